This design comes from an exercise in tuning for small area, a short achievable clock period and few clock cycles per item on the open sky130 flow, not from production work. At most, simulation tests tie the RTL to the original design; equivalence was not proved. The runs stand in the order in which they began. Some may have run side by side, so a run need not build on the results above it, and the first need not be the original design. The series may have gaps, and a smaller design here may also do less where the tests do not look. Function not checked in runs 4 and 10: the RTL went through the layout flow alone.

$ cat flow/run.sh
#!/bin/bash
# synth_recipe.tcl (not shown) runs the flow's synth.tcl, then flattens the netlist and writes it again
# the make line also repeats each setting of config.mk as NAME=value (left out here)
make -C /OpenROAD-flow-scripts/flow DESIGN_CONFIG=/design/flow/config.mk WORK_HOME=/design/flow/orfs CLKGATE_MAP_FILE= SYNTH_SCRIPT=/design/flow/synth_recipe.tcl finish
$ cat flow/design.v
`timescale 1ns/1ps
package bfly_pkg;
    localparam int SAMPLE_W = 16;
    typedef logic signed [SAMPLE_W-1:0] sample_t;
    typedef logic signed [SAMPLE_W:0]   sum_t;
    typedef struct packed {
        sample_t re;
        sample_t im;
    } cplx_t;
    typedef enum logic {
        MODE_IFFT = 1'b0,
        MODE_FFT  = 1'b1
    } bfly_mode_e;
    typedef struct packed {
        bfly_mode_e mode;
        cplx_t      a;
        cplx_t      b;
        cplx_t      w;
    } bfly_in_t;
    typedef struct packed {
        logic       valid;
        bfly_mode_e mode;
        cplx_t      a;
        sample_t    b_re;
        sample_t    b_im;
        sample_t    w_re;
        sum_t       sum_k;
        sum_t       sum_re;
        sum_t       sum_im;
    } preadd_t;
    typedef struct packed {
        logic       valid;
        bfly_mode_e mode;
        cplx_t      a;
        cplx_t      y;
    } prod_t;
endpackage
`timescale 1ns/1ps
module bfly_credit_ctrl #(
    parameter int unsigned CREDIT_DEPTH = 4
) (
    input  logic clk,
    input  logic rst_n,
    input  logic in_vld_i,
    input  logic credit_i,
    output logic in_rdy_o,
    output logic accept_o
);
    localparam int unsigned      CNT_W    = $clog2(CREDIT_DEPTH + 1);
    localparam logic [CNT_W-1:0] CNT_FULL = CNT_W'(CREDIT_DEPTH);
    logic [CNT_W-1:0] credit_cnt;
    assign in_rdy_o = (credit_cnt != '0);
    assign accept_o = in_vld_i & in_rdy_o;
    always_ff @(posedge clk or negedge rst_n) begin
        if (!rst_n) begin
            credit_cnt <= CNT_FULL;
        end else begin
            case ({accept_o, credit_i})
                2'b10: credit_cnt <= credit_cnt - CNT_W'(1);
                2'b01: credit_cnt <= credit_cnt + CNT_W'(1);
                default: credit_cnt <= credit_cnt;
            endcase
        end
    end
endmodule
`timescale 1ns/1ps
module bfly_preadd (
    input  logic               clk,
    input  logic               rst_n,
    input  logic               accept_i,
    input  bfly_pkg::bfly_in_t in_i,
    output bfly_pkg::preadd_t  pre_o
);
    logic     in_vld_q;
    bfly_pkg::bfly_in_t in_q;
    bfly_pkg::sample_t  w_im_c;
    always_ff @(posedge clk or negedge rst_n) begin
        if (!rst_n) begin
            in_vld_q <= 1'b0;
        end else begin
            in_vld_q <= accept_i;
        end
    end
    always_ff @(posedge clk) begin
        if (accept_i) begin
            in_q <= in_i;
        end
    end
    always_comb begin
        if (in_q.mode == bfly_pkg::MODE_IFFT) begin
            w_im_c = bfly_pkg::sample_t'(-in_q.w.im);
        end else begin
            w_im_c = in_q.w.im;
        end
    end
    always_ff @(posedge clk or negedge rst_n) begin
        if (!rst_n) begin
            pre_o <= '0;
        end else begin
            pre_o.valid  <= in_vld_q;
            pre_o.mode   <= in_q.mode;
            pre_o.a      <= in_q.a;
            pre_o.b_re   <= in_q.b.re;
            pre_o.b_im   <= in_q.b.im;
            pre_o.w_re   <= in_q.w.re;
            pre_o.sum_k  <= bfly_pkg::sum_t'(in_q.b.re) + bfly_pkg::sum_t'(in_q.b.im);
            pre_o.sum_re <= bfly_pkg::sum_t'(in_q.w.re) + bfly_pkg::sum_t'(w_im_c);
            pre_o.sum_im <= bfly_pkg::sum_t'(w_im_c) - bfly_pkg::sum_t'(in_q.w.re);
        end
    end
endmodule
`timescale 1ns/1ps
module bfly_cmul3 #(
    parameter int unsigned FRAC_W = 14
) (
    input  logic              clk,
    input  logic              rst_n,
    input  bfly_pkg::preadd_t pre_i,
    output bfly_pkg::prod_t   prod_o
);
    localparam int unsigned PROD_W = 2 * bfly_pkg::SAMPLE_W + 1;
    localparam int unsigned YFUL_W = PROD_W + 1;
    logic                     mul_vld_q;
    bfly_pkg::bfly_mode_e               mul_mode_q;
    bfly_pkg::cplx_t                    mul_a_q;
    logic signed [PROD_W-1:0] k_q;
    logic signed [PROD_W-1:0] c_re_q;
    logic signed [PROD_W-1:0] c_im_q;
    logic signed [YFUL_W-1:0] y_re_full;
    logic signed [YFUL_W-1:0] y_im_full;
    always_ff @(posedge clk or negedge rst_n) begin
        if (!rst_n) begin
            mul_vld_q <= 1'b0;
        end else begin
            mul_vld_q <= pre_i.valid;
        end
    end
    always_ff @(posedge clk) begin
        mul_mode_q <= pre_i.mode;
        mul_a_q    <= pre_i.a;
        k_q        <= PROD_W'(pre_i.w_re) * PROD_W'(pre_i.sum_k);
        c_re_q     <= PROD_W'(pre_i.b_im) * PROD_W'(pre_i.sum_re);
        c_im_q     <= PROD_W'(pre_i.b_re) * PROD_W'(pre_i.sum_im);
    end
    assign y_re_full = YFUL_W'(k_q) - YFUL_W'(c_re_q);
    assign y_im_full = YFUL_W'(k_q) + YFUL_W'(c_im_q);
    always_ff @(posedge clk or negedge rst_n) begin
        if (!rst_n) begin
            prod_o <= '0;
        end else begin
            prod_o.valid <= mul_vld_q;
            prod_o.mode  <= mul_mode_q;
            prod_o.a     <= mul_a_q;
            prod_o.y.re  <= bfly_pkg::sample_t'(y_re_full >>> FRAC_W);
            prod_o.y.im  <= bfly_pkg::sample_t'(y_im_full >>> FRAC_W);
        end
    end
endmodule
`timescale 1ns/1ps
module bfly_combine (
    input  logic            clk,
    input  logic            rst_n,
    input  bfly_pkg::prod_t prod_i,
    output bfly_pkg::cplx_t ao_o,
    output bfly_pkg::cplx_t bo_o,
    output logic            out_vld_o
);
    bfly_pkg::sum_t add_re;
    bfly_pkg::sum_t add_im;
    bfly_pkg::sum_t sub_re;
    bfly_pkg::sum_t sub_im;
    function automatic logic [15:0] fold_out(input logic [16:0] x, input logic mode);
        if (mode == bfly_pkg::MODE_IFFT) begin
            fold_out = x[16:1];
        end else begin
            fold_out = x[15:0];
        end
    endfunction
    always_comb begin
        add_re = bfly_pkg::sum_t'(prod_i.a.re) + bfly_pkg::sum_t'(prod_i.y.re);
        add_im = bfly_pkg::sum_t'(prod_i.a.im) + bfly_pkg::sum_t'(prod_i.y.im);
        sub_re = bfly_pkg::sum_t'(prod_i.a.re) - bfly_pkg::sum_t'(prod_i.y.re);
        sub_im = bfly_pkg::sum_t'(prod_i.a.im) - bfly_pkg::sum_t'(prod_i.y.im);
    end
    always_ff @(posedge clk or negedge rst_n) begin
        if (!rst_n) begin
            out_vld_o <= 1'b0;
        end else begin
            out_vld_o <= prod_i.valid;
        end
    end
    always_ff @(posedge clk) begin
        ao_o.re <= fold_out(add_re, prod_i.mode);
        ao_o.im <= fold_out(add_im, prod_i.mode);
        bo_o.re <= fold_out(sub_re, prod_i.mode);
        bo_o.im <= fold_out(sub_im, prod_i.mode);
    end
endmodule
`timescale 1ns/1ps
module butterfly_top #(
    parameter int unsigned FRAC_W       = 14,
    parameter int unsigned CREDIT_DEPTH = 4
) (
    input  logic               clk,
    input  logic               rst_n,
    input  logic [96:0]        in_i,
    input  logic               in_vld_i,
    output logic               in_rdy_o,
    input  logic               credit_i,
    output logic [31:0]        ao_o,
    output logic [31:0]        bo_o,
    output logic               out_vld_o
);
    logic     accept;
    bfly_pkg::bfly_in_t in_s;
    bfly_pkg::cplx_t    ao_s;
    bfly_pkg::cplx_t    bo_s;
    bfly_pkg::preadd_t  pre;
    bfly_pkg::prod_t    prod;
    assign in_s = in_i;
    assign ao_o = ao_s;
    assign bo_o = bo_s;
    bfly_credit_ctrl #(
        .CREDIT_DEPTH (CREDIT_DEPTH)
    ) u_credit (
        .clk      (clk),
        .rst_n    (rst_n),
        .in_vld_i (in_vld_i),
        .credit_i (credit_i),
        .in_rdy_o (in_rdy_o),
        .accept_o (accept)
    );
    bfly_preadd u_preadd (
        .clk      (clk),
        .rst_n    (rst_n),
        .accept_i (accept),
        .in_i     (in_s),
        .pre_o    (pre)
    );
    bfly_cmul3 #(
        .FRAC_W (FRAC_W)
    ) u_cmul3 (
        .clk    (clk),
        .rst_n  (rst_n),
        .pre_i  (pre),
        .prod_o (prod)
    );
    bfly_combine u_combine (
        .clk       (clk),
        .rst_n     (rst_n),
        .prod_i    (prod),
        .ao_o      (ao_s),
        .bo_o      (bo_s),
        .out_vld_o (out_vld_o)
    );
endmodule
$ cat flow/constraint.sdc
create_clock -name core_clock -period 6.7 [get_ports {clk}]
set_input_delay 1.3400 -clock core_clock [delete_from_list [all_inputs] [get_ports {clk}]]
set_output_delay 1.3400 -clock core_clock [all_outputs]
set_load 0.01 [all_outputs]
$ cat flow/config.mk
export PLATFORM = sky130hd
export DESIGN_NAME = butterfly_top
export DESIGN_NICKNAME = butterfly_top
export VERILOG_FILES = /design/flow/design.v
export SDC_FILE = /design/flow/constraint.sdc
export NUM_CORES = 4
export LEC_CHECK = 0
export CAP_MARGIN = 20
export CORE_MARGIN = 2
export CORE_UTILIZATION = 40
export SLEW_MARGIN = 20
==> impl_results.md, run 1 <==
- EDFF count, synth: 97
- Crit Path Max Fanout: 17
- Minimum clock period: 6350 ps
- DIE WIDTH: approximately 350 um
- DRT Pass-1 Iters: 5
- Hold crit path type: flip-flop to flip-flop
- CTS Buf Count: 59
- Detailed Place HPWL: 101000 um
- Top Usage Layer GRT: met2
- Clock latency at the later pin of the worst-skew pair: 670 ps
- Multi-input gate area: 32700 um^2
- Global-route wire length before repair: 196000 um
- Total grt overflow: 0
- I/O Buffers: 166
- Post-synth ARST share: 0.418
- P&R area growth vs syn: 11.9%
- Initial DRC Count: 1778
- Number of global-route vias before repair: around 35000
- Final hold vios: 0
- Max-cap violations: 0
- Final Cell Area: 54700 um^2
- CTS HTree Levels: 2
- Syn_area_per_cell: 10.0 um^2
- Cell row count: 128
- Max-slew headroom: 0.365
- DRC: 0
- Netlist Area Pre-Place: 48900 um^2
- Worst Path Arrival: 6950 ps
- Placed instance count: 6572
- Clock-pin slew on the worst setup and hold paths: 60 ps
- GR Util met3: 0.0372
- Die height: 354 um
- CP delay by family, top: adder cells
- Post-place instance area: 52500 um^2
- Outcome: finished clean
- Setup ws final: ~350 ps
- Top_reg_cell synth: dfrtp_1
- Sequential area share after synthesis: 0.241
- Antenna-violating nets left: 0
- Setup CP Type: flip-flop to flip-flop
- CTS tree: built
- Final Setup Violations: 0
- Data required time of the worst path: 7300 ps
- M2 GR Usage: 0.323
- Post-route clock period utilization: 0.947
- Clk_skew: 28.9 ps
- Final WL: 122000 um
- Fmax: 158 MHz
- Antenna violations before repair: 5
- Slew @ Worst Pin: between 900 and 1000 ps
- CP Launch Type: flip-flop
- Initial Util: 0.402
- Final Max Slew Viols: 0
- Root Buffer: clkbuf_16
- Fraction of layout cells with a size suffix above 1: 0.0468
- Nets@finish: approximately 6300
- N_diodes: 0
- CP peak stage delay: 770 ps
- Yosys Warn Count: 4
- Final Non-Filler Cells: 6684
- Clk sink count: 488
- RSZ-0062 raised after global routing: false
- Routed vias: 32500
- Wire per inst: 18.3 um
- Met1 GRT Util: 0.269
- Num ports: 167
- Pre-CTS setup slack: 304 ps
- Synth Instances: 4868
- Most used cell along the critical path: fa_1
- Largest net degree at the start of global routing: 106
- Die ar.: 125000 um^2
- CP Cell Sequence: nand2_1 > fa_1 > inv_1 > fa_1 > inv_1 > fa_1 > inv_1 > fa_1 > fa_1 > inv_1 > fa_1 > inv_1 > ha_1 > and4_1 > a41oi_1 > o21ai_0 > o21ai_0 > a21oi_2 > a211oi_1 > o31ai_1 > a21oi_1 > xnor2_1
- Maximum buffer depth of the clock tree: 3
- Seq. cell area: 11800 um^2
- Post-CTS setup buffer count: 0
- Library cells used by synthesis: 87
- All-Layer GR Usage: 0.202
- Worst Path Buf+Inv: 5
- #FFs+latches synth: 488
- Critical Path End Type: flip-flop
- Final RePlAce weighted congestion: 0.870
- CORE AREA: 122000 um^2
- Fillcell total: around 11000
- Mean number of vias per cell: 4.86
- Slowest cell on crit path: dfrtp_1
- Sum Neg Setup Slack: 0 ps
synthesized netlist by cell type (5+ instances only):
cell type	number	area share
o311ai_0	5	0.00090
nand4_1	6	0.00077
o21bai_1	34	0.0052
o2111ai_1	5	0.00090
mux2i_1	33	0.0068
dfrtp_1	203	0.10
a21o_1	37	0.0057
nor2b_1	26	0.0033
inv_1	1023	0.079
a211oi_1	14	0.0022
xnor2_1	185	0.033
or2_2	8	0.0010
and3_1	19	0.0024
or3_1	19	0.0024
fa_1	767	0.31
o21ai_1	15	0.0015
nor2_1	168	0.013
a311oi_1	5	0.00090
xor2_1	65	0.012
nand2b_1	39	0.0050
a21oi_1	164	0.017
a41o_1	5	0.0010
edfxtp_1	97	0.060
buf_1	5	0.00038
ha_1	410	0.10
o21a_1	25	0.0038
nand3_1	28	0.0029
o21ai_0	68	0.0070
dfxtp_1	187	0.077
a31oi_1	18	0.0023
mux2_2	21	0.0048
clkbuf_1	134	0.010
o211a_1	7	0.0014
nor3_1	58	0.0059
nand2_1	442	0.034
a21boi_0	9	0.0014
and2_1	394	0.050
o211ai_1	6	0.00092
o31ai_1	12	0.0018
cell usage in the layout (no fill, tap or decap), types with 34 or more instances in the layout:
cell,netlist,layout
fa_1,767,767
o21bai_1,34,34
nor2_1,168,168
xor2_1,65,65
clkdlybuf4s50_1,0,165
clkbuf_16,0,61
ha_1,410,410
edfxtp_1,97,97
and2_1,394,394
buf_4,1,55
inv_1,1023,1022
o21ai_0,68,68
dfxtp_1,187,187
xnor2_1,185,185
a21o_1,37,37
nor3_1,58,58
a21oi_1,164,164
nand2b_1,39,39
nand2_1,442,442
dfrtp_1,203,190
cell families after synthesis:
group	Yosys count	share of synthesized area
flops	488	0.241
simple gates	1226	0.124
buf+inv	1170	0.0901
xor+xnor	250	0.0448
mux	55	0.0118
compound gates	502	0.0692
fa+ha+maj	1177	0.419
cell type report:
type / instances / area share
flip-flops and latches: 488 / 0.215
clock buffers: 75 / 0.0307
clock inverters: 37 / 0.00965
repair buffers: 223 / 0.0387
multi-input cells: 3210 / 0.598
well taps: 1625 / 0.0372
inverters: 1026 / 0.0704
final timing paths:
check                                 endpoint  slack, ps               start  cells after the start
setup / recovery            u_cmul3.c_re_q[28]        350  u_preadd.pre_o[76]                     22
hold / removal              u_cmul3.prod_o[36]        320  u_cmul3.mul_a_q[4]                      0
setup reg to reg            u_cmul3.c_re_q[28]        350  u_preadd.pre_o[76]                     22
hold reg to reg             u_cmul3.prod_o[36]        320  u_cmul3.mul_a_q[4]                      0
max in group asynchronous  u_preadd.pre_o[102]       4850               rst_n                      2
min in group asynchronous   u_preadd.pre_o[69]        740               rst_n                      1
worst reg2reg max path: cells and delay by family (launching register included):
family	cells	cell delay, ps
compound gates	7	1410
xor+xnor	1	140
fa+ha+maj	7	3310
buf+inv	5	250
flops	1	770
simple gates	2	400
flip-flops by register name, indices dropped and copies added (netlist names):
signal	cells
u_preadd.pre_o	132
u_preadd.in_q	97
u_cmul3.prod_o	66
u_cmul3.mul_a_q	32
u_combine.ao_o	32
u_combine.bo_o	32
u_cmul3.c_im_q	30
u_cmul3.c_re_q	30
u_cmul3.k_q	30
u_credit.credit_cnt	3
u_cmul3.mul_mode_q	1
u_cmul3.mul_vld_q	1
u_combine.out_vld_o	1
u_preadd.in_vld_q	1
stage by stage:
step	utilization	hold slack, ps
after global routing	0.450	327
after CTS	0.450	324
after floorplan	-	316
final	0.450	323
after detailed placement	0.432	317
after global placement	0.432	315
layer usage:
layer	wire, um	vias up
met3	7400	188
met2	55500	792
met5	43	-
met1	53700	16300
met4	5580	6
li1	-	15200
what timing repair did:
item / 4_1_cts / 5_1_grt
setup endpoints to repair: 0 / 3
hold endpoints to repair: 0 / 0
hold buffers: 0 / 0
gates resized for setup: 0 / 12
Testbench counts, summed over its fixed seeds: cycles 9,668, items 4,800.
Power of run 1 is left out: the tool's default activity adds up to more than one toggle a clock period on the data nets, which glitch-free logic cannot reach.
## Run 2: large edit since run 1, in outline
flow/design.v: 256 -> 2245 lines; modules unchanged: 0
  bfly_fa: new, 4 lines
  bfly_benc: new, 6 lines
  bfly_gp: new, 4 lines
  bfly_ha: new, 4 lines
  butterfly_top: edited, 57 -> 2223 lines, shown in part
  removed: bfly_credit_ctrl, bfly_preadd, bfly_cmul3, bfly_combine
  code outside the modules changed too, not shown
==> module bfly_fa as of run 2 <==
module bfly_fa (input logic a, input logic b, input logic c, output logic s, output logic co);
    assign s  = a ^ b ^ c;
    assign co = (a & b) | (a & c) | (b & c);
endmodule
==> module bfly_benc as of run 2 <==
module bfly_benc (input logic x2, input logic x1, input logic x0, input logic flip,
                  output logic one, output logic two, output logic neg);
    assign one = x1 ^ x0;
    assign two = (x2 & ~x1 & ~x0) | (~x2 & x1 & x0);
    assign neg = x2 ^ flip;
endmodule
==> module bfly_gp as of run 2 <==
module bfly_gp (input logic gl, input logic pl, input logic gr, input logic pr, output logic g, output logic p);
    assign g = gl | (pl & gr);
    assign p = pl & pr;
endmodule
==> module bfly_ha as of run 2 <==
module bfly_ha (input logic a, input logic b, output logic s, output logic co);
    assign s  = a ^ b;
    assign co = a & b;
endmodule
==> module butterfly_top, changes in run 2, first 63 of 2279 lines <==
@@ -1,57 +1,2223 @@
-module butterfly_top #(
-    parameter int unsigned FRAC_W       = 14,
-    parameter int unsigned CREDIT_DEPTH = 4
-) (
-    input  logic               clk,
-    input  logic               rst_n,
-    input  logic [96:0]        in_i,
-    input  logic               in_vld_i,
-    output logic               in_rdy_o,
-    input  logic               credit_i,
-    output logic [31:0]        ao_o,
-    output logic [31:0]        bo_o,
-    output logic               out_vld_o
+module butterfly_top (
+    input  logic        clk,
+    input  logic        rst_n,
+    input  logic [96:0] in_i,
+    input  logic        in_vld_i,
+    output logic        in_rdy_o,
+    input  logic        credit_i,
+    output logic [31:0] ao_o,
+    output logic [31:0] bo_o,
+    output logic        out_vld_o
 );
-    logic     accept;
-    bfly_pkg::bfly_in_t in_s;
-    bfly_pkg::cplx_t    ao_s;
-    bfly_pkg::cplx_t    bo_s;
-    bfly_pkg::preadd_t  pre;
-    bfly_pkg::prod_t    prod;
-    assign in_s = in_i;
-    assign ao_o = ao_s;
-    assign bo_o = bo_s;
-    bfly_credit_ctrl #(
-        .CREDIT_DEPTH (CREDIT_DEPTH)
-    ) u_credit (
-        .clk      (clk),
-        .rst_n    (rst_n),
-        .in_vld_i (in_vld_i),
-        .credit_i (credit_i),
-        .in_rdy_o (in_rdy_o),
-        .accept_o (accept)
-    );
-    bfly_preadd u_preadd (
-        .clk      (clk),
-        .rst_n    (rst_n),
-        .accept_i (accept),
-        .in_i     (in_s),
-        .pre_o    (pre)
-    );
-    bfly_cmul3 #(
-        .FRAC_W (FRAC_W)
-    ) u_cmul3 (
-        .clk    (clk),
-        .rst_n  (rst_n),
-        .pre_i  (pre),
-        .prod_o (prod)
-    );
-    bfly_combine u_combine (
-        .clk       (clk),
-        .rst_n     (rst_n),
-        .prod_i    (prod),
--- a/flow/config.mk
+++ b/flow/config.mk
@@ -5,7 +5,11 @@
 export SDC_FILE = /design/flow/constraint.sdc
 export NUM_CORES = 4
 export LEC_CHECK = 0
+export ABC_CLOCK_PERIOD_IN_PS = 5000
 export CAP_MARGIN = 20
 export CORE_MARGIN = 2
 export CORE_UTILIZATION = 40
+export SETUP_SLACK_MARGIN = 1.0
 export SLEW_MARGIN = 20
+export SYNTH_HIERARCHICAL = 1
+export SYNTH_MINIMUM_KEEP_SIZE = 0
==> run 2 against run 1 <==
Non-clock buffer count is 106 higher. Largest cell class unchanged. Highest routed layer unchanged. Still clean on timing, DRC and antenna. Critical endpoint is now s0_im[9]. Sequential share of layout area is 15 points lower. Final cell count is 37% lower.
==> impl_results.md, run 2 <==
- CP Cell Sequence: clkdlybuf4s50_1 > nand2b_1 > o22ai_2 > buf_6 > o21ai_0 > xnor2_1 > fa_1 > fa_1 > fa_1 > fa_1 > fa_1 > fa_1
- CTS Buf Count: 17 (-71%)
- Largest net degree at the start of global routing: 42 (-60%)
- Detailed Place HPWL: 76500 um (-25%)
- Commonest non-fill, non-tap cell in the layout: xnor2_1
- Die ar.: 79600 um^2 (-36%)
- Post-place instance area: 34600 um^2 (-34%)
- Worst Path Arrival: 6040 ps (-910 ps)
- CP delay by family, top: adder cells
- Final WL: 104000 um (-15%)
- Final RePlAce weighted congestion: 0.897 (+3.1%)
- All-Layer GR Usage: 0.266 (+0.0640)
- Synth Instances: 3134 (-36%)
- CTS tree: built
- Final Cell Area: 35400 um^2 (-35%)
- Hold crit path type: flip-flop to flip-flop
- Number of global-route vias before repair: 25400 (-27%)
- DRT Pass-1 Iters: 6 (+1)
- Final Setup Violations: 0 (unchanged)
- Maximum buffer depth of the clock tree: 2 (-1)
- Reg2reg setup slack: 4780 ps (+4430 ps)
- Final Max Slew Viols: 0 (unchanged)
- Antenna-violating nets left: 0 (unchanged)
- Critical Path End Type: flip-flop
- Minimum clock period: 5680 ps (-669 ps)
- Slowest cell on crit path: clkdlybuf4s50_1
- Die height: 282 um (-20%)
- CTS HTree Levels: 4 (+2)
- Fmax: 176 MHz (+12%)
- Outcome: finished clean
- Commonest non-fill, non-tap cells in the layout: 590 x xnor2_1, 522 x fa_1, 480 x a22oi_1, 206 x a21o_1, 201 x ha_1
- Setup CP Type: input pin to flip-flop
- Root Buffer: clkbuf_16
- Max-cap violations: 0 (unchanged)
- Routed vias: 24900 (-24%)
- Wire per inst: 24.6 um (+35%)
- DRC: 0 (unchanged)
- Worst Path Buf+Inv: 2 (-3)
- Slew @ Worst Pin: 1030 ps (+82.0 ps)
- Clk_skew: 0.342 ps (-28.6 ps)
- Sum Neg Setup Slack: 0 ps (unchanged)
- Clock-pin slew on the worst setup and hold paths: 60 ps (about the same)
- Initial DRC Count: 2492 (+40%)
- Cell row count: 101 (-21%)
- Syn_area_per_cell: 9.87 um^2 (-1.7%)
- I/O Buffers: 166 (unchanged)
- Num ports: 167 (unchanged)
- Initial Util: 0.406 (+0.00391)
- Multi-input gate area: 27500 um^2 (-16%)
- CORE AREA: 76200 um^2 (-37%)
- Most used cell along the critical path: fa_1
- Max-slew headroom: 0.309 (-0.0568)
- Mean number of vias per cell: 5.86 (+20%)
- Fillcell total: 7222 (-37%)
- CP peak stage delay: 590 ps (-180 ps)
- Global-route wire length before repair: 159000 um (-19%)
- Nets@finish: 4024 (-36%)
- Fraction of layout cells with a size suffix above 1: 0.0878 (+0.0409)
- DIE WIDTH: 282 um (-20%)
- CP Launch Type: input pin
- Yosys Warn Count: 7 (+3)
- N_diodes: 0 (unchanged)
- Netlist Area Pre-Place: 30900 um^2 (-37%)
- P&R area growth vs syn: 14.3%
- Clock latency at the later pin of the worst-skew pair: 480 ps (-190 ps)
- Final hold vios: 0 (unchanged)
- Crit Path Max Fanout: 19 (+2)
- Antenna violations before repair: 8 (+3)
- Post-route clock period utilization: 0.847 (-0.0998)
- Clk sink count: 119 (-76%)
- Total grt overflow: 0 (unchanged)
- Data required time of the worst path: 7060 ps (-240 ps)
- RSZ-0062 raised after global routing: true
- Seq. cell area: 2400 um^2 (-80%)
run 2: layout make-up:
type	count	share of cell area
clock buffer	17	0.0120
clock inverter	15	0.00502
inverter	83	0.00895
multi-input combinational	2650	0.778
sequential	119	0.0680
tap	1030	0.0364
timing repair buffer	329	0.0917
run 2: routing by layer:
| layer | global-route usage | vias up | share of wire |
|---|---|---|---|
| li1 | - | 10700 | - |
| met1 | 0.369 | 12500 | 0.43 |
| met2 | 0.393 | 1398 | 0.43 |
| met3 | 0.0653 | 279 | 0.098 |
| met4 | 0.114 | 10 | 0.041 |
| met5 | 0 | - | 0.00072 |
run 2: path summary, 6_finish.rpt:
check,from,endpoint,depth (start not counted)
worst max-delay path,in_i[2],s0_im[9],12
worst max register to register,credit_cnt[2],credit_cnt[2],8
worst min register to register,credit_cnt[0],credit_cnt[0],1
min in group asynchronous,rst_n,credit_cnt[0],1
worst min-delay path,credit_cnt[0],credit_cnt[0],1
max in group asynchronous,rst_n,credit_cnt[2],1
run 2: timing repair:
item | in CTS | in global routing
pin swaps | 0 | 3
hold buffers | 0 | 0
setup endpoints to repair | 2 | 38
setup buffers | 2 | 8
resized for setup | 2 | 19
run 2: stage by stage:
stage                     hold slack [ps]   util  std cells  setup WS (ps)
after global routing                  520  0.464       4243            986
after detailed placement              484  0.454       4201            442
final                                 497  0.464       4243           1020
after CTS                             497  0.462       4235           1020
after global placement                479  0.454       4201            482
after floorplan                       460      -       3162           1190
Testbench counts for the RTL of run 2, summed over its fixed seeds: cycles 5,472, items 4,800.
Power of run 2 is not shown: the default activity estimate is doubtful for this run.
==> inputs of run 3 (changes only) <==
--- a/flow/config.mk
+++ b/flow/config.mk
@@ -9,7 +9,7 @@
 export CAP_MARGIN = 20
 export CORE_MARGIN = 2
 export CORE_UTILIZATION = 40
-export SETUP_SLACK_MARGIN = 1.0
+export SETUP_SLACK_MARGIN = 1.5
 export SLEW_MARGIN = 20
 export SYNTH_HIERARCHICAL = 1
 export SYNTH_MINIMUM_KEEP_SIZE = 0
==> run 3 against run 2 <==
Clock skew is essentially flat. Non-clock buffer count grew 84. Maximum frequency grew 9.6%. Area after synthesis is the same. Synthesized cell count is the same. Via count grew 2.0%. First-iteration DRC count grew 8.0%. Count of clock-buffer cells in the layout grew 5. Final cell count grew 2.1%. Register-to-register slack gained 20 ps. Critical endpoint is now s0_im[6].
==> impl_results.md, run 3 <==
- RSZ-0062 raised after global routing: true
- Final Setup Violations: 0 (unchanged)
- Slew @ Worst Pin: 984 ps (-50.2 ps)
- Hold wc startpoint: credit_cnt[0]
- RR Endpoint: credit_cnt[2]
- Hold path depth: 1 (unchanged)
- Yosys Warn Count: 7 (unchanged)
- Antenna-violating nets left: 0 (unchanged)
- Final hold vios: 0 (unchanged)
- DIE WIDTH: 282 um (unchanged)
- Nets@finish: 4108 (+2.1%)
- Cell row count: 101 (unchanged)
- Outcome: finished clean
- CTS Buf Count: 17 (unchanged)
- CORE AREA: 76200 um^2 (unchanged)
- Netlist Area Pre-Place: 30900 um^2 (unchanged)
- Maximum buffer depth of the clock tree: 2 (unchanged)
- CTS tree: built
- Synth Instances: 3134 (unchanged)
- Worst Hold End: credit_cnt[0]
- Cell count of the worst reg-to-reg path: 8 (unchanged)
- Most used cell along the critical path: fa_1
- Final Max Slew Viols: 0 (unchanged)
- Hold_ws: 513 ps (+16.0 ps)
- Max-slew headroom: 0.343 (+0.0345)
- CP Cell Sequence: clkdlybuf4s15_2 > xor2_4 > buf_4 > xnor2_1 > fa_1 > fa_2 > fa_1 > fa_1 > fa_1
- Wire per inst: 24.4 um (-0.87%)
- Post-route clock period utilization: 0.773 (-0.0743)
- Worst Path Buf+Inv: 2 (unchanged)
- Die height: 282 um (unchanged)
- Reg2reg setup slack: 4800 ps (+20 ps)
- Cts hold-fix bufs: 0 (unchanged)
- DRC: 0 (unchanged)
- Final Non-Filler Cells: 4330 (+2.1%)
- DRT Pass-1 Iters: 8 (+2)
- Largest net degree at the start of global routing: 60 (+43%)
- CP Launch Type: input pin
- Total grt overflow: 0 (unchanged)
- Number of global-route vias before repair: 26200 (+3.0%)
- CTS HTree Levels: 4 (unchanged)
- Minimum clock period: 5180 ps (-498 ps)
- Setup CP Type: input pin to flip-flop
- Commonest non-fill, non-tap cell in the layout: xnor2_1
- Initial DRC Count: 2692 (+8.0%)
- Sum Neg Setup Slack: 0 ps (unchanged)
- WP depth: 9 (-3)
- Clock latency at the later pin of the worst-skew pair: 490 ps (about the same)
- Detailed Place HPWL: 76600 um (about the same)
- P&R area growth vs syn: 19.5%
- Clk_skew: 0.514 ps (+0.172 ps)
- Crit Path Max Fanout: 12 (-7)
- CP delay by family, top: adder cells
- Num ports: 167 (unchanged)
- Die ar.: 79600 um^2 (unchanged)
- Worst Path Arrival: 5540 ps (-500 ps)
- I/O Buffers: 166 (unchanged)
- Critical Path End Type: flip-flop
- Final RePlAce weighted congestion: 0.921 (+2.7%)
- FF-to-FF Start: credit_cnt[2]
- Global-route wire length before repair: 161000 um (+1.1%)
- Antenna violations before repair: 4 (-4)
- Syn_area_per_cell: 9.87 um^2 (unchanged)
- Max-cap violations: 0 (unchanged)
- Mean number of vias per cell: 5.86 (about the same)
- All-Layer GR Usage: 0.268 (+0.00207)
- Commonest non-fill, non-tap cells in the layout: 577 x xnor2_1, 500 x fa_1, 480 x a22oi_1, 202 x a21o_1, 194 x ha_1
- Initial Util: 0.406 (unchanged)
- Final WL: 106000 um (+1.2%)
- Hold crit path type: flip-flop to flip-flop
- Clock-pin slew on the worst setup and hold paths: 70 ps (about the same)
- Slowest cell on crit path: fa_2
- Root Buffer: clkbuf_16
- Fmax: 193 MHz (+9.6%)
- Fraction of layout cells with a size suffix above 1: 0.145 (+0.0569)
- Placed instance count: 4217 (+0.38%)
- CP peak stage delay: 650 ps (+60 ps)
- Routed vias: 25400 (+2.0%)
- Data required time of the worst path: 7060 ps (about the same)
- Clk sink count: 119 (unchanged)
-- run 3: worst max path at each step --
stage,startpoint,end,slack [ps]
3_3_place_gp,in_i[96],s0_re[11],390
2_1_floorplan,in_i[29],s0_re[10],1480
4_1_cts,s1_im[5],bo_o[15],1500
6_report,in_i[29],s0_im[6],1520
3_5_place_dp,in_i[96],s0_re[6],370
5_1_grt,in_i[7],s0_im[8],1470
-- run 3: timing repair --
action	in CTS	in global routing
setup endpoints to repair	78	58
setup buffers	47	21
pin swaps	45	28
resized for setup	150	149
cloned	9	1
-- run 3: final cells by class --
| type | instances | area (um^2) |
|---|---|---|
| Antenna cell | 3 | 7.51 |
| Clock buffer | 22 | 464 |
| Multi-Input combinational cell | 2650 | 28100 |
| Inverter | 83 | 340 |
| Fill cell | 7054 | 39200 |
| Sequential cell | 119 | 2430 |
| Clock inverter | 10 | 73.8 |
| Tap cell | 1030 | 1290 |
| Timing Repair Buffer | 413 | 4240 |
-- run 3: per-layer routing --
metal | up-vias | GRT usage | share of wire
li1 | 10900 | - | -
met1 | 12800 | 0.357 | 0.41
met2 | 1408 | 0.418 | 0.45
met3 | 294 | 0.0538 | 0.085
met4 | 2 | 0.127 | 0.052
met5 | - | 0 | 0.00012
-- run 3: stage by stage --
step                      worst slack (ps)  area, um^2  utilization
after floorplan                       1480       31200            -
after global placement                 391       34700        0.455
after detailed placement               366       34700        0.455
after CTS                             1500       36400        0.477
after global routing                  1470       37000        0.485
final                                 1520       37000        0.485
Power of run 3 is not shown: the default activity estimate is doubtful for this run.
==> inputs of run 4 (changes only) <==
--- a/flow/design.v
+++ b/flow/design.v
@@ -12,6 +12,9 @@
     assign two = (x2 & ~x1 & ~x0) | (~x2 & x1 & x0);
     assign neg = x2 ^ flip;
 endmodule
+module bfly_wrap (input logic mode, input logic [15:0] w, output logic wrap);
+    assign wrap = ~mode & w[15] & ~(|w[14:0]);
+endmodule
 module bfly_gp (input logic gl, input logic pl, input logic gr, input logic pr, output logic g, output logic p);
     assign g = gl | (pl & gr);
     assign p = pl & pr;
@@ -52,7 +55,7 @@
     assign w_re_in = in_i[31:16];
     assign w_im_in = in_i[15:0];
     logic wrap_in;
-    assign wrap_in = ~mode_in & (w_im_in == 16'h8000);
+    bfly_wrap u_wrap (.mode(mode_in), .w(w_im_in), .wrap(wrap_in));
     assign wi_flip = ~mode_in;
     assign wr_ext  = {w_re_in, 1'b0};
     assign wi_ext  = {w_im_in, 1'b0};
@@ -426,29 +429,29 @@
     bfly_fa u_tre_f43 (.a(tre_h4_s), .b(tre_f2_c), .c(tre_f3_c), .s(tre_f43_s), .co(tre_f43_c));
     bfly_fa u_tre_f44 (.a(tre_f4_c), .b(tre_f5_s), .c(tre_f6_s), .s(tre_f44_s), .co(tre_f44_c));
     bfly_fa u_tre_f45 (.a((((wi_one[4] & b1_im[8]) | (wi_two[4] & b1_im[7])) ^ wi_negm[4])), .b((((wi_one[5] & b1_im[6]) | (wi_two[5] & b1_im[5])) ^ wi_negm[5])), .c((((wi_one[6] & b1_im[4]) | (wi_two[6] & b1_im[3])) ^ wi_negm[6])), .s(tre_f45_s), .co(tre_f45_c));
-    bfly_fa u_tre_f46 (.a((((wi_one[7] & b1_im[2]) | (wi_two[7] & b1_im[1])) ^ wi_negm[7])), .b((wrap1 & b1_im[0])), .c(tre_h4_c), .s(tre_f46_s), .co(tre_f46_c));
-    bfly_fa u_tre_f47 (.a(tre_f5_c), .b(tre_f6_c), .c(tre_f7_c), .s(tre_f47_s), .co(tre_f47_c));
-    bfly_fa u_tre_f48 (.a(tre_f8_s), .b(tre_f9_s), .c(tre_f10_s), .s(tre_f48_s), .co(tre_f48_c));
+    bfly_fa u_tre_f46 (.a((((wi_one[7] & b1_im[2]) | (wi_two[7] & b1_im[1])) ^ wi_negm[7])), .b(tre_h4_c), .c(tre_f5_c), .s(tre_f46_s), .co(tre_f46_c));
+    bfly_fa u_tre_f47 (.a(tre_f6_c), .b(tre_f7_c), .c(tre_f8_s), .s(tre_f47_s), .co(tre_f47_c));
+    bfly_fa u_tre_f48 (.a(tre_f9_s), .b(tre_f10_s), .c(tre_f11_s), .s(tre_f48_s), .co(tre_f48_c));
     bfly_fa u_tre_f49 (.a((((wi_one[4] & b1_im[9]) | (wi_two[4] & b1_im[8])) ^ wi_negm[4])), .b((((wi_one[5] & b1_im[7]) | (wi_two[5] & b1_im[6])) ^ wi_negm[5])), .c((((wi_one[6] & b1_im[5]) | (wi_two[6] & b1_im[4])) ^ wi_negm[6])), .s(tre_f49_s), .co(tre_f49_c));
-    bfly_fa u_tre_f50 (.a((((wi_one[7] & b1_im[3]) | (wi_two[7] & b1_im[2])) ^ wi_negm[7])), .b((wrap1 & b1_im[1])), .c(tre_h5_s), .s(tre_f50_s), .co(tre_f50_c));
-    bfly_fa u_tre_f51 (.a(tre_f8_c), .b(tre_f9_c), .c(tre_f10_c), .s(tre_f51_s), .co(tre_f51_c));
-    bfly_fa u_tre_f52 (.a(tre_f11_c), .b(tre_f12_s), .c(tre_f13_s), .s(tre_f52_s), .co(tre_f52_c));
+    bfly_fa u_tre_f50 (.a((((wi_one[7] & b1_im[3]) | (wi_two[7] & b1_im[2])) ^ wi_negm[7])), .b(tre_h5_s), .c(tre_f8_c), .s(tre_f50_s), .co(tre_f50_c));
+    bfly_fa u_tre_f51 (.a(tre_f9_c), .b(tre_f10_c), .c(tre_f11_c), .s(tre_f51_s), .co(tre_f51_c));
+    bfly_fa u_tre_f52 (.a(tre_f12_s), .b(tre_f13_s), .c(tre_f14_s), .s(tre_f52_s), .co(tre_f52_c));
     bfly_fa u_tre_f53 (.a((((wi_one[4] & b1_im[10]) | (wi_two[4] & b1_im[9])) ^ wi_negm[4])), .b((((wi_one[5] & b1_im[8]) | (wi_two[5] & b1_im[7])) ^ wi_negm[5])), .c((((wi_one[6] & b1_im[6]) | (wi_two[6] & b1_im[5])) ^ wi_negm[6])), .s(tre_f53_s), .co(tre_f53_c));
-    bfly_fa u_tre_f54 (.a((((wi_one[7] & b1_im[4]) | (wi_two[7] & b1_im[3])) ^ wi_negm[7])), .b((wrap1 & b1_im[2])), .c(tre_h5_c), .s(tre_f54_s), .co(tre_f54_c));
-    bfly_fa u_tre_f55 (.a(tre_h6_s), .b(tre_f12_c), .c(tre_f13_c), .s(tre_f55_s), .co(tre_f55_c));
-    bfly_fa u_tre_f56 (.a(tre_f14_c), .b(tre_f15_s), .c(tre_f16_s), .s(tre_f56_s), .co(tre_f56_c));
+    bfly_fa u_tre_f54 (.a((((wi_one[7] & b1_im[4]) | (wi_two[7] & b1_im[3])) ^ wi_negm[7])), .b(tre_h5_c), .c(tre_h6_s), .s(tre_f54_s), .co(tre_f54_c));
+    bfly_fa u_tre_f55 (.a(tre_f12_c), .b(tre_f13_c), .c(tre_f14_c), .s(tre_f55_s), .co(tre_f55_c));
+    bfly_fa u_tre_f56 (.a(tre_f15_s), .b(tre_f16_s), .c(tre_f17_s), .s(tre_f56_s), .co(tre_f56_c));
     bfly_fa u_tre_f57 (.a((((wi_one[2] & b1_im[15]) | (wi_two[2] & b1_im[14])) ^ wi_negm[2])), .b((((wi_one[3] & b1_im[13]) | (wi_two[3] & b1_im[12])) ^ wi_negm[3])), .c((((wi_one[4] & b1_im[11]) | (wi_two[4] & b1_im[10])) ^ wi_negm[4])), .s(tre_f57_s), .co(tre_f57_c));
     bfly_fa u_tre_f58 (.a((((wi_one[5] & b1_im[9]) | (wi_two[5] & b1_im[8])) ^ wi_negm[5])), .b((((wi_one[6] & b1_im[7]) | (wi_two[6] & b1_im[6])) ^ wi_negm[6])), .c((((wi_one[7] & b1_im[5]) | (wi_two[7] & b1_im[4])) ^ wi_negm[7])), .s(tre_f58_s), .co(tre_f58_c));
-    bfly_fa u_tre_f59 (.a((wrap1 & b1_im[3])), .b(tre_h6_c), .c(tre_f15_c), .s(tre_f59_s), .co(tre_f59_c));
-    bfly_fa u_tre_f60 (.a(tre_f16_c), .b(tre_f17_c), .c(tre_f18_s), .s(tre_f60_s), .co(tre_f60_c));
+    bfly_fa u_tre_f59 (.a(tre_h6_c), .b(tre_f15_c), .c(tre_f16_c), .s(tre_f59_s), .co(tre_f59_c));
+    bfly_fa u_tre_f60 (.a(tre_f17_c), .b(tre_f18_s), .c(tre_f19_s), .s(tre_f60_s), .co(tre_f60_c));
     bfly_fa u_tre_f61 (.a((((wr_one[6] & b1_re[8]) | (wr_two[6] & b1_re[7])) ^ wr_neg[6])), .b((((wr_one[7] & b1_re[6]) | (wr_two[7] & b1_re[5])) ^ wr_neg[7])), .c((~(((wi_one[2] & b1_im[15]) | (wi_two[2] & b1_im[15])) ^ wi_negm[2]))), .s(tre_f61_s), .co(tre_f61_c));
     bfly_fa u_tre_f62 (.a((((wi_one[3] & b1_im[14]) | (wi_two[3] & b1_im[13])) ^ wi_negm[3])), .b((((wi_one[4] & b1_im[12]) | (wi_two[4] & b1_im[11])) ^ wi_negm[4])), .c((((wi_one[5] & b1_im[10]) | (wi_two[5] & b1_im[9])) ^ wi_negm[5])), .s(tre_f62_s), .co(tre_f62_c));
-    bfly_fa u_tre_f63 (.a((((wi_one[6] & b1_im[8]) | (wi_two[6] & b1_im[7])) ^ wi_negm[6])), .b((((wi_one[7] & b1_im[6]) | (wi_two[7] & b1_im[5])) ^ wi_negm[7])), .c((wrap1 & b1_im[4])), .s(tre_f63_s), .co(tre_f63_c));
-    bfly_fa u_tre_f64 (.a(tre_h7_s), .b(tre_f18_c), .c(tre_f19_c), .s(tre_f64_s), .co(tre_f64_c));
+    bfly_fa u_tre_f63 (.a((((wi_one[6] & b1_im[8]) | (wi_two[6] & b1_im[7])) ^ wi_negm[6])), .b((((wi_one[7] & b1_im[6]) | (wi_two[7] & b1_im[5])) ^ wi_negm[7])), .c(tre_h7_s), .s(tre_f63_s), .co(tre_f63_c));
+    bfly_fa u_tre_f64 (.a(tre_f18_c), .b(tre_f19_c), .c(tre_f20_s), .s(tre_f64_s), .co(tre_f64_c));
     bfly_fa u_tre_f65 (.a((((wr_one[3] & b1_re[15]) | (wr_two[3] & b1_re[14])) ^ wr_neg[3])), .b((((wr_one[4] & b1_re[13]) | (wr_two[4] & b1_re[12])) ^ wr_neg[4])), .c((((wr_one[5] & b1_re[11]) | (wr_two[5] & b1_re[10])) ^ wr_neg[5])), .s(tre_f65_s), .co(tre_f65_c));
     bfly_fa u_tre_f66 (.a((((wr_one[6] & b1_re[9]) | (wr_two[6] & b1_re[8])) ^ wr_neg[6])), .b((((wr_one[7] & b1_re[7]) | (wr_two[7] & b1_re[6])) ^ wr_neg[7])), .c((((wi_one[3] & b1_im[15]) | (wi_two[3] & b1_im[14])) ^ wi_negm[3])), .s(tre_f66_s), .co(tre_f66_c));
     bfly_fa u_tre_f67 (.a((((wi_one[4] & b1_im[13]) | (wi_two[4] & b1_im[12])) ^ wi_negm[4])), .b((((wi_one[5] & b1_im[11]) | (wi_two[5] & b1_im[10])) ^ wi_negm[5])), .c((((wi_one[6] & b1_im[9]) | (wi_two[6] & b1_im[8])) ^ wi_negm[6])), .s(tre_f67_s), .co(tre_f67_c));
-    bfly_fa u_tre_f68 (.a((((wi_one[7] & b1_im[7]) | (wi_two[7] & b1_im[6])) ^ wi_negm[7])), .b((wrap1 & b1_im[5])), .c(tre_h7_c), .s(tre_f68_s), .co(tre_f68_c));
+    bfly_fa u_tre_f68 (.a((((wi_one[7] & b1_im[7]) | (wi_two[7] & b1_im[6])) ^ wi_negm[7])), .b(tre_h7_c), .c(tre_f20_c), .s(tre_f68_s), .co(tre_f68_c));
     bfly_fa u_tre_f69 (.a(1'b1), .b((~(((wr_one[3] & b1_re[15]) | (wr_two[3] & b1_re[15])) ^ wr_neg[3]))), .c((((wr_one[4] & b1_re[14]) | (wr_two[4] & b1_re[13])) ^ wr_neg[4])), .s(tre_f69_s), .co(tre_f69_c));
     bfly_fa u_tre_f70 (.a((((wr_one[5] & b1_re[12]) | (wr_two[5] & b1_re[11])) ^ wr_neg[5])), .b((((wr_one[6] & b1_re[10]) | (wr_two[6] & b1_re[9])) ^ wr_neg[6])), .c((((wr_one[7] & b1_re[8]) | (wr_two[7] & b1_re[7])) ^ wr_neg[7])), .s(tre_f70_s), .co(tre_f70_c));
     bfly_fa u_tre_f71 (.a((~(((wi_one[3] & b1_im[15]) | (wi_two[3] & b1_im[15])) ^ wi_negm[3]))), .b((((wi_one[4] & b1_im[14]) | (wi_two[4] & b1_im[13])) ^ wi_negm[4])), .c((((wi_one[5] & b1_im[12]) | (wi_two[5] & b1_im[11])) ^ wi_negm[5])), .s(tre_f71_s), .co(tre_f71_c));
@@ -488,36 +491,36 @@
     bfly_fa u_tre_f101 (.a(tre_f37_c), .b(tre_f38_c), .c(tre_f7_s), .s(tre_f101_s), .co(tre_f101_c));
     bfly_fa u_tre_f102 (.a(tre_f41_s), .b(tre_f39_c), .c(tre_f42_s), .s(tre_f102_s), .co(tre_f102_c));
     bfly_fa u_tre_f103 (.a(tre_f43_s), .b(tre_f40_c), .c(tre_f44_s), .s(tre_f103_s), .co(tre_f103_c));
-    bfly_fa u_tre_f104 (.a(tre_f41_c), .b(tre_f11_s), .c(tre_f45_s), .s(tre_f104_s), .co(tre_f104_c));
-    bfly_fa u_tre_f105 (.a(tre_f42_c), .b(tre_f46_s), .c(tre_f43_c), .s(tre_f105_s), .co(tre_f105_c));
-    bfly_fa u_tre_f106 (.a(tre_f47_s), .b(tre_f44_c), .c(tre_f48_s), .s(tre_f106_s), .co(tre_f106_c));
-    bfly_fa u_tre_f107 (.a(tre_f45_c), .b(tre_f14_s), .c(tre_f49_s), .s(tre_f107_s), .co(tre_f107_c));
-    bfly_fa u_tre_f108 (.a(tre_f46_c), .b(tre_f50_s), .c(tre_f47_c), .s(tre_f108_s), .co(tre_f108_c));
-    bfly_fa u_tre_f109 (.a(tre_f51_s), .b(tre_f48_c), .c(tre_f52_s), .s(tre_f109_s), .co(tre_f109_c));
-    bfly_fa u_tre_f110 (.a(tre_f49_c), .b(tre_f17_s), .c(tre_f53_s), .s(tre_f110_s), .co(tre_f110_c));
-    bfly_fa u_tre_f111 (.a(tre_f50_c), .b(tre_f54_s), .c(tre_f51_c), .s(tre_f111_s), .co(tre_f111_c));
+    bfly_fa u_tre_f104 (.a(tre_f41_c), .b(tre_f45_s), .c((wrap1 & b1_im[0])), .s(tre_f104_s), .co(tre_f104_c));
+    bfly_fa u_tre_f105 (.a(tre_f42_c), .b(tre_f43_c), .c(tre_f46_s), .s(tre_f105_s), .co(tre_f105_c));
+    bfly_fa u_tre_f106 (.a(tre_f44_c), .b(tre_f47_s), .c(tre_f48_s), .s(tre_f106_s), .co(tre_f106_c));
+    bfly_fa u_tre_f107 (.a(tre_f45_c), .b(tre_f49_s), .c((wrap1 & b1_im[1])), .s(tre_f107_s), .co(tre_f107_c));
+    bfly_fa u_tre_f108 (.a(tre_f46_c), .b(tre_f50_s), .c(tre_f51_s), .s(tre_f108_s), .co(tre_f108_c));
+    bfly_fa u_tre_f109 (.a(tre_f47_c), .b(tre_f48_c), .c(tre_f52_s), .s(tre_f109_s), .co(tre_f109_c));
+    bfly_fa u_tre_f110 (.a(tre_f49_c), .b(tre_f53_s), .c((wrap1 & b1_im[2])), .s(tre_f110_s), .co(tre_f110_c));
+    bfly_fa u_tre_f111 (.a(tre_f54_s), .b(tre_f50_c), .c(tre_f51_c), .s(tre_f111_s), .co(tre_f111_c));
     bfly_fa u_tre_f112 (.a(tre_f55_s), .b(tre_f52_c), .c(tre_f56_s), .s(tre_f112_s), .co(tre_f112_c));
-    bfly_fa u_tre_f113 (.a(tre_f53_c), .b(tre_f19_s), .c(tre_f57_s), .s(tre_f113_s), .co(tre_f113_c));
-    bfly_fa u_tre_f114 (.a(tre_f58_s), .b(tre_f54_c), .c(tre_f55_c), .s(tre_f114_s), .co(tre_f114_c));
+    bfly_fa u_tre_f113 (.a(tre_f53_c), .b(tre_f57_s), .c(tre_f58_s), .s(tre_f113_s), .co(tre_f113_c));
+    bfly_fa u_tre_f114 (.a((wrap1 & b1_im[3])), .b(tre_f54_c), .c(tre_f55_c), .s(tre_f114_s), .co(tre_f114_c));
     bfly_fa u_tre_f115 (.a(tre_f59_s), .b(tre_f56_c), .c(tre_f60_s), .s(tre_f115_s), .co(tre_f115_c));
-    bfly_fa u_tre_f116 (.a(tre_f57_c), .b(tre_f58_c), .c(tre_f20_s), .s(tre_f116_s), .co(tre_f116_c));
-    bfly_fa u_tre_f117 (.a(tre_f61_s), .b(tre_f62_s), .c(tre_f63_s), .s(tre_f117_s), .co(tre_f117_c));
-    bfly_fa u_tre_f118 (.a(tre_f59_c), .b(tre_f64_s), .c(tre_f60_c), .s(tre_f118_s), .co(tre_f118_c));
-    bfly_fa u_tre_f119 (.a(tre_f20_c), .b(tre_f61_c), .c(tre_f62_c), .s(tre_f119_s), .co(tre_f119_c));
-    bfly_fa u_tre_f120 (.a(tre_f65_s), .b(tre_f66_s), .c(tre_f67_s), .s(tre_f120_s), .co(tre_f120_c));
+    bfly_fa u_tre_f116 (.a(tre_f57_c), .b(tre_f58_c), .c(tre_f61_s), .s(tre_f116_s), .co(tre_f116_c));
+    bfly_fa u_tre_f117 (.a(tre_f62_s), .b((wrap1 & b1_im[4])), .c(tre_f63_s), .s(tre_f117_s), .co(tre_f117_c));
+    bfly_fa u_tre_f118 (.a(tre_f59_c), .b(tre_f60_c), .c(tre_f64_s), .s(tre_f118_s), .co(tre_f118_c));
+    bfly_fa u_tre_f119 (.a(tre_f61_c), .b(tre_f62_c), .c(tre_f65_s), .s(tre_f119_s), .co(tre_f119_c));
+    bfly_fa u_tre_f120 (.a(tre_f66_s), .b(tre_f67_s), .c((wrap1 & b1_im[5])), .s(tre_f120_s), .co(tre_f120_c));
     bfly_fa u_tre_f121 (.a(tre_f63_c), .b(tre_f68_s), .c(tre_f64_c), .s(tre_f121_s), .co(tre_f121_c));
-    bfly_fa u_tre_f122 (.a((wrap1 & b1_im[6])), .b(tre_h12_s), .c(tre_f65_c), .s(tre_f122_s), .co(tre_f122_c));
-    bfly_fa u_tre_f123 (.a(tre_f66_c), .b(tre_f67_c), .c(tre_f69_s), .s(tre_f123_s), .co(tre_f123_c));
-    bfly_fa u_tre_f124 (.a(tre_f70_s), .b(tre_f71_s), .c(tre_f68_c), .s(tre_f124_s), .co(tre_f124_c));
-    bfly_fa u_tre_f125 (.a((((wi_one[6] & b1_im[11]) | (wi_two[6] & b1_im[10])) ^ wi_negm[6])), .b((((wi_one[7] & b1_im[9]) | (wi_two[7] & b1_im[8])) ^ wi_negm[7])), .c((wrap1 & b1_im[7])), .s(tre_f125_s), .co(tre_f125_c));
-    bfly_fa u_tre_f126 (.a(tre_h12_c), .b(tre_f69_c), .c(tre_f70_c), .s(tre_f126_s), .co(tre_f126_c));
-    bfly_fa u_tre_f127 (.a(tre_f71_c), .b(tre_f72_s), .c(tre_f73_s), .s(tre_f127_s), .co(tre_f127_c));
+    bfly_fa u_tre_f122 (.a(tre_h12_s), .b(tre_f65_c), .c(tre_f66_c), .s(tre_f122_s), .co(tre_f122_c));
+    bfly_fa u_tre_f123 (.a(tre_f67_c), .b(tre_f69_s), .c(tre_f70_s), .s(tre_f123_s), .co(tre_f123_c));
+    bfly_fa u_tre_f124 (.a(tre_f71_s), .b((wrap1 & b1_im[6])), .c(tre_f68_c), .s(tre_f124_s), .co(tre_f124_c));
+    bfly_fa u_tre_f125 (.a((((wi_one[6] & b1_im[11]) | (wi_two[6] & b1_im[10])) ^ wi_negm[6])), .b((((wi_one[7] & b1_im[9]) | (wi_two[7] & b1_im[8])) ^ wi_negm[7])), .c(tre_h12_c), .s(tre_f125_s), .co(tre_f125_c));
+    bfly_fa u_tre_f126 (.a(tre_f69_c), .b(tre_f70_c), .c(tre_f71_c), .s(tre_f126_s), .co(tre_f126_c));
+    bfly_fa u_tre_f127 (.a(tre_f72_s), .b(tre_f73_s), .c((wrap1 & b1_im[7])), .s(tre_f127_s), .co(tre_f127_c));
     bfly_fa u_tre_f128 (.a((~(((wi_one[4] & b1_im[15]) | (wi_two[4] & b1_im[15])) ^ wi_negm[4]))), .b((((wi_one[5] & b1_im[14]) | (wi_two[5] & b1_im[13])) ^ wi_negm[5])), .c((((wi_one[6] & b1_im[12]) | (wi_two[6] & b1_im[11])) ^ wi_negm[6])), .s(tre_f128_s), .co(tre_f128_c));
-    bfly_fa u_tre_f129 (.a((((wi_one[7] & b1_im[10]) | (wi_two[7] & b1_im[9])) ^ wi_negm[7])), .b((wrap1 & b1_im[8])), .c(tre_h13_s), .s(tre_f129_s), .co(tre_f129_c));
-    bfly_fa u_tre_f130 (.a(tre_f72_c), .b(tre_f73_c), .c(tre_f74_s), .s(tre_f130_s), .co(tre_f130_c));
+    bfly_fa u_tre_f129 (.a((((wi_one[7] & b1_im[10]) | (wi_two[7] & b1_im[9])) ^ wi_negm[7])), .b(tre_h13_s), .c(tre_f72_c), .s(tre_f129_s), .co(tre_f129_c));
+    bfly_fa u_tre_f130 (.a(tre_f73_c), .b(tre_f74_s), .c((wrap1 & b1_im[8])), .s(tre_f130_s), .co(tre_f130_c));
     bfly_fa u_tre_f131 (.a((((wr_one[5] & b1_re[15]) | (wr_two[5] & b1_re[14])) ^ wr_neg[5])), .b((((wr_one[6] & b1_re[13]) | (wr_two[6] & b1_re[12])) ^ wr_neg[6])), .c((((wr_one[7] & b1_re[11]) | (wr_two[7] & b1_re[10])) ^ wr_neg[7])), .s(tre_f131_s), .co(tre_f131_c));
     bfly_fa u_tre_f132 (.a((((wi_one[5] & b1_im[15]) | (wi_two[5] & b1_im[14])) ^ wi_negm[5])), .b((((wi_one[6] & b1_im[13]) | (wi_two[6] & b1_im[12])) ^ wi_negm[6])), .c((((wi_one[7] & b1_im[11]) | (wi_two[7] & b1_im[10])) ^ wi_negm[7])), .s(tre_f132_s), .co(tre_f132_c));
-    bfly_fa u_tre_f133 (.a((wrap1 & b1_im[9])), .b(tre_h13_c), .c(tre_f74_c), .s(tre_f133_s), .co(tre_f133_c));
+    bfly_fa u_tre_f133 (.a(tre_h13_c), .b(tre_f74_c), .c((wrap1 & b1_im[9])), .s(tre_f133_s), .co(tre_f133_c));
     bfly_fa u_tre_f134 (.a(1'b1), .b((~(((wr_one[5] & b1_re[15]) | (wr_two[5] & b1_re[15])) ^ wr_neg[5]))), .c((((wr_one[6] & b1_re[14]) | (wr_two[6] & b1_re[13])) ^ wr_neg[6])), .s(tre_f134_s), .co(tre_f134_c));
     bfly_fa u_tre_f135 (.a((((wr_one[7] & b1_re[12]) | (wr_two[7] & b1_re[11])) ^ wr_neg[7])), .b((~(((wi_one[5] & b1_im[15]) | (wi_two[5] & b1_im[15])) ^ wi_negm[5]))), .c((((wi_one[6] & b1_im[14]) | (wi_two[6] & b1_im[13])) ^ wi_negm[6])), .s(tre_f135_s), .co(tre_f135_c));
     bfly_ha u_tre_h16 (.a((((wi_one[7] & b1_im[12]) | (wi_two[7] & b1_im[11])) ^ wi_negm[7])), .b((wrap1 & b1_im[10])), .s(tre_h16_s), .co(tre_h16_c));
@@ -553,29 +556,29 @@
     bfly_fa u_tre_f162 (.a(tre_f105_s), .b(tre_f103_c), .c(tre_f106_s), .s(tre_f162_s), .co(tre_f162_c));
     bfly_fa u_tre_f163 (.a(tre_f104_c), .b(tre_f107_s), .c(tre_f105_c), .s(tre_f163_s), .co(tre_f163_c));
     bfly_fa u_tre_f164 (.a(tre_f108_s), .b(tre_f106_c), .c(tre_f109_s), .s(tre_f164_s), .co(tre_f164_c));
-    bfly_fa u_tre_f165 (.a(tre_f107_c), .b(tre_f110_s), .c(tre_f108_c), .s(tre_f165_s), .co(tre_f165_c));
-    bfly_fa u_tre_f166 (.a(tre_f111_s), .b(tre_f109_c), .c(tre_f112_s), .s(tre_f166_s), .co(tre_f166_c));
-    bfly_fa u_tre_f167 (.a(tre_f110_c), .b(tre_f113_s), .c(tre_f111_c), .s(tre_f167_s), .co(tre_f167_c));
+    bfly_fa u_tre_f165 (.a(tre_f107_c), .b(tre_f110_s), .c(tre_f111_s), .s(tre_f165_s), .co(tre_f165_c));
+    bfly_fa u_tre_f166 (.a(tre_f108_c), .b(tre_f109_c), .c(tre_f112_s), .s(tre_f166_s), .co(tre_f166_c));
+    bfly_fa u_tre_f167 (.a(tre_f113_s), .b(tre_f110_c), .c(tre_f111_c), .s(tre_f167_s), .co(tre_f167_c));
     bfly_fa u_tre_f168 (.a(tre_f114_s), .b(tre_f112_c), .c(tre_f115_s), .s(tre_f168_s), .co(tre_f168_c));
-    bfly_fa u_tre_f169 (.a(tre_f113_c), .b(tre_f116_s), .c(tre_f117_s), .s(tre_f169_s), .co(tre_f169_c));
-    bfly_fa u_tre_f170 (.a(tre_f114_c), .b(tre_f118_s), .c(tre_f115_c), .s(tre_f170_s), .co(tre_f170_c));
-    bfly_fa u_tre_f171 (.a(tre_f119_s), .b(tre_f116_c), .c(tre_f120_s), .s(tre_f171_s), .co(tre_f171_c));
+    bfly_fa u_tre_f169 (.a(tre_f113_c), .b(tre_f116_s), .c(tre_f114_c), .s(tre_f169_s), .co(tre_f169_c));
+    bfly_fa u_tre_f170 (.a(tre_f117_s), .b(tre_f115_c), .c(tre_f118_s), .s(tre_f170_s), .co(tre_f170_c));
+    bfly_fa u_tre_f171 (.a(tre_f116_c), .b(tre_f119_s), .c(tre_f120_s), .s(tre_f171_s), .co(tre_f171_c));
     bfly_fa u_tre_f172 (.a(tre_f117_c), .b(tre_f121_s), .c(tre_f118_c), .s(tre_f172_s), .co(tre_f172_c));
-    bfly_fa u_tre_f173 (.a(tre_f119_c), .b(tre_f122_s), .c(tre_f120_c), .s(tre_f173_s), .co(tre_f173_c));
-    bfly_fa u_tre_f174 (.a(tre_f123_s), .b(tre_f124_s), .c(tre_f121_c), .s(tre_f174_s), .co(tre_f174_c));
+    bfly_fa u_tre_f173 (.a(tre_f122_s), .b(tre_f119_c), .c(tre_f123_s), .s(tre_f173_s), .co(tre_f173_c));
+    bfly_fa u_tre_f174 (.a(tre_f120_c), .b(tre_f124_s), .c(tre_f121_c), .s(tre_f174_s), .co(tre_f174_c));
     bfly_fa u_tre_f175 (.a(tre_f125_s), .b(tre_f122_c), .c(tre_f126_s), .s(tre_f175_s), .co(tre_f175_c));
     bfly_fa u_tre_f176 (.a(tre_f123_c), .b(tre_f127_s), .c(tre_f124_c), .s(tre_f176_s), .co(tre_f176_c));
-    bfly_fa u_tre_f177 (.a(tre_f128_s), .b(tre_f125_c), .c(tre_f129_s), .s(tre_f177_s), .co(tre_f177_c));
-    bfly_fa u_tre_f178 (.a(tre_f126_c), .b(tre_f127_c), .c(tre_f130_s), .s(tre_f178_s), .co(tre_f178_c));
+    bfly_fa u_tre_f177 (.a(tre_f128_s), .b(tre_f125_c), .c(tre_f126_c), .s(tre_f177_s), .co(tre_f177_c));
+    bfly_fa u_tre_f178 (.a(tre_f129_s), .b(tre_f127_c), .c(tre_f130_s), .s(tre_f178_s), .co(tre_f178_c));
     bfly_fa u_tre_f179 (.a(tre_f128_c), .b(tre_f131_s), .c(tre_f132_s), .s(tre_f179_s), .co(tre_f179_c));
-    bfly_fa u_tre_f180 (.a(tre_f129_c), .b(tre_f133_s), .c(tre_f130_c), .s(tre_f180_s), .co(tre_f180_c));
+    bfly_fa u_tre_f180 (.a(tre_f129_c), .b(tre_f130_c), .c(tre_f133_s), .s(tre_f180_s), .co(tre_f180_c));
     bfly_fa u_tre_f181 (.a(tre_f131_c), .b(tre_f132_c), .c(tre_f134_s), .s(tre_f181_s), .co(tre_f181_c));
     bfly_fa u_tre_f182 (.a(tre_f135_s), .b(tre_h16_s), .c(tre_f133_c), .s(tre_f182_s), .co(tre_f182_c));
-    bfly_fa u_tre_f183 (.a((((wi_one[7] & b1_im[13]) | (wi_two[7] & b1_im[12])) ^ wi_negm[7])), .b((wrap1 & b1_im[11])), .c(tre_f134_c), .s(tre_f183_s), .co(tre_f183_c));
-    bfly_fa u_tre_f184 (.a(tre_f135_c), .b(tre_h16_c), .c(tre_f136_s), .s(tre_f184_s), .co(tre_f184_c));
+    bfly_fa u_tre_f183 (.a((((wi_one[7] & b1_im[13]) | (wi_two[7] & b1_im[12])) ^ wi_negm[7])), .b(tre_f134_c), .c(tre_f135_c), .s(tre_f183_s), .co(tre_f183_c));
+    bfly_fa u_tre_f184 (.a(tre_f136_s), .b((wrap1 & b1_im[11])), .c(tre_h16_c), .s(tre_f184_s), .co(tre_f184_c));
     bfly_fa u_tre_f185 (.a((((wr_one[7] & b1_re[14]) | (wr_two[7] & b1_re[13])) ^ wr_neg[7])), .b((~(((wi_one[6] & b1_im[15]) | (wi_two[6] & b1_im[15])) ^ wi_negm[6]))), .c((((wi_one[7] & b1_im[14]) | (wi_two[7] & b1_im[13])) ^ wi_negm[7])), .s(tre_f185_s), .co(tre_f185_c));
-    bfly_fa u_tre_f186 (.a((wrap1 & b1_im[12])), .b(tre_h17_s), .c(tre_f136_c), .s(tre_f186_s), .co(tre_f186_c));
-    bfly_fa u_tre_f187 (.a((((wr_one[7] & b1_re[15]) | (wr_two[7] & b1_re[14])) ^ wr_neg[7])), .b((((wi_one[7] & b1_im[15]) | (wi_two[7] & b1_im[14])) ^ wi_negm[7])), .c((wrap1 & b1_im[13])), .s(tre_f187_s), .co(tre_f187_c));
+    bfly_fa u_tre_f186 (.a(tre_h17_s), .b(tre_f136_c), .c((wrap1 & b1_im[12])), .s(tre_f186_s), .co(tre_f186_c));
+    bfly_fa u_tre_f187 (.a((((wr_one[7] & b1_re[15]) | (wr_two[7] & b1_re[14])) ^ wr_neg[7])), .b((((wi_one[7] & b1_im[15]) | (wi_two[7] & b1_im[14])) ^ wi_negm[7])), .c(tre_h17_c), .s(tre_f187_s), .co(tre_f187_c));
     bfly_ha u_tre_h20 (.a(wr_neg[0]), .b(wi_negm[0]), .s(tre_h20_s), .co(tre_h20_c));
     bfly_ha u_tre_h21 (.a(((wr_one[1] & b1_re[0]) ^ wr_neg[1])), .b((((wi_one[0] & b1_im[2]) | (wi_two[0] & b1_im[1])) ^ wi_negm[0])), .s(tre_h21_s), .co(tre_h21_c));
     bfly_fa u_tre_f188 (.a((((wi_one[0] & b1_im[3]) | (wi_two[0] & b1_im[2])) ^ wi_negm[0])), .b((((wi_one[1] & b1_im[1]) | (wi_two[1] & b1_im[0])) ^ wi_negm[1])), .c(tre_h18_s), .s(tre_f188_s), .co(tre_f188_c));
@@ -595,16 +598,16 @@
     bfly_fa u_tre_f202 (.a(tre_f161_c), .b(tre_f163_s), .c(tre_f162_c), .s(tre_f202_s), .co(tre_f202_c));
     bfly_fa u_tre_f203 (.a(tre_f163_c), .b(tre_f165_s), .c(tre_f164_c), .s(tre_f203_s), .co(tre_f203_c));
     bfly_fa u_tre_f204 (.a(tre_f165_c), .b(tre_f167_s), .c(tre_f166_c), .s(tre_f204_s), .co(tre_f204_c));
-    bfly_fa u_tre_f205 (.a(tre_f167_c), .b(tre_f169_s), .c(tre_f170_s), .s(tre_f205_s), .co(tre_f205_c));
+    bfly_fa u_tre_f205 (.a(tre_f167_c), .b(tre_f169_s), .c(tre_f168_c), .s(tre_f205_s), .co(tre_f205_c));
     bfly_fa u_tre_f206 (.a(tre_f171_s), .b(tre_f169_c), .c(tre_f172_s), .s(tre_f206_s), .co(tre_f206_c));
-    bfly_fa u_tre_f207 (.a(tre_f173_s), .b(tre_f171_c), .c(tre_f172_c), .s(tre_f207_s), .co(tre_f207_c));
-    bfly_fa u_tre_f208 (.a(tre_f173_c), .b(tre_f175_s), .c(tre_f176_s), .s(tre_f208_s), .co(tre_f208_c));
+    bfly_fa u_tre_f207 (.a(tre_f173_s), .b(tre_f171_c), .c(tre_f174_s), .s(tre_f207_s), .co(tre_f207_c));
+    bfly_fa u_tre_f208 (.a(tre_f175_s), .b(tre_f173_c), .c(tre_f174_c), .s(tre_f208_s), .co(tre_f208_c));
     bfly_fa u_tre_f209 (.a(tre_f177_s), .b(tre_f175_c), .c(tre_f178_s), .s(tre_f209_s), .co(tre_f209_c));
-    bfly_fa u_tre_f210 (.a(tre_f179_s), .b(tre_f177_c), .c(tre_f180_s), .s(tre_f210_s), .co(tre_f210_c));
+    bfly_fa u_tre_f210 (.a(tre_f179_s), .b(tre_f177_c), .c(tre_f178_c), .s(tre_f210_s), .co(tre_f210_c));
     bfly_fa u_tre_f211 (.a(tre_f179_c), .b(tre_f181_s), .c(tre_f182_s), .s(tre_f211_s), .co(tre_f211_c));
     bfly_fa u_tre_f212 (.a(tre_f183_s), .b(tre_f181_c), .c(tre_f184_s), .s(tre_f212_s), .co(tre_f212_c));
     bfly_fa u_tre_f213 (.a(tre_f185_s), .b(tre_f183_c), .c(tre_f186_s), .s(tre_f213_s), .co(tre_f213_c));
-    bfly_fa u_tre_f214 (.a(tre_h17_c), .b(tre_f185_c), .c(tre_f187_s), .s(tre_f214_s), .co(tre_f214_c));
+    bfly_fa u_tre_f214 (.a(tre_f185_c), .b((wrap1 & b1_im[13])), .c(tre_f187_s), .s(tre_f214_s), .co(tre_f214_c));
     bfly_ha u_tre_h22 (.a(((wr_one[0] & b1_re[0]) ^ wr_neg[0])), .b(((wi_one[0] & b1_im[0]) ^ wi_negm[0])), .s(tre_h22_s), .co(tre_h22_c));
     bfly_fa u_tre_f215 (.a(tre_h20_c), .b((((wr_one[0] & b1_re[1]) | (wr_two[0] & b1_re[0])) ^ wr_neg[0])), .c((((wi_one[0] & b1_im[1]) | (wi_two[0] & b1_im[0])) ^ wi_negm[0])), .s(tre_f215_s), .co(tre_f215_c));
     bfly_fa u_tre_f216 (.a(((wi_one[1] & b1_im[0]) ^ wi_negm[1])), .b(tre_h21_s), .c(tre_f137_s), .s(tre_f216_s), .co(tre_f216_c));
@@ -625,13 +628,13 @@
     bfly_fa u_tre_f231 (.a(tre_f164_s), .b(tre_f201_c), .c(tre_f202_s), .s(tre_f231_s), .co(tre_f231_c));
     bfly_fa u_tre_f232 (.a(tre_f166_s), .b(tre_f202_c), .c(tre_f203_s), .s(tre_f232_s), .co(tre_f232_c));
     bfly_fa u_tre_f233 (.a(tre_f168_s), .b(tre_f203_c), .c(tre_f204_s), .s(tre_f233_s), .co(tre_f233_c));
-    bfly_fa u_tre_f234 (.a(tre_f168_c), .b(tre_f204_c), .c(tre_f205_s), .s(tre_f234_s), .co(tre_f234_c));
-    bfly_fa u_tre_f235 (.a(tre_f170_c), .b(tre_f206_s), .c(tre_f205_c), .s(tre_f235_s), .co(tre_f235_c));
-    bfly_fa u_tre_f236 (.a(tre_f174_s), .b(tre_f207_s), .c(tre_f206_c), .s(tre_f236_s), .co(tre_f236_c));
-    bfly_fa u_tre_f237 (.a(tre_f174_c), .b(tre_f208_s), .c(tre_f207_c), .s(tre_f237_s), .co(tre_f237_c));
+    bfly_fa u_tre_f234 (.a(tre_f170_s), .b(tre_f204_c), .c(tre_f205_s), .s(tre_f234_s), .co(tre_f234_c));
+    bfly_fa u_tre_f235 (.a(tre_f170_c), .b(tre_f205_c), .c(tre_f206_s), .s(tre_f235_s), .co(tre_f235_c));
+    bfly_fa u_tre_f236 (.a(tre_f172_c), .b(tre_f207_s), .c(tre_f206_c), .s(tre_f236_s), .co(tre_f236_c));
+    bfly_fa u_tre_f237 (.a(tre_f176_s), .b(tre_f208_s), .c(tre_f207_c), .s(tre_f237_s), .co(tre_f237_c));
     bfly_fa u_tre_f238 (.a(tre_f176_c), .b(tre_f209_s), .c(tre_f208_c), .s(tre_f238_s), .co(tre_f238_c));
-    bfly_fa u_tre_f239 (.a(tre_f178_c), .b(tre_f210_s), .c(tre_f209_c), .s(tre_f239_s), .co(tre_f239_c));
-    bfly_fa u_tre_f240 (.a(tre_f180_c), .b(tre_f211_s), .c(tre_f210_c), .s(tre_f240_s), .co(tre_f240_c));
+    bfly_fa u_tre_f239 (.a(tre_f180_s), .b(tre_f210_s), .c(tre_f209_c), .s(tre_f239_s), .co(tre_f239_c));
+    bfly_fa u_tre_f240 (.a(tre_f180_c), .b(tre_f210_c), .c(tre_f211_s), .s(tre_f240_s), .co(tre_f240_c));
     bfly_fa u_tre_f241 (.a(tre_f182_c), .b(tre_f212_s), .c(tre_f211_c), .s(tre_f241_s), .co(tre_f241_c));
     bfly_fa u_tre_f242 (.a(tre_f184_c), .b(tre_f213_s), .c(tre_f212_c), .s(tre_f242_s), .co(tre_f242_c));
     bfly_fa u_tre_f243 (.a(tre_f186_c), .b(tre_f214_s), .c(tre_f213_c), .s(tre_f243_s), .co(tre_f243_c));
@@ -961,30 +964,30 @@
     bfly_fa u_tim_f43 (.a((((wr_one[6] & b1_im[3]) | (wr_two[6] & b1_im[2])) ^ wr_neg[6])), .b((((wr_one[7] & b1_im[1]) | (wr_two[7] & b1_im[0])) ^ wr_neg[7])), .c(tim_h3_c), .s(tim_f43_s), .co(tim_f43_c));
     bfly_fa u_tim_f44 (.a(tim_h4_s), .b(tim_f2_c), .c(tim_f3_c), .s(tim_f44_s), .co(tim_f44_c));
     bfly_fa u_tim_f45 (.a(tim_f4_c), .b(tim_f5_s), .c(tim_f6_s), .s(tim_f45_s), .co(tim_f45_c));
-    bfly_fa u_tim_f46 (.a((((wr_one[6] & b1_im[4]) | (wr_two[6] & b1_im[3])) ^ wr_neg[6])), .b((((wr_one[7] & b1_im[2]) | (wr_two[7] & b1_im[1])) ^ wr_neg[7])), .c(wrap1), .s(tim_f46_s), .co(tim_f46_c));
-    bfly_fa u_tim_f47 (.a((wrap1 & ~b1_re[0])), .b(tim_h4_c), .c(tim_h5_s), .s(tim_f47_s), .co(tim_f47_c));
-    bfly_fa u_tim_f48 (.a(tim_f5_c), .b(tim_f6_c), .c(tim_f7_c), .s(tim_f48_s), .co(tim_f48_c));
-    bfly_fa u_tim_f49 (.a(tim_f8_s), .b(tim_f9_s), .c(tim_f10_s), .s(tim_f49_s), .co(tim_f49_c));
+    bfly_fa u_tim_f46 (.a((((wr_one[6] & b1_im[4]) | (wr_two[6] & b1_im[3])) ^ wr_neg[6])), .b((((wr_one[7] & b1_im[2]) | (wr_two[7] & b1_im[1])) ^ wr_neg[7])), .c(tim_h4_c), .s(tim_f46_s), .co(tim_f46_c));
+    bfly_fa u_tim_f47 (.a(tim_h5_s), .b(wrap1), .c(tim_f5_c), .s(tim_f47_s), .co(tim_f47_c));
+    bfly_fa u_tim_f48 (.a(tim_f6_c), .b(tim_f7_c), .c(tim_f8_s), .s(tim_f48_s), .co(tim_f48_c));
+    bfly_fa u_tim_f49 (.a(tim_f9_s), .b(tim_f10_s), .c(tim_f11_s), .s(tim_f49_s), .co(tim_f49_c));
     bfly_fa u_tim_f50 (.a((((wr_one[5] & b1_im[7]) | (wr_two[5] & b1_im[6])) ^ wr_neg[5])), .b((((wr_one[6] & b1_im[5]) | (wr_two[6] & b1_im[4])) ^ wr_neg[6])), .c((((wr_one[7] & b1_im[3]) | (wr_two[7] & b1_im[2])) ^ wr_neg[7])), .s(tim_f50_s), .co(tim_f50_c));
-    bfly_fa u_tim_f51 (.a((wrap1 & ~b1_re[1])), .b(tim_h5_c), .c(tim_f8_c), .s(tim_f51_s), .co(tim_f51_c));
-    bfly_fa u_tim_f52 (.a(tim_f9_c), .b(tim_f10_c), .c(tim_f11_c), .s(tim_f52_s), .co(tim_f52_c));
-    bfly_fa u_tim_f53 (.a(tim_f12_s), .b(tim_f13_s), .c(tim_f14_s), .s(tim_f53_s), .co(tim_f53_c));
+    bfly_fa u_tim_f51 (.a(tim_h5_c), .b(tim_f8_c), .c(tim_f9_c), .s(tim_f51_s), .co(tim_f51_c));
+    bfly_fa u_tim_f52 (.a(tim_f10_c), .b(tim_f11_c), .c(tim_f12_s), .s(tim_f52_s), .co(tim_f52_c));
+    bfly_fa u_tim_f53 (.a(tim_f13_s), .b(tim_f14_s), .c(tim_f15_s), .s(tim_f53_s), .co(tim_f53_c));
     bfly_fa u_tim_f54 (.a((((wr_one[4] & b1_im[10]) | (wr_two[4] & b1_im[9])) ^ wr_neg[4])), .b((((wr_one[5] & b1_im[8]) | (wr_two[5] & b1_im[7])) ^ wr_neg[5])), .c((((wr_one[6] & b1_im[6]) | (wr_two[6] & b1_im[5])) ^ wr_neg[6])), .s(tim_f54_s), .co(tim_f54_c));
-    bfly_fa u_tim_f55 (.a((((wr_one[7] & b1_im[4]) | (wr_two[7] & b1_im[3])) ^ wr_neg[7])), .b((wrap1 & ~b1_re[2])), .c(tim_h6_s), .s(tim_f55_s), .co(tim_f55_c));
-    bfly_fa u_tim_f56 (.a(tim_f12_c), .b(tim_f13_c), .c(tim_f14_c), .s(tim_f56_s), .co(tim_f56_c));
-    bfly_fa u_tim_f57 (.a(tim_f15_c), .b(tim_f16_s), .c(tim_f17_s), .s(tim_f57_s), .co(tim_f57_c));
+    bfly_fa u_tim_f55 (.a((((wr_one[7] & b1_im[4]) | (wr_two[7] & b1_im[3])) ^ wr_neg[7])), .b(tim_h6_s), .c(tim_f12_c), .s(tim_f55_s), .co(tim_f55_c));
+    bfly_fa u_tim_f56 (.a(tim_f13_c), .b(tim_f14_c), .c(tim_f15_c), .s(tim_f56_s), .co(tim_f56_c));
+    bfly_fa u_tim_f57 (.a(tim_f16_s), .b(tim_f17_s), .c(tim_f18_s), .s(tim_f57_s), .co(tim_f57_c));
     bfly_fa u_tim_f58 (.a((((wr_one[2] & b1_im[15]) | (wr_two[2] & b1_im[14])) ^ wr_neg[2])), .b((((wr_one[3] & b1_im[13]) | (wr_two[3] & b1_im[12])) ^ wr_neg[3])), .c((((wr_one[4] & b1_im[11]) | (wr_two[4] & b1_im[10])) ^ wr_neg[4])), .s(tim_f58_s), .co(tim_f58_c));
     bfly_fa u_tim_f59 (.a((((wr_one[5] & b1_im[9]) | (wr_two[5] & b1_im[8])) ^ wr_neg[5])), .b((((wr_one[6] & b1_im[7]) | (wr_two[6] & b1_im[6])) ^ wr_neg[6])), .c((((wr_one[7] & b1_im[5]) | (wr_two[7] & b1_im[4])) ^ wr_neg[7])), .s(tim_f59_s), .co(tim_f59_c));
-    bfly_fa u_tim_f60 (.a((wrap1 & ~b1_re[3])), .b(tim_h6_c), .c(tim_f16_c), .s(tim_f60_s), .co(tim_f60_c));
-    bfly_fa u_tim_f61 (.a(tim_f17_c), .b(tim_f18_c), .c(tim_f19_s), .s(tim_f61_s), .co(tim_f61_c));
+    bfly_fa u_tim_f60 (.a(tim_h6_c), .b(tim_f16_c), .c(tim_f17_c), .s(tim_f60_s), .co(tim_f60_c));
+    bfly_fa u_tim_f61 (.a(tim_f18_c), .b(tim_f19_s), .c(tim_f20_s), .s(tim_f61_s), .co(tim_f61_c));
     bfly_fa u_tim_f62 (.a((((wi_one[6] & b1_re[8]) | (wi_two[6] & b1_re[7])) ^ wi_neg[6])), .b((((wi_one[7] & b1_re[6]) | (wi_two[7] & b1_re[5])) ^ wi_neg[7])), .c((~(((wr_one[2] & b1_im[15]) | (wr_two[2] & b1_im[15])) ^ wr_neg[2]))), .s(tim_f62_s), .co(tim_f62_c));
     bfly_fa u_tim_f63 (.a((((wr_one[3] & b1_im[14]) | (wr_two[3] & b1_im[13])) ^ wr_neg[3])), .b((((wr_one[4] & b1_im[12]) | (wr_two[4] & b1_im[11])) ^ wr_neg[4])), .c((((wr_one[5] & b1_im[10]) | (wr_two[5] & b1_im[9])) ^ wr_neg[5])), .s(tim_f63_s), .co(tim_f63_c));
-    bfly_fa u_tim_f64 (.a((((wr_one[6] & b1_im[8]) | (wr_two[6] & b1_im[7])) ^ wr_neg[6])), .b((((wr_one[7] & b1_im[6]) | (wr_two[7] & b1_im[5])) ^ wr_neg[7])), .c((wrap1 & ~b1_re[4])), .s(tim_f64_s), .co(tim_f64_c));
-    bfly_fa u_tim_f65 (.a(tim_h7_s), .b(tim_f19_c), .c(tim_f20_c), .s(tim_f65_s), .co(tim_f65_c));
+    bfly_fa u_tim_f64 (.a((((wr_one[6] & b1_im[8]) | (wr_two[6] & b1_im[7])) ^ wr_neg[6])), .b((((wr_one[7] & b1_im[6]) | (wr_two[7] & b1_im[5])) ^ wr_neg[7])), .c(tim_h7_s), .s(tim_f64_s), .co(tim_f64_c));
+    bfly_fa u_tim_f65 (.a(tim_f19_c), .b(tim_f20_c), .c(tim_f21_s), .s(tim_f65_s), .co(tim_f65_c));
     bfly_fa u_tim_f66 (.a((((wi_one[3] & b1_re[15]) | (wi_two[3] & b1_re[14])) ^ wi_neg[3])), .b((((wi_one[4] & b1_re[13]) | (wi_two[4] & b1_re[12])) ^ wi_neg[4])), .c((((wi_one[5] & b1_re[11]) | (wi_two[5] & b1_re[10])) ^ wi_neg[5])), .s(tim_f66_s), .co(tim_f66_c));
     bfly_fa u_tim_f67 (.a((((wi_one[6] & b1_re[9]) | (wi_two[6] & b1_re[8])) ^ wi_neg[6])), .b((((wi_one[7] & b1_re[7]) | (wi_two[7] & b1_re[6])) ^ wi_neg[7])), .c((((wr_one[3] & b1_im[15]) | (wr_two[3] & b1_im[14])) ^ wr_neg[3])), .s(tim_f67_s), .co(tim_f67_c));
     bfly_fa u_tim_f68 (.a((((wr_one[4] & b1_im[13]) | (wr_two[4] & b1_im[12])) ^ wr_neg[4])), .b((((wr_one[5] & b1_im[11]) | (wr_two[5] & b1_im[10])) ^ wr_neg[5])), .c((((wr_one[6] & b1_im[9]) | (wr_two[6] & b1_im[8])) ^ wr_neg[6])), .s(tim_f68_s), .co(tim_f68_c));
-    bfly_fa u_tim_f69 (.a((((wr_one[7] & b1_im[7]) | (wr_two[7] & b1_im[6])) ^ wr_neg[7])), .b((wrap1 & ~b1_re[5])), .c(tim_h7_c), .s(tim_f69_s), .co(tim_f69_c));
+    bfly_fa u_tim_f69 (.a((((wr_one[7] & b1_im[7]) | (wr_two[7] & b1_im[6])) ^ wr_neg[7])), .b(tim_h7_c), .c(tim_f21_c), .s(tim_f69_s), .co(tim_f69_c));
     bfly_fa u_tim_f70 (.a(1'b1), .b((~(((wi_one[3] & b1_re[15]) | (wi_two[3] & b1_re[15])) ^ wi_neg[3]))), .c((((wi_one[4] & b1_re[14]) | (wi_two[4] & b1_re[13])) ^ wi_neg[4])), .s(tim_f70_s), .co(tim_f70_c));
     bfly_fa u_tim_f71 (.a((((wi_one[5] & b1_re[12]) | (wi_two[5] & b1_re[11])) ^ wi_neg[5])), .b((((wi_one[6] & b1_re[10]) | (wi_two[6] & b1_re[9])) ^ wi_neg[6])), .c((((wi_one[7] & b1_re[8]) | (wi_two[7] & b1_re[7])) ^ wi_neg[7])), .s(tim_f71_s), .co(tim_f71_c));
     bfly_fa u_tim_f72 (.a((~(((wr_one[3] & b1_im[15]) | (wr_two[3] & b1_im[15])) ^ wr_neg[3]))), .b((((wr_one[4] & b1_im[14]) | (wr_two[4] & b1_im[13])) ^ wr_neg[4])), .c((((wr_one[5] & b1_im[12]) | (wr_two[5] & b1_im[11])) ^ wr_neg[5])), .s(tim_f72_s), .co(tim_f72_c));
@@ -1024,36 +1027,36 @@
     bfly_fa u_tim_f102 (.a(tim_f38_c), .b(tim_f39_c), .c(tim_f7_s), .s(tim_f102_s), .co(tim_f102_c));
     bfly_fa u_tim_f103 (.a(tim_f42_s), .b(tim_f40_c), .c(tim_f43_s), .s(tim_f103_s), .co(tim_f103_c));
     bfly_fa u_tim_f104 (.a(tim_f44_s), .b(tim_f41_c), .c(tim_f45_s), .s(tim_f104_s), .co(tim_f104_c));
-    bfly_fa u_tim_f105 (.a(tim_f42_c), .b(tim_f11_s), .c(tim_f46_s), .s(tim_f105_s), .co(tim_f105_c));
-    bfly_fa u_tim_f106 (.a(tim_f43_c), .b(tim_f47_s), .c(tim_f44_c), .s(tim_f106_s), .co(tim_f106_c));
-    bfly_fa u_tim_f107 (.a(tim_f48_s), .b(tim_f45_c), .c(tim_f49_s), .s(tim_f107_s), .co(tim_f107_c));
-    bfly_fa u_tim_f108 (.a(tim_f46_c), .b(tim_f15_s), .c(tim_f50_s), .s(tim_f108_s), .co(tim_f108_c));
-    bfly_fa u_tim_f109 (.a(tim_f47_c), .b(tim_f48_c), .c(tim_f51_s), .s(tim_f109_s), .co(tim_f109_c));
-    bfly_fa u_tim_f110 (.a(tim_f52_s), .b(tim_f49_c), .c(tim_f53_s), .s(tim_f110_s), .co(tim_f110_c));
-    bfly_fa u_tim_f111 (.a(tim_f50_c), .b(tim_f18_s), .c(tim_f54_s), .s(tim_f111_s), .co(tim_f111_c));
-    bfly_fa u_tim_f112 (.a(tim_f55_s), .b(tim_f51_c), .c(tim_f52_c), .s(tim_f112_s), .co(tim_f112_c));
-    bfly_fa u_tim_f113 (.a(tim_f56_s), .b(tim_f53_c), .c(tim_f57_s), .s(tim_f113_s), .co(tim_f113_c));
-    bfly_fa u_tim_f114 (.a(tim_f54_c), .b(tim_f20_s), .c(tim_f58_s), .s(tim_f114_s), .co(tim_f114_c));
-    bfly_fa u_tim_f115 (.a(tim_f59_s), .b(tim_f55_c), .c(tim_f56_c), .s(tim_f115_s), .co(tim_f115_c));
+    bfly_fa u_tim_f105 (.a(tim_f42_c), .b((wrap1 & ~b1_re[0])), .c(tim_f43_c), .s(tim_f105_s), .co(tim_f105_c));
+    bfly_fa u_tim_f106 (.a(tim_f46_s), .b(tim_f44_c), .c(tim_f47_s), .s(tim_f106_s), .co(tim_f106_c));
+    bfly_fa u_tim_f107 (.a(tim_f45_c), .b(tim_f48_s), .c(tim_f49_s), .s(tim_f107_s), .co(tim_f107_c));
+    bfly_fa u_tim_f108 (.a(tim_f50_s), .b((wrap1 & ~b1_re[1])), .c(tim_f46_c), .s(tim_f108_s), .co(tim_f108_c));
+    bfly_fa u_tim_f109 (.a(tim_f47_c), .b(tim_f51_s), .c(tim_f48_c), .s(tim_f109_s), .co(tim_f109_c));
+    bfly_fa u_tim_f110 (.a(tim_f49_c), .b(tim_f52_s), .c(tim_f53_s), .s(tim_f110_s), .co(tim_f110_c));
+    bfly_fa u_tim_f111 (.a(tim_f50_c), .b(tim_f54_s), .c((wrap1 & ~b1_re[2])), .s(tim_f111_s), .co(tim_f111_c));
+    bfly_fa u_tim_f112 (.a(tim_f51_c), .b(tim_f55_s), .c(tim_f56_s), .s(tim_f112_s), .co(tim_f112_c));
+    bfly_fa u_tim_f113 (.a(tim_f52_c), .b(tim_f53_c), .c(tim_f57_s), .s(tim_f113_s), .co(tim_f113_c));
+    bfly_fa u_tim_f114 (.a(tim_f54_c), .b(tim_f58_s), .c(tim_f59_s), .s(tim_f114_s), .co(tim_f114_c));
+    bfly_fa u_tim_f115 (.a((wrap1 & ~b1_re[3])), .b(tim_f55_c), .c(tim_f56_c), .s(tim_f115_s), .co(tim_f115_c));
     bfly_fa u_tim_f116 (.a(tim_f60_s), .b(tim_f57_c), .c(tim_f61_s), .s(tim_f116_s), .co(tim_f116_c));
-    bfly_fa u_tim_f117 (.a(tim_f58_c), .b(tim_f59_c), .c(tim_f21_s), .s(tim_f117_s), .co(tim_f117_c));
-    bfly_fa u_tim_f118 (.a(tim_f62_s), .b(tim_f63_s), .c(tim_f64_s), .s(tim_f118_s), .co(tim_f118_c));
-    bfly_fa u_tim_f119 (.a(tim_f60_c), .b(tim_f65_s), .c(tim_f61_c), .s(tim_f119_s), .co(tim_f119_c));
-    bfly_fa u_tim_f120 (.a(tim_f21_c), .b(tim_f62_c), .c(tim_f63_c), .s(tim_f120_s), .co(tim_f120_c));
-    bfly_fa u_tim_f121 (.a(tim_f66_s), .b(tim_f67_s), .c(tim_f68_s), .s(tim_f121_s), .co(tim_f121_c));
+    bfly_fa u_tim_f117 (.a(tim_f58_c), .b(tim_f59_c), .c(tim_f62_s), .s(tim_f117_s), .co(tim_f117_c));
+    bfly_fa u_tim_f118 (.a(tim_f63_s), .b((wrap1 & ~b1_re[4])), .c(tim_f64_s), .s(tim_f118_s), .co(tim_f118_c));
+    bfly_fa u_tim_f119 (.a(tim_f60_c), .b(tim_f61_c), .c(tim_f65_s), .s(tim_f119_s), .co(tim_f119_c));
+    bfly_fa u_tim_f120 (.a(tim_f62_c), .b(tim_f63_c), .c(tim_f66_s), .s(tim_f120_s), .co(tim_f120_c));
+    bfly_fa u_tim_f121 (.a(tim_f67_s), .b(tim_f68_s), .c((wrap1 & ~b1_re[5])), .s(tim_f121_s), .co(tim_f121_c));
     bfly_fa u_tim_f122 (.a(tim_f64_c), .b(tim_f69_s), .c(tim_f65_c), .s(tim_f122_s), .co(tim_f122_c));
-    bfly_fa u_tim_f123 (.a((wrap1 & ~b1_re[6])), .b(tim_h12_s), .c(tim_f66_c), .s(tim_f123_s), .co(tim_f123_c));
-    bfly_fa u_tim_f124 (.a(tim_f67_c), .b(tim_f68_c), .c(tim_f70_s), .s(tim_f124_s), .co(tim_f124_c));
-    bfly_fa u_tim_f125 (.a(tim_f71_s), .b(tim_f72_s), .c(tim_f69_c), .s(tim_f125_s), .co(tim_f125_c));
-    bfly_fa u_tim_f126 (.a((((wr_one[6] & b1_im[11]) | (wr_two[6] & b1_im[10])) ^ wr_neg[6])), .b((((wr_one[7] & b1_im[9]) | (wr_two[7] & b1_im[8])) ^ wr_neg[7])), .c((wrap1 & ~b1_re[7])), .s(tim_f126_s), .co(tim_f126_c));
-    bfly_fa u_tim_f127 (.a(tim_h12_c), .b(tim_f70_c), .c(tim_f71_c), .s(tim_f127_s), .co(tim_f127_c));
-    bfly_fa u_tim_f128 (.a(tim_f72_c), .b(tim_f73_s), .c(tim_f74_s), .s(tim_f128_s), .co(tim_f128_c));
+    bfly_fa u_tim_f123 (.a(tim_h12_s), .b(tim_f66_c), .c(tim_f67_c), .s(tim_f123_s), .co(tim_f123_c));
+    bfly_fa u_tim_f124 (.a(tim_f68_c), .b(tim_f70_s), .c(tim_f71_s), .s(tim_f124_s), .co(tim_f124_c));
+    bfly_fa u_tim_f125 (.a(tim_f72_s), .b((wrap1 & ~b1_re[6])), .c(tim_f69_c), .s(tim_f125_s), .co(tim_f125_c));
+    bfly_fa u_tim_f126 (.a((((wr_one[6] & b1_im[11]) | (wr_two[6] & b1_im[10])) ^ wr_neg[6])), .b((((wr_one[7] & b1_im[9]) | (wr_two[7] & b1_im[8])) ^ wr_neg[7])), .c(tim_h12_c), .s(tim_f126_s), .co(tim_f126_c));
+    bfly_fa u_tim_f127 (.a(tim_f70_c), .b(tim_f71_c), .c(tim_f72_c), .s(tim_f127_s), .co(tim_f127_c));
+    bfly_fa u_tim_f128 (.a(tim_f73_s), .b(tim_f74_s), .c((wrap1 & ~b1_re[7])), .s(tim_f128_s), .co(tim_f128_c));
     bfly_fa u_tim_f129 (.a((~(((wr_one[4] & b1_im[15]) | (wr_two[4] & b1_im[15])) ^ wr_neg[4]))), .b((((wr_one[5] & b1_im[14]) | (wr_two[5] & b1_im[13])) ^ wr_neg[5])), .c((((wr_one[6] & b1_im[12]) | (wr_two[6] & b1_im[11])) ^ wr_neg[6])), .s(tim_f129_s), .co(tim_f129_c));
-    bfly_fa u_tim_f130 (.a((((wr_one[7] & b1_im[10]) | (wr_two[7] & b1_im[9])) ^ wr_neg[7])), .b((wrap1 & ~b1_re[8])), .c(tim_h13_s), .s(tim_f130_s), .co(tim_f130_c));
-    bfly_fa u_tim_f131 (.a(tim_f73_c), .b(tim_f74_c), .c(tim_f75_s), .s(tim_f131_s), .co(tim_f131_c));
+    bfly_fa u_tim_f130 (.a((((wr_one[7] & b1_im[10]) | (wr_two[7] & b1_im[9])) ^ wr_neg[7])), .b(tim_h13_s), .c(tim_f73_c), .s(tim_f130_s), .co(tim_f130_c));
+    bfly_fa u_tim_f131 (.a(tim_f74_c), .b(tim_f75_s), .c((wrap1 & ~b1_re[8])), .s(tim_f131_s), .co(tim_f131_c));
     bfly_fa u_tim_f132 (.a((((wi_one[5] & b1_re[15]) | (wi_two[5] & b1_re[14])) ^ wi_neg[5])), .b((((wi_one[6] & b1_re[13]) | (wi_two[6] & b1_re[12])) ^ wi_neg[6])), .c((((wi_one[7] & b1_re[11]) | (wi_two[7] & b1_re[10])) ^ wi_neg[7])), .s(tim_f132_s), .co(tim_f132_c));
     bfly_fa u_tim_f133 (.a((((wr_one[5] & b1_im[15]) | (wr_two[5] & b1_im[14])) ^ wr_neg[5])), .b((((wr_one[6] & b1_im[13]) | (wr_two[6] & b1_im[12])) ^ wr_neg[6])), .c((((wr_one[7] & b1_im[11]) | (wr_two[7] & b1_im[10])) ^ wr_neg[7])), .s(tim_f133_s), .co(tim_f133_c));
-    bfly_fa u_tim_f134 (.a((wrap1 & ~b1_re[9])), .b(tim_h13_c), .c(tim_f75_c), .s(tim_f134_s), .co(tim_f134_c));
+    bfly_fa u_tim_f134 (.a(tim_h13_c), .b(tim_f75_c), .c((wrap1 & ~b1_re[9])), .s(tim_f134_s), .co(tim_f134_c));
     bfly_fa u_tim_f135 (.a(1'b1), .b((~(((wi_one[5] & b1_re[15]) | (wi_two[5] & b1_re[15])) ^ wi_neg[5]))), .c((((wi_one[6] & b1_re[14]) | (wi_two[6] & b1_re[13])) ^ wi_neg[6])), .s(tim_f135_s), .co(tim_f135_c));
     bfly_fa u_tim_f136 (.a((((wi_one[7] & b1_re[12]) | (wi_two[7] & b1_re[11])) ^ wi_neg[7])), .b((~(((wr_one[5] & b1_im[15]) | (wr_two[5] & b1_im[15])) ^ wr_neg[5]))), .c((((wr_one[6] & b1_im[14]) | (wr_two[6] & b1_im[13])) ^ wr_neg[6])), .s(tim_f136_s), .co(tim_f136_c));
     bfly_ha u_tim_h16 (.a((((wr_one[7] & b1_im[12]) | (wr_two[7] & b1_im[11])) ^ wr_neg[7])), .b((wrap1 & ~b1_re[10])), .s(tim_h16_s), .co(tim_h16_c));
@@ -1089,29 +1092,29 @@
     bfly_fa u_tim_f163 (.a(tim_f106_s), .b(tim_f104_c), .c(tim_f107_s), .s(tim_f163_s), .co(tim_f163_c));
     bfly_fa u_tim_f164 (.a(tim_f105_c), .b(tim_f108_s), .c(tim_f106_c), .s(tim_f164_s), .co(tim_f164_c));
     bfly_fa u_tim_f165 (.a(tim_f109_s), .b(tim_f107_c), .c(tim_f110_s), .s(tim_f165_s), .co(tim_f165_c));
-    bfly_fa u_tim_f166 (.a(tim_f108_c), .b(tim_f111_s), .c(tim_f112_s), .s(tim_f166_s), .co(tim_f166_c));
-    bfly_fa u_tim_f167 (.a(tim_f109_c), .b(tim_f110_c), .c(tim_f113_s), .s(tim_f167_s), .co(tim_f167_c));
-    bfly_fa u_tim_f168 (.a(tim_f111_c), .b(tim_f114_s), .c(tim_f112_c), .s(tim_f168_s), .co(tim_f168_c));
-    bfly_fa u_tim_f169 (.a(tim_f115_s), .b(tim_f113_c), .c(tim_f116_s), .s(tim_f169_s), .co(tim_f169_c));
-    bfly_fa u_tim_f170 (.a(tim_f114_c), .b(tim_f117_s), .c(tim_f118_s), .s(tim_f170_s), .co(tim_f170_c));
-    bfly_fa u_tim_f171 (.a(tim_f115_c), .b(tim_f119_s), .c(tim_f116_c), .s(tim_f171_s), .co(tim_f171_c));
-    bfly_fa u_tim_f172 (.a(tim_f120_s), .b(tim_f117_c), .c(tim_f121_s), .s(tim_f172_s), .co(tim_f172_c));
+    bfly_fa u_tim_f166 (.a(tim_f108_c), .b(tim_f111_s), .c(tim_f109_c), .s(tim_f166_s), .co(tim_f166_c));
+    bfly_fa u_tim_f167 (.a(tim_f112_s), .b(tim_f110_c), .c(tim_f113_s), .s(tim_f167_s), .co(tim_f167_c));
+    bfly_fa u_tim_f168 (.a(tim_f114_s), .b(tim_f111_c), .c(tim_f115_s), .s(tim_f168_s), .co(tim_f168_c));
+    bfly_fa u_tim_f169 (.a(tim_f112_c), .b(tim_f113_c), .c(tim_f116_s), .s(tim_f169_s), .co(tim_f169_c));
+    bfly_fa u_tim_f170 (.a(tim_f114_c), .b(tim_f117_s), .c(tim_f115_c), .s(tim_f170_s), .co(tim_f170_c));
+    bfly_fa u_tim_f171 (.a(tim_f118_s), .b(tim_f116_c), .c(tim_f119_s), .s(tim_f171_s), .co(tim_f171_c));
+    bfly_fa u_tim_f172 (.a(tim_f117_c), .b(tim_f120_s), .c(tim_f121_s), .s(tim_f172_s), .co(tim_f172_c));
     bfly_fa u_tim_f173 (.a(tim_f118_c), .b(tim_f122_s), .c(tim_f119_c), .s(tim_f173_s), .co(tim_f173_c));
-    bfly_fa u_tim_f174 (.a(tim_f120_c), .b(tim_f123_s), .c(tim_f121_c), .s(tim_f174_s), .co(tim_f174_c));
-    bfly_fa u_tim_f175 (.a(tim_f124_s), .b(tim_f125_s), .c(tim_f122_c), .s(tim_f175_s), .co(tim_f175_c));
+    bfly_fa u_tim_f174 (.a(tim_f123_s), .b(tim_f120_c), .c(tim_f124_s), .s(tim_f174_s), .co(tim_f174_c));
+    bfly_fa u_tim_f175 (.a(tim_f121_c), .b(tim_f125_s), .c(tim_f122_c), .s(tim_f175_s), .co(tim_f175_c));
     bfly_fa u_tim_f176 (.a(tim_f126_s), .b(tim_f123_c), .c(tim_f127_s), .s(tim_f176_s), .co(tim_f176_c));
     bfly_fa u_tim_f177 (.a(tim_f124_c), .b(tim_f128_s), .c(tim_f125_c), .s(tim_f177_s), .co(tim_f177_c));
-    bfly_fa u_tim_f178 (.a(tim_f129_s), .b(tim_f126_c), .c(tim_f130_s), .s(tim_f178_s), .co(tim_f178_c));
-    bfly_fa u_tim_f179 (.a(tim_f127_c), .b(tim_f128_c), .c(tim_f131_s), .s(tim_f179_s), .co(tim_f179_c));
+    bfly_fa u_tim_f178 (.a(tim_f129_s), .b(tim_f126_c), .c(tim_f127_c), .s(tim_f178_s), .co(tim_f178_c));
+    bfly_fa u_tim_f179 (.a(tim_f130_s), .b(tim_f128_c), .c(tim_f131_s), .s(tim_f179_s), .co(tim_f179_c));
     bfly_fa u_tim_f180 (.a(tim_f129_c), .b(tim_f132_s), .c(tim_f133_s), .s(tim_f180_s), .co(tim_f180_c));
-    bfly_fa u_tim_f181 (.a(tim_f130_c), .b(tim_f134_s), .c(tim_f131_c), .s(tim_f181_s), .co(tim_f181_c));
+    bfly_fa u_tim_f181 (.a(tim_f130_c), .b(tim_f131_c), .c(tim_f134_s), .s(tim_f181_s), .co(tim_f181_c));
     bfly_fa u_tim_f182 (.a(tim_f132_c), .b(tim_f133_c), .c(tim_f135_s), .s(tim_f182_s), .co(tim_f182_c));
     bfly_fa u_tim_f183 (.a(tim_f136_s), .b(tim_h16_s), .c(tim_f134_c), .s(tim_f183_s), .co(tim_f183_c));
-    bfly_fa u_tim_f184 (.a((((wr_one[7] & b1_im[13]) | (wr_two[7] & b1_im[12])) ^ wr_neg[7])), .b((wrap1 & ~b1_re[11])), .c(tim_f135_c), .s(tim_f184_s), .co(tim_f184_c));
-    bfly_fa u_tim_f185 (.a(tim_f136_c), .b(tim_h16_c), .c(tim_f137_s), .s(tim_f185_s), .co(tim_f185_c));
+    bfly_fa u_tim_f184 (.a((((wr_one[7] & b1_im[13]) | (wr_two[7] & b1_im[12])) ^ wr_neg[7])), .b(tim_f135_c), .c(tim_f136_c), .s(tim_f184_s), .co(tim_f184_c));
+    bfly_fa u_tim_f185 (.a(tim_f137_s), .b((wrap1 & ~b1_re[11])), .c(tim_h16_c), .s(tim_f185_s), .co(tim_f185_c));
     bfly_fa u_tim_f186 (.a((((wi_one[7] & b1_re[14]) | (wi_two[7] & b1_re[13])) ^ wi_neg[7])), .b((~(((wr_one[6] & b1_im[15]) | (wr_two[6] & b1_im[15])) ^ wr_neg[6]))), .c((((wr_one[7] & b1_im[14]) | (wr_two[7] & b1_im[13])) ^ wr_neg[7])), .s(tim_f186_s), .co(tim_f186_c));
-    bfly_fa u_tim_f187 (.a((wrap1 & ~b1_re[12])), .b(tim_h17_s), .c(tim_f137_c), .s(tim_f187_s), .co(tim_f187_c));
-    bfly_fa u_tim_f188 (.a((((wi_one[7] & b1_re[15]) | (wi_two[7] & b1_re[14])) ^ wi_neg[7])), .b((((wr_one[7] & b1_im[15]) | (wr_two[7] & b1_im[14])) ^ wr_neg[7])), .c((wrap1 & ~b1_re[13])), .s(tim_f188_s), .co(tim_f188_c));
+    bfly_fa u_tim_f187 (.a(tim_h17_s), .b(tim_f137_c), .c((wrap1 & ~b1_re[12])), .s(tim_f187_s), .co(tim_f187_c));
+    bfly_fa u_tim_f188 (.a((((wi_one[7] & b1_re[15]) | (wi_two[7] & b1_re[14])) ^ wi_neg[7])), .b((((wr_one[7] & b1_im[15]) | (wr_two[7] & b1_im[14])) ^ wr_neg[7])), .c(tim_h17_c), .s(tim_f188_s), .co(tim_f188_c));
     bfly_ha u_tim_h20 (.a(wi_neg[0]), .b(wr_neg[0]), .s(tim_h20_s), .co(tim_h20_c));
     bfly_ha u_tim_h21 (.a(((wi_one[1] & b1_re[0]) ^ wi_neg[1])), .b((((wr_one[0] & b1_im[2]) | (wr_two[0] & b1_im[1])) ^ wr_neg[0])), .s(tim_h21_s), .co(tim_h21_c));
     bfly_fa u_tim_f189 (.a((((wr_one[0] & b1_im[3]) | (wr_two[0] & b1_im[2])) ^ wr_neg[0])), .b((((wr_one[1] & b1_im[1]) | (wr_two[1] & b1_im[0])) ^ wr_neg[1])), .c(tim_h18_s), .s(tim_f189_s), .co(tim_f189_c));
@@ -1131,16 +1134,16 @@
     bfly_fa u_tim_f203 (.a(tim_f162_c), .b(tim_f164_s), .c(tim_f163_c), .s(tim_f203_s), .co(tim_f203_c));
     bfly_fa u_tim_f204 (.a(tim_f164_c), .b(tim_f166_s), .c(tim_f165_c), .s(tim_f204_s), .co(tim_f204_c));
     bfly_fa u_tim_f205 (.a(tim_f166_c), .b(tim_f168_s), .c(tim_f167_c), .s(tim_f205_s), .co(tim_f205_c));
-    bfly_fa u_tim_f206 (.a(tim_f168_c), .b(tim_f170_s), .c(tim_f171_s), .s(tim_f206_s), .co(tim_f206_c));
+    bfly_fa u_tim_f206 (.a(tim_f168_c), .b(tim_f170_s), .c(tim_f169_c), .s(tim_f206_s), .co(tim_f206_c));
     bfly_fa u_tim_f207 (.a(tim_f172_s), .b(tim_f170_c), .c(tim_f173_s), .s(tim_f207_s), .co(tim_f207_c));
-    bfly_fa u_tim_f208 (.a(tim_f174_s), .b(tim_f172_c), .c(tim_f173_c), .s(tim_f208_s), .co(tim_f208_c));
-    bfly_fa u_tim_f209 (.a(tim_f174_c), .b(tim_f176_s), .c(tim_f177_s), .s(tim_f209_s), .co(tim_f209_c));
+    bfly_fa u_tim_f208 (.a(tim_f174_s), .b(tim_f172_c), .c(tim_f175_s), .s(tim_f208_s), .co(tim_f208_c));
+    bfly_fa u_tim_f209 (.a(tim_f176_s), .b(tim_f174_c), .c(tim_f175_c), .s(tim_f209_s), .co(tim_f209_c));
     bfly_fa u_tim_f210 (.a(tim_f178_s), .b(tim_f176_c), .c(tim_f179_s), .s(tim_f210_s), .co(tim_f210_c));
-    bfly_fa u_tim_f211 (.a(tim_f180_s), .b(tim_f178_c), .c(tim_f181_s), .s(tim_f211_s), .co(tim_f211_c));
+    bfly_fa u_tim_f211 (.a(tim_f180_s), .b(tim_f178_c), .c(tim_f179_c), .s(tim_f211_s), .co(tim_f211_c));
     bfly_fa u_tim_f212 (.a(tim_f180_c), .b(tim_f182_s), .c(tim_f183_s), .s(tim_f212_s), .co(tim_f212_c));
     bfly_fa u_tim_f213 (.a(tim_f184_s), .b(tim_f182_c), .c(tim_f185_s), .s(tim_f213_s), .co(tim_f213_c));
     bfly_fa u_tim_f214 (.a(tim_f186_s), .b(tim_f184_c), .c(tim_f187_s), .s(tim_f214_s), .co(tim_f214_c));
-    bfly_fa u_tim_f215 (.a(tim_h17_c), .b(tim_f186_c), .c(tim_f188_s), .s(tim_f215_s), .co(tim_f215_c));
+    bfly_fa u_tim_f215 (.a(tim_f186_c), .b((wrap1 & ~b1_re[13])), .c(tim_f188_s), .s(tim_f215_s), .co(tim_f215_c));
     bfly_ha u_tim_h22 (.a(((wi_one[0] & b1_re[0]) ^ wi_neg[0])), .b(((wr_one[0] & b1_im[0]) ^ wr_neg[0])), .s(tim_h22_s), .co(tim_h22_c));
     bfly_fa u_tim_f216 (.a(tim_h20_c), .b((((wi_one[0] & b1_re[1]) | (wi_two[0] & b1_re[0])) ^ wi_neg[0])), .c((((wr_one[0] & b1_im[1]) | (wr_two[0] & b1_im[0])) ^ wr_neg[0])), .s(tim_f216_s), .co(tim_f216_c));
     bfly_fa u_tim_f217 (.a(((wr_one[1] & b1_im[0]) ^ wr_neg[1])), .b(tim_h21_s), .c(tim_f138_s), .s(tim_f217_s), .co(tim_f217_c));
@@ -1161,13 +1164,13 @@
     bfly_fa u_tim_f232 (.a(tim_f165_s), .b(tim_f202_c), .c(tim_f203_s), .s(tim_f232_s), .co(tim_f232_c));
     bfly_fa u_tim_f233 (.a(tim_f167_s), .b(tim_f203_c), .c(tim_f204_s), .s(tim_f233_s), .co(tim_f233_c));
     bfly_fa u_tim_f234 (.a(tim_f169_s), .b(tim_f204_c), .c(tim_f205_s), .s(tim_f234_s), .co(tim_f234_c));
-    bfly_fa u_tim_f235 (.a(tim_f169_c), .b(tim_f205_c), .c(tim_f206_s), .s(tim_f235_s), .co(tim_f235_c));
-    bfly_fa u_tim_f236 (.a(tim_f171_c), .b(tim_f207_s), .c(tim_f206_c), .s(tim_f236_s), .co(tim_f236_c));
-    bfly_fa u_tim_f237 (.a(tim_f175_s), .b(tim_f208_s), .c(tim_f207_c), .s(tim_f237_s), .co(tim_f237_c));
-    bfly_fa u_tim_f238 (.a(tim_f175_c), .b(tim_f209_s), .c(tim_f208_c), .s(tim_f238_s), .co(tim_f238_c));
+    bfly_fa u_tim_f235 (.a(tim_f171_s), .b(tim_f205_c), .c(tim_f206_s), .s(tim_f235_s), .co(tim_f235_c));
+    bfly_fa u_tim_f236 (.a(tim_f171_c), .b(tim_f206_c), .c(tim_f207_s), .s(tim_f236_s), .co(tim_f236_c));
+    bfly_fa u_tim_f237 (.a(tim_f173_c), .b(tim_f208_s), .c(tim_f207_c), .s(tim_f237_s), .co(tim_f237_c));
+    bfly_fa u_tim_f238 (.a(tim_f177_s), .b(tim_f209_s), .c(tim_f208_c), .s(tim_f238_s), .co(tim_f238_c));
     bfly_fa u_tim_f239 (.a(tim_f177_c), .b(tim_f210_s), .c(tim_f209_c), .s(tim_f239_s), .co(tim_f239_c));
-    bfly_fa u_tim_f240 (.a(tim_f179_c), .b(tim_f211_s), .c(tim_f210_c), .s(tim_f240_s), .co(tim_f240_c));
-    bfly_fa u_tim_f241 (.a(tim_f181_c), .b(tim_f212_s), .c(tim_f211_c), .s(tim_f241_s), .co(tim_f241_c));
+    bfly_fa u_tim_f240 (.a(tim_f181_s), .b(tim_f211_s), .c(tim_f210_c), .s(tim_f240_s), .co(tim_f240_c));
+    bfly_fa u_tim_f241 (.a(tim_f181_c), .b(tim_f211_c), .c(tim_f212_s), .s(tim_f241_s), .co(tim_f241_c));
     bfly_fa u_tim_f242 (.a(tim_f183_c), .b(tim_f213_s), .c(tim_f212_c), .s(tim_f242_s), .co(tim_f242_c));
     bfly_fa u_tim_f243 (.a(tim_f185_c), .b(tim_f214_s), .c(tim_f213_c), .s(tim_f243_s), .co(tim_f243_c));
     bfly_fa u_tim_f244 (.a(tim_f187_c), .b(tim_f215_s), .c(tim_f214_c), .s(tim_f244_s), .co(tim_f244_c));
==> flow/flow/run.sh (new file) <==
#!/bin/bash
# The standard layout (standard.sh: ORFS synthesis to final layout), with one change:
# the port buffers that ORFS's buffer_ports inserts are buf_4 cells instead of its default
# choice (clkdlybuf4s50_1, a slow delay cell). Every input and output keeps its buffer.
set -euo pipefail
export BUFFER_PORTS_ARGS="-buffer_cell sky130_fd_sc_hd__buf_4"
bash standard.sh > standard.log 2>&1
==> flow/standard.sh (new file) <==
#!/bin/bash
# synth_recipe.tcl (not shown) runs the flow's synth.tcl, then flattens the netlist and writes it again
# the make line also repeats each setting of config.mk as NAME=value (left out here)
make -C /OpenROAD-flow-scripts/flow DESIGN_CONFIG=/design/flow/config.mk WORK_HOME=/design/flow/orfs CLKGATE_MAP_FILE= SYNTH_SCRIPT=/design/flow/synth_recipe.tcl "${@:-finish}"
--- a/flow/config.mk
+++ b/flow/config.mk
@@ -9,7 +9,7 @@
 export CAP_MARGIN = 20
 export CORE_MARGIN = 2
 export CORE_UTILIZATION = 40
-export SETUP_SLACK_MARGIN = 1.5
+export SETUP_SLACK_MARGIN = 1.8
 export SLEW_MARGIN = 20
 export SYNTH_HIERARCHICAL = 1
 export SYNTH_MINIMUM_KEEP_SIZE = 0
removed: flow/run.sh
==> run 4 against run 3 <==
Still clean on timing, DRC and antenna. Register-to-register slack hardly changed. Non-clock buffer count is 21 lower. Wire length is 3.3% lower. Sequential cell count stayed put. Area after synthesis is 0.24% higher. Die area is 0.24% higher. First-iteration DRC count is 9.5% lower. Maximum frequency is 3.8% higher. Global-route usage is 1.2 points lower. Final cell count is 1.4% lower. Clock skew hardly changed. Highest routed layer unchanged.
==> impl_results.md, run 4 <==
- Slew @ Worst Pin: 1160 ps (+173 ps)
- Global-route wire length before repair: 154000 um (-4.1%)
- N_diodes: 0 (-3)
- Root Buffer: clkbuf_16
- Cell row count: 102 (+0.99%)
- Final Max Slew Viols: 0 (unchanged)
- Worst Path Buf+Inv: 6 (+4)
- Die ar.: 79800 um^2 (+0.24%)
- Sum Neg Setup Slack: 0 ps (unchanged)
- Setup CP Type: input pin to flip-flop
- Fmax: 200 MHz (+3.8%)
- Crit Path Max Fanout: 13 (+1)
- Nets@finish: 4042 (-1.6%)
- Outcome: finished clean
- CTS HTree Levels: 4 (unchanged)
- Minimum clock period: 4990 ps (-187 ps)
- Routed vias: 24800 (-2.3%)
- Final hold vios: 0 (unchanged)
- Number of global-route vias before repair: 25300 (-3.3%)
- Detailed Place HPWL: 72000 um (-5.9%)
- Largest net degree at the start of global routing: 64 (+6.7%)
- Netlist Area Pre-Place: 31000 um^2 (+0.24%)
- Fraction of layout cells with a size suffix above 1: 0.221 (+0.0767)
- Critical Path End Type: flip-flop
- Post-route clock period utilization: 0.745 (-0.0280)
- Synth Instances: 3085 (-1.6%)
- P&R area growth vs syn: 19.2%
- Wire per inst: 23.9 um (-2.0%)
- Clock-pin slew on the worst setup and hold paths: 60 ps (about the same)
- Clk sink count: 119 (unchanged)
- Clock latency at the later pin of the worst-skew pair: 470 ps (-20 ps)
- Yosys Warn Count: 7 (unchanged)
- Antenna violations before repair: 3 (-1)
- Total grt overflow: 0 (unchanged)
- CP delay by family, top: adder cells
- Commonest non-fill, non-tap cell in the layout: xnor2_1
- Antenna-violating nets left: 0 (unchanged)
- Maximum buffer depth of the clock tree: 2 (unchanged)
- DRC: 0 (unchanged)
- Mean number of vias per cell: 5.80 (-0.97%)
- All-Layer GR Usage: 0.255 (-0.0123)
- CTS Buf Count: 17 (unchanged)
- CORE AREA: 77100 um^2 (+1.2%)
- Initial DRC Count: 2436 (-9.5%)
- Final WL: 102000 um (-3.3%)
- Die height: 282 um (+0.12%)
- CTS tree: built
- Num ports: 167 (unchanged)
- Commonest non-fill, non-tap cells in the layout: 565 x xnor2_1, 474 x a22oi_1, 456 x fa_1, 302 x buf_4, 200 x a21o_1
- Initial Util: 0.402 (-0.00367)
- Max-slew headroom: 0.228 (-0.115)
- Hold crit path type: flip-flop to flip-flop
- I/O Buffers: 166 (unchanged)
- Final Setup Violations: 0 (unchanged)
- Clk_skew: 0.199 ps (-0.316 ps)
- CP peak stage delay: 540 ps (-110 ps)
- CP Cell Sequence: buf_4 > clkinvlp_4 > buf_12 > buf_4 > xor2_4 > buf_4 > buf_12 > xnor2_2 > fa_2 > fa_1 > fa_2 > fa_2 > fa_1 > fa_1
- DRT Pass-1 Iters: 6 (-2)
- Syn_area_per_cell: 10.1 um^2 (+1.8%)
- Worst Path Arrival: 5350 ps (-190 ps)
- CP Launch Type: input pin
- DIE WIDTH: 282 um (+0.12%)
- Data required time of the worst path: 7060 ps (about the same)
- RSZ-0062 raised after global routing: true
- Max-cap violations: 0 (unchanged)
- Slowest cell on crit path: fa_1
- Final RePlAce weighted congestion: 0.902 (-2.1%)
==> run 4: cell count changes in the layout (fill, tap and decap cells not counted), sizes merged, moves of 14 or more <==
cell,previous run,this run
buf,246,388
clkdlybuf4s50,117,0
dlymetal6s2s,14,0
mux2,24,48
nand2,173,98
nor2,17,3
nor2b,0,15
==> run 4: what timing repair did <==
item,CTS,global route
gates resized for setup,111,137
pin swaps,44,89
hold buffers,0,0
gates cloned,0,4
endpoints found under the setup margin,72,48
setup buffers,72,54
==> run 4: worst register-to-register path, cell delays in order (launching register included) <==
cell	delay (ps)
dfstp_2	530
or3_1	110
and2_1	150
ha_1	190
inv_1	60
fa_1	370
xor2_1	150
nor2_1	110
xor2_1	150
==> run 4: worst paths after layout <==
check	startpoint	end	slack, ps	cells after the start
max in group asynchronous	rst_n	credit_cnt[2]	5870	1
max	in_i[96]	s0_im[6]	1710	14
min	credit_cnt[0]	credit_cnt[0]	500	1
min in group asynchronous	rst_n	credit_cnt[0]	650	1
max reg2reg	credit_cnt[2]	credit_cnt[2]	4810	8
min reg2reg	credit_cnt[0]	credit_cnt[0]	500	1
==> run 4: per-stage QoR <==
stage / area [um^2] / instances / hold WS (ps) / setup slack (ps) / utilization
6_report: 37000 / 4270 / 499 / 1710 / 0.480
5_1_grt: 37000 / 4270 / 535 / 1670 / 0.480
4_1_cts: 35700 / 4212 / 506 / 1790 / 0.463
3_5_place_dp: 33900 / 4109 / 496 / 755 / 0.439
3_3_place_gp: 33900 / 4109 / 493 / 792 / 0.439
2_1_floorplan: 31800 / 3113 / 460 / 1500 / -
==> run 4: metal layers <==
metal,track usage,share of wire,vias to the layer above
li1,-,-,10700
met4,0.0909,0.030,4
met3,0.0506,0.089,196
met5,0,0.00026,-
met2,0.408,0.46,1279
met1,0.344,0.42,12600
==> run 4: final cells by class <==
| type | count | area (um^2) |
|---|---|---|
| Clock inverter | 9 | 126 |
| Inverter | 82 | 357 |
| Tap cell | 1040 | 1300 |
| Multi-Input combinational cell | 2606 | 28600 |
| Clock buffer | 22 | 454 |
| Fill cell | 7170 | 40100 |
| Timing Repair Buffer | 392 | 3680 |
| Sequential cell | 119 | 2450 |
Power of run 4 is not shown: the default activity estimate is doubtful for this run.
==> run 5: too many edits to list; what changed since run 4 <==
flow/design.v: 2248 -> 2195 lines; modules unchanged: 5
  butterfly_top: edited, 2223 -> 2170 lines, shown in part
==> module butterfly_top, changes in run 5, first 45 of 1574 lines <==
@@ -25,13 +25,14 @@
     logic               mode_in;
     logic signed [15:0] w_re_in, w_im_in;
     logic        [16:0] wr_ext, wi_ext;
-    logic               wi_flip;
+    logic               wi_flip, wi_flip7;
     assign mode_in = in_i[96];
     assign w_re_in = in_i[31:16];
     assign w_im_in = in_i[15:0];
     logic wrap_in;
     bfly_wrap u_wrap (.mode(mode_in), .w(w_im_in), .wrap(wrap_in));
     assign wi_flip = ~mode_in;
+    assign wi_flip7 = ~mode_in & ~wrap_in;
     assign wr_ext  = {w_re_in, 1'b0};
     assign wi_ext  = {w_im_in, 1'b0};
     logic       vld1, mode1;
@@ -76,7 +77,7 @@
                     .one(wi_one[6]), .two(wi_two[6]), .neg(wi_neg[6]));
     bfly_benc u_encr7 (.x2(wr_ext[16]), .x1(wr_ext[15]), .x0(wr_ext[14]), .flip(1'b0),
                     .one(wr_one[7]), .two(wr_two[7]), .neg(wr_neg[7]));
-    bfly_benc u_enci7 (.x2(wi_ext[16]), .x1(wi_ext[15]), .x0(wi_ext[14]), .flip(wi_flip),
+    bfly_benc u_enci7 (.x2(wi_ext[16]), .x1(wi_ext[15]), .x0(wi_ext[14]), .flip(wi_flip7),
                     .one(wi_one[7]), .two(wi_two[7]), .neg(wi_neg[7]));
     assign wi_negm = ~wi_neg;
     logic tre_h0_s, tre_h0_c;
@@ -95,31 +96,31 @@
     logic tre_f8_s, tre_f8_c;
     logic tre_f9_s, tre_f9_c;
     logic tre_f10_s, tre_f10_c;
+    logic tre_h5_s, tre_h5_c;
     logic tre_f11_s, tre_f11_c;
     logic tre_f12_s, tre_f12_c;
     logic tre_f13_s, tre_f13_c;
     logic tre_f14_s, tre_f14_c;
-    logic tre_h5_s, tre_h5_c;
     logic tre_f15_s, tre_f15_c;
+    logic tre_h6_s, tre_h6_c;
     logic tre_f16_s, tre_f16_c;
+    logic tre_h7_s, tre_h7_c;
+    logic tre_h8_s, tre_h8_c;
     logic tre_f17_s, tre_f17_c;
-    logic tre_h6_s, tre_h6_c;
+    logic tre_h9_s, tre_h9_c;
     logic tre_f18_s, tre_f18_c;
+    logic tre_h10_s, tre_h10_c;
==> run 5 against run 4 <==
Still clean on timing, DRC and antenna. Die area is 2.6% lower. First-iteration DRC count is 11% higher. Register-to-register slack hardly changed. Design area is 3.6% lower. Sequential cell count stayed put. Non-clock buffer count is 49 lower. Final cell count is 3.1% lower. Maximum frequency is 1.1% higher. Synthesized cell count is 1.3% lower. Count of clock-buffer cells in the layout is 1 lower. Critical endpoint is now s0_re[10]. Highest routed layer unchanged.
==> impl_results.md, run 5 <==
- Commonest non-fill, non-tap cell in the layout: xnor2_1
- N_diodes: 0 (unchanged)
- DIE WIDTH: 279 um (-1.3%)
- Cell row count: 100 (-2.0%)
- Die ar.: 77700 um^2 (-2.6%)
- Final Max Slew Viols: 0 (unchanged)
- CTS HTree Levels: 4 (unchanged)
- Fmax: 203 MHz (+1.1%)
- CP Cell Sequence: buf_4 > xor2_2 > a22oi_1 > xnor2_4 > fa_2 > fa_2 > fa_1 > fa_2 > fa_2
- Yosys Warn Count: 7 (unchanged)
- Initial Util: 0.405 (+0.00257)
- Clock latency at the later pin of the worst-skew pair: 470 ps (about the same)
- Detailed Place HPWL: 71300 um (-0.97%)
- Worst Path Buf+Inv: 1 (-5)
- Total grt overflow: 0 (unchanged)
- Slew @ Worst Pin: 968 ps (-188 ps)
- Commonest non-fill, non-tap cells in the layout: 562 x xnor2_1, 479 x a22oi_1, 440 x fa_1, 266 x buf_4, 204 x a21o_1
- CP delay by family, top: adder cells
- Max-slew headroom: 0.354 (+0.126)
- DRC: 0 (unchanged)
- RSZ-0062 raised after global routing: true
- Post-route clock period utilization: 0.737 (-0.00811)
- Antenna-violating nets left: 0 (unchanged)
- Nets@finish: 3952 (-2.2%)
- Slowest cell on crit path: xor2_2
- Wire per inst: 24.7 um (+3.2%)
- CTS tree: built
- FF-to-FF Start: credit_cnt[2]
- Netlist Area Pre-Place: 30200 um^2 (-2.6%)
- Routed vias: 24400 (-1.5%)
- Maximum buffer depth of the clock tree: 2 (unchanged)
- Setup CP Type: input pin to flip-flop
- Final RePlAce weighted congestion: 0.893 (-1.0%)
- Synth Instances: 3044 (-1.3%)
- Final Setup Violations: 0 (unchanged)
- Setup crit start: in_i[13]
- Initial DRC Count: 2710 (+11%)
- Outcome: finished clean
- P&R area growth vs syn: 18.1%
- CTS Buf Count: 17 (unchanged)
- Die height: 279 um (-1.3%)
- Final core utilization: 0.478 (-0.00161)
- Final WL: 102000 um (about the same)
- Data required time of the worst path: 7050 ps (about the same)
- Crit Path Max Fanout: 14 (+1)
- Hold wc startpoint: credit_cnt[0]
- I/O Buffers: 166 (unchanged)
- Reg2reg setup slack: 4810 ps (about the same)
- Clock-pin slew on the worst setup and hold paths: 60 ps (about the same)
- DRT Pass-1 Iters: 6 (unchanged)
- Antenna violations before repair: 2 (-1)
- Most used cell along the critical path: fa_2
- Num ports: 167 (unchanged)
- Fraction of layout cells with a size suffix above 1: 0.187 (-0.0342)
- Critical Path End Type: flip-flop
- Clk sink count: 119 (unchanged)
- Global-route wire length before repair: 154000 um (-0.12%)
- Clk_skew: 0.293 ps (+0.0939 ps)
- Number of global-route vias before repair: 25000 (-1.1%)
- Sum Neg Setup Slack: 0 ps (unchanged)
- Largest net degree at the start of global routing: 60 (-6.3%)
- Syn_area_per_cell: 9.92 um^2 (-1.3%)
- Max-cap violations: 0 (unchanged)
- Cts hold-fix bufs: 0 (unchanged)
- CORE AREA: 74600 um^2 (-3.3%)
- CP Launch Type: input pin
- Mean number of vias per cell: 5.90 (+1.6%)
- Minimum clock period: 4940 ps (-54.4 ps)
- All-Layer GR Usage: 0.259 (+0.00332)
- Hold crit path type: flip-flop to flip-flop
- Worst Path Arrival: 5280 ps (-70 ps)
- Final hold vios: 0 (unchanged)
- CP peak stage delay: 770 ps (+230 ps)
- Root Buffer: clkbuf_16
run 5: area by class of cell:
class | count | area, um^2
multi-input cells | 2592 | 27700
repair buffers | 343 | 3310
inverters | 82 | 353
well taps | 969 | 1210
flip-flops and latches | 119 | 2430
clock buffers | 21 | 460
fillers | 6969 | 38900
clock inverters | 11 | 196
run 5: path summary, 6_finish.rpt:
kind,to,cells past startpoint
min in group asynchronous,vld2,1
worst min-delay path,credit_cnt[0],1
worst min register to register,credit_cnt[0],1
max in group asynchronous,credit_cnt[2],1
worst max register to register,credit_cnt[2],8
worst max-delay path,s0_re[10],9
run 5: per-layer routing:
metal | track usage | share of wire | vias up
li1 | - | - | 10600
met1 | 0.355 | 0.42 | 12300
met2 | 0.407 | 0.45 | 1321
met3 | 0.0486 | 0.089 | 246
met4 | 0.0958 | 0.041 | 4
met5 | 0 | 0.00022 | -
run 5: through the flow:
stage | instances | area (um^2) | worst slack [ps] | hold WS [ps]
2_1_floorplan | 3072 | 30900 | 1580 | 462
3_3_place_gp | 4017 | 33000 | 886 | 494
3_5_place_dp | 4017 | 33000 | 847 | 484
4_1_cts | 4081 | 34500 | 1750 | 493
5_1_grt | 4137 | 35700 | 1730 | 517
6_report | 4137 | 35700 | 1760 | 489
run 5: what timing repair did:
item,in CTS,in global routing
setup endpoints to repair,59,50
pin swaps,33,58
cloned,1,5
gates resized for setup,84,113
setup buffers,31,51
Testbench counts for the RTL of run 5, summed over its fixed seeds: cycles 5,472, items 4,800.
Power of run 5 is not shown: the default activity estimate is doubtful for this run.
==> inputs of run 6 (changes only) <==
--- a/flow/config.mk
+++ b/flow/config.mk
@@ -8,7 +8,7 @@
 export ABC_CLOCK_PERIOD_IN_PS = 5000
 export CAP_MARGIN = 20
 export CORE_MARGIN = 2
-export CORE_UTILIZATION = 40
+export CORE_UTILIZATION = 55
 export SETUP_SLACK_MARGIN = 1.8
 export SLEW_MARGIN = 20
 export SYNTH_HIERARCHICAL = 1
==> run 6 against run 5 <==
First-iteration DRC count increased by 9.9%. Wire length increased by 9.2%. Worst setup slack got worse by 57 ps. Sequential share of layout area decreased by 0.13 points. Maximum frequency decreased by 1.1%. Non-clock buffer count increased by 61. Clock skew about the same. Global-route usage increased by 12 points. Hold slack improved by 13 ps. Critical path depth increased by 3. Via count increased by 5.5%. Final cell count decreased by 5.1%.
==> impl_results.md, run 6 <==
- Outcome: finished clean
- Nets@finish: 4013 (+1.5%)
- CP Cell Sequence: buf_12 > buf_4 > xor2_4 > buf_12 > a22oi_1 > xnor2_1 > fa_2 > fa_2 > fa_2 > fa_1 > fa_1 > fa_1
- Setup crit start: in_i[6]
- Max-cap violations: 0 (unchanged)
- Final Max Slew Viols: 0 (unchanged)
- CP delay by family, top: adder cells
- Setup CP Type: input pin to flip-flop
- Final WL: 111000 um (+9.2%)
- Cell row count: 85 (-15%)
- Routed vias: 25700 (+5.5%)
- Fraction of layout cells with a size suffix above 1: 0.213 (+0.0257)
- Initial Util: 0.559 (+0.154)
- Worst Path Buf+Inv: 3 (+2)
- Mean number of vias per cell: 6.56 (+11%)
- Slew @ Worst Pin: 742 ps (-226 ps)
- DIE WIDTH: 238 um (-15%)
- Fmax: 200 MHz (-1.1%)
- P&R area growth vs syn: 20.6%
- Max-slew headroom: 0.504 (+0.150)
- Worst Path Arrival: 5340 ps (+60 ps)
- Minimum clock period: 4990 ps (+56.7 ps)
- DRC: 0 (unchanged)
- Data required time of the worst path: 7040 ps (about the same)
- DRT Pass-1 Iters: 7 (+1)
- Clock-pin slew on the worst setup and hold paths: 60 ps (about the same)
- Syn_area_per_cell: 9.92 um^2 (unchanged)
- Hold crit path type: flip-flop to flip-flop
- CTS HTree Levels: 4 (unchanged)
- Cts hold-fix bufs: 0 (unchanged)
- CP peak stage delay: 600 ps (-170 ps)
- FF-to-FF Start: credit_cnt[2]
- Crit Path Max Fanout: 17 (+3)
- Clk_skew: 0.210 ps (-0.0827 ps)
- Clk sink count: 119 (unchanged)
- Global-route wire length before repair: 161000 um (+4.2%)
- Yosys Warn Count: 7 (unchanged)
- All-Layer GR Usage: 0.378 (+0.119)
- Commonest non-fill, non-tap cells in the layout: 556 x xnor2_1, 469 x a22oi_1, 429 x fa_1, 283 x buf_4, 204 x a21o_1
- I/O Buffers: 166 (unchanged)
- Detailed Place HPWL: 71600 um (+0.44%)
- Antenna-violating nets left: 0 (unchanged)
- Synth Instances: 3044 (unchanged)
- Largest net degree at the start of global routing: 59 (-1.7%)
- Antenna violations before repair: 1 (-1)
- Clock latency at the later pin of the worst-skew pair: 480 ps (about the same)
- CP Launch Type: input pin
- Final Cell Area: 36400 um^2 (+2.1%)
- Total grt overflow: 0 (unchanged)
- Post-route clock period utilization: 0.745 (+0.00846)
- Netlist Area Pre-Place: 30200 um^2 (unchanged)
- Maximum buffer depth of the clock tree: 2 (unchanged)
- CTS Buf Count: 17 (unchanged)
- Critical Path End Type: flip-flop
- Commonest non-fill, non-tap cell in the layout: xnor2_1
- CTS tree: built
- Final Setup Violations: 0 (unchanged)
- Sum Neg Setup Slack: 0 ps (unchanged)
- Num ports: 167 (unchanged)
- RSZ-0062 raised after global routing: true
- Hold wc startpoint: credit_cnt[0]
- Root Buffer: clkbuf_16
- Final RePlAce weighted congestion: 0.919 (+2.9%)
- CORE AREA: 54000 um^2 (-28%)
- Post-place instance area: 32700 um^2 (-0.85%)
- Number of global-route vias before repair: 26200 (+5.0%)
- Wire per inst: 28.4 um (+15%)
- Slowest cell on crit path: fa_1
- Die ar.: 56800 um^2 (-27%)
- Die height: 238 um (-15%)
- Fillcell total: 4172 (-40%)
- Final hold vios: 0 (unchanged)
- Initial DRC Count: 2978 (+9.9%)
==> run 6: what timing repair did <==
item,4_1_cts,5_1_grt
endpoints found under the setup margin,69,37
pin swaps,32,96
setup buffers,51,81
gates cloned,3,11
resized for setup,99,183
==> run 6: final cells by class <==
class / count / area (um^2) / area share
Sequential cell: 119 / 2430 / 0.0668
Tap cell: 696 / 871 / 0.0239
Clock buffer: 22 / 474 / 0.0130
Timing Repair Buffer: 404 / 4210 / 0.115
Multi-Input combinational cell: 2592 / 27900 / 0.766
Inverter: 82 / 363 / 0.00997
Antenna cell: 1 / 2.50 / 0.0000687
Clock inverter: 8 / 171 / 0.00471
==> run 6: path summary, 6_finish.rpt <==
check	end	slack, ps	cells after the start
min	credit_cnt[0]	500	1
max	s0_im[10]	1710	12
max in group asynchronous	credit_cnt[2]	5870	1
max reg2reg	credit_cnt[2]	4820	8
min in group asynchronous	vld2	640	1
min reg2reg	credit_cnt[0]	500	1
==> run 6: routing by layer <==
metal  GRT usage  vias up  wire length (um)
li1            -    10700                 -
met1       0.493    12700             42100
met2       0.582     1875             49200
met3       0.103      470             12900
met4       0.185        2              7160
met5           0        -                13
==> run 6: per-stage QoR <==
stage | hold WS, ps | setup slack, ps | cells | utilization
5_1_grt | 527 | 1680 | 3923 | 0.674
4_1_cts | 505 | 1790 | 3831 | 0.639
3_5_place_dp | 496 | 696 | 3747 | 0.605
6_report | 502 | 1710 | 3924 | 0.674
2_1_floorplan | 462 | 1580 | 3072 | -
3_3_place_gp | 484 | 724 | 3747 | 0.605
==> run 6: worst register-to-register path, stage by stage (launching register included) <==
cell,delay [ps]
dfstp_2,530
or3_1,110
and2_1,140
ha_1,180
inv_1,60
fa_1,370
xor2_1,150
nor2_1,110
xor2_1,160
Power of run 6 is not shown: the default activity estimate is doubtful for this run.
==> inputs of run 7 (changes only) <==
--- a/flow/design.v
+++ b/flow/design.v
@@ -15,6 +15,15 @@
 module bfly_wrap (input logic mode, input logic [15:0] w, output logic wrap);
     assign wrap = ~mode & w[15] & ~(|w[14:0]);
 endmodule
+module bfly_x2 (input logic a, input logic b, output logic y);
+    assign y = a ^ b;
+endmodule
+module bfly_x3 (input logic a, input logic b, input logic c, output logic y);
+    assign y = a ^ b ^ c;
+endmodule
+module bfly_mj (input logic a, input logic b, input logic c, output logic y);
+    assign y = (a & b) | (a & c) | (b & c);
+endmodule
 module bfly_gp (input logic gl, input logic pl, input logic gr, input logic pr, output logic g, output logic p);
     assign g = gl | (pl & gr);
     assign p = pl & pr;
@@ -1580,6 +1589,9 @@
     assign tp_re[13] = tpp_re[13] ^ tpre_c13;
     assign tp_re[14] = tpp_re[14] ^ tpre_c14;
     assign tp_re[15] = tpp_re[15] ^ tpre_c15;
+    logic ep_re, b16p_re;
+    assign ep_re = a2_re[15] ^ y15_re ^ k_re ^ tpp_re[16];
+    bfly_x2 u_b16pre (.a(tpre_c16), .b(ep_re), .y(b16p_re));
     assign tp_re[16] = tpp_re[16] ^ tpre_c16;
     logic [16:0] tmg_re, tmp_re;
     assign tmg_re[0] = u_re[0] & 1'b1;
@@ -1731,6 +1743,9 @@
     assign tm_re[13] = tmp_re[13] ^ tmre_c13;
     assign tm_re[14] = tmp_re[14] ^ tmre_c14;
     assign tm_re[15] = tmp_re[15] ^ tmre_c15;
+    logic em_re, b16m_re;
+    assign em_re = a2_re[15] ^ y15_re ^ k_re ^ tmp_re[16];
+    bfly_x2 u_b16mre (.a(tmre_c16), .b(em_re), .y(b16m_re));
     assign tm_re[16] = tmp_re[16] ^ tmre_c16;
     logic lim_g0c;
     assign lim_g0c = (s0_im[0] & s1_im[0]) | ((s0_im[0] ^ s1_im[0]) & cin2_im);
@@ -2032,6 +2047,9 @@
     assign tp_im[13] = tpp_im[13] ^ tpim_c13;
     assign tp_im[14] = tpp_im[14] ^ tpim_c14;
     assign tp_im[15] = tpp_im[15] ^ tpim_c15;
+    logic ep_im, b16p_im;
+    assign ep_im = a2_im[15] ^ y15_im ^ k_im ^ tpp_im[16];
+    bfly_x2 u_b16pim (.a(tpim_c16), .b(ep_im), .y(b16p_im));
     assign tp_im[16] = tpp_im[16] ^ tpim_c16;
     logic [16:0] tmg_im, tmp_im;
     assign tmg_im[0] = u_im[0] & 1'b1;
@@ -2183,12 +2201,15 @@
     assign tm_im[13] = tmp_im[13] ^ tmim_c13;
     assign tm_im[14] = tmp_im[14] ^ tmim_c14;
     assign tm_im[15] = tmp_im[15] ^ tmim_c15;
+    logic em_im, b16m_im;
+    assign em_im = a2_im[15] ^ y15_im ^ k_im ^ tmp_im[16];
+    bfly_x2 u_b16mim (.a(tmim_c16), .b(em_im), .y(b16m_im));
     assign tm_im[16] = tmp_im[16] ^ tmim_c16;
     logic [16:0] add_re, add_im, sub_re, sub_im;
-    assign add_re = {a2_re[15] ^ y15_re ^ tp_re[16] ^ k_re, tp_re[15:0]};
-    assign sub_re = {a2_re[15] ^ y15_re ^ tm_re[16] ^ k_re, tm_re[15:0]};
-    assign add_im = {a2_im[15] ^ y15_im ^ tp_im[16] ^ k_im, tp_im[15:0]};
-    assign sub_im = {a2_im[15] ^ y15_im ^ tm_im[16] ^ k_im, tm_im[15:0]};
+    assign add_re = {b16p_re, tp_re[15:0]};
+    assign sub_re = {b16m_re, tm_re[15:0]};
+    assign add_im = {b16p_im, tp_im[15:0]};
+    assign sub_im = {b16m_im, tm_im[15:0]};
     assign ao_o      = {fold_out(add_re, mode2), fold_out(add_im, mode2)};
     assign bo_o      = {fold_out(sub_re, mode2), fold_out(sub_im, mode2)};
     assign out_vld_o = vld2;
--- a/flow/config.mk
+++ b/flow/config.mk
@@ -8,7 +8,7 @@
 export ABC_CLOCK_PERIOD_IN_PS = 5000
 export CAP_MARGIN = 20
 export CORE_MARGIN = 2
-export CORE_UTILIZATION = 55
+export CORE_UTILIZATION = 40
 export SETUP_SLACK_MARGIN = 1.8
 export SLEW_MARGIN = 20
 export SYNTH_HIERARCHICAL = 1
==> run 7 against run 6 <==
Die area grew 37%. Critical endpoint unchanged. Sequential cell count unchanged. Core utilization is 20 points lower. Via count is 3.2% lower. Wire length decreased by 5.9%. Largest cell class unchanged.
==> impl_results.md, run 7 <==
- Outcome: finished clean
- Number of global-route vias before repair: 26000 (-1.0%)
- Die ar.: 77800 um^2 (+37%)
- Fmax: 202 MHz (+1.0%)
- DIE WIDTH: 279 um (+17%)
- Worst Path Arrival: 5300 ps (-40 ps)
- Total grt overflow: 0 (unchanged)
- Max-cap violations: 0 (unchanged)
- Setup CP Type: input pin to flip-flop
- Hold wc startpoint: credit_cnt[0]
- RR Endpoint: credit_cnt[2]
- Final Max Slew Viols: 0 (unchanged)
- Final hold vios: 0 (unchanged)
- Initial DRC Count: 2589 (-13%)
- Slew @ Worst Pin: 881 ps (+139 ps)
- Post-place instance area: 32900 um^2 (+0.80%)
- Synth Instances: 2997 (-1.5%)
- CTS Buf Count: 17 (unchanged)
- Final Cell Area: 35600 um^2 (-2.3%)
- Mean number of vias per cell: 6.08 (-7.4%)
- Critical Path End Type: flip-flop
- CP Launch Type: input pin
- Multi-input gate area: 27600 um^2 (-1.2%)
- N_diodes: 0 (-1)
- Fillcell total: 6893 (+65%)
- Hold crit path type: flip-flop to flip-flop
- Maximum buffer depth of the clock tree: 2 (unchanged)
- Cts hold-fix bufs: 0 (unchanged)
- Crit Path Max Fanout: 18 (+1)
- DRT Pass-1 Iters: 6 (-1)
- Fraction of layout cells with a size suffix above 1: 0.192 (-0.0209)
- Routed vias: 24900 (-3.2%)
- Root Buffer: clkbuf_16
- Seq. cell area: 2450 um^2 (+0.57%)
- CTS HTree Levels: 4 (unchanged)
- Commonest non-fill, non-tap cells in the layout: 566 x xnor2_1, 478 x a22oi_1, 462 x fa_1, 267 x buf_4, 204 x a21o_1
- Max-slew headroom: 0.412 (-0.0923)
- Data required time of the worst path: 7060 ps (+20 ps)
- Global-route wire length before repair: 157000 um (-2.2%)
- Yosys Warn Count: 7 (unchanged)
- Num ports: 167 (unchanged)
- Clk sink count: 119 (unchanged)
- RSZ-0062 raised after global routing: true
- Syn_area_per_cell: 10.1 um^2 (+1.7%)
- Nets@finish: 3914 (-2.5%)
- All-Layer GR Usage: 0.263 (-0.115)
- Final RePlAce weighted congestion: 0.915 (-0.37%)
- Hold path depth: 1 (unchanged)
- Wire per inst: 25.6 um (-9.9%)
- I/O Buffers: 166 (unchanged)
- Clock latency at the later pin of the worst-skew pair: 490 ps (about the same)
- Commonest non-fill, non-tap cell in the layout: xnor2_1
- Final WL: 105000 um (-5.9%)
- Die height: 279 um (+17%)
- Clock-pin slew on the worst setup and hold paths: 60 ps (about the same)
- Worst Hold End: credit_cnt[0]
- DRC: 0 (unchanged)
- Final Setup Violations: 0 (unchanged)
- Clk_skew: 2.54 ps (+2.33 ps)
- Cell row count: 100 (+18%)
- Reg2reg setup slack: 4750 ps (-70 ps)
- Cell count of the worst reg-to-reg path: 8 (unchanged)
- Largest net degree at the start of global routing: 62 (+5.1%)
- FF-to-FF Start: credit_cnt[2]
- Antenna violations before repair: 0 (-1)
- CORE AREA: 74600 um^2 (+38%)
- Detailed Place HPWL: 72900 um (+1.8%)
- P&R area growth vs syn: 17.7%
- Minimum clock period: 4940 ps (-51.8 ps)
- CTS tree: built
- Post-route clock period utilization: 0.738 (-0.00773)
- Sum Neg Setup Slack: 0 ps (unchanged)
- Antenna-violating nets left: 0 (unchanged)
- Initial Util: 0.405 (-0.154)
- Netlist Area Pre-Place: 30200 um^2 (about the same)
run 7: cell type report:
cell class	instances	area share
sequential	119	0.0688
inverter	84	0.0103
timing repair buffer	349	0.0960
clock inverter	9	0.00285
multi-input combinational	2546	0.775
tap	969	0.0341
clock buffer	23	0.0132
run 7: worst max path at each step:
| stage | endpoint | start | cells past startpoint | slack (ps) |
|---|---|---|---|---|
| 2_1_floorplan | s0_im[10] | in_i[96] | 11 | 1570 |
| 3_3_place_gp | s0_re[7] | in_i[4] | 12 | 870 |
| 3_5_place_dp | s0_re[6] | in_i[4] | 12 | 780 |
| 4_1_cts | s0_re[6] | in_i[5] | 13 | 1770 |
| 5_1_grt | s0_re[6] | in_i[27] | 12 | 1690 |
| 6_report | s0_im[10] | in_i[96] | 12 | 1760 |
run 7: layer usage:
| layer | share of wire | track usage | routed length (um) |
|---|---|---|---|
| met1 | 0.40 | 0.343 | 42000 |
| met4 | 0.047 | 0.118 | 4900 |
| met2 | 0.46 | 0.424 | 48300 |
| met5 | 0 | 0 | 0 |
| met3 | 0.092 | 0.0520 | 9650 |
run 7: critical path, stage by stage:
cell	delay, ps
buf_4	130
clkinvlp_4	70
buf_12	140
xor2_2	270
buf_8	310
xnor2_1	160
fa_2	360
fa_1	530
fa_2	560
fa_1	430
fa_1	560
fa_1	420
run 7: repair_timing:
item,4_1_cts,5_1_grt
gates cloned,2,8
pin swaps,29,63
resized for setup,74,118
setup buffers,52,36
endpoints found under the setup margin,63,60
run 7: stage by stage:
step | util | hold slack (ps) | std cells | setup slack (ps)
finish | 0.477 | 504 | 4099 | 1760
global route | 0.477 | 529 | 4099 | 1690
CTS | 0.463 | 505 | 4055 | 1770
detailed placement | 0.442 | 493 | 3969 | 780
global placement | 0.442 | 476 | 3969 | 873
floorplan | - | 462 | 3025 | 1570
Testbench counts for the RTL of run 7, summed over its fixed seeds: cycles 5,472, items 4,800.
Power of run 7 is not shown: the default activity estimate is doubtful for this run.
==> inputs of run 8 (changes only) <==
--- a/flow/config.mk
+++ b/flow/config.mk
@@ -13,3 +13,4 @@
 export SLEW_MARGIN = 20
 export SYNTH_HIERARCHICAL = 1
 export SYNTH_MINIMUM_KEEP_SIZE = 0
+export TNS_END_PERCENT = 0
==> run 8 against run 7 <==
Clock skew hardly changed. Design area is 4.0% lower. Hold slack better by 32 ps. Die area stayed put. Global-route usage is 0.078 points higher. First-iteration DRC count is 0.12% lower. Count of clock-buffer cells in the layout stayed put. Area after synthesis stayed put. Register-to-register slack worse by 20 ps. Critical path type unchanged.
==> impl_results.md, run 8 <==
- Minimum clock period: 5070 ps (+131 ps)
- Clk sink count: 119 (unchanged)
- Hold crit path type: flip-flop to flip-flop
- RSZ-0062 raised after global routing: true
- Maximum buffer depth of the clock tree: 2 (unchanged)
- Crit Path Max Fanout: 19 (+1)
- DIE WIDTH: 279 um (unchanged)
- Final RePlAce weighted congestion: 0.896 (-2.1%)
- Initial DRC Count: 2586 (-0.12%)
- Slew @ Worst Pin: 959 ps (+78.0 ps)
- Clock-pin slew on the worst setup and hold paths: 60 ps (about the same)
- Post-place instance area: 32800 um^2 (-0.38%)
- Max-cap violations: 0 (unchanged)
- Die height: 279 um (unchanged)
- Antenna-violating nets left: 0 (unchanged)
- Final hold vios: 0 (unchanged)
- I/O Buffers: 166 (unchanged)
- Routed vias: 24500 (-1.8%)
- Fraction of layout cells with a size suffix above 1: 0.157 (-0.0347)
- CP Cell Sequence: buf_4 > nand2b_1 > o22ai_2 > buf_6 > a22oi_1 > xnor2_1 > fa_1 > fa_1 > fa_1 > fa_2 > fa_1 > fa_1
- Final Non-Filler Cells: 4046 (-1.3%)
- Fmax: 197 MHz (-2.6%)
- WP depth: 12 (unchanged)
- Die ar.: 77800 um^2 (unchanged)
- Placed instance count: 3971 (+0.050%)
- CTS tree: built
- Detailed Place HPWL: 72800 um (-0.13%)
- Slowest cell on crit path: fa_1
- Commonest non-fill, non-tap cells in the layout: 574 x xnor2_1, 484 x fa_1, 479 x a22oi_1, 272 x buf_4, 207 x a21o_1
- Synth Instances: 2997 (unchanged)
- Setup CP Type: input pin to flip-flop
- P&R area growth vs syn: 13.0%
- Antenna violations before repair: 1 (+1)
- Syn_area_per_cell: 10.1 um^2 (unchanged)
- Cell count of the worst reg-to-reg path: 8 (unchanged)
- Final Cell Area: 34200 um^2 (-4.0%)
- CP peak stage delay: 590 ps (+30 ps)
- Total grt overflow: 0 (unchanged)
- DRT Pass-1 Iters: 7 (+1)
- CP Launch Type: input pin
- CTS Buf Count: 17 (unchanged)
- Cts hold-fix bufs: 0 (unchanged)
- Final WL: 103000 um (-2.1%)
- Sum Neg Setup Slack: 0 ps (unchanged)
- Data required time of the worst path: 7050 ps (about the same)
- Worst Path Arrival: 5430 ps (+130 ps)
- Worst Path Buf+Inv: 2 (-2)
- DRC: 0 (unchanged)
- Critical Path End Type: flip-flop
- Yosys Warn Count: 7 (unchanged)
- CP delay by family, top: adder cells
- Most used cell along the critical path: fa_1
- Netlist Area Pre-Place: 30200 um^2 (unchanged)
- Initial Util: 0.405 (unchanged)
- Nets@finish: 3860 (-1.4%)
- Commonest non-fill, non-tap cell in the layout: xnor2_1
- Hold path depth: 1 (unchanged)
- Hold_ws: 536 ps (+32.2 ps)
- Global-route wire length before repair: 157000 um (+0.15%)
- CORE AREA: 74600 um^2 (unchanged)
- Final Max Slew Viols: 0 (unchanged)
- Max-slew headroom: 0.360 (-0.0521)
- All-Layer GR Usage: 0.264 (+0.000781)
- Num ports: 167 (unchanged)
- Number of global-route vias before repair: 26300 (+1.3%)
- Root Buffer: clkbuf_16
- Mean number of vias per cell: 6.04 (-0.55%)
- Cell row count: 100 (unchanged)
- Largest net degree at the start of global routing: 35 (-44%)
- Clock latency at the later pin of the worst-skew pair: 490 ps (about the same)
- Clk_skew: 2.62 ps (+0.0760 ps)
- Final Setup Violations: 0 (unchanged)
- CTS HTree Levels: 4 (unchanged)
- Outcome: finished clean
- Wire per inst: 25.4 um (-0.85%)
- Post-route clock period utilization: 0.757 (+0.0195)
==> run 8: worst paths after layout <==
check	startpoint	end	slack [ps]
worst max-delay path	in_i[12]	s0_im[9]	1630
worst min-delay path	credit_cnt[2]	credit_cnt[2]	540
worst max register to register	credit_cnt[2]	credit_cnt[2]	4730
worst min register to register	credit_cnt[2]	credit_cnt[2]	540
max in group asynchronous	rst_n	credit_cnt[2]	5880
min in group asynchronous	rst_n	credit_cnt[1]	630
==> run 8: metal layers <==
layer	track usage	part of all wire	vias up
met3	0.0523	0.086	280
li1	-	-	10400
met2	0.417	0.45	1440
met4	0.122	0.045	0
met1	0.349	0.41	12400
met5	0	0	-
==> run 8: worst register-to-register path, delay by kind of cell, from the launching register on <==
kind	cells	cell delay [ps]
buffers and inverters	1	70
flip-flops	1	540
adder cells (fa/ha/maj)	2	570
AND/OR/NAND/NOR	3	390
XOR/XNOR	2	340
==> run 8: metrics by stage <==
step | utilization | setup slack, ps
after detailed placement | 0.440 | 867
after global placement | 0.440 | 919
final | 0.458 | 1630
after global routing | 0.458 | 1550
after CTS | 0.453 | 1700
after floorplan | - | 1570
==> run 8: repair_timing <==
| item | in CTS | in global routing |
|---|---|---|
| setup buffers | 24 | 17 |
| resized for setup | 36 | 44 |
| gates cloned | 0 | 1 |
| setup endpoints to repair | 59 | 69 |
| pin swaps | 10 | 15 |
==> run 8: final cells by class <==
cell class | count | area (um^2)
inverters | 84 | 362
multi-input cells | 2546 | 27200
well taps | 969 | 1210
diodes | 1 | 2.50
repair buffers | 295 | 2440
fillers | 6985 | 40400
clock inverters | 9 | 77.6
clock buffers | 23 | 468
flip-flops and latches | 119 | 2420
Power of run 8 is not shown: the default activity estimate is doubtful for this run.
==> inputs of run 9 (changes only) <==
--- a/flow/config.mk
+++ b/flow/config.mk
@@ -9,7 +9,7 @@
 export CAP_MARGIN = 20
 export CORE_MARGIN = 2
 export CORE_UTILIZATION = 40
-export SETUP_SLACK_MARGIN = 1.8
+export SETUP_SLACK_MARGIN = 2.0
 export SLEW_MARGIN = 20
 export SYNTH_HIERARCHICAL = 1
 export SYNTH_MINIMUM_KEEP_SIZE = 0
==> run 9 against run 8 <==
Sequential cell count stayed put. Sequential share of layout area about the same. Core utilization fell by 0.086 points. Largest cell class unchanged. Clock skew up 0.90 ps. First-iteration DRC count down 6.3%. Critical path type unchanged. Register-to-register slack about the same. Global-route usage increased by 0.088 points.
==> impl_results.md, run 9 <==
- Clk sink count: 119 (unchanged)
- Data required time of the worst path: 7060 ps (about the same)
- Number of global-route vias before repair: 26300 (-0.027%)
- All-Layer GR Usage: 0.265 (+0.000875)
- Yosys Warn Count: 7 (unchanged)
- Global-route wire length before repair: 158000 um (+0.31%)
- CTS Buf Count: 17 (unchanged)
- Slew @ Worst Pin: 930 ps (-29.2 ps)
- Commonest non-fill, non-tap cells in the layout: 581 x xnor2_1, 490 x fa_1, 479 x a22oi_1, 261 x buf_4, 207 x a21o_1
- Final RePlAce weighted congestion: 0.896 (unchanged)
- Largest net degree at the start of global routing: 35 (unchanged)
- Max-slew headroom: 0.379 (+0.0195)
- Fmax: 199 MHz (+1.0%)
- Setup CP Type: input pin to flip-flop
- Root Buffer: clkbuf_16
- Final hold vios: 0 (unchanged)
- Minimum clock period: 5020 ps (-50.8 ps)
- Critical Path End Type: flip-flop
- DRT Pass-1 Iters: 7 (unchanged)
- Final Setup Violations: 0 (unchanged)
- CORE AREA: 74600 um^2 (unchanged)
- CP Launch Type: input pin
- Outcome: finished clean
- Worst Path Arrival: 5380 ps (-50 ps)
- Netlist Area Pre-Place: 30200 um^2 (unchanged)
- Final WL: 103000 um (about the same)
- P&R area growth vs syn: 12.8%
- Clk_skew: 3.52 ps (+0.901 ps)
- Wire per inst: 25.4 um (about the same)
- Initial Util: 0.405 (unchanged)
- Die height: 279 um (unchanged)
- Cts hold-fix bufs: 0 (unchanged)
- Crit Path Max Fanout: 22 (+3)
- Total grt overflow: 0 (unchanged)
- Fraction of layout cells with a size suffix above 1: 0.152 (-0.00570)
- I/O Buffers: 166 (unchanged)
- Detailed Place HPWL: 72800 um (unchanged)
- Nets@finish: 3857 (-0.078%)
- Num ports: 167 (unchanged)
- Post-route clock period utilization: 0.750 (-0.00757)
- Clock latency at the later pin of the worst-skew pair: 490 ps (about the same)
- Clock-pin slew on the worst setup and hold paths: 60 ps (about the same)
- Commonest non-fill, non-tap cell in the layout: xnor2_1
- Cell row count: 100 (unchanged)
- Maximum buffer depth of the clock tree: 2 (unchanged)
- Hold crit path type: flip-flop to flip-flop
- Initial DRC Count: 2423 (-6.3%)
- Routed vias: 24400 (-0.086%)
- Sum Neg Setup Slack: 0 ps (unchanged)
- Synth Instances: 2997 (unchanged)
- Antenna-violating nets left: 0 (unchanged)
- DRC: 0 (unchanged)
- RSZ-0062 raised after global routing: true
- Mean number of vias per cell: 6.04 (about the same)
- Max-cap violations: 0 (unchanged)
- CTS tree: built
- DIE WIDTH: 279 um (unchanged)
- CTS HTree Levels: 4 (unchanged)
- Syn_area_per_cell: 10.1 um^2 (unchanged)
- Die ar.: 77800 um^2 (unchanged)
- Final Max Slew Viols: 0 (unchanged)
- Antenna violations before repair: 2 (+1)
[run 9: worst max-delay path: stages]
cell      delay, ps
buf_4           150
nand2b_1        160
o22ai_2         240
buf_6           300
a22oi_1         150
xnor2_1         240
fa_1            490
fa_1            510
fa_1            440
fa_1            430
fa_1            520
fa_1            400
[run 9: metrics by stage]
step | utilization | cells | area, um^2 | hold WS [ps] | worst slack (ps)
after global placement | 0.440 | 3971 | 32800 | 476 | 919
after floorplan | - | 3025 | 30600 | 462 | 1570
after detailed placement | 0.440 | 3971 | 32800 | 514 | 867
final | 0.457 | 4044 | 34100 | 539 | 1680
after global routing | 0.457 | 4043 | 34100 | 546 | 1540
after CTS | 0.457 | 4042 | 34100 | 526 | 1770
[run 9: area by class of cell]
cell class              instances  area [um^2]
well taps                     969         1210
fillers                      6981        40500
clock inverters                 9         77.6
repair buffers                292         2460
flip-flops and latches        119         2420
clock buffers                  23          468
inverters                      84          357
diodes                          2         5.00
multi-input cells            2546        27100
[run 9: timing repair]
| item | 4_1_cts | 5_1_grt |
|---|---|---|
| pin swaps | 14 | 1 |
| gates cloned | 1 | 0 |
| setup buffers | 38 | 0 |
| resized for setup | 63 | 3 |
| endpoints found under the setup margin | 97 | 99 |
[run 9: metal layers]
layer / global-route usage / share of wire / routed length (um) / vias up
li1: - / - / - / 10400
met2: 0.419 / 0.46 / 46900 / 1346
met1: 0.353 / 0.42 / 42800 / 12500
met3: 0.0516 / 0.085 / 8680 / 254
met5: 0 / 0 / 0 / -
met4: 0.117 / 0.041 / 4230 / 0
[run 9: worst paths after layout]
path | startpoint | slack [ps] | cells after the start | endpoint
min | credit_cnt[2] | 540 | 1 | credit_cnt[2]
min reg2reg | credit_cnt[2] | 540 | 1 | credit_cnt[2]
max reg2reg | credit_cnt[2] | 4720 | 8 | credit_cnt[2]
max | in_i[10] | 1680 | 12 | s0_im[8]
min in group asynchronous | rst_n | 630 | 1 | credit_cnt[1]
max in group asynchronous | rst_n | 5880 | 1 | credit_cnt[2]
Power of run 9 is not shown: the default activity estimate is doubtful for this run.
==> inputs of run 10 (changes only) <==
--- a/flow/design.v
+++ b/flow/design.v
@@ -72,6 +72,7 @@
     logic       vld1, mode1;
     logic [15:0] a1_re, a1_im, b1_re, b1_im;
     logic [7:0] wr_one, wr_two, wr_neg, wi_one, wi_two, wi_neg;
+    logic [7:0] wr2_one, wr2_two, wr2_neg, wi2_one, wi2_two, wi2_neg;
     logic [7:0] wi_negm;
     logic       wrap1;
     assign vld1 = accept;
@@ -85,34 +86,66 @@
                     .one(wr_one[0]), .two(wr_two[0]), .neg(wr_neg[0]));
     bfly_benc u_enci0 (.x2(wi_ext[2]), .x1(wi_ext[1]), .x0(wi_ext[0]), .flip(wi_flip),
                     .one(wi_one[0]), .two(wi_two[0]), .neg(wi_neg[0]));
+    bfly_benc u_encr20 (.x2(wr_ext[2]), .x1(wr_ext[1]), .x0(wr_ext[0]), .flip(1'b0),
+                    .one(wr2_one[0]), .two(wr2_two[0]), .neg(wr2_neg[0]));
+    bfly_benc u_enci20 (.x2(wi_ext[2]), .x1(wi_ext[1]), .x0(wi_ext[0]), .flip(wi_flip),
+                    .one(wi2_one[0]), .two(wi2_two[0]), .neg(wi2_neg[0]));
     bfly_benc u_encr1 (.x2(wr_ext[4]), .x1(wr_ext[3]), .x0(wr_ext[2]), .flip(1'b0),
                     .one(wr_one[1]), .two(wr_two[1]), .neg(wr_neg[1]));
     bfly_benc u_enci1 (.x2(wi_ext[4]), .x1(wi_ext[3]), .x0(wi_ext[2]), .flip(wi_flip),
                     .one(wi_one[1]), .two(wi_two[1]), .neg(wi_neg[1]));
+    bfly_benc u_encr21 (.x2(wr_ext[4]), .x1(wr_ext[3]), .x0(wr_ext[2]), .flip(1'b0),
+                    .one(wr2_one[1]), .two(wr2_two[1]), .neg(wr2_neg[1]));
+    bfly_benc u_enci21 (.x2(wi_ext[4]), .x1(wi_ext[3]), .x0(wi_ext[2]), .flip(wi_flip),
+                    .one(wi2_one[1]), .two(wi2_two[1]), .neg(wi2_neg[1]));
     bfly_benc u_encr2 (.x2(wr_ext[6]), .x1(wr_ext[5]), .x0(wr_ext[4]), .flip(1'b0),
                     .one(wr_one[2]), .two(wr_two[2]), .neg(wr_neg[2]));
     bfly_benc u_enci2 (.x2(wi_ext[6]), .x1(wi_ext[5]), .x0(wi_ext[4]), .flip(wi_flip),
                     .one(wi_one[2]), .two(wi_two[2]), .neg(wi_neg[2]));
+    bfly_benc u_encr22 (.x2(wr_ext[6]), .x1(wr_ext[5]), .x0(wr_ext[4]), .flip(1'b0),
+                    .one(wr2_one[2]), .two(wr2_two[2]), .neg(wr2_neg[2]));
+    bfly_benc u_enci22 (.x2(wi_ext[6]), .x1(wi_ext[5]), .x0(wi_ext[4]), .flip(wi_flip),
+                    .one(wi2_one[2]), .two(wi2_two[2]), .neg(wi2_neg[2]));
     bfly_benc u_encr3 (.x2(wr_ext[8]), .x1(wr_ext[7]), .x0(wr_ext[6]), .flip(1'b0),
                     .one(wr_one[3]), .two(wr_two[3]), .neg(wr_neg[3]));
     bfly_benc u_enci3 (.x2(wi_ext[8]), .x1(wi_ext[7]), .x0(wi_ext[6]), .flip(wi_flip),
                     .one(wi_one[3]), .two(wi_two[3]), .neg(wi_neg[3]));
+    bfly_benc u_encr23 (.x2(wr_ext[8]), .x1(wr_ext[7]), .x0(wr_ext[6]), .flip(1'b0),
+                    .one(wr2_one[3]), .two(wr2_two[3]), .neg(wr2_neg[3]));
+    bfly_benc u_enci23 (.x2(wi_ext[8]), .x1(wi_ext[7]), .x0(wi_ext[6]), .flip(wi_flip),
+                    .one(wi2_one[3]), .two(wi2_two[3]), .neg(wi2_neg[3]));
     bfly_benc u_encr4 (.x2(wr_ext[10]), .x1(wr_ext[9]), .x0(wr_ext[8]), .flip(1'b0),
                     .one(wr_one[4]), .two(wr_two[4]), .neg(wr_neg[4]));
     bfly_benc u_enci4 (.x2(wi_ext[10]), .x1(wi_ext[9]), .x0(wi_ext[8]), .flip(wi_flip),
                     .one(wi_one[4]), .two(wi_two[4]), .neg(wi_neg[4]));
+    bfly_benc u_encr24 (.x2(wr_ext[10]), .x1(wr_ext[9]), .x0(wr_ext[8]), .flip(1'b0),
+                    .one(wr2_one[4]), .two(wr2_two[4]), .neg(wr2_neg[4]));
+    bfly_benc u_enci24 (.x2(wi_ext[10]), .x1(wi_ext[9]), .x0(wi_ext[8]), .flip(wi_flip),
+                    .one(wi2_one[4]), .two(wi2_two[4]), .neg(wi2_neg[4]));
     bfly_benc u_encr5 (.x2(wr_ext[12]), .x1(wr_ext[11]), .x0(wr_ext[10]), .flip(1'b0),
                     .one(wr_one[5]), .two(wr_two[5]), .neg(wr_neg[5]));
     bfly_benc u_enci5 (.x2(wi_ext[12]), .x1(wi_ext[11]), .x0(wi_ext[10]), .flip(wi_flip),
                     .one(wi_one[5]), .two(wi_two[5]), .neg(wi_neg[5]));
+    bfly_benc u_encr25 (.x2(wr_ext[12]), .x1(wr_ext[11]), .x0(wr_ext[10]), .flip(1'b0),
+                    .one(wr2_one[5]), .two(wr2_two[5]), .neg(wr2_neg[5]));
+    bfly_benc u_enci25 (.x2(wi_ext[12]), .x1(wi_ext[11]), .x0(wi_ext[10]), .flip(wi_flip),
+                    .one(wi2_one[5]), .two(wi2_two[5]), .neg(wi2_neg[5]));
     bfly_benc u_encr6 (.x2(wr_ext[14]), .x1(wr_ext[13]), .x0(wr_ext[12]), .flip(1'b0),
                     .one(wr_one[6]), .two(wr_two[6]), .neg(wr_neg[6]));
     bfly_benc u_enci6 (.x2(wi_ext[14]), .x1(wi_ext[13]), .x0(wi_ext[12]), .flip(wi_flip),
                     .one(wi_one[6]), .two(wi_two[6]), .neg(wi_neg[6]));
+    bfly_benc u_encr26 (.x2(wr_ext[14]), .x1(wr_ext[13]), .x0(wr_ext[12]), .flip(1'b0),
+                    .one(wr2_one[6]), .two(wr2_two[6]), .neg(wr2_neg[6]));
+    bfly_benc u_enci26 (.x2(wi_ext[14]), .x1(wi_ext[13]), .x0(wi_ext[12]), .flip(wi_flip),
+                    .one(wi2_one[6]), .two(wi2_two[6]), .neg(wi2_neg[6]));
     bfly_benc u_encr7 (.x2(wr_ext[16]), .x1(wr_ext[15]), .x0(wr_ext[14]), .flip(1'b0),
                     .one(wr_one[7]), .two(wr_two[7]), .neg(wr_neg[7]));
     bfly_benc u_enci7 (.x2(wi_ext[16]), .x1(wi_ext[15]), .x0(wi_ext[14]), .flip(wi_flip7),
                     .one(wi_one[7]), .two(wi_two[7]), .neg(wi_neg[7]));
+    bfly_benc u_encr27 (.x2(wr_ext[16]), .x1(wr_ext[15]), .x0(wr_ext[14]), .flip(1'b0),
+                    .one(wr2_one[7]), .two(wr2_two[7]), .neg(wr2_neg[7]));
+    bfly_benc u_enci27 (.x2(wi_ext[16]), .x1(wi_ext[15]), .x0(wi_ext[14]), .flip(wi_flip7),
+                    .one(wi2_one[7]), .two(wi2_two[7]), .neg(wi2_neg[7]));
     assign wi_negm = ~wi_neg;
     logic tre_h0_s, tre_h0_c;
     logic tre_f0_s, tre_f0_c;
@@ -876,104 +909,104 @@
     logic tim_f228_s, tim_f228_c;
     logic tim_f229_s, tim_f229_c;
     logic tim_f230_s, tim_f230_c;
-    bfly_ha u_tim_h0 (.a(wi_neg[5]), .b(wr_neg[5]), .s(tim_h0_s), .co(tim_h0_c));
-    bfly_fa u_tim_f0 (.a(wi_neg[6]), .b(wr_neg[6]), .c((((wi_one[0] & b1_re[12]) | (wi_two[0] & b1_re[11])) ^ wi_neg[0])), .s(tim_f0_s), .co(tim_f0_c));
-    bfly_ha u_tim_h1 (.a((((wi_one[1] & b1_re[10]) | (wi_two[1] & b1_re[9])) ^ wi_neg[1])), .b((((wi_one[2] & b1_re[8]) | (wi_two[2] & b1_re[7])) ^ wi_neg[2])), .s(tim_h1_s), .co(tim_h1_c));
-    bfly_fa u_tim_f1 (.a((((wi_one[0] & b1_re[13]) | (wi_two[0] & b1_re[12])) ^ wi_neg[0])), .b((((wi_one[1] & b1_re[11]) | (wi_two[1] & b1_re[10])) ^ wi_neg[1])), .c((((wi_one[2] & b1_re[9]) | (wi_two[2] & b1_re[8])) ^ wi_neg[2])), .s(tim_f1_s), .co(tim_f1_c));
-    bfly_ha u_tim_h2 (.a((((wi_one[3] & b1_re[7]) | (wi_two[3] & b1_re[6])) ^ wi_neg[3])), .b((((wi_one[4] & b1_re[5]) | (wi_two[4] & b1_re[4])) ^ wi_neg[4])), .s(tim_h2_s), .co(tim_h2_c));
-    bfly_fa u_tim_f2 (.a(wr_neg[7]), .b((((wi_one[0] & b1_re[14]) | (wi_two[0] & b1_re[13])) ^ wi_neg[0])), .c((((wi_one[1] & b1_re[12]) | (wi_two[1] & b1_re[11])) ^ wi_neg[1])), .s(tim_f2_s), .co(tim_f2_c));
-    bfly_fa u_tim_f3 (.a((((wi_one[2] & b1_re[10]) | (wi_two[2] & b1_re[9])) ^ wi_neg[2])), .b((((wi_one[3] & b1_re[8]) | (wi_two[3] & b1_re[7])) ^ wi_neg[3])), .c((((wi_one[4] & b1_re[6]) | (wi_two[4] & b1_re[5])) ^ wi_neg[4])), .s(tim_f3_s), .co(tim_f3_c));
-    bfly_fa u_tim_f4 (.a((((wi_one[5] & b1_re[4]) | (wi_two[5] & b1_re[3])) ^ wi_neg[5])), .b((((wi_one[6] & b1_re[2]) | (wi_two[6] & b1_re[1])) ^ wi_neg[6])), .c((((wr_one[0] & b1_im[14]) | (wr_two[0] & b1_im[13])) ^ wr_neg[0])), .s(tim_f4_s), .co(tim_f4_c));
-    bfly_ha u_tim_h3 (.a((((wr_one[1] & b1_im[12]) | (wr_two[1] & b1_im[11])) ^ wr_neg[1])), .b((((wr_one[2] & b1_im[10]) | (wr_two[2] & b1_im[9])) ^ wr_neg[2])), .s(tim_h3_s), .co(tim_h3_c));
-    bfly_fa u_tim_f5 (.a((((wi_one[0] & b1_re[15]) | (wi_two[0] & b1_re[14])) ^ wi_neg[0])), .b((((wi_one[1] & b1_re[13]) | (wi_two[1] & b1_re[12])) ^ wi_neg[1])), .c((((wi_one[2] & b1_re[11]) | (wi_two[2] & b1_re[10])) ^ wi_neg[2])), .s(tim_f5_s), .co(tim_f5_c));
-    bfly_fa u_tim_f6 (.a((((wi_one[3] & b1_re[9]) | (wi_two[3] & b1_re[8])) ^ wi_neg[3])), .b((((wi_one[4] & b1_re[7]) | (wi_two[4] & b1_re[6])) ^ wi_neg[4])), .c((((wi_one[5] & b1_re[5]) | (wi_two[5] & b1_re[4])) ^ wi_neg[5])), .s(tim_f6_s), .co(tim_f6_c));
-    bfly_fa u_tim_f7 (.a((((wi_one[6] & b1_re[3]) | (wi_two[6] & b1_re[2])) ^ wi_neg[6])), .b((((wr_one[0] & b1_im[15]) | (wr_two[0] & b1_im[14])) ^ wr_neg[0])), .c((((wr_one[1] & b1_im[13]) | (wr_two[1] & b1_im[12])) ^ wr_neg[1])), .s(tim_f7_s), .co(tim_f7_c));
-    bfly_ha u_tim_h4 (.a((((wr_one[2] & b1_im[11]) | (wr_two[2] & b1_im[10])) ^ wr_neg[2])), .b((((wr_one[3] & b1_im[9]) | (wr_two[3] & b1_im[8])) ^ wr_neg[3])), .s(tim_h4_s), .co(tim_h4_c));
-    bfly_fa u_tim_f8 (.a((~(((wi_one[0] & b1_re[15]) | (wi_two[0] & b1_re[15])) ^ wi_neg[0]))), .b((((wi_one[1] & b1_re[14]) | (wi_two[1] & b1_re[13])) ^ wi_neg[1])), .c((((wi_one[2] & b1_re[12]) | (wi_two[2] & b1_re[11])) ^ wi_neg[2])), .s(tim_f8_s), .co(tim_f8_c));
-    bfly_fa u_tim_f9 (.a((((wi_one[3] & b1_re[10]) | (wi_two[3] & b1_re[9])) ^ wi_neg[3])), .b((((wi_one[4] & b1_re[8]) | (wi_two[4] & b1_re[7])) ^ wi_neg[4])), .c((((wi_one[5] & b1_re[6]) | (wi_two[5] & b1_re[5])) ^ wi_neg[5])), .s(tim_f9_s), .co(tim_f9_c));
-    bfly_fa u_tim_f10 (.a((((wi_one[6] & b1_re[4]) | (wi_two[6] & b1_re[3])) ^ wi_neg[6])), .b((~(((wr_one[0] & b1_im[15]) | (wr_two[0] & b1_im[15])) ^ wr_neg[0]))), .c((((wr_one[1] & b1_im[14]) | (wr_two[1] & b1_im[13])) ^ wr_neg[1])), .s(tim_f10_s), .co(tim_f10_c));
-    bfly_ha u_tim_h5 (.a((((wr_one[2] & b1_im[12]) | (wr_two[2] & b1_im[11])) ^ wr_neg[2])), .b((((wr_one[3] & b1_im[10]) | (wr_two[3] & b1_im[9])) ^ wr_neg[3])), .s(tim_h5_s), .co(tim_h5_c));
-    bfly_fa u_tim_f11 (.a(1'b1), .b((((wi_one[1] & b1_re[15]) | (wi_two[1] & b1_re[14])) ^ wi_neg[1])), .c((((wi_one[2] & b1_re[13]) | (wi_two[2] & b1_re[12])) ^ wi_neg[2])), .s(tim_f11_s), .co(tim_f11_c));
-    bfly_fa u_tim_f12 (.a((((wi_one[3] & b1_re[11]) | (wi_two[3] & b1_re[10])) ^ wi_neg[3])), .b((((wi_one[4] & b1_re[9]) | (wi_two[4] & b1_re[8])) ^ wi_neg[4])), .c((((wi_one[5] & b1_re[7]) | (wi_two[5] & b1_re[6])) ^ wi_neg[5])), .s(tim_f12_s), .co(tim_f12_c));
-    bfly_fa u_tim_f13 (.a((((wi_one[6] & b1_re[5]) | (wi_two[6] & b1_re[4])) ^ wi_neg[6])), .b((((wr_one[1] & b1_im[15]) | (wr_two[1] & b1_im[14])) ^ wr_neg[1])), .c((((wr_one[2] & b1_im[13]) | (wr_two[2] & b1_im[12])) ^ wr_neg[2])), .s(tim_f13_s), .co(tim_f13_c));
-    bfly_fa u_tim_f14 (.a(1'b1), .b((~(((wi_one[1] & b1_re[15]) | (wi_two[1] & b1_re[15])) ^ wi_neg[1]))), .c((((wi_one[2] & b1_re[14]) | (wi_two[2] & b1_re[13])) ^ wi_neg[2])), .s(tim_f14_s), .co(tim_f14_c));
-    bfly_fa u_tim_f15 (.a((((wi_one[3] & b1_re[12]) | (wi_two[3] & b1_re[11])) ^ wi_neg[3])), .b((((wi_one[4] & b1_re[10]) | (wi_two[4] & b1_re[9])) ^ wi_neg[4])), .c((((wi_one[5] & b1_re[8]) | (wi_two[5] & b1_re[7])) ^ wi_neg[5])), .s(tim_f15_s), .co(tim_f15_c));
-    bfly_ha u_tim_h6 (.a((((wi_one[6] & b1_re[6]) | (wi_two[6] & b1_re[5])) ^ wi_neg[6])), .b((~(((wr_one[1] & b1_im[15]) | (wr_two[1] & b1_im[15])) ^ wr_neg[1]))), .s(tim_h6_s), .co(tim_h6_c));
-    bfly_fa u_tim_f16 (.a((((wi_one[2] & b1_re[15]) | (wi_two[2] & b1_re[14])) ^ wi_neg[2])), .b((((wi_one[3] & b1_re[13]) | (wi_two[3] & b1_re[12])) ^ wi_neg[3])), .c((((wi_one[4] & b1_re[11]) | (wi_two[4] & b1_re[10])) ^ wi_neg[4])), .s(tim_f16_s), .co(tim_f16_c));
-    bfly_ha u_tim_h7 (.a(1'b1), .b((~(((wi_one[2] & b1_re[15]) | (wi_two[2] & b1_re[15])) ^ wi_neg[2]))), .s(tim_h7_s), .co(tim_h7_c));
-    bfly_ha u_tim_h8 (.a(wi_neg[3]), .b(wr_neg[3]), .s(tim_h8_s), .co(tim_h8_c));
-    bfly_fa u_tim_f17 (.a(wi_neg[4]), .b(wr_neg[4]), .c((((wi_one[0] & b1_re[8]) | (wi_two[0] & b1_re[7])) ^ wi_neg[0])), .s(tim_f17_s), .co(tim_f17_c));
-    bfly_ha u_tim_h9 (.a((((wi_one[1] & b1_re[6]) | (wi_two[1] & b1_re[5])) ^ wi_neg[1])), .b((((wi_one[2] & b1_re[4]) | (wi_two[2] & b1_re[3])) ^ wi_neg[2])), .s(tim_h9_s), .co(tim_h9_c));
-    bfly_fa u_tim_f18 (.a((((wi_one[0] & b1_re[9]) | (wi_two[0] & b1_re[8])) ^ wi_neg[0])), .b((((wi_one[1] & b1_re[7]) | (wi_two[1] & b1_re[6])) ^ wi_neg[1])), .c((((wi_one[2] & b1_re[5]) | (wi_two[2] & b1_re[4])) ^ wi_neg[2])), .s(tim_f18_s), .co(tim_f18_c));
-    bfly_ha u_tim_h10 (.a((((wi_one[3] & b1_re[3]) | (wi_two[3] & b1_re[2])) ^ wi_neg[3])), .b((((wi_one[4] & b1_re[1]) | (wi_two[4] & b1_re[0])) ^ wi_neg[4])), .s(tim_h10_s), .co(tim_h10_c));
-    bfly_fa u_tim_f19 (.a((((wi_one[0] & b1_re[10]) | (wi_two[0] & b1_re[9])) ^ wi_neg[0])), .b((((wi_one[1] & b1_re[8]) | (wi_two[1] & b1_re[7])) ^ wi_neg[1])), .c((((wi_one[2] & b1_re[6]) | (wi_two[2] & b1_re[5])) ^ wi_neg[2])), .s(tim_f19_s), .co(tim_f19_c));
-    bfly_fa u_tim_f20 (.a((((wi_one[3] & b1_re[4]) | (wi_two[3] & b1_re[3])) ^ wi_neg[3])), .b((((wi_one[4] & b1_re[2]) | (wi_two[4] & b1_re[1])) ^ wi_neg[4])), .c(((wi_one[5] & b1_re[0]) ^ wi_neg[5])), .s(tim_f20_s), .co(tim_f20_c));
-    bfly_fa u_tim_f21 (.a((((wr_one[0] & b1_im[10]) | (wr_two[0] & b1_im[9])) ^ wr_neg[0])), .b((((wr_one[1] & b1_im[8]) | (wr_two[1] & b1_im[7])) ^ wr_neg[1])), .c((((wr_one[2] & b1_im[6]) | (wr_two[2] & b1_im[5])) ^ wr_neg[2])), .s(tim_f21_s), .co(tim_f21_c));
-    bfly_fa u_tim_f22 (.a(tim_h0_c), .b((((wi_one[0] & b1_re[11]) | (wi_two[0] & b1_re[10])) ^ wi_neg[0])), .c((((wi_one[1] & b1_re[9]) | (wi_two[1] & b1_re[8])) ^ wi_neg[1])), .s(tim_f22_s), .co(tim_f22_c));
-    bfly_fa u_tim_f23 (.a((((wi_one[2] & b1_re[7]) | (wi_two[2] & b1_re[6])) ^ wi_neg[2])), .b((((wi_one[3] & b1_re[5]) | (wi_two[3] & b1_re[4])) ^ wi_neg[3])), .c((((wi_one[4] & b1_re[3]) | (wi_two[4] & b1_re[2])) ^ wi_neg[4])), .s(tim_f23_s), .co(tim_f23_c));
-    bfly_fa u_tim_f24 (.a((((wi_one[5] & b1_re[1]) | (wi_two[5] & b1_re[0])) ^ wi_neg[5])), .b((((wr_one[0] & b1_im[11]) | (wr_two[0] & b1_im[10])) ^ wr_neg[0])), .c((((wr_one[1] & b1_im[9]) | (wr_two[1] & b1_im[8])) ^ wr_neg[1])), .s(tim_f24_s), .co(tim_f24_c));
-    bfly_ha u_tim_h11 (.a((((wr_one[2] & b1_im[7]) | (wr_two[2] & b1_im[6])) ^ wr_neg[2])), .b((((wr_one[3] & b1_im[5]) | (wr_two[3] & b1_im[4])) ^ wr_neg[3])), .s(tim_h11_s), .co(tim_h11_c));
-    bfly_fa u_tim_f25 (.a((((wi_one[3] & b1_re[6]) | (wi_two[3] & b1_re[5])) ^ wi_neg[3])), .b((((wi_one[4] & b1_re[4]) | (wi_two[4] & b1_re[3])) ^ wi_neg[4])), .c((((wi_one[5] & b1_re[2]) | (wi_two[5] & b1_re[1])) ^ wi_neg[5])), .s(tim_f25_s), .co(tim_f25_c));
-    bfly_fa u_tim_f26 (.a(((wi_one[6] & b1_re[0]) ^ wi_neg[6])), .b((((wr_one[0] & b1_im[12]) | (wr_two[0] & b1_im[11])) ^ wr_neg[0])), .c((((wr_one[1] & b1_im[10]) | (wr_two[1] & b1_im[9])) ^ wr_neg[1])), .s(tim_f26_s), .co(tim_f26_c));
-    bfly_fa u_tim_f27 (.a((((wr_one[2] & b1_im[8]) | (wr_two[2] & b1_im[7])) ^ wr_neg[2])), .b((((wr_one[3] & b1_im[6]) | (wr_two[3] & b1_im[5])) ^ wr_neg[3])), .c((((wr_one[4] & b1_im[4]) | (wr_two[4] & b1_im[3])) ^ wr_neg[4])), .s(tim_f27_s), .co(tim_f27_c));
-    bfly_fa u_tim_f28 (.a((((wr_one[5] & b1_im[2]) | (wr_two[5] & b1_im[1])) ^ wr_neg[5])), .b(((wr_one[6] & b1_im[0]) ^ wr_neg[6])), .c(tim_h1_s), .s(tim_f28_s), .co(tim_f28_c));
-    bfly_fa u_tim_f29 (.a((((wi_one[5] & b1_re[3]) | (wi_two[5] & b1_re[2])) ^ wi_neg[5])), .b((((wi_one[6] & b1_re[1]) | (wi_two[6] & b1_re[0])) ^ wi_neg[6])), .c((((wr_one[0] & b1_im[13]) | (wr_two[0] & b1_im[12])) ^ wr_neg[0])), .s(tim_f29_s), .co(tim_f29_c));
-    bfly_fa u_tim_f30 (.a((((wr_one[1] & b1_im[11]) | (wr_two[1] & b1_im[10])) ^ wr_neg[1])), .b((((wr_one[2] & b1_im[9]) | (wr_two[2] & b1_im[8])) ^ wr_neg[2])), .c((((wr_one[3] & b1_im[7]) | (wr_two[3] & b1_im[6])) ^ wr_neg[3])), .s(tim_f30_s), .co(tim_f30_c));
-    bfly_fa u_tim_f31 (.a((((wr_one[4] & b1_im[5]) | (wr_two[4] & b1_im[4])) ^ wr_neg[4])), .b((((wr_one[5] & b1_im[3]) | (wr_two[5] & b1_im[2])) ^ wr_neg[5])), .c((((wr_one[6] & b1_im[1]) | (wr_two[6] & b1_im[0])) ^ wr_neg[6])), .s(tim_f31_s), .co(tim_f31_c));
+    bfly_ha u_tim_h0 (.a(wi2_neg[5]), .b(wr2_neg[5]), .s(tim_h0_s), .co(tim_h0_c));
+    bfly_fa u_tim_f0 (.a(wi2_neg[6]), .b(wr2_neg[6]), .c((((wi2_one[0] & b1_re[12]) | (wi2_two[0] & b1_re[11])) ^ wi2_neg[0])), .s(tim_f0_s), .co(tim_f0_c));
+    bfly_ha u_tim_h1 (.a((((wi2_one[1] & b1_re[10]) | (wi2_two[1] & b1_re[9])) ^ wi2_neg[1])), .b((((wi2_one[2] & b1_re[8]) | (wi2_two[2] & b1_re[7])) ^ wi2_neg[2])), .s(tim_h1_s), .co(tim_h1_c));
+    bfly_fa u_tim_f1 (.a((((wi2_one[0] & b1_re[13]) | (wi2_two[0] & b1_re[12])) ^ wi2_neg[0])), .b((((wi2_one[1] & b1_re[11]) | (wi2_two[1] & b1_re[10])) ^ wi2_neg[1])), .c((((wi2_one[2] & b1_re[9]) | (wi2_two[2] & b1_re[8])) ^ wi2_neg[2])), .s(tim_f1_s), .co(tim_f1_c));
+    bfly_ha u_tim_h2 (.a((((wi2_one[3] & b1_re[7]) | (wi2_two[3] & b1_re[6])) ^ wi2_neg[3])), .b((((wi2_one[4] & b1_re[5]) | (wi2_two[4] & b1_re[4])) ^ wi2_neg[4])), .s(tim_h2_s), .co(tim_h2_c));
+    bfly_fa u_tim_f2 (.a(wr2_neg[7]), .b((((wi2_one[0] & b1_re[14]) | (wi2_two[0] & b1_re[13])) ^ wi2_neg[0])), .c((((wi2_one[1] & b1_re[12]) | (wi2_two[1] & b1_re[11])) ^ wi2_neg[1])), .s(tim_f2_s), .co(tim_f2_c));
+    bfly_fa u_tim_f3 (.a((((wi2_one[2] & b1_re[10]) | (wi2_two[2] & b1_re[9])) ^ wi2_neg[2])), .b((((wi2_one[3] & b1_re[8]) | (wi2_two[3] & b1_re[7])) ^ wi2_neg[3])), .c((((wi2_one[4] & b1_re[6]) | (wi2_two[4] & b1_re[5])) ^ wi2_neg[4])), .s(tim_f3_s), .co(tim_f3_c));
+    bfly_fa u_tim_f4 (.a((((wi2_one[5] & b1_re[4]) | (wi2_two[5] & b1_re[3])) ^ wi2_neg[5])), .b((((wi2_one[6] & b1_re[2]) | (wi2_two[6] & b1_re[1])) ^ wi2_neg[6])), .c((((wr2_one[0] & b1_im[14]) | (wr2_two[0] & b1_im[13])) ^ wr2_neg[0])), .s(tim_f4_s), .co(tim_f4_c));
+    bfly_ha u_tim_h3 (.a((((wr2_one[1] & b1_im[12]) | (wr2_two[1] & b1_im[11])) ^ wr2_neg[1])), .b((((wr2_one[2] & b1_im[10]) | (wr2_two[2] & b1_im[9])) ^ wr2_neg[2])), .s(tim_h3_s), .co(tim_h3_c));
+    bfly_fa u_tim_f5 (.a((((wi2_one[0] & b1_re[15]) | (wi2_two[0] & b1_re[14])) ^ wi2_neg[0])), .b((((wi2_one[1] & b1_re[13]) | (wi2_two[1] & b1_re[12])) ^ wi2_neg[1])), .c((((wi2_one[2] & b1_re[11]) | (wi2_two[2] & b1_re[10])) ^ wi2_neg[2])), .s(tim_f5_s), .co(tim_f5_c));
+    bfly_fa u_tim_f6 (.a((((wi2_one[3] & b1_re[9]) | (wi2_two[3] & b1_re[8])) ^ wi2_neg[3])), .b((((wi2_one[4] & b1_re[7]) | (wi2_two[4] & b1_re[6])) ^ wi2_neg[4])), .c((((wi2_one[5] & b1_re[5]) | (wi2_two[5] & b1_re[4])) ^ wi2_neg[5])), .s(tim_f6_s), .co(tim_f6_c));
+    bfly_fa u_tim_f7 (.a((((wi2_one[6] & b1_re[3]) | (wi2_two[6] & b1_re[2])) ^ wi2_neg[6])), .b((((wr2_one[0] & b1_im[15]) | (wr2_two[0] & b1_im[14])) ^ wr2_neg[0])), .c((((wr2_one[1] & b1_im[13]) | (wr2_two[1] & b1_im[12])) ^ wr2_neg[1])), .s(tim_f7_s), .co(tim_f7_c));
+    bfly_ha u_tim_h4 (.a((((wr2_one[2] & b1_im[11]) | (wr2_two[2] & b1_im[10])) ^ wr2_neg[2])), .b((((wr2_one[3] & b1_im[9]) | (wr2_two[3] & b1_im[8])) ^ wr2_neg[3])), .s(tim_h4_s), .co(tim_h4_c));
+    bfly_fa u_tim_f8 (.a((~(((wi2_one[0] & b1_re[15]) | (wi2_two[0] & b1_re[15])) ^ wi2_neg[0]))), .b((((wi2_one[1] & b1_re[14]) | (wi2_two[1] & b1_re[13])) ^ wi2_neg[1])), .c((((wi2_one[2] & b1_re[12]) | (wi2_two[2] & b1_re[11])) ^ wi2_neg[2])), .s(tim_f8_s), .co(tim_f8_c));
+    bfly_fa u_tim_f9 (.a((((wi2_one[3] & b1_re[10]) | (wi2_two[3] & b1_re[9])) ^ wi2_neg[3])), .b((((wi2_one[4] & b1_re[8]) | (wi2_two[4] & b1_re[7])) ^ wi2_neg[4])), .c((((wi2_one[5] & b1_re[6]) | (wi2_two[5] & b1_re[5])) ^ wi2_neg[5])), .s(tim_f9_s), .co(tim_f9_c));
+    bfly_fa u_tim_f10 (.a((((wi2_one[6] & b1_re[4]) | (wi2_two[6] & b1_re[3])) ^ wi2_neg[6])), .b((~(((wr2_one[0] & b1_im[15]) | (wr2_two[0] & b1_im[15])) ^ wr2_neg[0]))), .c((((wr2_one[1] & b1_im[14]) | (wr2_two[1] & b1_im[13])) ^ wr2_neg[1])), .s(tim_f10_s), .co(tim_f10_c));
+    bfly_ha u_tim_h5 (.a((((wr2_one[2] & b1_im[12]) | (wr2_two[2] & b1_im[11])) ^ wr2_neg[2])), .b((((wr2_one[3] & b1_im[10]) | (wr2_two[3] & b1_im[9])) ^ wr2_neg[3])), .s(tim_h5_s), .co(tim_h5_c));
+    bfly_fa u_tim_f11 (.a(1'b1), .b((((wi2_one[1] & b1_re[15]) | (wi2_two[1] & b1_re[14])) ^ wi2_neg[1])), .c((((wi2_one[2] & b1_re[13]) | (wi2_two[2] & b1_re[12])) ^ wi2_neg[2])), .s(tim_f11_s), .co(tim_f11_c));
+    bfly_fa u_tim_f12 (.a((((wi2_one[3] & b1_re[11]) | (wi2_two[3] & b1_re[10])) ^ wi2_neg[3])), .b((((wi2_one[4] & b1_re[9]) | (wi2_two[4] & b1_re[8])) ^ wi2_neg[4])), .c((((wi2_one[5] & b1_re[7]) | (wi2_two[5] & b1_re[6])) ^ wi2_neg[5])), .s(tim_f12_s), .co(tim_f12_c));
+    bfly_fa u_tim_f13 (.a((((wi2_one[6] & b1_re[5]) | (wi2_two[6] & b1_re[4])) ^ wi2_neg[6])), .b((((wr2_one[1] & b1_im[15]) | (wr2_two[1] & b1_im[14])) ^ wr2_neg[1])), .c((((wr2_one[2] & b1_im[13]) | (wr2_two[2] & b1_im[12])) ^ wr2_neg[2])), .s(tim_f13_s), .co(tim_f13_c));
+    bfly_fa u_tim_f14 (.a(1'b1), .b((~(((wi2_one[1] & b1_re[15]) | (wi2_two[1] & b1_re[15])) ^ wi2_neg[1]))), .c((((wi2_one[2] & b1_re[14]) | (wi2_two[2] & b1_re[13])) ^ wi2_neg[2])), .s(tim_f14_s), .co(tim_f14_c));
+    bfly_fa u_tim_f15 (.a((((wi2_one[3] & b1_re[12]) | (wi2_two[3] & b1_re[11])) ^ wi2_neg[3])), .b((((wi2_one[4] & b1_re[10]) | (wi2_two[4] & b1_re[9])) ^ wi2_neg[4])), .c((((wi2_one[5] & b1_re[8]) | (wi2_two[5] & b1_re[7])) ^ wi2_neg[5])), .s(tim_f15_s), .co(tim_f15_c));
+    bfly_ha u_tim_h6 (.a((((wi2_one[6] & b1_re[6]) | (wi2_two[6] & b1_re[5])) ^ wi2_neg[6])), .b((~(((wr2_one[1] & b1_im[15]) | (wr2_two[1] & b1_im[15])) ^ wr2_neg[1]))), .s(tim_h6_s), .co(tim_h6_c));
+    bfly_fa u_tim_f16 (.a((((wi2_one[2] & b1_re[15]) | (wi2_two[2] & b1_re[14])) ^ wi2_neg[2])), .b((((wi2_one[3] & b1_re[13]) | (wi2_two[3] & b1_re[12])) ^ wi2_neg[3])), .c((((wi2_one[4] & b1_re[11]) | (wi2_two[4] & b1_re[10])) ^ wi2_neg[4])), .s(tim_f16_s), .co(tim_f16_c));
+    bfly_ha u_tim_h7 (.a(1'b1), .b((~(((wi2_one[2] & b1_re[15]) | (wi2_two[2] & b1_re[15])) ^ wi2_neg[2]))), .s(tim_h7_s), .co(tim_h7_c));
+    bfly_ha u_tim_h8 (.a(wi2_neg[3]), .b(wr2_neg[3]), .s(tim_h8_s), .co(tim_h8_c));
+    bfly_fa u_tim_f17 (.a(wi2_neg[4]), .b(wr2_neg[4]), .c((((wi2_one[0] & b1_re[8]) | (wi2_two[0] & b1_re[7])) ^ wi2_neg[0])), .s(tim_f17_s), .co(tim_f17_c));
+    bfly_ha u_tim_h9 (.a((((wi2_one[1] & b1_re[6]) | (wi2_two[1] & b1_re[5])) ^ wi2_neg[1])), .b((((wi2_one[2] & b1_re[4]) | (wi2_two[2] & b1_re[3])) ^ wi2_neg[2])), .s(tim_h9_s), .co(tim_h9_c));
+    bfly_fa u_tim_f18 (.a((((wi2_one[0] & b1_re[9]) | (wi2_two[0] & b1_re[8])) ^ wi2_neg[0])), .b((((wi2_one[1] & b1_re[7]) | (wi2_two[1] & b1_re[6])) ^ wi2_neg[1])), .c((((wi2_one[2] & b1_re[5]) | (wi2_two[2] & b1_re[4])) ^ wi2_neg[2])), .s(tim_f18_s), .co(tim_f18_c));
+    bfly_ha u_tim_h10 (.a((((wi2_one[3] & b1_re[3]) | (wi2_two[3] & b1_re[2])) ^ wi2_neg[3])), .b((((wi2_one[4] & b1_re[1]) | (wi2_two[4] & b1_re[0])) ^ wi2_neg[4])), .s(tim_h10_s), .co(tim_h10_c));
+    bfly_fa u_tim_f19 (.a((((wi2_one[0] & b1_re[10]) | (wi2_two[0] & b1_re[9])) ^ wi2_neg[0])), .b((((wi2_one[1] & b1_re[8]) | (wi2_two[1] & b1_re[7])) ^ wi2_neg[1])), .c((((wi2_one[2] & b1_re[6]) | (wi2_two[2] & b1_re[5])) ^ wi2_neg[2])), .s(tim_f19_s), .co(tim_f19_c));
+    bfly_fa u_tim_f20 (.a((((wi2_one[3] & b1_re[4]) | (wi2_two[3] & b1_re[3])) ^ wi2_neg[3])), .b((((wi2_one[4] & b1_re[2]) | (wi2_two[4] & b1_re[1])) ^ wi2_neg[4])), .c(((wi2_one[5] & b1_re[0]) ^ wi2_neg[5])), .s(tim_f20_s), .co(tim_f20_c));
+    bfly_fa u_tim_f21 (.a((((wr2_one[0] & b1_im[10]) | (wr2_two[0] & b1_im[9])) ^ wr2_neg[0])), .b((((wr2_one[1] & b1_im[8]) | (wr2_two[1] & b1_im[7])) ^ wr2_neg[1])), .c((((wr2_one[2] & b1_im[6]) | (wr2_two[2] & b1_im[5])) ^ wr2_neg[2])), .s(tim_f21_s), .co(tim_f21_c));
+    bfly_fa u_tim_f22 (.a(tim_h0_c), .b((((wi2_one[0] & b1_re[11]) | (wi2_two[0] & b1_re[10])) ^ wi2_neg[0])), .c((((wi2_one[1] & b1_re[9]) | (wi2_two[1] & b1_re[8])) ^ wi2_neg[1])), .s(tim_f22_s), .co(tim_f22_c));
+    bfly_fa u_tim_f23 (.a((((wi2_one[2] & b1_re[7]) | (wi2_two[2] & b1_re[6])) ^ wi2_neg[2])), .b((((wi2_one[3] & b1_re[5]) | (wi2_two[3] & b1_re[4])) ^ wi2_neg[3])), .c((((wi2_one[4] & b1_re[3]) | (wi2_two[4] & b1_re[2])) ^ wi2_neg[4])), .s(tim_f23_s), .co(tim_f23_c));
+    bfly_fa u_tim_f24 (.a((((wi2_one[5] & b1_re[1]) | (wi2_two[5] & b1_re[0])) ^ wi2_neg[5])), .b((((wr2_one[0] & b1_im[11]) | (wr2_two[0] & b1_im[10])) ^ wr2_neg[0])), .c((((wr2_one[1] & b1_im[9]) | (wr2_two[1] & b1_im[8])) ^ wr2_neg[1])), .s(tim_f24_s), .co(tim_f24_c));
+    bfly_ha u_tim_h11 (.a((((wr2_one[2] & b1_im[7]) | (wr2_two[2] & b1_im[6])) ^ wr2_neg[2])), .b((((wr2_one[3] & b1_im[5]) | (wr2_two[3] & b1_im[4])) ^ wr2_neg[3])), .s(tim_h11_s), .co(tim_h11_c));
+    bfly_fa u_tim_f25 (.a((((wi2_one[3] & b1_re[6]) | (wi2_two[3] & b1_re[5])) ^ wi2_neg[3])), .b((((wi2_one[4] & b1_re[4]) | (wi2_two[4] & b1_re[3])) ^ wi2_neg[4])), .c((((wi2_one[5] & b1_re[2]) | (wi2_two[5] & b1_re[1])) ^ wi2_neg[5])), .s(tim_f25_s), .co(tim_f25_c));
+    bfly_fa u_tim_f26 (.a(((wi2_one[6] & b1_re[0]) ^ wi2_neg[6])), .b((((wr2_one[0] & b1_im[12]) | (wr2_two[0] & b1_im[11])) ^ wr2_neg[0])), .c((((wr2_one[1] & b1_im[10]) | (wr2_two[1] & b1_im[9])) ^ wr2_neg[1])), .s(tim_f26_s), .co(tim_f26_c));
+    bfly_fa u_tim_f27 (.a((((wr2_one[2] & b1_im[8]) | (wr2_two[2] & b1_im[7])) ^ wr2_neg[2])), .b((((wr2_one[3] & b1_im[6]) | (wr2_two[3] & b1_im[5])) ^ wr2_neg[3])), .c((((wr2_one[4] & b1_im[4]) | (wr2_two[4] & b1_im[3])) ^ wr2_neg[4])), .s(tim_f27_s), .co(tim_f27_c));
+    bfly_fa u_tim_f28 (.a((((wr2_one[5] & b1_im[2]) | (wr2_two[5] & b1_im[1])) ^ wr2_neg[5])), .b(((wr2_one[6] & b1_im[0]) ^ wr2_neg[6])), .c(tim_h1_s), .s(tim_f28_s), .co(tim_f28_c));
+    bfly_fa u_tim_f29 (.a((((wi2_one[5] & b1_re[3]) | (wi2_two[5] & b1_re[2])) ^ wi2_neg[5])), .b((((wi2_one[6] & b1_re[1]) | (wi2_two[6] & b1_re[0])) ^ wi2_neg[6])), .c((((wr2_one[0] & b1_im[13]) | (wr2_two[0] & b1_im[12])) ^ wr2_neg[0])), .s(tim_f29_s), .co(tim_f29_c));
+    bfly_fa u_tim_f30 (.a((((wr2_one[1] & b1_im[11]) | (wr2_two[1] & b1_im[10])) ^ wr2_neg[1])), .b((((wr2_one[2] & b1_im[9]) | (wr2_two[2] & b1_im[8])) ^ wr2_neg[2])), .c((((wr2_one[3] & b1_im[7]) | (wr2_two[3] & b1_im[6])) ^ wr2_neg[3])), .s(tim_f30_s), .co(tim_f30_c));
+    bfly_fa u_tim_f31 (.a((((wr2_one[4] & b1_im[5]) | (wr2_two[4] & b1_im[4])) ^ wr2_neg[4])), .b((((wr2_one[5] & b1_im[3]) | (wr2_two[5] & b1_im[2])) ^ wr2_neg[5])), .c((((wr2_one[6] & b1_im[1]) | (wr2_two[6] & b1_im[0])) ^ wr2_neg[6])), .s(tim_f31_s), .co(tim_f31_c));
     bfly_fa u_tim_f32 (.a(tim_h1_c), .b(tim_h2_s), .c(tim_f0_c), .s(tim_f32_s), .co(tim_f32_c));
-    bfly_fa u_tim_f33 (.a((((wr_one[3] & b1_im[8]) | (wr_two[3] & b1_im[7])) ^ wr_neg[3])), .b((((wr_one[4] & b1_im[6]) | (wr_two[4] & b1_im[5])) ^ wr_neg[4])), .c((((wr_one[5] & b1_im[4]) | (wr_two[5] & b1_im[3])) ^ wr_neg[5])), .s(tim_f33_s), .co(tim_f33_c));
-    bfly_fa u_tim_f34 (.a((((wr_one[6] & b1_im[2]) | (wr_two[6] & b1_im[1])) ^ wr_neg[6])), .b(((wr_one[7] & b1_im[0]) ^ wr_neg[7])), .c(wi_neg[7]), .s(tim_f34_s), .co(tim_f34_c));
+    bfly_fa u_tim_f33 (.a((((wr2_one[3] & b1_im[8]) | (wr2_two[3] & b1_im[7])) ^ wr2_neg[3])), .b((((wr2_one[4] & b1_im[6]) | (wr2_two[4] & b1_im[5])) ^ wr2_neg[4])), .c((((wr2_one[5] & b1_im[4]) | (wr2_two[5] & b1_im[3])) ^ wr2_neg[5])), .s(tim_f33_s), .co(tim_f33_c));
+    bfly_fa u_tim_f34 (.a((((wr2_one[6] & b1_im[2]) | (wr2_two[6] & b1_im[1])) ^ wr2_neg[6])), .b(((wr2_one[7] & b1_im[0]) ^ wr2_neg[7])), .c(wi2_neg[7]), .s(tim_f34_s), .co(tim_f34_c));
     bfly_fa u_tim_f35 (.a(tim_h2_c), .b(tim_h3_s), .c(tim_f1_c), .s(tim_f35_s), .co(tim_f35_c));
-    bfly_fa u_tim_f36 (.a(((wi_one[7] & b1_re[0]) ^ wi_neg[7])), .b(tim_f2_s), .c(tim_f3_s), .s(tim_f36_s), .co(tim_f36_c));
-    bfly_fa u_tim_f37 (.a((((wr_one[4] & b1_im[7]) | (wr_two[4] & b1_im[6])) ^ wr_neg[4])), .b((((wr_one[5] & b1_im[5]) | (wr_two[5] & b1_im[4])) ^ wr_neg[5])), .c((((wr_one[6] & b1_im[3]) | (wr_two[6] & b1_im[2])) ^ wr_neg[6])), .s(tim_f37_s), .co(tim_f37_c));
-    bfly_fa u_tim_f38 (.a((((wr_one[7] & b1_im[1]) | (wr_two[7] & b1_im[0])) ^ wr_neg[7])), .b(tim_h3_c), .c(tim_h4_s), .s(tim_f38_s), .co(tim_f38_c));
+    bfly_fa u_tim_f36 (.a(((wi2_one[7] & b1_re[0]) ^ wi2_neg[7])), .b(tim_f2_s), .c(tim_f3_s), .s(tim_f36_s), .co(tim_f36_c));
+    bfly_fa u_tim_f37 (.a((((wr2_one[4] & b1_im[7]) | (wr2_two[4] & b1_im[6])) ^ wr2_neg[4])), .b((((wr2_one[5] & b1_im[5]) | (wr2_two[5] & b1_im[4])) ^ wr2_neg[5])), .c((((wr2_one[6] & b1_im[3]) | (wr2_two[6] & b1_im[2])) ^ wr2_neg[6])), .s(tim_f37_s), .co(tim_f37_c));
+    bfly_fa u_tim_f38 (.a((((wr2_one[7] & b1_im[1]) | (wr2_two[7] & b1_im[0])) ^ wr2_neg[7])), .b(tim_h3_c), .c(tim_h4_s), .s(tim_f38_s), .co(tim_f38_c));
     bfly_fa u_tim_f39 (.a(tim_f2_c), .b(tim_f3_c), .c(tim_f4_c), .s(tim_f39_s), .co(tim_f39_c));
-    bfly_fa u_tim_f40 (.a((((wi_one[7] & b1_re[1]) | (wi_two[7] & b1_re[0])) ^ wi_neg[7])), .b(tim_f5_s), .c(tim_f6_s), .s(tim_f40_s), .co(tim_f40_c));
-    bfly_fa u_tim_f41 (.a((((wr_one[4] & b1_im[8]) | (wr_two[4] & b1_im[7])) ^ wr_neg[4])), .b((((wr_one[5] & b1_im[6]) | (wr_two[5] & b1_im[5])) ^ wr_neg[5])), .c((((wr_one[6] & b1_im[4]) | (wr_two[6] & b1_im[3])) ^ wr_neg[6])), .s(tim_f41_s), .co(tim_f41_c));
-    bfly_fa u_tim_f42 (.a((((wr_one[7] & b1_im[2]) | (wr_two[7] & b1_im[1])) ^ wr_neg[7])), .b(tim_h4_c), .c(tim_h5_s), .s(tim_f42_s), .co(tim_f42_c));
+    bfly_fa u_tim_f40 (.a((((wi2_one[7] & b1_re[1]) | (wi2_two[7] & b1_re[0])) ^ wi2_neg[7])), .b(tim_f5_s), .c(tim_f6_s), .s(tim_f40_s), .co(tim_f40_c));
+    bfly_fa u_tim_f41 (.a((((wr2_one[4] & b1_im[8]) | (wr2_two[4] & b1_im[7])) ^ wr2_neg[4])), .b((((wr2_one[5] & b1_im[6]) | (wr2_two[5] & b1_im[5])) ^ wr2_neg[5])), .c((((wr2_one[6] & b1_im[4]) | (wr2_two[6] & b1_im[3])) ^ wr2_neg[6])), .s(tim_f41_s), .co(tim_f41_c));
+    bfly_fa u_tim_f42 (.a((((wr2_one[7] & b1_im[2]) | (wr2_two[7] & b1_im[1])) ^ wr2_neg[7])), .b(tim_h4_c), .c(tim_h5_s), .s(tim_f42_s), .co(tim_f42_c));
     bfly_fa u_tim_f43 (.a(tim_f5_c), .b(tim_f6_c), .c(tim_f7_c), .s(tim_f43_s), .co(tim_f43_c));
-    bfly_fa u_tim_f44 (.a((((wi_one[7] & b1_re[2]) | (wi_two[7] & b1_re[1])) ^ wi_neg[7])), .b(tim_f8_s), .c(tim_f9_s), .s(tim_f44_s), .co(tim_f44_c));
-    bfly_fa u_tim_f45 (.a((((wr_one[3] & b1_im[11]) | (wr_two[3] & b1_im[10])) ^ wr_neg[3])), .b((((wr_one[4] & b1_im[9]) | (wr_two[4] & b1_im[8])) ^ wr_neg[4])), .c((((wr_one[5] & b1_im[7]) | (wr_two[5] & b1_im[6])) ^ wr_neg[5])), .s(tim_f45_s), .co(tim_f45_c));
-    bfly_fa u_tim_f46 (.a((((wr_one[6] & b1_im[5]) | (wr_two[6] & b1_im[4])) ^ wr_neg[6])), .b((((wr_one[7] & b1_im[3]) | (wr_two[7] & b1_im[2])) ^ wr_neg[7])), .c(tim_h5_c), .s(tim_f46_s), .co(tim_f46_c));
+    bfly_fa u_tim_f44 (.a((((wi2_one[7] & b1_re[2]) | (wi2_two[7] & b1_re[1])) ^ wi2_neg[7])), .b(tim_f8_s), .c(tim_f9_s), .s(tim_f44_s), .co(tim_f44_c));
+    bfly_fa u_tim_f45 (.a((((wr2_one[3] & b1_im[11]) | (wr2_two[3] & b1_im[10])) ^ wr2_neg[3])), .b((((wr2_one[4] & b1_im[9]) | (wr2_two[4] & b1_im[8])) ^ wr2_neg[4])), .c((((wr2_one[5] & b1_im[7]) | (wr2_two[5] & b1_im[6])) ^ wr2_neg[5])), .s(tim_f45_s), .co(tim_f45_c));
+    bfly_fa u_tim_f46 (.a((((wr2_one[6] & b1_im[5]) | (wr2_two[6] & b1_im[4])) ^ wr2_neg[6])), .b((((wr2_one[7] & b1_im[3]) | (wr2_two[7] & b1_im[2])) ^ wr2_neg[7])), .c(tim_h5_c), .s(tim_f46_s), .co(tim_f46_c));
     bfly_fa u_tim_f47 (.a(tim_f8_c), .b(tim_f9_c), .c(tim_f10_c), .s(tim_f47_s), .co(tim_f47_c));
-    bfly_fa u_tim_f48 (.a((((wi_one[7] & b1_re[3]) | (wi_two[7] & b1_re[2])) ^ wi_neg[7])), .b(tim_f11_s), .c(tim_f12_s), .s(tim_f48_s), .co(tim_f48_c));
-    bfly_fa u_tim_f49 (.a((((wr_one[2] & b1_im[14]) | (wr_two[2] & b1_im[13])) ^ wr_neg[2])), .b((((wr_one[3] & b1_im[12]) | (wr_two[3] & b1_im[11])) ^ wr_neg[3])), .c((((wr_one[4] & b1_im[10]) | (wr_two[4] & b1_im[9])) ^ wr_neg[4])), .s(tim_f49_s), .co(tim_f49_c));
-    bfly_fa u_tim_f50 (.a((((wr_one[5] & b1_im[8]) | (wr_two[5] & b1_im[7])) ^ wr_neg[5])), .b((((wr_one[6] & b1_im[6]) | (wr_two[6] & b1_im[5])) ^ wr_neg[6])), .c((((wr_one[7] & b1_im[4]) | (wr_two[7] & b1_im[3])) ^ wr_neg[7])), .s(tim_f50_s), .co(tim_f50_c));
+    bfly_fa u_tim_f48 (.a((((wi2_one[7] & b1_re[3]) | (wi2_two[7] & b1_re[2])) ^ wi2_neg[7])), .b(tim_f11_s), .c(tim_f12_s), .s(tim_f48_s), .co(tim_f48_c));
+    bfly_fa u_tim_f49 (.a((((wr2_one[2] & b1_im[14]) | (wr2_two[2] & b1_im[13])) ^ wr2_neg[2])), .b((((wr2_one[3] & b1_im[12]) | (wr2_two[3] & b1_im[11])) ^ wr2_neg[3])), .c((((wr2_one[4] & b1_im[10]) | (wr2_two[4] & b1_im[9])) ^ wr2_neg[4])), .s(tim_f49_s), .co(tim_f49_c));
+    bfly_fa u_tim_f50 (.a((((wr2_one[5] & b1_im[8]) | (wr2_two[5] & b1_im[7])) ^ wr2_neg[5])), .b((((wr2_one[6] & b1_im[6]) | (wr2_two[6] & b1_im[5])) ^ wr2_neg[6])), .c((((wr2_one[7] & b1_im[4]) | (wr2_two[7] & b1_im[3])) ^ wr2_neg[7])), .s(tim_f50_s), .co(tim_f50_c));
     bfly_fa u_tim_f51 (.a(tim_h6_s), .b(tim_f11_c), .c(tim_f12_c), .s(tim_f51_s), .co(tim_f51_c));
-    bfly_fa u_tim_f52 (.a(tim_f13_c), .b((((wi_one[7] & b1_re[4]) | (wi_two[7] & b1_re[3])) ^ wi_neg[7])), .c(tim_f14_s), .s(tim_f52_s), .co(tim_f52_c));
-    bfly_fa u_tim_f53 (.a((((wi_one[5] & b1_re[9]) | (wi_two[5] & b1_re[8])) ^ wi_neg[5])), .b((((wi_one[6] & b1_re[7]) | (wi_two[6] & b1_re[6])) ^ wi_neg[6])), .c((((wr_one[2] & b1_im[15]) | (wr_two[2] & b1_im[14])) ^ wr_neg[2])), .s(tim_f53_s), .co(tim_f53_c));
-    bfly_fa u_tim_f54 (.a((((wr_one[3] & b1_im[13]) | (wr_two[3] & b1_im[12])) ^ wr_neg[3])), .b((((wr_one[4] & b1_im[11]) | (wr_two[4] & b1_im[10])) ^ wr_neg[4])), .c((((wr_one[5] & b1_im[9]) | (wr_two[5] & b1_im[8])) ^ wr_neg[5])), .s(tim_f54_s), .co(tim_f54_c));
-    bfly_fa u_tim_f55 (.a((((wr_one[6] & b1_im[7]) | (wr_two[6] & b1_im[6])) ^ wr_neg[6])), .b((((wr_one[7] & b1_im[5]) | (wr_two[7] & b1_im[4])) ^ wr_neg[7])), .c(tim_h6_c), .s(tim_f55_s), .co(tim_f55_c));
-    bfly_fa u_tim_f56 (.a(tim_f14_c), .b(tim_f15_c), .c((((wi_one[7] & b1_re[5]) | (wi_two[7] & b1_re[4])) ^ wi_neg[7])), .s(tim_f56_s), .co(tim_f56_c));
-    bfly_fa u_tim_f57 (.a((((wi_one[3] & b1_re[14]) | (wi_two[3] & b1_re[13])) ^ wi_neg[3])), .b((((wi_one[4] & b1_re[12]) | (wi_two[4] & b1_re[11])) ^ wi_neg[4])), .c((((wi_one[5] & b1_re[10]) | (wi_two[5] & b1_re[9])) ^ wi_neg[5])), .s(tim_f57_s), .co(tim_f57_c));
-    bfly_fa u_tim_f58 (.a((((wi_one[6] & b1_re[8]) | (wi_two[6] & b1_re[7])) ^ wi_neg[6])), .b((~(((wr_one[2] & b1_im[15]) | (wr_two[2] & b1_im[15])) ^ wr_neg[2]))), .c((((wr_one[3] & b1_im[14]) | (wr_two[3] & b1_im[13])) ^ wr_neg[3])), .s(tim_f58_s), .co(tim_f58_c));
-    bfly_fa u_tim_f59 (.a((((wr_one[4] & b1_im[12]) | (wr_two[4] & b1_im[11])) ^ wr_neg[4])), .b((((wr_one[5] & b1_im[10]) | (wr_two[5] & b1_im[9])) ^ wr_neg[5])), .c((((wr_one[6] & b1_im[8]) | (wr_two[6] & b1_im[7])) ^ wr_neg[6])), .s(tim_f59_s), .co(tim_f59_c));
-    bfly_fa u_tim_f60 (.a((((wr_one[7] & b1_im[6]) | (wr_two[7] & b1_im[5])) ^ wr_neg[7])), .b(tim_h7_s), .c(tim_f16_c), .s(tim_f60_s), .co(tim_f60_c));
-    bfly_fa u_tim_f61 (.a((((wi_one[3] & b1_re[15]) | (wi_two[3] & b1_re[14])) ^ wi_neg[3])), .b((((wi_one[4] & b1_re[13]) | (wi_two[4] & b1_re[12])) ^ wi_neg[4])), .c((((wi_one[5] & b1_re[11]) | (wi_two[5] & b1_re[10])) ^ wi_neg[5])), .s(tim_f61_s), .co(tim_f61_c));
-    bfly_fa u_tim_f62 (.a((((wi_one[6] & b1_re[9]) | (wi_two[6] & b1_re[8])) ^ wi_neg[6])), .b((((wr_one[3] & b1_im[15]) | (wr_two[3] & b1_im[14])) ^ wr_neg[3])), .c((((wr_one[4] & b1_im[13]) | (wr_two[4] & b1_im[12])) ^ wr_neg[4])), .s(tim_f62_s), .co(tim_f62_c));
-    bfly_fa u_tim_f63 (.a((((wr_one[5] & b1_im[11]) | (wr_two[5] & b1_im[10])) ^ wr_neg[5])), .b((((wr_one[6] & b1_im[9]) | (wr_two[6] & b1_im[8])) ^ wr_neg[6])), .c((((wr_one[7] & b1_im[7]) | (wr_two[7] & b1_im[6])) ^ wr_neg[7])), .s(tim_f63_s), .co(tim_f63_c));
-    bfly_fa u_tim_f64 (.a(1'b1), .b((~(((wi_one[3] & b1_re[15]) | (wi_two[3] & b1_re[15])) ^ wi_neg[3]))), .c((((wi_one[4] & b1_re[14]) | (wi_two[4] & b1_re[13])) ^ wi_neg[4])), .s(tim_f64_s), .co(tim_f64_c));
-    bfly_fa u_tim_f65 (.a((((wi_one[5] & b1_re[12]) | (wi_two[5] & b1_re[11])) ^ wi_neg[5])), .b((((wi_one[6] & b1_re[10]) | (wi_two[6] & b1_re[9])) ^ wi_neg[6])), .c((~(((wr_one[3] & b1_im[15]) | (wr_two[3] & b1_im[15])) ^ wr_neg[3]))), .s(tim_f65_s), .co(tim_f65_c));
-    bfly_ha u_tim_h12 (.a((((wr_one[4] & b1_im[14]) | (wr_two[4] & b1_im[13])) ^ wr_neg[4])), .b((((wr_one[5] & b1_im[12]) | (wr_two[5] & b1_im[11])) ^ wr_neg[5])), .s(tim_h12_s), .co(tim_h12_c));
-    bfly_fa u_tim_f66 (.a((((wi_one[4] & b1_re[15]) | (wi_two[4] & b1_re[14])) ^ wi_neg[4])), .b((((wi_one[5] & b1_re[13]) | (wi_two[5] & b1_re[12])) ^ wi_neg[5])), .c((((wi_one[6] & b1_re[11]) | (wi_two[6] & b1_re[10])) ^ wi_neg[6])), .s(tim_f66_s), .co(tim_f66_c));
-    bfly_ha u_tim_h13 (.a(1'b1), .b((~(((wi_one[4] & b1_re[15]) | (wi_two[4] & b1_re[15])) ^ wi_neg[4]))), .s(tim_h13_s), .co(tim_h13_c));
-    bfly_fa u_tim_f67 (.a(wi_neg[2]), .b(wr_neg[2]), .c((((wi_one[0] & b1_re[4]) | (wi_two[0] & b1_re[3])) ^ wi_neg[0])), .s(tim_f67_s), .co(tim_f67_c));
-    bfly_ha u_tim_h14 (.a((((wi_one[0] & b1_re[5]) | (wi_two[0] & b1_re[4])) ^ wi_neg[0])), .b((((wi_one[1] & b1_re[3]) | (wi_two[1] & b1_re[2])) ^ wi_neg[1])), .s(tim_h14_s), .co(tim_h14_c));
-    bfly_fa u_tim_f68 (.a((((wi_one[0] & b1_re[6]) | (wi_two[0] & b1_re[5])) ^ wi_neg[0])), .b((((wi_one[1] & b1_re[4]) | (wi_two[1] & b1_re[3])) ^ wi_neg[1])), .c((((wi_one[2] & b1_re[2]) | (wi_two[2] & b1_re[1])) ^ wi_neg[2])), .s(tim_f68_s), .co(tim_f68_c));
-    bfly_fa u_tim_f69 (.a(((wi_one[3] & b1_re[0]) ^ wi_neg[3])), .b((((wr_one[0] & b1_im[6]) | (wr_two[0] & b1_im[5])) ^ wr_neg[0])), .c((((wr_one[1] & b1_im[4]) | (wr_two[1] & b1_im[3])) ^ wr_neg[1])), .s(tim_f69_s), .co(tim_f69_c));
-    bfly_fa u_tim_f70 (.a(tim_h8_c), .b((((wi_one[0] & b1_re[7]) | (wi_two[0] & b1_re[6])) ^ wi_neg[0])), .c((((wi_one[1] & b1_re[5]) | (wi_two[1] & b1_re[4])) ^ wi_neg[1])), .s(tim_f70_s), .co(tim_f70_c));
-    bfly_fa u_tim_f71 (.a((((wi_one[2] & b1_re[3]) | (wi_two[2] & b1_re[2])) ^ wi_neg[2])), .b((((wi_one[3] & b1_re[1]) | (wi_two[3] & b1_re[0])) ^ wi_neg[3])), .c((((wr_one[0] & b1_im[7]) | (wr_two[0] & b1_im[6])) ^ wr_neg[0])), .s(tim_f71_s), .co(tim_f71_c));
-    bfly_ha u_tim_h15 (.a((((wr_one[1] & b1_im[5]) | (wr_two[1] & b1_im[4])) ^ wr_neg[1])), .b((((wr_one[2] & b1_im[3]) | (wr_two[2] & b1_im[2])) ^ wr_neg[2])), .s(tim_h15_s), .co(tim_h15_c));
-    bfly_fa u_tim_f72 (.a((((wi_one[3] & b1_re[2]) | (wi_two[3] & b1_re[1])) ^ wi_neg[3])), .b(((wi_one[4] & b1_re[0]) ^ wi_neg[4])), .c((((wr_one[0] & b1_im[8]) | (wr_two[0] & b1_im[7])) ^ wr_neg[0])), .s(tim_f72_s), .co(tim_f72_c));
-    bfly_fa u_tim_f73 (.a((((wr_one[1] & b1_im[6]) | (wr_two[1] & b1_im[5])) ^ wr_neg[1])), .b((((wr_one[2] & b1_im[4]) | (wr_two[2] & b1_im[3])) ^ wr_neg[2])), .c((((wr_one[3] & b1_im[2]) | (wr_two[3] & b1_im[1])) ^ wr_neg[3])), .s(tim_f73_s), .co(tim_f73_c));
-    bfly_fa u_tim_f74 (.a(((wr_one[4] & b1_im[0]) ^ wr_neg[4])), .b(tim_h9_s), .c(tim_f17_s), .s(tim_f74_s), .co(tim_f74_c));
-    bfly_fa u_tim_f75 (.a((((wr_one[0] & b1_im[9]) | (wr_two[0] & b1_im[8])) ^ wr_neg[0])), .b((((wr_one[1] & b1_im[7]) | (wr_two[1] & b1_im[6])) ^ wr_neg[1])), .c((((wr_one[2] & b1_im[5]) | (wr_two[2] & b1_im[4])) ^ wr_neg[2])), .s(tim_f75_s), .co(tim_f75_c));
-    bfly_fa u_tim_f76 (.a((((wr_one[3] & b1_im[3]) | (wr_two[3] & b1_im[2])) ^ wr_neg[3])), .b((((wr_one[4] & b1_im[1]) | (wr_two[4] & b1_im[0])) ^ wr_neg[4])), .c(tim_h9_c), .s(tim_f76_s), .co(tim_f76_c));
+    bfly_fa u_tim_f52 (.a(tim_f13_c), .b((((wi2_one[7] & b1_re[4]) | (wi2_two[7] & b1_re[3])) ^ wi2_neg[7])), .c(tim_f14_s), .s(tim_f52_s), .co(tim_f52_c));
+    bfly_fa u_tim_f53 (.a((((wi2_one[5] & b1_re[9]) | (wi2_two[5] & b1_re[8])) ^ wi2_neg[5])), .b((((wi2_one[6] & b1_re[7]) | (wi2_two[6] & b1_re[6])) ^ wi2_neg[6])), .c((((wr2_one[2] & b1_im[15]) | (wr2_two[2] & b1_im[14])) ^ wr2_neg[2])), .s(tim_f53_s), .co(tim_f53_c));
+    bfly_fa u_tim_f54 (.a((((wr2_one[3] & b1_im[13]) | (wr2_two[3] & b1_im[12])) ^ wr2_neg[3])), .b((((wr2_one[4] & b1_im[11]) | (wr2_two[4] & b1_im[10])) ^ wr2_neg[4])), .c((((wr2_one[5] & b1_im[9]) | (wr2_two[5] & b1_im[8])) ^ wr2_neg[5])), .s(tim_f54_s), .co(tim_f54_c));
+    bfly_fa u_tim_f55 (.a((((wr2_one[6] & b1_im[7]) | (wr2_two[6] & b1_im[6])) ^ wr2_neg[6])), .b((((wr2_one[7] & b1_im[5]) | (wr2_two[7] & b1_im[4])) ^ wr2_neg[7])), .c(tim_h6_c), .s(tim_f55_s), .co(tim_f55_c));
+    bfly_fa u_tim_f56 (.a(tim_f14_c), .b(tim_f15_c), .c((((wi2_one[7] & b1_re[5]) | (wi2_two[7] & b1_re[4])) ^ wi2_neg[7])), .s(tim_f56_s), .co(tim_f56_c));
+    bfly_fa u_tim_f57 (.a((((wi2_one[3] & b1_re[14]) | (wi2_two[3] & b1_re[13])) ^ wi2_neg[3])), .b((((wi2_one[4] & b1_re[12]) | (wi2_two[4] & b1_re[11])) ^ wi2_neg[4])), .c((((wi2_one[5] & b1_re[10]) | (wi2_two[5] & b1_re[9])) ^ wi2_neg[5])), .s(tim_f57_s), .co(tim_f57_c));
+    bfly_fa u_tim_f58 (.a((((wi2_one[6] & b1_re[8]) | (wi2_two[6] & b1_re[7])) ^ wi2_neg[6])), .b((~(((wr2_one[2] & b1_im[15]) | (wr2_two[2] & b1_im[15])) ^ wr2_neg[2]))), .c((((wr2_one[3] & b1_im[14]) | (wr2_two[3] & b1_im[13])) ^ wr2_neg[3])), .s(tim_f58_s), .co(tim_f58_c));
+    bfly_fa u_tim_f59 (.a((((wr2_one[4] & b1_im[12]) | (wr2_two[4] & b1_im[11])) ^ wr2_neg[4])), .b((((wr2_one[5] & b1_im[10]) | (wr2_two[5] & b1_im[9])) ^ wr2_neg[5])), .c((((wr2_one[6] & b1_im[8]) | (wr2_two[6] & b1_im[7])) ^ wr2_neg[6])), .s(tim_f59_s), .co(tim_f59_c));
+    bfly_fa u_tim_f60 (.a((((wr2_one[7] & b1_im[6]) | (wr2_two[7] & b1_im[5])) ^ wr2_neg[7])), .b(tim_h7_s), .c(tim_f16_c), .s(tim_f60_s), .co(tim_f60_c));
+    bfly_fa u_tim_f61 (.a((((wi2_one[3] & b1_re[15]) | (wi2_two[3] & b1_re[14])) ^ wi2_neg[3])), .b((((wi2_one[4] & b1_re[13]) | (wi2_two[4] & b1_re[12])) ^ wi2_neg[4])), .c((((wi2_one[5] & b1_re[11]) | (wi2_two[5] & b1_re[10])) ^ wi2_neg[5])), .s(tim_f61_s), .co(tim_f61_c));
+    bfly_fa u_tim_f62 (.a((((wi2_one[6] & b1_re[9]) | (wi2_two[6] & b1_re[8])) ^ wi2_neg[6])), .b((((wr2_one[3] & b1_im[15]) | (wr2_two[3] & b1_im[14])) ^ wr2_neg[3])), .c((((wr2_one[4] & b1_im[13]) | (wr2_two[4] & b1_im[12])) ^ wr2_neg[4])), .s(tim_f62_s), .co(tim_f62_c));
+    bfly_fa u_tim_f63 (.a((((wr2_one[5] & b1_im[11]) | (wr2_two[5] & b1_im[10])) ^ wr2_neg[5])), .b((((wr2_one[6] & b1_im[9]) | (wr2_two[6] & b1_im[8])) ^ wr2_neg[6])), .c((((wr2_one[7] & b1_im[7]) | (wr2_two[7] & b1_im[6])) ^ wr2_neg[7])), .s(tim_f63_s), .co(tim_f63_c));
+    bfly_fa u_tim_f64 (.a(1'b1), .b((~(((wi2_one[3] & b1_re[15]) | (wi2_two[3] & b1_re[15])) ^ wi2_neg[3]))), .c((((wi2_one[4] & b1_re[14]) | (wi2_two[4] & b1_re[13])) ^ wi2_neg[4])), .s(tim_f64_s), .co(tim_f64_c));
+    bfly_fa u_tim_f65 (.a((((wi2_one[5] & b1_re[12]) | (wi2_two[5] & b1_re[11])) ^ wi2_neg[5])), .b((((wi2_one[6] & b1_re[10]) | (wi2_two[6] & b1_re[9])) ^ wi2_neg[6])), .c((~(((wr2_one[3] & b1_im[15]) | (wr2_two[3] & b1_im[15])) ^ wr2_neg[3]))), .s(tim_f65_s), .co(tim_f65_c));
+    bfly_ha u_tim_h12 (.a((((wr2_one[4] & b1_im[14]) | (wr2_two[4] & b1_im[13])) ^ wr2_neg[4])), .b((((wr2_one[5] & b1_im[12]) | (wr2_two[5] & b1_im[11])) ^ wr2_neg[5])), .s(tim_h12_s), .co(tim_h12_c));
+    bfly_fa u_tim_f66 (.a((((wi2_one[4] & b1_re[15]) | (wi2_two[4] & b1_re[14])) ^ wi2_neg[4])), .b((((wi2_one[5] & b1_re[13]) | (wi2_two[5] & b1_re[12])) ^ wi2_neg[5])), .c((((wi2_one[6] & b1_re[11]) | (wi2_two[6] & b1_re[10])) ^ wi2_neg[6])), .s(tim_f66_s), .co(tim_f66_c));
+    bfly_ha u_tim_h13 (.a(1'b1), .b((~(((wi2_one[4] & b1_re[15]) | (wi2_two[4] & b1_re[15])) ^ wi2_neg[4]))), .s(tim_h13_s), .co(tim_h13_c));
+    bfly_fa u_tim_f67 (.a(wi2_neg[2]), .b(wr2_neg[2]), .c((((wi2_one[0] & b1_re[4]) | (wi2_two[0] & b1_re[3])) ^ wi2_neg[0])), .s(tim_f67_s), .co(tim_f67_c));
+    bfly_ha u_tim_h14 (.a((((wi2_one[0] & b1_re[5]) | (wi2_two[0] & b1_re[4])) ^ wi2_neg[0])), .b((((wi2_one[1] & b1_re[3]) | (wi2_two[1] & b1_re[2])) ^ wi2_neg[1])), .s(tim_h14_s), .co(tim_h14_c));
+    bfly_fa u_tim_f68 (.a((((wi2_one[0] & b1_re[6]) | (wi2_two[0] & b1_re[5])) ^ wi2_neg[0])), .b((((wi2_one[1] & b1_re[4]) | (wi2_two[1] & b1_re[3])) ^ wi2_neg[1])), .c((((wi2_one[2] & b1_re[2]) | (wi2_two[2] & b1_re[1])) ^ wi2_neg[2])), .s(tim_f68_s), .co(tim_f68_c));
+    bfly_fa u_tim_f69 (.a(((wi2_one[3] & b1_re[0]) ^ wi2_neg[3])), .b((((wr2_one[0] & b1_im[6]) | (wr2_two[0] & b1_im[5])) ^ wr2_neg[0])), .c((((wr2_one[1] & b1_im[4]) | (wr2_two[1] & b1_im[3])) ^ wr2_neg[1])), .s(tim_f69_s), .co(tim_f69_c));
+    bfly_fa u_tim_f70 (.a(tim_h8_c), .b((((wi2_one[0] & b1_re[7]) | (wi2_two[0] & b1_re[6])) ^ wi2_neg[0])), .c((((wi2_one[1] & b1_re[5]) | (wi2_two[1] & b1_re[4])) ^ wi2_neg[1])), .s(tim_f70_s), .co(tim_f70_c));
+    bfly_fa u_tim_f71 (.a((((wi2_one[2] & b1_re[3]) | (wi2_two[2] & b1_re[2])) ^ wi2_neg[2])), .b((((wi2_one[3] & b1_re[1]) | (wi2_two[3] & b1_re[0])) ^ wi2_neg[3])), .c((((wr2_one[0] & b1_im[7]) | (wr2_two[0] & b1_im[6])) ^ wr2_neg[0])), .s(tim_f71_s), .co(tim_f71_c));
+    bfly_ha u_tim_h15 (.a((((wr2_one[1] & b1_im[5]) | (wr2_two[1] & b1_im[4])) ^ wr2_neg[1])), .b((((wr2_one[2] & b1_im[3]) | (wr2_two[2] & b1_im[2])) ^ wr2_neg[2])), .s(tim_h15_s), .co(tim_h15_c));
+    bfly_fa u_tim_f72 (.a((((wi2_one[3] & b1_re[2]) | (wi2_two[3] & b1_re[1])) ^ wi2_neg[3])), .b(((wi2_one[4] & b1_re[0]) ^ wi2_neg[4])), .c((((wr2_one[0] & b1_im[8]) | (wr2_two[0] & b1_im[7])) ^ wr2_neg[0])), .s(tim_f72_s), .co(tim_f72_c));
+    bfly_fa u_tim_f73 (.a((((wr2_one[1] & b1_im[6]) | (wr2_two[1] & b1_im[5])) ^ wr2_neg[1])), .b((((wr2_one[2] & b1_im[4]) | (wr2_two[2] & b1_im[3])) ^ wr2_neg[2])), .c((((wr2_one[3] & b1_im[2]) | (wr2_two[3] & b1_im[1])) ^ wr2_neg[3])), .s(tim_f73_s), .co(tim_f73_c));
+    bfly_fa u_tim_f74 (.a(((wr2_one[4] & b1_im[0]) ^ wr2_neg[4])), .b(tim_h9_s), .c(tim_f17_s), .s(tim_f74_s), .co(tim_f74_c));
+    bfly_fa u_tim_f75 (.a((((wr2_one[0] & b1_im[9]) | (wr2_two[0] & b1_im[8])) ^ wr2_neg[0])), .b((((wr2_one[1] & b1_im[7]) | (wr2_two[1] & b1_im[6])) ^ wr2_neg[1])), .c((((wr2_one[2] & b1_im[5]) | (wr2_two[2] & b1_im[4])) ^ wr2_neg[2])), .s(tim_f75_s), .co(tim_f75_c));
+    bfly_fa u_tim_f76 (.a((((wr2_one[3] & b1_im[3]) | (wr2_two[3] & b1_im[2])) ^ wr2_neg[3])), .b((((wr2_one[4] & b1_im[1]) | (wr2_two[4] & b1_im[0])) ^ wr2_neg[4])), .c(tim_h9_c), .s(tim_f76_s), .co(tim_f76_c));
     bfly_fa u_tim_f77 (.a(tim_h10_s), .b(tim_f17_c), .c(tim_f18_s), .s(tim_f77_s), .co(tim_f77_c));
-    bfly_fa u_tim_f78 (.a((((wr_one[3] & b1_im[4]) | (wr_two[3] & b1_im[3])) ^ wr_neg[3])), .b((((wr_one[4] & b1_im[2]) | (wr_two[4] & b1_im[1])) ^ wr_neg[4])), .c(((wr_one[5] & b1_im[0]) ^ wr_neg[5])), .s(tim_f78_s), .co(tim_f78_c));
+    bfly_fa u_tim_f78 (.a((((wr2_one[3] & b1_im[4]) | (wr2_two[3] & b1_im[3])) ^ wr2_neg[3])), .b((((wr2_one[4] & b1_im[2]) | (wr2_two[4] & b1_im[1])) ^ wr2_neg[4])), .c(((wr2_one[5] & b1_im[0]) ^ wr2_neg[5])), .s(tim_f78_s), .co(tim_f78_c));
     bfly_fa u_tim_f79 (.a(tim_h0_s), .b(tim_h10_c), .c(tim_f18_c), .s(tim_f79_s), .co(tim_f79_c));
     bfly_fa u_tim_f80 (.a(tim_f19_s), .b(tim_f20_s), .c(tim_f21_s), .s(tim_f80_s), .co(tim_f80_c));
-    bfly_fa u_tim_f81 (.a((((wr_one[4] & b1_im[3]) | (wr_two[4] & b1_im[2])) ^ wr_neg[4])), .b((((wr_one[5] & b1_im[1]) | (wr_two[5] & b1_im[0])) ^ wr_neg[5])), .c(tim_h11_s), .s(tim_f81_s), .co(tim_f81_c));
+    bfly_fa u_tim_f81 (.a((((wr2_one[4] & b1_im[3]) | (wr2_two[4] & b1_im[2])) ^ wr2_neg[4])), .b((((wr2_one[5] & b1_im[1]) | (wr2_two[5] & b1_im[0])) ^ wr2_neg[5])), .c(tim_h11_s), .s(tim_f81_s), .co(tim_f81_c));
     bfly_fa u_tim_f82 (.a(tim_f19_c), .b(tim_f20_c), .c(tim_f21_c), .s(tim_f82_s), .co(tim_f82_c));
     bfly_fa u_tim_f83 (.a(tim_f22_s), .b(tim_f23_s), .c(tim_f24_s), .s(tim_f83_s), .co(tim_f83_c));
     bfly_fa u_tim_f84 (.a(tim_h11_c), .b(tim_f22_c), .c(tim_f23_c), .s(tim_f84_s), .co(tim_f84_c));
@@ -1000,34 +1033,34 @@
     bfly_fa u_tim_f105 (.a(tim_f49_c), .b(tim_f50_c), .c(tim_f16_s), .s(tim_f105_s), .co(tim_f105_c));
     bfly_fa u_tim_f106 (.a(tim_f53_s), .b(tim_f54_s), .c(tim_f55_s), .s(tim_f106_s), .co(tim_f106_c));
     bfly_fa u_tim_f107 (.a(tim_f51_c), .b(tim_f52_c), .c(tim_f56_s), .s(tim_f107_s), .co(tim_f107_c));
-    bfly_fa u_tim_f108 (.a(tim_f53_c), .b(tim_f54_c), .c((((wi_one[7] & b1_re[6]) | (wi_two[7] & b1_re[5])) ^ wi_neg[7])), .s(tim_f108_s), .co(tim_f108_c));
+    bfly_fa u_tim_f108 (.a(tim_f53_c), .b(tim_f54_c), .c((((wi2_one[7] & b1_re[6]) | (wi2_two[7] & b1_re[5])) ^ wi2_neg[7])), .s(tim_f108_s), .co(tim_f108_c));
     bfly_fa u_tim_f109 (.a(tim_f57_s), .b(tim_f58_s), .c(tim_f59_s), .s(tim_f109_s), .co(tim_f109_c));
     bfly_fa u_tim_f110 (.a(tim_f55_c), .b(tim_f60_s), .c(tim_f56_c), .s(tim_f110_s), .co(tim_f110_c));
     bfly_fa u_tim_f111 (.a(tim_h7_c), .b(tim_f57_c), .c(tim_f58_c), .s(tim_f111_s), .co(tim_f111_c));
-    bfly_fa u_tim_f112 (.a(tim_f59_c), .b((((wi_one[7] & b1_re[7]) | (wi_two[7] & b1_re[6])) ^ wi_neg[7])), .c(tim_f61_s), .s(tim_f112_s), .co(tim_f112_c));
+    bfly_fa u_tim_f112 (.a(tim_f59_c), .b((((wi2_one[7] & b1_re[7]) | (wi2_two[7] & b1_re[6])) ^ wi2_neg[7])), .c(tim_f61_s), .s(tim_f112_s), .co(tim_f112_c));
     bfly_fa u_tim_f113 (.a(tim_f62_s), .b(tim_f63_s), .c(tim_f60_c), .s(tim_f113_s), .co(tim_f113_c));
-    bfly_fa u_tim_f114 (.a((((wr_one[6] & b1_im[10]) | (wr_two[6] & b1_im[9])) ^ wr_neg[6])), .b((((wr_one[7] & b1_im[8]) | (wr_two[7] & b1_im[7])) ^ wr_neg[7])), .c(tim_h12_s), .s(tim_f114_s), .co(tim_f114_c));
+    bfly_fa u_tim_f114 (.a((((wr2_one[6] & b1_im[10]) | (wr2_two[6] & b1_im[9])) ^ wr2_neg[6])), .b((((wr2_one[7] & b1_im[8]) | (wr2_two[7] & b1_im[7])) ^ wr2_neg[7])), .c(tim_h12_s), .s(tim_f114_s), .co(tim_f114_c));
     bfly_fa u_tim_f115 (.a(tim_f61_c), .b(tim_f62_c), .c(tim_f63_c), .s(tim_f115_s), .co(tim_f115_c));
-    bfly_fa u_tim_f116 (.a((((wi_one[7] & b1_re[8]) | (wi_two[7] & b1_re[7])) ^ wi_neg[7])), .b(tim_f64_s), .c(tim_f65_s), .s(tim_f116_s), .co(tim_f116_c));
-    bfly_fa u_tim_f117 (.a((((wr_one[4] & b1_im[15]) | (wr_two[4] & b1_im[14])) ^ wr_neg[4])), .b((((wr_one[5] & b1_im[13]) | (wr_two[5] & b1_im[12])) ^ wr_neg[5])), .c((((wr_one[6] & b1_im[11]) | (wr_two[6] & b1_im[10])) ^ wr_neg[6])), .s(tim_f117_s), .co(tim_f117_c));
-    bfly_fa u_tim_f118 (.a((((wr_one[7] & b1_im[9]) | (wr_two[7] & b1_im[8])) ^ wr_neg[7])), .b(tim_h12_c), .c(tim_f64_c), .s(tim_f118_s), .co(tim_f118_c));
-    bfly_fa u_tim_f119 (.a(tim_f65_c), .b((((wi_one[7] & b1_re[9]) | (wi_two[7] & b1_re[8])) ^ wi_neg[7])), .c(tim_f66_s), .s(tim_f119_s), .co(tim_f119_c));
-    bfly_fa u_tim_f120 (.a((((wi_one[5] & b1_re[14]) | (wi_two[5] & b1_re[13])) ^ wi_neg[5])), .b((((wi_one[6] & b1_re[12]) | (wi_two[6] & b1_re[11])) ^ wi_neg[6])), .c((~(((wr_one[4] & b1_im[15]) | (wr_two[4] & b1_im[15])) ^ wr_neg[4]))), .s(tim_f120_s), .co(tim_f120_c));
-    bfly_fa u_tim_f121 (.a((((wr_one[5] & b1_im[14]) | (wr_two[5] & b1_im[13])) ^ wr_neg[5])), .b((((wr_one[6] & b1_im[12]) | (wr_two[6] & b1_im[11])) ^ wr_neg[6])), .c((((wr_one[7] & b1_im[10]) | (wr_two[7] & b1_im[9])) ^ wr_neg[7])), .s(tim_f121_s), .co(tim_f121_c));
-    bfly_fa u_tim_f122 (.a(tim_h13_s), .b(tim_f66_c), .c((((wi_one[7] & b1_re[10]) | (wi_two[7] & b1_re[9])) ^ wi_neg[7])), .s(tim_f122_s), .co(tim_f122_c));
-    bfly_fa u_tim_f123 (.a((((wi_one[5] & b1_re[15]) | (wi_two[5] & b1_re[14])) ^ wi_neg[5])), .b((((wi_one[6] & b1_re[13]) | (wi_two[6] & b1_re[12])) ^ wi_neg[6])), .c((((wr_one[5] & b1_im[15]) | (wr_two[5] & b1_im[14])) ^ wr_neg[5])), .s(tim_f123_s), .co(tim_f123_c));
-    bfly_fa u_tim_f124 (.a((((wr_one[6] & b1_im[13]) | (wr_two[6] & b1_im[12])) ^ wr_neg[6])), .b((((wr_one[7] & b1_im[11]) | (wr_two[7] & b1_im[10])) ^ wr_neg[7])), .c(tim_h13_c), .s(tim_f124_s), .co(tim_f124_c));
-    bfly_fa u_tim_f125 (.a(1'b1), .b((~(((wi_one[5] & b1_re[15]) | (wi_two[5] & b1_re[15])) ^ wi_neg[5]))), .c((((wi_one[6] & b1_re[14]) | (wi_two[6] & b1_re[13])) ^ wi_neg[6])), .s(tim_f125_s), .co(tim_f125_c));
-    bfly_ha u_tim_h16 (.a((~(((wr_one[5] & b1_im[15]) | (wr_two[5] & b1_im[15])) ^ wr_neg[5]))), .b((((wr_one[6] & b1_im[14]) | (wr_two[6] & b1_im[13])) ^ wr_neg[6])), .s(tim_h16_s), .co(tim_h16_c));
-    bfly_fa u_tim_f126 (.a(wi_neg[1]), .b(wr_neg[1]), .c((((wi_one[0] & b1_re[2]) | (wi_two[0] & b1_re[1])) ^ wi_neg[0])), .s(tim_f126_s), .co(tim_f126_c));
-    bfly_ha u_tim_h17 (.a((((wi_one[0] & b1_re[3]) | (wi_two[0] & b1_re[2])) ^ wi_neg[0])), .b((((wi_one[1] & b1_re[1]) | (wi_two[1] & b1_re[0])) ^ wi_neg[1])), .s(tim_h17_s), .co(tim_h17_c));
-    bfly_fa u_tim_f127 (.a((((wi_one[1] & b1_re[2]) | (wi_two[1] & b1_re[1])) ^ wi_neg[1])), .b(((wi_one[2] & b1_re[0]) ^ wi_neg[2])), .c((((wr_one[0] & b1_im[4]) | (wr_two[0] & b1_im[3])) ^ wr_neg[0])), .s(tim_f127_s), .co(tim_f127_c));
-    bfly_ha u_tim_h18 (.a((((wr_one[1] & b1_im[2]) | (wr_two[1] & b1_im[1])) ^ wr_neg[1])), .b(((wr_one[2] & b1_im[0]) ^ wr_neg[2])), .s(tim_h18_s), .co(tim_h18_c));
-    bfly_fa u_tim_f128 (.a((((wi_one[2] & b1_re[1]) | (wi_two[2] & b1_re[0])) ^ wi_neg[2])), .b((((wr_one[0] & b1_im[5]) | (wr_two[0] & b1_im[4])) ^ wr_neg[0])), .c((((wr_one[1] & b1_im[3]) | (wr_two[1] & b1_im[2])) ^ wr_neg[1])), .s(tim_f128_s), .co(tim_f128_c));
-    bfly_fa u_tim_f129 (.a((((wr_one[2] & b1_im[1]) | (wr_two[2] & b1_im[0])) ^ wr_neg[2])), .b(tim_h14_s), .c(tim_f67_c), .s(tim_f129_s), .co(tim_f129_c));
-    bfly_fa u_tim_f130 (.a((((wr_one[2] & b1_im[2]) | (wr_two[2] & b1_im[1])) ^ wr_neg[2])), .b(((wr_one[3] & b1_im[0]) ^ wr_neg[3])), .c(tim_h8_s), .s(tim_f130_s), .co(tim_f130_c));
+    bfly_fa u_tim_f116 (.a((((wi2_one[7] & b1_re[8]) | (wi2_two[7] & b1_re[7])) ^ wi2_neg[7])), .b(tim_f64_s), .c(tim_f65_s), .s(tim_f116_s), .co(tim_f116_c));
+    bfly_fa u_tim_f117 (.a((((wr2_one[4] & b1_im[15]) | (wr2_two[4] & b1_im[14])) ^ wr2_neg[4])), .b((((wr2_one[5] & b1_im[13]) | (wr2_two[5] & b1_im[12])) ^ wr2_neg[5])), .c((((wr2_one[6] & b1_im[11]) | (wr2_two[6] & b1_im[10])) ^ wr2_neg[6])), .s(tim_f117_s), .co(tim_f117_c));
+    bfly_fa u_tim_f118 (.a((((wr2_one[7] & b1_im[9]) | (wr2_two[7] & b1_im[8])) ^ wr2_neg[7])), .b(tim_h12_c), .c(tim_f64_c), .s(tim_f118_s), .co(tim_f118_c));
+    bfly_fa u_tim_f119 (.a(tim_f65_c), .b((((wi2_one[7] & b1_re[9]) | (wi2_two[7] & b1_re[8])) ^ wi2_neg[7])), .c(tim_f66_s), .s(tim_f119_s), .co(tim_f119_c));
+    bfly_fa u_tim_f120 (.a((((wi2_one[5] & b1_re[14]) | (wi2_two[5] & b1_re[13])) ^ wi2_neg[5])), .b((((wi2_one[6] & b1_re[12]) | (wi2_two[6] & b1_re[11])) ^ wi2_neg[6])), .c((~(((wr2_one[4] & b1_im[15]) | (wr2_two[4] & b1_im[15])) ^ wr2_neg[4]))), .s(tim_f120_s), .co(tim_f120_c));
+    bfly_fa u_tim_f121 (.a((((wr2_one[5] & b1_im[14]) | (wr2_two[5] & b1_im[13])) ^ wr2_neg[5])), .b((((wr2_one[6] & b1_im[12]) | (wr2_two[6] & b1_im[11])) ^ wr2_neg[6])), .c((((wr2_one[7] & b1_im[10]) | (wr2_two[7] & b1_im[9])) ^ wr2_neg[7])), .s(tim_f121_s), .co(tim_f121_c));
+    bfly_fa u_tim_f122 (.a(tim_h13_s), .b(tim_f66_c), .c((((wi2_one[7] & b1_re[10]) | (wi2_two[7] & b1_re[9])) ^ wi2_neg[7])), .s(tim_f122_s), .co(tim_f122_c));
+    bfly_fa u_tim_f123 (.a((((wi2_one[5] & b1_re[15]) | (wi2_two[5] & b1_re[14])) ^ wi2_neg[5])), .b((((wi2_one[6] & b1_re[13]) | (wi2_two[6] & b1_re[12])) ^ wi2_neg[6])), .c((((wr2_one[5] & b1_im[15]) | (wr2_two[5] & b1_im[14])) ^ wr2_neg[5])), .s(tim_f123_s), .co(tim_f123_c));
+    bfly_fa u_tim_f124 (.a((((wr2_one[6] & b1_im[13]) | (wr2_two[6] & b1_im[12])) ^ wr2_neg[6])), .b((((wr2_one[7] & b1_im[11]) | (wr2_two[7] & b1_im[10])) ^ wr2_neg[7])), .c(tim_h13_c), .s(tim_f124_s), .co(tim_f124_c));
+    bfly_fa u_tim_f125 (.a(1'b1), .b((~(((wi2_one[5] & b1_re[15]) | (wi2_two[5] & b1_re[15])) ^ wi2_neg[5]))), .c((((wi2_one[6] & b1_re[14]) | (wi2_two[6] & b1_re[13])) ^ wi2_neg[6])), .s(tim_f125_s), .co(tim_f125_c));
+    bfly_ha u_tim_h16 (.a((~(((wr2_one[5] & b1_im[15]) | (wr2_two[5] & b1_im[15])) ^ wr2_neg[5]))), .b((((wr2_one[6] & b1_im[14]) | (wr2_two[6] & b1_im[13])) ^ wr2_neg[6])), .s(tim_h16_s), .co(tim_h16_c));
+    bfly_fa u_tim_f126 (.a(wi2_neg[1]), .b(wr2_neg[1]), .c((((wi2_one[0] & b1_re[2]) | (wi2_two[0] & b1_re[1])) ^ wi2_neg[0])), .s(tim_f126_s), .co(tim_f126_c));
+    bfly_ha u_tim_h17 (.a((((wi2_one[0] & b1_re[3]) | (wi2_two[0] & b1_re[2])) ^ wi2_neg[0])), .b((((wi2_one[1] & b1_re[1]) | (wi2_two[1] & b1_re[0])) ^ wi2_neg[1])), .s(tim_h17_s), .co(tim_h17_c));
+    bfly_fa u_tim_f127 (.a((((wi2_one[1] & b1_re[2]) | (wi2_two[1] & b1_re[1])) ^ wi2_neg[1])), .b(((wi2_one[2] & b1_re[0]) ^ wi2_neg[2])), .c((((wr2_one[0] & b1_im[4]) | (wr2_two[0] & b1_im[3])) ^ wr2_neg[0])), .s(tim_f127_s), .co(tim_f127_c));
+    bfly_ha u_tim_h18 (.a((((wr2_one[1] & b1_im[2]) | (wr2_two[1] & b1_im[1])) ^ wr2_neg[1])), .b(((wr2_one[2] & b1_im[0]) ^ wr2_neg[2])), .s(tim_h18_s), .co(tim_h18_c));
+    bfly_fa u_tim_f128 (.a((((wi2_one[2] & b1_re[1]) | (wi2_two[2] & b1_re[0])) ^ wi2_neg[2])), .b((((wr2_one[0] & b1_im[5]) | (wr2_two[0] & b1_im[4])) ^ wr2_neg[0])), .c((((wr2_one[1] & b1_im[3]) | (wr2_two[1] & b1_im[2])) ^ wr2_neg[1])), .s(tim_f128_s), .co(tim_f128_c));
+    bfly_fa u_tim_f129 (.a((((wr2_one[2] & b1_im[1]) | (wr2_two[2] & b1_im[0])) ^ wr2_neg[2])), .b(tim_h14_s), .c(tim_f67_c), .s(tim_f129_s), .co(tim_f129_c));
+    bfly_fa u_tim_f130 (.a((((wr2_one[2] & b1_im[2]) | (wr2_two[2] & b1_im[1])) ^ wr2_neg[2])), .b(((wr2_one[3] & b1_im[0]) ^ wr2_neg[3])), .c(tim_h8_s), .s(tim_f130_s), .co(tim_f130_c));
     bfly_fa u_tim_f131 (.a(tim_h14_c), .b(tim_f68_s), .c(tim_f69_s), .s(tim_f131_s), .co(tim_f131_c));
-    bfly_fa u_tim_f132 (.a((((wr_one[3] & b1_im[1]) | (wr_two[3] & b1_im[0])) ^ wr_neg[3])), .b(tim_h15_s), .c(tim_f68_c), .s(tim_f132_s), .co(tim_f132_c));
+    bfly_fa u_tim_f132 (.a((((wr2_one[3] & b1_im[1]) | (wr2_two[3] & b1_im[0])) ^ wr2_neg[3])), .b(tim_h15_s), .c(tim_f68_c), .s(tim_f132_s), .co(tim_f132_c));
     bfly_fa u_tim_f133 (.a(tim_f69_c), .b(tim_f70_s), .c(tim_f71_s), .s(tim_f133_s), .co(tim_f133_c));
     bfly_fa u_tim_f134 (.a(tim_h15_c), .b(tim_f70_c), .c(tim_f71_c), .s(tim_f134_s), .co(tim_f134_c));
     bfly_fa u_tim_f135 (.a(tim_f72_s), .b(tim_f73_s), .c(tim_f74_s), .s(tim_f135_s), .co(tim_f135_c));
@@ -1063,17 +1096,17 @@
     bfly_fa u_tim_f165 (.a(tim_f118_s), .b(tim_f116_c), .c(tim_f119_s), .s(tim_f165_s), .co(tim_f165_c));
     bfly_fa u_tim_f166 (.a(tim_f117_c), .b(tim_f120_s), .c(tim_f121_s), .s(tim_f166_s), .co(tim_f166_c));
     bfly_fa u_tim_f167 (.a(tim_f118_c), .b(tim_f119_c), .c(tim_f122_s), .s(tim_f167_s), .co(tim_f167_c));
-    bfly_fa u_tim_f168 (.a(tim_f120_c), .b(tim_f121_c), .c((((wi_one[7] & b1_re[11]) | (wi_two[7] & b1_re[10])) ^ wi_neg[7])), .s(tim_f168_s), .co(tim_f168_c));
+    bfly_fa u_tim_f168 (.a(tim_f120_c), .b(tim_f121_c), .c((((wi2_one[7] & b1_re[11]) | (wi2_two[7] & b1_re[10])) ^ wi2_neg[7])), .s(tim_f168_s), .co(tim_f168_c));
     bfly_fa u_tim_f169 (.a(tim_f123_s), .b(tim_f124_s), .c(tim_f122_c), .s(tim_f169_s), .co(tim_f169_c));
-    bfly_fa u_tim_f170 (.a((((wr_one[7] & b1_im[12]) | (wr_two[7] & b1_im[11])) ^ wr_neg[7])), .b(tim_h16_s), .c(tim_f123_c), .s(tim_f170_s), .co(tim_f170_c));
-    bfly_fa u_tim_f171 (.a((((wi_one[7] & b1_re[12]) | (wi_two[7] & b1_re[11])) ^ wi_neg[7])), .b(tim_f125_s), .c(tim_f124_c), .s(tim_f171_s), .co(tim_f171_c));
-    bfly_fa u_tim_f172 (.a((((wi_one[6] & b1_re[15]) | (wi_two[6] & b1_re[14])) ^ wi_neg[6])), .b((((wr_one[6] & b1_im[15]) | (wr_two[6] & b1_im[14])) ^ wr_neg[6])), .c((((wr_one[7] & b1_im[13]) | (wr_two[7] & b1_im[12])) ^ wr_neg[7])), .s(tim_f172_s), .co(tim_f172_c));
-    bfly_fa u_tim_f173 (.a(tim_h16_c), .b(tim_f125_c), .c((((wi_one[7] & b1_re[13]) | (wi_two[7] & b1_re[12])) ^ wi_neg[7])), .s(tim_f173_s), .co(tim_f173_c));
-    bfly_fa u_tim_f174 (.a(1'b1), .b((~(((wi_one[6] & b1_re[15]) | (wi_two[6] & b1_re[15])) ^ wi_neg[6]))), .c((~(((wr_one[6] & b1_im[15]) | (wr_two[6] & b1_im[15])) ^ wr_neg[6]))), .s(tim_f174_s), .co(tim_f174_c));
-    bfly_ha u_tim_h19 (.a((((wr_one[7] & b1_im[14]) | (wr_two[7] & b1_im[13])) ^ wr_neg[7])), .b((((wi_one[7] & b1_re[14]) | (wi_two[7] & b1_re[13])) ^ wi_neg[7])), .s(tim_h19_s), .co(tim_h19_c));
-    bfly_ha u_tim_h20 (.a(wi_neg[0]), .b(wr_neg[0]), .s(tim_h20_s), .co(tim_h20_c));
-    bfly_ha u_tim_h21 (.a(((wi_one[1] & b1_re[0]) ^ wi_neg[1])), .b((((wr_one[0] & b1_im[2]) | (wr_two[0] & b1_im[1])) ^ wr_neg[0])), .s(tim_h21_s), .co(tim_h21_c));
-    bfly_fa u_tim_f175 (.a((((wr_one[0] & b1_im[3]) | (wr_two[0] & b1_im[2])) ^ wr_neg[0])), .b((((wr_one[1] & b1_im[1]) | (wr_two[1] & b1_im[0])) ^ wr_neg[1])), .c(tim_h17_s), .s(tim_f175_s), .co(tim_f175_c));
+    bfly_fa u_tim_f170 (.a((((wr2_one[7] & b1_im[12]) | (wr2_two[7] & b1_im[11])) ^ wr2_neg[7])), .b(tim_h16_s), .c(tim_f123_c), .s(tim_f170_s), .co(tim_f170_c));
+    bfly_fa u_tim_f171 (.a((((wi2_one[7] & b1_re[12]) | (wi2_two[7] & b1_re[11])) ^ wi2_neg[7])), .b(tim_f125_s), .c(tim_f124_c), .s(tim_f171_s), .co(tim_f171_c));
+    bfly_fa u_tim_f172 (.a((((wi2_one[6] & b1_re[15]) | (wi2_two[6] & b1_re[14])) ^ wi2_neg[6])), .b((((wr2_one[6] & b1_im[15]) | (wr2_two[6] & b1_im[14])) ^ wr2_neg[6])), .c((((wr2_one[7] & b1_im[13]) | (wr2_two[7] & b1_im[12])) ^ wr2_neg[7])), .s(tim_f172_s), .co(tim_f172_c));
+    bfly_fa u_tim_f173 (.a(tim_h16_c), .b(tim_f125_c), .c((((wi2_one[7] & b1_re[13]) | (wi2_two[7] & b1_re[12])) ^ wi2_neg[7])), .s(tim_f173_s), .co(tim_f173_c));
+    bfly_fa u_tim_f174 (.a(1'b1), .b((~(((wi2_one[6] & b1_re[15]) | (wi2_two[6] & b1_re[15])) ^ wi2_neg[6]))), .c((~(((wr2_one[6] & b1_im[15]) | (wr2_two[6] & b1_im[15])) ^ wr2_neg[6]))), .s(tim_f174_s), .co(tim_f174_c));
+    bfly_ha u_tim_h19 (.a((((wr2_one[7] & b1_im[14]) | (wr2_two[7] & b1_im[13])) ^ wr2_neg[7])), .b((((wi2_one[7] & b1_re[14]) | (wi2_two[7] & b1_re[13])) ^ wi2_neg[7])), .s(tim_h19_s), .co(tim_h19_c));
+    bfly_ha u_tim_h20 (.a(wi2_neg[0]), .b(wr2_neg[0]), .s(tim_h20_s), .co(tim_h20_c));
+    bfly_ha u_tim_h21 (.a(((wi2_one[1] & b1_re[0]) ^ wi2_neg[1])), .b((((wr2_one[0] & b1_im[2]) | (wr2_two[0] & b1_im[1])) ^ wr2_neg[0])), .s(tim_h21_s), .co(tim_h21_c));
+    bfly_fa u_tim_f175 (.a((((wr2_one[0] & b1_im[3]) | (wr2_two[0] & b1_im[2])) ^ wr2_neg[0])), .b((((wr2_one[1] & b1_im[1]) | (wr2_two[1] & b1_im[0])) ^ wr2_neg[1])), .c(tim_h17_s), .s(tim_f175_s), .co(tim_f175_c));
     bfly_fa u_tim_f176 (.a(tim_h17_c), .b(tim_h18_s), .c(tim_f67_s), .s(tim_f176_s), .co(tim_f176_c));
     bfly_fa u_tim_f177 (.a(tim_h18_c), .b(tim_f127_c), .c(tim_f128_s), .s(tim_f177_s), .co(tim_f177_c));
     bfly_fa u_tim_f178 (.a(tim_f128_c), .b(tim_f130_s), .c(tim_f129_c), .s(tim_f178_s), .co(tim_f178_c));
@@ -1099,10 +1132,10 @@
     bfly_fa u_tim_f198 (.a(tim_f170_s), .b(tim_f168_c), .c(tim_f171_s), .s(tim_f198_s), .co(tim_f198_c));
     bfly_fa u_tim_f199 (.a(tim_f172_s), .b(tim_f170_c), .c(tim_f173_s), .s(tim_f199_s), .co(tim_f199_c));
     bfly_fa u_tim_f200 (.a(tim_f172_c), .b(tim_f174_s), .c(tim_h19_s), .s(tim_f200_s), .co(tim_f200_c));
-    bfly_fa u_tim_f201 (.a((((wr_one[7] & b1_im[15]) | (wr_two[7] & b1_im[14])) ^ wr_neg[7])), .b(tim_f174_c), .c((((wi_one[7] & b1_re[15]) | (wi_two[7] & b1_re[14])) ^ wi_neg[7])), .s(tim_f201_s), .co(tim_f201_c));
-    bfly_ha u_tim_h22 (.a(((wi_one[0] & b1_re[0]) ^ wi_neg[0])), .b(((wr_one[0] & b1_im[0]) ^ wr_neg[0])), .s(tim_h22_s), .co(tim_h22_c));
-    bfly_fa u_tim_f202 (.a(tim_h20_c), .b((((wi_one[0] & b1_re[1]) | (wi_two[0] & b1_re[0])) ^ wi_neg[0])), .c((((wr_one[0] & b1_im[1]) | (wr_two[0] & b1_im[0])) ^ wr_neg[0])), .s(tim_f202_s), .co(tim_f202_c));
-    bfly_fa u_tim_f203 (.a(((wr_one[1] & b1_im[0]) ^ wr_neg[1])), .b(tim_h21_s), .c(tim_f126_s), .s(tim_f203_s), .co(tim_f203_c));
+    bfly_fa u_tim_f201 (.a((((wr2_one[7] & b1_im[15]) | (wr2_two[7] & b1_im[14])) ^ wr2_neg[7])), .b(tim_f174_c), .c((((wi2_one[7] & b1_re[15]) | (wi2_two[7] & b1_re[14])) ^ wi2_neg[7])), .s(tim_f201_s), .co(tim_f201_c));
+    bfly_ha u_tim_h22 (.a(((wi2_one[0] & b1_re[0]) ^ wi2_neg[0])), .b(((wr2_one[0] & b1_im[0]) ^ wr2_neg[0])), .s(tim_h22_s), .co(tim_h22_c));
+    bfly_fa u_tim_f202 (.a(tim_h20_c), .b((((wi2_one[0] & b1_re[1]) | (wi2_two[0] & b1_re[0])) ^ wi2_neg[0])), .c((((wr2_one[0] & b1_im[1]) | (wr2_two[0] & b1_im[0])) ^ wr2_neg[0])), .s(tim_f202_s), .co(tim_f202_c));
+    bfly_fa u_tim_f203 (.a(((wr2_one[1] & b1_im[0]) ^ wr2_neg[1])), .b(tim_h21_s), .c(tim_f126_s), .s(tim_f203_s), .co(tim_f203_c));
     bfly_fa u_tim_f204 (.a(tim_h21_c), .b(tim_f126_c), .c(tim_f175_s), .s(tim_f204_s), .co(tim_f204_c));
     bfly_fa u_tim_f205 (.a(tim_f127_s), .b(tim_f175_c), .c(tim_f176_s), .s(tim_f205_s), .co(tim_f205_c));
     bfly_fa u_tim_f206 (.a(tim_f129_s), .b(tim_f176_c), .c(tim_f177_s), .s(tim_f206_s), .co(tim_f206_c));
==> run 10 against run 9 <==
Sequential share of layout area shrank 0.17 points. Sequential cell count is the same. Die area grew 1.9%. Non-clock buffer count grew 12. Count of clock-buffer cells in the layout shrank 2. Via count shrank 1.6%.
==> impl_results.md, run 10 <==
- Outcome: finished clean
- Largest net degree at the start of global routing: 62 (+77%)
- Pre-CTS setup slack: 761 ps (-106 ps)
- Netlist Area Pre-Place: 30800 um^2 (+1.9%)
- Antenna violations before repair: 5 (+3)
- Setup CP Type: input pin to flip-flop
- Crit Path Max Fanout: 14 (-36%)
- Total grt overflow: 0 (unchanged)
- Data required time of the worst path: 7050 ps (about the same)
- Wire per inst: 23.2 um (-8.7%)
- Commonest non-fill, non-tap cells in the layout: 578 x xnor2_1, 493 x fa_1, 480 x a22oi_1, 284 x buf_4, 206 x a21o_1
- Final core utilization: 0.458 (+0.000930)
- Routed vias: 24000 (-1.6%)
- Minimum clock period: 5050 ps (+27.1 ps)
- Post-route clock period utilization: 0.754 (+0.00404)
- Number of global-route vias before repair: 24900 (-5.5%)
- Maximum buffer depth of the clock tree: 2 (unchanged)
- DIE WIDTH: 281 um (+0.92%)
- Critical Path End Type: flip-flop
- Max-cap violations: 0 (unchanged)
- Mean number of vias per cell: 5.71 (-5.5%)
- Final hold vios: 0 (unchanged)
- Initial Util: 0.405 (-0.000546)
- Detailed Place HPWL: 72900 um (about the same)
- CTS Buf Count: 17 (unchanged)
- Antenna-violating nets left: 0 (unchanged)
- Final WL: 97600 um (-4.8%)
- Cell count of the worst reg-to-reg path: 8 (unchanged)
- Global-route wire length before repair: 151000 um (-4.3%)
- CORE AREA: 76100 um^2 (+2.0%)
- Setup ws final: 1650 ps (-27.1 ps)
- Hold path depth: 1 (unchanged)
- DRC: 0 (unchanged)
- Slew @ Worst Pin: 1130 ps (+198 ps)
- Initial DRC Count: 2173 (-10%)
- CTS HTree Levels: 4 (unchanged)
- Final Max Slew Viols: 0 (unchanged)
- All-Layer GR Usage: 0.250 (-0.0152)
- Sum Neg Setup Slack: 0 ps (unchanged)
- Syn_area_per_cell: 10.1 um^2 (-0.32%)
- Commonest non-fill, non-tap cell in the layout: xnor2_1
- Final Cell Area: 34800 um^2 (+2.2%)
- Final Setup Violations: 0 (unchanged)
- Cell row count: 101 (+1.0%)
- Root Buffer: clkbuf_16
- Num ports: 167 (unchanged)
- Fraction of layout cells with a size suffix above 1: 0.152 (+0.000291)
- Die height: 281 um (+0.92%)
- Worst Path Arrival: 5400 ps (+20 ps)
- Clock-pin slew on the worst setup and hold paths: 60 ps (about the same)
- Post-place instance area: 33500 um^2 (+2.0%)
- DRT Pass-1 Iters: 6 (-1)
- Clk_skew: 4.41 ps (+0.890 ps)
- Fmax: 198 MHz (-0.54%)
- P&R area growth vs syn: 13.2%
- Final RePlAce weighted congestion: 0.894 (-0.29%)
- CP Launch Type: input pin
- Synth Instances: 3063 (+2.2%)
- CTS tree: built
- Die ar.: 79200 um^2 (+1.9%)
- Max-slew headroom: 0.245 (-0.134)
- Clock latency at the later pin of the worst-skew pair: 470 ps (-20 ps)
- RSZ-0062 raised after global routing: true
- Hold crit path type: flip-flop to flip-flop
- Clk sink count: 119 (unchanged)
- Yosys Warn Count: 7 (unchanged)
- I/O Buffers: 166 (unchanged)
- Nets@finish: 3963 (+2.7%)
## run 10: final cells by class
| cell class | instances | area (um^2) |
|---|---|---|
| antenna | 4 | 10.0 |
| clock inverter | 11 | 100 |
| inverter | 84 | 334 |
| fill | 7302 | 41200 |
| multi-input combinational | 2640 | 27800 |
| sequential | 119 | 2410 |
| tap | 1030 | 1290 |
| timing repair buffer | 304 | 2490 |
| clock buffer | 21 | 450 |
## run 10: final timing paths
kind	from	to	slack [ps]
max in group asynchronous	rst_n	credit_cnt[2]	5860
setup / recovery	in_i[96]	s0_im[9]	1650
hold / removal	credit_cnt[0]	credit_cnt[0]	510
setup reg to reg	credit_cnt[2]	credit_cnt[2]	4790
min in group asynchronous	rst_n	vld2	650
hold reg to reg	credit_cnt[0]	credit_cnt[0]	510
## run 10: per-layer routing
metal	GRT usage	share of wire	vias up
met5	0	0.00049	-
li1	-	-	10700
met4	0.0867	0.034	8
met2	0.377	0.44	1063
met3	0.0481	0.077	183
met1	0.356	0.45	12100
## run 10: timing repair
item | 4_1_cts | 5_1_grt
setup endpoints to repair | 103 | 100
pin swaps | 16 | 7
resized for setup | 68 | 2
hold buffers | 0 | 0
setup buffers | 26 | 6
## run 10: critical path, stage by stage
cell and delay, ps:
buf_4 160, clkinvlp_4 110, buf_12 170, buf_4 170, xor2_4 400, xnor2_1 170, fa_1 510, fa_1 570
fa_1 430, fa_1 410, fa_1 520, fa_1 400
## run 10: stage by stage
stage | hold WS, ps | cells
6_report | 510 | 4213
5_1_grt | 536 | 4209
4_1_cts | 520 | 4203
3_5_place_dp | 510 | 4145
3_3_place_gp | 494 | 4145
2_1_floorplan | 462 | 3105
Power of run 10 is not shown: the default activity estimate is doubtful for this run.

## port drivers added, routing unchanged
The flow's constraints put no driver on any port. The routed layouts listed below were extracted and timed again, unchanged, in two steps. Step 1: set_driving_cell puts a clkbuf_16 on clk and a buf_2 on each other input, an assumption about the parent block. Step 2 moves the port delays by t, midway between the first and last clock arrival at a register: inputs arrive t later, outputs are due t later. That takes back most of the time a late clock gives input paths. Three values: ideal ports, drivers, drivers and shift; two values: the first two.
run	shift t [ns]	setup WS [ns]	worst setup path after step 2
run 1	0.724	0.354 / 0.354 / 0.354	register to register
run 2	0.553	1.023 / 1.070 / 0.517	input to register
run 3	0.552	1.521 / 1.550 / 0.998	input to register
run 4	0.545	1.708 / 1.735 / 1.189	input to register
run 5	0.541	1.762 / 1.803 / 1.262	input to register
run 6	0.544	1.706 / 1.729 / 1.186	input to register
run 7	0.552	1.757 / 1.787 / 1.234	input to register
run 8	0.546	1.627 / 1.667 / 1.122	input to register
run 9	0.548	1.677 / 1.721 / 1.172	input to register
run 10	0.534	1.650 / 1.683 / 1.149	input to register
After both steps setup and hold are still met in every run listed.
